Source: an optimization exercise on an open RTL-to-GDS flow (aim: small area, a short achievable clock period and few clock cycles). Production flows keep margins and buffers that such runs may drop. Function was checked by simulation only, so behaviour that the tests miss may differ from the original. The runs stand in the order in which they began. Some may have run side by side, so a run need not build on the results above it, and the first need not be the original design. Not every run is shown, and edits may drop behaviour that the tests do not exercise.

`design/flow/design.v`:
```
package cpu_pkg;
	typedef logic [8-1:0]             byte_t;
	typedef logic [$clog2(8)-1:0]    reg_addr_t;
	typedef logic [9-1:0]               pc_t;
	typedef logic [$clog2(256)-1:0]  mem_addr_t;
	typedef enum logic [3:0] {
		op_pass_imm,
		op_xori,
		op_addi,
		op_add,
		op_xor,
		op_and,
		op_or,
		op_sll,
		op_xorall,
		op_addr,
		op_bne,
		op_beq
	} alu_op_e;
	typedef enum logic [1:0] {
		st_idle,
		st_run,
		st_done
	} run_state_e;
endpackage
module cpu_ctrl (
	input  logic                   clk,
	input  logic                   arst_n,
	input  logic                   psel,
	input  logic                   penable,
	input  logic                   pwrite,
	input  logic [9-1:0] paddr,
	input  cpu_pkg::byte_t         pwdata,
	input  cpu_pkg::alu_op_e       alu_op,
	input  cpu_pkg::byte_t         imm,
	input  logic                   taken,
	output cpu_pkg::pc_t           pc,
	output logic                   busy,
	output logic                   core_en,
	output cpu_pkg::byte_t         status
);
	cpu_pkg::run_state_e state;
	logic       csr_write;
	logic       start;
	logic       is_branch;
	logic       at_halt;
	logic       done;
	assign csr_write = psel && penable && pwrite && (paddr == 9'h100);
	assign start = csr_write && pwdata[0] && (state != cpu_pkg::st_run);
	assign is_branch = (alu_op == cpu_pkg::op_bne) || (alu_op == cpu_pkg::op_beq);
	assign at_halt = (pc == 9'd26);
	always_ff @(posedge clk or negedge arst_n) begin
		if (!arst_n) begin
			state <= cpu_pkg::st_idle;
			pc    <= '0;
		end else if (start) begin
			state <= cpu_pkg::st_run;
			pc    <= '0;
		end else if (state == cpu_pkg::st_run) begin
			if (at_halt) begin
				state <= cpu_pkg::st_done;
			end else if (is_branch && taken) begin
				pc <= cpu_pkg::pc_t'(imm);
			end else begin
				pc <= pc + 1'b1;
			end
		end
	end
	assign busy = (state == cpu_pkg::st_run);
	assign done = (state == cpu_pkg::st_done);
	assign core_en = busy;
	assign status = {{(8-2){1'b0}}, done, busy};
endmodule
module program_table (
	input  cpu_pkg::pc_t       pc,
	output cpu_pkg::alu_op_e   alu_op,
	output cpu_pkg::reg_addr_t dst,
	output cpu_pkg::reg_addr_t src_a,
	output cpu_pkg::reg_addr_t src_b,
	output cpu_pkg::byte_t     imm,
	output logic               rf_write,
	output logic               mem_read,
	output logic               mem_write
);
	logic [23:0] word;
	logic [3:0]  op_bits;
	always_comb begin
		case (pc)
			9'd0:  word = {cpu_pkg::op_pass_imm, 3'd0, 3'd0, 3'd0, 8'd0, 3'b100};
			9'd1:  word = {cpu_pkg::op_addr, 3'd4, 3'd0, 3'd0, cpu_pkg::byte_t'(61), 3'b110};
			9'd2:  word = {cpu_pkg::op_addr, 3'd1, 3'd0, 3'd0, cpu_pkg::byte_t'(62), 3'b110};
			9'd3:  word = {cpu_pkg::op_addr, 3'd2, 3'd0, 3'd0, cpu_pkg::byte_t'(63), 3'b110};
			9'd4:  word = {cpu_pkg::op_pass_imm, 3'd3, 3'd0, 3'd0, 8'd0, 3'b100};
			9'd5:  word = {cpu_pkg::op_xori, 3'd5, 3'd2, 3'd0, 8'h20, 3'b100};
			9'd6:  word = {cpu_pkg::op_addr, 3'd0, 3'd3, 3'd5, cpu_pkg::byte_t'(64), 3'b001};
			9'd7:  word = {cpu_pkg::op_and, 3'd6, 3'd2, 3'd1, 8'd0, 3'b100};
			9'd8:  word = {cpu_pkg::op_xorall, 3'd6, 3'd6, 3'd0, 8'd0, 3'b100};
			9'd9:  word = {cpu_pkg::op_sll, 3'd2, 3'd2, 3'd0, 8'd1, 3'b100};
			9'd10: word = {cpu_pkg::op_or, 3'd2, 3'd2, 3'd6, 8'd0, 3'b100};
			9'd11: word = {cpu_pkg::op_addi, 3'd3, 3'd3, 3'd0, 8'd1, 3'b100};
			9'd12: word = {cpu_pkg::op_bne, 3'd0, 3'd3, 3'd4, 8'd5, 3'b000};
			9'd13: word = {cpu_pkg::op_add, 3'd7, 3'd4, 3'd0, 8'd0, 3'b100};
			9'd14: word = {cpu_pkg::op_pass_imm, 3'd3, 3'd0, 3'd0, 8'd0, 3'b100};
			9'd15: word = {cpu_pkg::op_pass_imm, 3'd4, 3'd0, 3'd0, cpu_pkg::byte_t'(59), 3'b100};
			9'd16: word = {cpu_pkg::op_addr, 3'd5, 3'd3, 3'd0, 8'd0, 3'b110};
			9'd17: word = {cpu_pkg::op_xor, 3'd5, 3'd5, 3'd2, 8'd0, 3'b100};
			9'd18: word = {cpu_pkg::op_addr, 3'd0, 3'd7, 3'd5, cpu_pkg::byte_t'(64), 3'b001};
			9'd19: word = {cpu_pkg::op_and, 3'd6, 3'd2, 3'd1, 8'd0, 3'b100};
			9'd20: word = {cpu_pkg::op_xorall, 3'd6, 3'd6, 3'd0, 8'd0, 3'b100};
			9'd21: word = {cpu_pkg::op_sll, 3'd2, 3'd2, 3'd0, 8'd1, 3'b100};
			9'd22: word = {cpu_pkg::op_or, 3'd2, 3'd2, 3'd6, 8'd0, 3'b100};
			9'd23: word = {cpu_pkg::op_addi, 3'd3, 3'd3, 3'd0, 8'd1, 3'b100};
			9'd24: word = {cpu_pkg::op_addi, 3'd7, 3'd7, 3'd0, 8'd1, 3'b100};
			9'd25: word = {cpu_pkg::op_bne, 3'd0, 3'd3, 3'd4, 8'd16, 3'b000};
			default: word = {cpu_pkg::op_bne, 3'd0, 3'd0, 3'd0, 8'd0, 3'b000};
		endcase
	end
	assign {op_bits, dst, src_a, src_b, imm, rf_write, mem_read, mem_write} = word;
	assign alu_op = cpu_pkg::alu_op_e'(op_bits);
endmodule
module reg_file (
	input  logic               clk,
	input  logic               we,
	input  cpu_pkg::reg_addr_t waddr,
	input  cpu_pkg::byte_t     wdata,
	input  cpu_pkg::reg_addr_t raddr_a,
	input  cpu_pkg::reg_addr_t raddr_b,
	output cpu_pkg::byte_t     rdata_a,
	output cpu_pkg::byte_t     rdata_b
);
	cpu_pkg::byte_t regs [8];
	always_ff @(posedge clk) begin
		if (we) begin
			regs[waddr] <= wdata;
		end
	end
	assign rdata_a = regs[raddr_a];
	assign rdata_b = regs[raddr_b];
endmodule
module alu (
	input  cpu_pkg::alu_op_e   alu_op,
	input  cpu_pkg::byte_t     a,
	input  cpu_pkg::byte_t     b,
	input  cpu_pkg::byte_t     imm,
	output cpu_pkg::byte_t     result,
	output cpu_pkg::mem_addr_t mem_addr,
	output logic               taken
);
	always_comb begin
		result = '0;
		taken  = 1'b0;
		case (alu_op)
			cpu_pkg::op_pass_imm: result = imm;
			cpu_pkg::op_xori:     result = a ^ imm;
			cpu_pkg::op_addi:     result = a + imm;
			cpu_pkg::op_add:      result = a + b;
			cpu_pkg::op_xor:      result = a ^ b;
			cpu_pkg::op_and:      result = a & b;
			cpu_pkg::op_or:       result = a | b;
			cpu_pkg::op_sll:      result = a << imm[2:0];
			cpu_pkg::op_xorall:   result = cpu_pkg::byte_t'(^a);
			cpu_pkg::op_addr:     result = a + imm;
			cpu_pkg::op_bne:      taken = (a != b);
			cpu_pkg::op_beq:      taken = (a == b);
			default:     result = '0;
		endcase
	end
	assign mem_addr = cpu_pkg::mem_addr_t'(a + imm);
endmodule
module data_mem (
	input  logic                   clk,
	input  logic                   busy,
	input  logic                   core_we,
	input  cpu_pkg::mem_addr_t     core_addr,
	input  cpu_pkg::byte_t         core_wdata,
	output cpu_pkg::byte_t         core_rdata,
	input  logic                   psel,
	input  logic                   penable,
	input  logic                   pwrite,
	input  logic [9-1:0] paddr,
	input  cpu_pkg::byte_t         pwdata,
	output cpu_pkg::byte_t         mem_rdata,
	output logic                   mem_ready
);
	cpu_pkg::byte_t     mem [256];
	cpu_pkg::mem_addr_t host_addr;
	logic      host_we;
	logic      wr_en;
	cpu_pkg::mem_addr_t wr_addr;
	cpu_pkg::byte_t     wr_data;
	assign host_addr = paddr[$clog2(256)-1:0];
	assign host_we = psel && penable && pwrite && !paddr[9-1];
	always_comb begin
		if (busy) begin
			wr_en   = core_we;
			wr_addr = core_addr;
			wr_data = core_wdata;
		end else begin
			wr_en   = host_we;
			wr_addr = host_addr;
			wr_data = pwdata;
		end
	end
	always_ff @(posedge clk) begin
		if (wr_en) begin
			mem[wr_addr] <= wr_data;
		end
	end
	assign core_rdata = mem[core_addr];
	assign mem_rdata  = mem[host_addr];
	assign mem_ready = !busy;
endmodule
module parity_cpu_top (
	input  logic                   clk,
	input  logic                   arst_n,
	input  logic                   psel,
	input  logic                   penable,
	input  logic                   pwrite,
	input  logic [9-1:0] paddr,
	input  cpu_pkg::byte_t         pwdata,
	output cpu_pkg::byte_t         prdata,
	output logic                   pready,
	output logic                   pslverr
);
	cpu_pkg::pc_t       pc;
	logic      busy;
	logic      core_en;
	cpu_pkg::byte_t     status;
	cpu_pkg::alu_op_e   alu_op;
	cpu_pkg::reg_addr_t dst;
	cpu_pkg::reg_addr_t src_a;
	cpu_pkg::reg_addr_t src_b;
	cpu_pkg::byte_t     imm;
	logic      rf_write;
	logic      mem_read;
	logic      mem_write;
	cpu_pkg::byte_t     rdata_a;
	cpu_pkg::byte_t     rdata_b;
	cpu_pkg::byte_t     result;
	cpu_pkg::mem_addr_t mem_addr;
	logic      taken;
	cpu_pkg::byte_t     core_rdata;
	cpu_pkg::byte_t     mem_rdata;
	logic      mem_ready;
	cpu_pkg::byte_t     wb_data;
	logic      csr_sel;
	assign csr_sel = paddr[9-1];
	assign wb_data = mem_read ? core_rdata : result;
	assign prdata  = csr_sel ? status : mem_rdata;
	assign pready  = csr_sel ? 1'b1 : mem_ready;
	assign pslverr = 1'b0;
	cpu_ctrl u_ctrl (
		.clk     (clk),
		.arst_n  (arst_n),
		.psel    (psel),
		.penable (penable),
		.pwrite  (pwrite),
		.paddr   (paddr),
		.pwdata  (pwdata),
		.alu_op  (alu_op),
		.imm     (imm),
		.taken   (taken),
		.pc      (pc),
		.busy    (busy),
		.core_en (core_en),
		.status  (status)
	);
	program_table u_prog (
		.pc        (pc),
		.alu_op    (alu_op),
		.dst       (dst),
		.src_a     (src_a),
		.src_b     (src_b),
		.imm       (imm),
		.rf_write  (rf_write),
		.mem_read  (mem_read),
		.mem_write (mem_write)
	);
	reg_file u_rf (
		.clk     (clk),
		.we      (rf_write && core_en),
		.waddr   (dst),
		.wdata   (wb_data),
		.raddr_a (src_a),
		.raddr_b (src_b),
		.rdata_a (rdata_a),
		.rdata_b (rdata_b)
	);
	alu u_alu (
		.alu_op   (alu_op),
		.a        (rdata_a),
		.b        (rdata_b),
		.imm      (imm),
		.result   (result),
		.mem_addr (mem_addr),
		.taken    (taken)
	);
	data_mem u_mem (
		.clk        (clk),
		.busy       (busy),
		.core_we    (mem_write && core_en),
		.core_addr  (mem_addr),
		.core_wdata (rdata_b),
		.core_rdata (core_rdata),
		.psel       (psel),
		.penable    (penable),
		.pwrite     (pwrite),
		.paddr      (paddr),
		.pwdata     (pwdata),
		.mem_rdata  (mem_rdata),
		.mem_ready  (mem_ready)
	);
endmodule
```
`design/flow/run.sh`:
```
#!/bin/bash
# synth_recipe.tcl (not shown) runs the flow's synth.tcl, then flattens the netlist and writes it again
# the make line also repeats each setting of config.mk as NAME=value (left out here)
make -C /OpenROAD-flow-scripts/flow DESIGN_CONFIG=/design/flow/config.mk WORK_HOME=/design/flow/orfs CLKGATE_MAP_FILE= SYNTH_SCRIPT=/design/flow/synth_recipe.tcl finish
```
`design/flow/config.mk`:
```
export PLATFORM = sky130hd
export DESIGN_NAME = parity_cpu_top
export DESIGN_NICKNAME = parity_cpu_top
export VERILOG_FILES = /design/flow/design.v
export SDC_FILE = /design/flow/constraint.sdc
export NUM_CORES = 4
export LEC_CHECK = 0
export CAP_MARGIN = 20
export CORE_MARGIN = 2
export CORE_UTILIZATION = 40
export SLEW_MARGIN = 20
```
`design/flow/constraint.sdc`:
```
create_clock -name core_clock -period 10.0 [get_ports {clk}]
set_input_delay 2.0000 -clock core_clock [delete_from_list [all_inputs] [get_ports {clk}]]
set_output_delay 2.0000 -clock core_clock [all_outputs]
set_load 0.01 [all_outputs]
```
==> metrics.md, run 1 <==
| Metric | Value |
|---|---|
| Outcome | timing/DRC/antenna clean |
| Routability cong. | between 0.8 and 0.9 |
| Min Tclk post-route | ~8400 ps |
| Sequential cell area | ~64000 µm² |
| Sequential area share after synthesis | 62.6% |
| Layout net count | 5028 |
| Pre-antenna DRT Iters | 5 |
| Number of global-route vias before repair | between 50000 and 60000 |
| Critical path fanouts, max | 48 |
| H-tree depth | 4 |
| Worst skew pair latency | 910 ps |
| Post-CTS Setup Bufs | 0 |
| Residual DRC count | 0 |
| Core area | 253000 µm² |
| Fin worst setup slack | 1600 ps |
| Design Area, Final | around 110000 µm² |
| Hold Crit Class | reg -> reg |
| Reg2reg setup slack | 1610 ps |
| Share of cells above drive strength 1 | a little over a third |
| Post-synth EDFFs | 2112 |
| Final Hold Viols | 0 |
| CTS Hold Buffers Added | 0 |
| R2R cell count | 23 |
| Total wire length | 318000 µm |
| Worst-margin pin slew | about 1200 ps |
| Die Span Y | 508 µm |
| Placed cell area | 107000 µm² |
| IO Port Bufs | 30 |
| Largest net degree at the start of global routing | around 260 |
| Metal-1 WL | 126000 µm |
| Critical setup path kind | in -> out |
| Die ar. | between 200000 and 300000 µm² |
| Antenna viol nets, final | 0 |
| Met2 wire len | 149000 µm |
| Clk root buf | clkbuf_16 |
| Max-slew violation total from the final report | 0 |
| Unrepaired setup endpoints after global routing | false |
| Global Route Usage Sum | 24.5% |
| Synthesized instance count | roughly 5000 |
| 1st-iter DRT viols | 8639 |
| Layout Area Growth over Synthesis | 11.8% |
| CTS Buf Count | between 200 and 250 |
| PostCTS Resize Cnt | 0 |
| Setup tns final | 0 ps |
| Initial Utilization | 40.1% |
| Hold-critical path depth | 1 |
| DP Wirelength | 202000 µm |
| Yosys reg bits | 2123 |
| Fillers | 21100 |
| Synth unique cells | 83 |
| DP Worst Slack | 1580 ps |
| WP data required | 8000 ps |
| Async SR Flop Fraction | 0.518% |
| Maxcap violations | 0 |
| Syn Area/Cell | 20.5 µm² |
| Slew margin rel. | 22.1% |
| IO Pins | 32 |
| Initial antenna violation count | 16 |
| GRT overflow | 0 |
| Syn_nets | 5016 |
| Total number of vias | 56900 |
| Multi-input gate area | 36500 µm² |
| WP data arrival | 6400 ps |
| Clk sink count | 2123 |
| Cell Area, Synth | 102000 µm² |
| Die width | 508 µm |
| Final Setup Violations | 0 |
| CTS tree | built |
| WL per Instance | 37.2 µm |
| Final Skew | 70.6 ps |
| Met3 Wirelength | 32400 µm |
| Worst setup EP type | output pin |
| Top sig layer | met4 |
| Vias per cell | between 6 and 7 |
| Yosys warnings | 5 |
| First-pass GRT wire length | roughly 450000 µm |
| Finished Core Util | 44.9% |
| Clock buffer depth | 3 |
| Clk slew on worst S/H paths | 60 ps |
| Final worst path period share | 84.0% |
| Primary FF master, synth | edfxtp_1 |
| CP Launch Type | primary input |
| FP Rows | 185 |
| Peak Freq | 119 MHz |
logic make-up (layout without fill, tap and decap cells):
group	count (synthesis)	after routing	share of synthesized area, %
muxes	1413	1413	30.3
AOI/OAI and AO/OA	254	254	1.77
other	1	16	0.00369
DFF	2123	2123	62.6
adders and majority gates	34	34	0.433
buffers and inverters	436	638	1.78
and+or+nand+nor	666	666	2.81
xor gates and xnor gates	33	33	0.303
worst paths after layout:
kind                                                  start                     endpoint
worst min-delay path            u_ctrl.state[0]$_DFFE_PN0P_  u_ctrl.state[0]$_DFFE_PN0P_
worst max-delay path                               paddr[4]                    prdata[1]
max in group asynchronous                            arst_n     u_ctrl.pc[3]$_DFFE_PN0P_
worst min register to register  u_ctrl.state[0]$_DFFE_PN0P_  u_ctrl.state[0]$_DFFE_PN0P_
worst max register to register     u_ctrl.pc[1]$_DFFE_PN0P_    u_rf.regs[4][2]$_DFFE_PP_
min in group asynchronous                            arst_n     u_ctrl.pc[2]$_DFFE_PN0P_
flip-flops by register name (all words and copies together), names as in the netlist:
name / cells
u_ctrl.pc: 9
u_rf.regs: 64
u_ctrl.state: 2
u_mem.mem: 2048
through the flow:
step / instances / hold slack [ps]
final: 8543 / 562
after global routing: 8529 / 577
after CTS: 8526 / 563
after detailed placement: 8114 / 541
after global placement: 8113 / 538
after floorplan: 4960 / 486
worst max-delay path, cell delays in order:
cell and delay [ps]:
clkdlybuf4s50_1 660, inv_8 420, buf_12 470, mux4_2 660, mux4_2 630, mux4_2 490, nand2_1 240, o31ai_1 120
clkdlybuf4s50_1 500
Yosys cell counts, types with 5 or more instances:
| library cell | count | area, µm² |
|---|---|---|
| edfxtp_1 | 2112 | 63400 |
| mux4_2 | 1325 | 29800 |
| nor2_1 | 310 | 1160 |
| clkbuf_1 | 228 | 856 |
| nand2_1 | 202 | 758 |
| buf_2 | 103 | 515 |
| mux2i_1 | 65 | 651 |
| o21ai_0 | 52 | 260 |
| buf_1 | 51 | 191 |
| a21oi_1 | 42 | 210 |
| inv_1 | 40 | 150 |
| ha_1 | 32 | 400 |
| nand3_1 | 31 | 155 |
| and2_1 | 27 | 169 |
| nor3_1 | 24 | 120 |
| xnor2_1 | 24 | 210 |
| a211oi_1 | 23 | 173 |
| o211ai_1 | 22 | 165 |
| nand2b_1 | 21 | 131 |
| mux2_2 | 19 | 214 |
| a31oi_1 | 17 | 106 |
| dfrtp_1 | 11 | 275 |
| nor2b_1 | 11 | 68.8 |
| a221oi_1 | 9 | 78.8 |
| a22oi_1 | 8 | 60.1 |
| buf_4 | 8 | 60.1 |
| o221ai_1 | 8 | 70.1 |
| xor2_1 | 8 | 70.1 |
| o32ai_1 | 7 | 61.3 |
| or3_1 | 7 | 43.8 |
| a21o_1 | 6 | 45.0 |
| and3_1 | 6 | 37.5 |
| nor4_1 | 6 | 37.5 |
| o22ai_1 | 5 | 31.3 |
layout by cell type, fill, tap and decap left out, types with 40 or more instances in the layout:
master     instances
edfxtp_1        2112
mux4_2          1325
nor2_1           310
clkbuf_16        222
nand2_1          185
buf_4             99
mux2i_1           65
clkinv_1          54
clkinv_2          51
buf_12            48
o21ai_0           44
a21oi_1           42
inv_1             40
final cells by class:
type / count / area share [%]
Tap cell: 3366 / 3.70
Inverter: 44 / 0.152
Multi-Input combinational cell: 2401 / 32.1
Clock buffer: 263 / 5.04
Sequential cell: 2123 / 56.0
Clock inverter: 149 / 1.16
Antenna cell: 15 / 0.0330
Timing Repair Buffer: 182 / 1.85
metal layers:
layer,vias up,global-route usage (%)
li1,21600,-
met1,31000,34.5
met2,3798,37.5
met3,480,5.74
met4,0,8.29
met5,-,0
Testbench counts, summed over its fixed seeds: cycles 37,342.
Power of run 1 is not shown: the default activity estimate is doubtful for this run.
==> inputs of run 2 (changes only) <==
==> design/flow/design.v (replaced) <==
package cpu_pkg;
	typedef logic [8-1:0]             byte_t;
	typedef logic [$clog2(8)-1:0]    reg_addr_t;
	typedef logic [9-1:0]               pc_t;
	typedef logic [$clog2(256)-1:0]  mem_addr_t;
	typedef enum logic [3:0] {
		op_pass_imm,
		op_xori,
		op_addi,
		op_add,
		op_xor,
		op_and,
		op_or,
		op_sll,
		op_xorall,
		op_addr,
		op_bne,
		op_beq
	} alu_op_e;
	typedef enum logic [1:0] {
		st_idle,
		st_run,
		st_done
	} run_state_e;
endpackage
module parity_cpu_top (
	input  logic                   clk,
	input  logic                   arst_n,
	input  logic                   psel,
	input  logic                   penable,
	input  logic                   pwrite,
	input  logic [9-1:0] paddr,
	input  cpu_pkg::byte_t         pwdata,
	output cpu_pkg::byte_t         prdata,
	output logic                   pready,
	output logic                   pslverr
);
	logic [7:0] mem [256];
	logic       busy;
	logic       done;
	logic [7:0] wp;       
	logic [5:0] ri;       
	logic [7:0] s;        
	logic [7:0] pad_end;
	logic       in_pad;
	logic       ready_q;
	logic       st_sel_q;
	logic       hw_v;
	logic [7:0] hw_a;
	logic [7:0] hw_d;
	logic [7:0] pred;
	logic [7:0] pf;
	logic       pf_valid;
	logic       access;
	logic       complete;
	logic       mem_sel;
	logic       start;
	logic       pref;
	logic [7:0] ra;
	logic [7:0] rd;
	logic       wen;
	logic [7:0] wa;
	logic [7:0] wd;
	logic       run_msg;
	logic       run_wr;
	logic       hit_w;
	logic       pend;
	logic       ready_d;
	logic [7:0] s_next;
	assign access   = psel && penable;
	assign complete = access && ready_q;
	assign mem_sel  = !paddr[9-1];
	assign start    = complete && pwrite && (paddr == 9'h100) && pwdata[0] && !busy;
	assign pad_end = mem[61] + 8'(64);
	assign in_pad  = (wp < pad_end);
	assign s_next  = {s[6:0], ^(s & mem[62])};
	assign pref    = !pf_valid;
	assign ra      = pref ? pred : {2'b00, ri};
	assign rd      = mem[ra];
	assign run_msg = busy && !in_pad && !pref;
	assign run_wr  = busy && (in_pad || !pref);
	always_comb begin
		if (busy) begin
			wen = run_wr;
			wa  = wp;
			wd  = in_pad ? (s ^ 8'h20) : (rd ^ s);
		end else begin
			wen = hw_v;
			wa  = hw_a;
			wd  = hw_d;
		end
	end
	always_ff @(posedge clk) begin
		if (wen) mem[wa] <= wd;
	end
	assign hit_w = wen && (wa == pred);
	assign pend  = busy && (pred >= wp) && !(run_wr && wp == pred);
	always_comb begin
		if (!psel) ready_d = 1'b0;
		else if (!mem_sel) ready_d = 1'b1;
		else if (pwrite) ready_d = !busy;
		else ready_d = (paddr[7:0] == pred) && !pend;
	end
	always_ff @(posedge clk or negedge arst_n) begin
		if (!arst_n) begin
			ready_q  <= 1'b0;
			busy     <= 1'b0;
			done     <= 1'b0;
			pf_valid <= 1'b0;
		end else begin
			ready_q <= ready_d && !complete;
			if (start) begin
				busy <= 1'b1;
				done <= 1'b0;
			end else if (run_msg && ri == 6'(59 - 1)) begin
				busy <= 1'b0;
				done <= 1'b1;
			end
			if (complete && mem_sel) pf_valid <= 1'b0;
			else if (psel && mem_sel && !pwrite && paddr[7:0] != pred) pf_valid <= 1'b0;
			else pf_valid <= 1'b1;
		end
	end
	always_ff @(posedge clk) begin
		st_sel_q <= !mem_sel;
		hw_v <= complete && mem_sel && pwrite;
		hw_a <= paddr[7:0];
		hw_d <= pwdata;
		if (complete && mem_sel) pred <= paddr[7:0] + 8'd1;
		else if (psel && mem_sel && !pwrite) pred <= paddr[7:0];
		if (pref) pf <= hit_w ? wd : rd;
		else if (hit_w) pf <= wd;
		if (start) begin
			wp <= 8'(64);
			ri <= '0;
			s  <= mem[63];
		end else if (run_wr) begin
			wp <= wp + 8'd1;
			s  <= s_next;
			if (run_msg) ri <= ri + 6'd1;
		end
	end
	assign prdata  = st_sel_q ? {6'b0, done, busy} : pf;
	assign pready  = ready_q;
	assign pslverr = 1'b0;
endmodule
==> run 2 against run 1 <==
  * Still clean
  * Global-route usage is 2.7 points lower
  * Synthesized cell count increased by 6.4%
  * First-iteration DRC count decreased by 28%
  * Die area down 16%
  * Critical path depth up 4
  * Clock skew shrank 25 ps
  * Register-to-register slack gained 1500 ps
  * Fmax increased by 21%
  * Utilization decreased by 0.20 points
  * Worst setup slack better by 1500 ps
  * Cell count decreased by 3.1%
  * Worst hold slack got worse by 42 ps
  * Critical path type is now reg -> reg
  * Largest cell class unchanged
==> metrics.md, run 2 <==
| Metric | Value |
|---|---|
| Capturing point of the worst reg2reg path | mem[206][0]$_DFFE_PP_ |
| Hold-critical path depth | 2 (+1) |
| Setup tns final | 0 ps (unchanged) |
| Vias per cell | 5.91 (-11%) |
| Synth unique cells | 84 (+1.2%) |
| Initial Utilization | 40.2% (about the same) |
| Reg2reg setup slack | 3060 ps (+1450 ps) |
| Total wire length | 239000 µm (-25%) |
| Cell Area, Synth | 84900 µm² (-17%) |
| Commonest cells after routing, fill and taps aside | edfxtp_1 (2072), nand2_1 (881), nand3_1 (417) |
| Commonest non-fill, non-tap cell in the layout | edfxtp_1 |
| WP data required | 10530 ps (+2530 ps) |
| DP Wirelength | 138000 µm (-32%) |
| Fillers | 18400 (-13%) |
| Top reg by flops | mem |
| Min Tclk post-route | 6940 ps (-1460 ps) |
| Clock buffer depth | 3 (unchanged) |
| Final Setup Violations | 0 (unchanged) |
| Unrepaired setup endpoints after global routing | false |
| Reg2reg start | pf_valid$_DFF_PN0_ |
| CTS Hold Buffers Added | 0 (unchanged) |
| Synthesized instance count | 5278 (+6.4%) |
| Maxcap violations | 0 (unchanged) |
| Worst setup EP type | flop |
| Initial antenna violation count | 11 (-5) |
| WP data arrival | 7470 ps (+1070 ps) |
| Sequential area share after synthesis | 74.2% (+12 points) |
| Primary FF master, synth | edfxtp_1 |
| Yosys warnings | 1 (-4) |
| Max FFs per register | 2048 (unchanged) |
| Area leader, netlist | edfxtp_1 |
| Clk slew on worst S/H paths | 60 ps (about the same) |
| Critical path fanouts, max | 163 (+240%) |
| Die width | 465 µm (-8.6%) |
| PostCTS Resize Cnt | 0 (unchanged) |
| WHS Endpoint | done$_DFFE_PN0P_ |
| Largest net degree at the start of global routing | 218 (-15%) |
| CP Launch Type | flop |
| Core area | 211000 µm² (-17%) |
| Clk sink count | 2108 (-0.71%) |
| Max-slew violation total from the final report | 0 (unchanged) |
| Number of global-route vias before repair | 46900 (-16%) |
| H-tree depth | 4 (unchanged) |
| GRT overflow | 0 (unchanged) |
| Delay-heaviest family, CP | compound AO/OA/AOI/OAI gates |
| Worst skew pair latency | 870 ps (-40 ps) |
| CTS Buf Count | 205 (-6.8%) |
| Async SR Flop Fraction | 0.190% (-0.33 points) |
| Routability cong. | 0.874 (-2.6%) |
| Design Area, Final | 94400 µm² (-17%) |
| Final worst path period share | 69.4% (-15 points) |
| Outcome | timing/DRC/antenna clean |
| Pre-antenna DRT Iters | 6 (+1) |
| Residual DRC count | 0 (unchanged) |
| Antenna viol nets, final | 0 (unchanged) |
| Global Route Usage Sum | 21.8% (-2.7 points) |
| Hold_sp | done$_DFFE_PN0P_ |
| Hold Crit Class | reg -> reg |
| Fin worst setup slack | 3060 ps (+1460 ps) |
| Crit path top cell by count | buf_4 |
| Syn_nets | 5320 (+6.1%) |
| Cell Chain, Critical Path | buf_4, mux2_8, buf_4, mux4_1, or2_2, a311oi_1, a221oi_1, a31oi_1, a2111oi_4, nand2_1, xor2_1, a21oi_4, buf_12 |
| Final Hold Viols | 0 (unchanged) |
| FP Rows | 169 (-8.6%) |
| Critical setup path kind | reg -> reg |
| Critical Path Max Stage Delay | 860 ps (+200 ps) |
| Yosys reg bits | 2108 (-0.71%) |
| Layout Area Growth over Synthesis | 11.2% |
| Area fraction of the dominant cell type after synthesis | 73.3% (+11 points) |
| Count leader, synth | edfxtp_1 |
| CTS tree | built |
| Final Skew | 45.4 ps (-25.2 ps) |
| Commonest cells in the netlist | edfxtp_1 (2072), nand2_1 (883), nand3_1 (422), nor2_1 (304), mux4_2 (228) |
| 1st-iter DRT viols | 6244 (-28%) |
| Die Span Y | 465 µm (-8.6%) |
| Top post-synthesis cells by area | edfxtp_1 (73%), mux4_2 (6.0%), nand2_1 (3.9%) |
| First-pass GRT wire length | 344000 µm (-23%) |
| DP Worst Slack | 3210 ps (+1640 ps) |
| Worst-margin pin slew | 1210 ps (+38.3 ps) |
| Buf+Inv Stages, Crit Path | 3 (-1) |
| IO Pins | 32 (unchanged) |
| Syn Area/Cell | 16.1 µm² (-22%) |
| R2R cell count | 13 (-43%) |
| Share of cells above drive strength 1 | 12.7% (-24 points) |
| Slowest-stage cell, CP | a21oi_4 |
| Clk root buf | clkbuf_16 |
| Post-CTS Setup Bufs | 0 (unchanged) |
| Placed cell area | 88000 µm² (-17%) |
| Peak Freq | 144 MHz (+21%) |
| Layout net count | 5328 (+6.0%) |
| Total number of vias | 48900 (-14%) |
| Slew margin rel. | 19.4% (-2.6 points) |
| IO Port Bufs | 30 (unchanged) |
| Die ar. | 216000 µm² (-16%) |
| Post-synth EDFFs | 2072 (-1.9%) |
| WL per Instance | 28.9 µm (-22%) |
## run 2: worst max-delay path by stage
stage	startpoint	endpoint	slack, ps	cells past startpoint
finish	pf_valid$_DFF_PN0_	mem[206][0]$_DFFE_PP_	3060	13
CTS	pf_valid$_DFF_PN0_	mem[112][0]$_DFFE_PP_	3170	13
detailed placement	pf_valid$_DFF_PN0_	mem[86][0]$_DFFE_PP_	3210	13
global placement	pf_valid$_DFF_PN0_	mem[192][0]$_DFFE_PP_	3290	13
floorplan	pf_valid$_DFF_PN0_	mem[0][4]$_DFFE_PP_	2440	14
global route	pf_valid$_DFF_PN0_	mem[205][0]$_DFFE_PP_	2740	13
## run 2: final cells by class
type / instances / area, µm² / share of cell area (%)
inverter: 31 / 116 / 0.123
antenna: 2 / 5.00 / 0.00530
clock inverter: 126 / 1030 / 1.10
multi-input combinational: 2805 / 20100 / 21.3
tap: 2821 / 3530 / 3.74
clock buffer: 248 / 5330 / 5.65
sequential: 2108 / 63000 / 66.7
timing repair buffer: 135 / 1390 / 1.47
## run 2: through the flow
stage | utilization [%] | hold WS, ps | cells
after floorplan | - | 460 | 5278
after global placement | 41.6 | 486 | 7897
after detailed placement | 41.6 | 501 | 7898
after CTS | 44.7 | 531 | 8272
after global routing | 44.7 | 574 | 8275
final | 44.7 | 520 | 8276
## run 2: logic make-up after synthesis
family / after synthesis / share of synthesized area, %
AOI/OAI and AO/OA: 572 / 5.12
adders and majority gates: 20 / 0.295
and+or+nand+nor: 1761 / 8.87
muxes: 405 / 8.47
DFF: 2108 / 74.2
other: 1 / 0.00442
buffers and inverters: 365 / 2.61
xor gates and xnor gates: 46 / 0.475
## run 2: routing by layer
layer | up-vias | track usage (%) | share of wire, %
li1 | 20700 | - | -
met5 | - | 0 | 0.0067
met4 | 2 | 7.59 | 3.5
met3 | 429 | 4.23 | 9.6
met2 | 2517 | 33.3 | 46
met1 | 25300 | 31.2 | 41
## run 2: worst reg2reg max path, stage by stage (launching register included)
cell,delay [ps]
dfrtp_2,340
buf_4,440
mux2_8,840
buf_4,630
mux4_1,640
or2_2,280
a311oi_1,420
a221oi_1,110
a31oi_1,830
a2111oi_4,180
nand2_1,150
xor2_1,110
a21oi_4,860
buf_12,590
Testbench counts for the RTL of run 2, summed over its fixed seeds: cycles 9,990.
Power of run 2 is not shown: the default activity estimate is doubtful for this run.
==> inputs of run 3 (changes only) <==
==> design/flow/design.v (replaced) <==
package cpu_pkg;
	typedef logic [8-1:0]             byte_t;
	typedef logic [$clog2(8)-1:0]    reg_addr_t;
	typedef logic [9-1:0]               pc_t;
	typedef logic [$clog2(256)-1:0]  mem_addr_t;
	typedef enum logic [3:0] {
		op_pass_imm,
		op_xori,
		op_addi,
		op_add,
		op_xor,
		op_and,
		op_or,
		op_sll,
		op_xorall,
		op_addr,
		op_bne,
		op_beq
	} alu_op_e;
	typedef enum logic [1:0] {
		st_idle,
		st_run,
		st_done
	} run_state_e;
endpackage
module parity_cpu_top (
	input  logic                   clk,
	input  logic                   arst_n,
	input  logic                   psel,
	input  logic                   penable,
	input  logic                   pwrite,
	input  logic [9-1:0] paddr,
	input  cpu_pkg::byte_t         pwdata,
	output cpu_pkg::byte_t         prdata,
	output logic                   pready,
	output logic                   pslverr
);
	localparam int NR = 17;
	localparam int NS = 15;
	function automatic logic [3:0] add15(input logic [3:0] a, input logic [3:0] k);
		logic [4:0] t;
		t = {1'b0, a} + {1'b0, k};
		if (t >= 5'd15) t = t - 5'd15;
		add15 = t[3:0];
	endfunction
	function automatic logic [4:0] sum15(input logic [7:0] x);
		sum15 = {1'b0, x[7:4]} + {1'b0, x[3:0]};
	endfunction
	function automatic logic at15(input logic [4:0] e, input logic [3:0] h);
		at15 = (e == {1'b0, h}) || (e == {1'b0, h} + 5'd15);
	endfunction
	function automatic logic [4:0] ridx(input logic [7:0] x);
		ridx = (x[7:4] == 4'hf) ? 5'd16 : {1'b0, x[3:0]};
	endfunction
	logic [NR-1:0][NS-1:0][7:0] ring;
	logic [NR-1:0][7:0] slot0_d;
	logic [3:0] h, h1, h3, h8;
	logic [3:0] h_next;
	logic [7:0] pad_q, tap_q, seed_q, top_q;
	logic       busy;
	logic       done;
	logic [7:0] wa;       
	logic [7:0] s;        
	logic [5:0] ri;       
	logic [5:0] wi;       
	logic [7:0] fifo [8];
	logic       ready_q;
	logic [7:0] prdata_q;
	logic       hw_v;
	logic [4:0] hw_r;
	logic [7:0] hw_d;
	logic       complete;
	logic       is_status;
	logic       is_fixed;
	logic       start;
	logic [7:0] pad_end;
	logic       in_pad;
	logic       wa_at1;
	logic       run_pad;
	logic       run_msg;
	logic       run_wr;
	logic       ri_at8;
	logic       fill;
	logic       q_hit;
	logic [7:0] q_in;
	logic [7:0] q_out;
	logic [5:0] qn;
	logic       wen;
	logic [4:0] wr_r;
	logic [7:0] wd;
	logic [7:0] s_next;
	logic [4:0] pe;
	logic       wa_top;
	logic       run_top;
	logic       at1, at3;
	logic       pend;
	logic       ready_d;
	logic [7:0] rd_ring;
	logic [7:0] rd_next;
	assign h_next = (h >= 4'd15) ? 4'd0 : add15(h, 4'd8);
	always_ff @(posedge clk) begin
		h  <= h_next;
		h1 <= add15(h_next, 4'd8);
		h3 <= add15(h_next, 4'd9);
		h8 <= add15(h_next, 4'd4);
	end
	always_comb begin
		for (int r = 0; r < NR; r++) begin
			slot0_d[r] = (wen && wr_r == 5'(r)) ? wd : ring[r][1];
		end
	end
	always_ff @(posedge clk) begin
		for (int r = 0; r < NR; r++) begin
			ring[r][0] <= slot0_d[r];
			for (int p = 1; p < NS - 1; p++) ring[r][p] <= ring[r][p+1];
			ring[r][NS-1] <= ring[r][0];
		end
	end
	assign pad_end = pad_q + 8'(64);
	assign in_pad  = (wa < pad_end);
	assign s_next  = {s[6:0], ^(s & tap_q)};
	assign wa_top  = (wa == 8'hff);
	assign wa_at1  = at15(sum15(wa), h1) || wa_top;
	assign run_pad = busy && in_pad && wa_at1;
	assign q_hit   = ri_at8 && (ri != 6'(59));
	assign run_msg = busy && !in_pad && wa_at1 && ((ri != wi) || q_hit);
	assign run_wr  = run_pad || run_msg;
	assign run_top = run_wr && wa_top;
	assign ri_at8  = at15(sum15({2'b00, ri}), h8);
	assign qn      = ri - wi;
	assign fill    = busy && q_hit && (qn != 6'd8 || run_msg);
	assign q_in    = ring[ri[3:0]][8];
	assign q_out   = (ri == wi) ? q_in : fifo[wi[2:0]];
	always_comb begin
		if (busy) begin
			wen  = run_wr && !wa_top;
			wr_r = ridx(wa);
			wd   = (in_pad ? 8'h20 : q_out) ^ s;
		end else begin
			wen  = hw_v;
			wr_r = hw_r;
			wd   = hw_d;
		end
	end
	assign complete  = psel && penable && ready_q;
	assign is_status = paddr[9-1];
	assign is_fixed  = !is_status && (((paddr[7:0] >= 8'(61)) && (paddr[7:0] <= 8'(63))) || (paddr[7:0] == 8'hff));
	assign start     = complete && pwrite && (paddr == 9'h100) && pwdata[0] && !busy;
	assign pe   = sum15(paddr[7:0]);
	assign at1  = at15(pe, h1);
	assign at3  = at15(pe, h3);
	assign pend = busy && ((paddr[7:0] > wa) || (paddr[7:0] == wa && !run_wr));
	always_comb begin
		if (is_status) ready_d = 1'b1;
		else if (is_fixed) ready_d = pwrite ? !busy : !pend;
		else if (pwrite) ready_d = at3 && !busy;
		else ready_d = at1 && !pend;
	end
	assign rd_ring = (paddr[7:4] == 4'hf) ? slot0_d[16] : slot0_d[paddr[3:0]];
	always_comb begin
		if (is_status) rd_next = {6'b0, done, busy};
		else if (paddr[7:0] == 8'(61)) rd_next = pad_q;
		else if (paddr[7:0] == 8'(62)) rd_next = tap_q;
		else if (paddr[7:0] == 8'(63)) rd_next = seed_q;
		else if (paddr[7:0] == 8'hff) rd_next = top_q;
		else rd_next = rd_ring;
	end
	always_ff @(posedge clk or negedge arst_n) begin
		if (!arst_n) begin
			ready_q <= 1'b0;
			busy    <= 1'b0;
			done    <= 1'b0;
		end else begin
			ready_q <= psel && ready_d;
			if (start) begin
				busy <= 1'b1;
				done <= 1'b0;
			end else if (run_msg && wi == 6'(59 - 1)) begin
				busy <= 1'b0;
				done <= 1'b1;
			end
		end
	end
	always_ff @(posedge clk) begin
		prdata_q <= rd_next;
		hw_v <= complete && pwrite && !is_status && !is_fixed;
		hw_r <= ridx(paddr[7:0]);
		hw_d <= pwdata;
		if (complete && pwrite && paddr[7:0] == 8'(61) && !is_status) pad_q <= pwdata;
		if (complete && pwrite && paddr[7:0] == 8'(62) && !is_status) tap_q <= pwdata;
		if (complete && pwrite && paddr[7:0] == 8'(63) && !is_status) seed_q <= pwdata;
		if (run_top) top_q <= wd;
		else if (complete && pwrite && paddr[7:0] == 8'hff && !is_status) top_q <= pwdata;
		if (start) begin
			wa <= 8'(64);
			s  <= seed_q;
			ri <= '0;
			wi <= '0;
		end else begin
			if (run_wr) begin
				wa <= wa + 8'd1;
				s  <= s_next;
			end
			if (run_msg) wi <= wi + 6'd1;
			if (fill) ri <= ri + 6'd1;
		end
		if (fill) fifo[ri[2:0]] <= q_in;
	end
	assign prdata  = prdata_q;
	assign pready  = ready_q;
	assign pslverr = 1'b0;
endmodule
==> run 3 against run 2 <==
  * Worst hold slack got worse by 220 ps
  * Flip-flop and latch count increased by 100
  * Cell count decreased by 35%
  * Non-clock buffer count decreased by 70
  * Synthesized area decreased by 37%
  * Critical path depth increased by 2
  * Critical path type unchanged
  * Largest cell class unchanged
==> metrics.md, run 3 <==
| Metric | Value |
|---|---|
| Outcome | timing/DRC/antenna clean |
| Critical setup path kind | reg -> reg |
| Worst setup EP type | flop |
| Clk sink count | 2208 (+4.7%) |
| CTS Hold Buffers Added | 0 (unchanged) |
| Capturing point of the worst reg2reg path | prdata_q[7]$_SDFF_PP0_ |
| GRT overflow | 0 (unchanged) |
| IO Port Bufs | 30 (unchanged) |
| Synthesized instance count | 3228 (-39%) |
| Async SR Flop Fraction | 0.136% (-0.054 points) |
| Final Hold Viols | 0 (unchanged) |
| Routability cong. | 0.862 (-1.4%) |
| Worst-margin pin slew | 1050 ps (-160 ps) |
| Top reg by flops | ring |
| Fin cells | 5347 (-35%) |
| Critical path fanouts, max | 32 (-80%) |
| Count leader, synth | dfxtp_1 |
| Hold Crit Class | reg -> reg |
| Number of global-route vias before repair | 22800 (-51%) |
| Unrepaired setup endpoints after global routing | false |
| Clock buffer depth | 3 (unchanged) |
| Initial antenna violation count | 12 (+1) |
| CTS tree | built |
| Max FFs per register | 2040 (-0.39%) |
| Hold-critical path depth | 0 (-2) |
| Total wire length | 101000 µm (-58%) |
| Synth unique cells | 91 (+8.3%) |
| Reg2reg start | ri[1]$_SDFFE_PP0P_ |
| R2R cell count | 15 (+2) |
| Vias per cell | 4.34 (-27%) |
| Clk slew on worst S/H paths | 60 ps (about the same) |
| Commonest non-fill, non-tap cell in the layout | dfxtp_1 |
| Total number of vias | 23200 (-53%) |
| First-pass GRT wire length | 148000 µm (-57%) |
| Post-synth EDFFs | 104 (-95%) |
| H-tree depth | 4 (unchanged) |
| Fin worst setup slack | 4760 ps (+1700 ps) |
| WP data required | 10640 ps (+110 ps) |
| Placed cells | 4998 (-37%) |
| Final Skew | 44.1 ps (-1.34 ps) |
| 1st-iter DRT viols | 1523 (-76%) |
| Cell Area, Synth | 53600 µm² (-37%) |
| Worst skew pair latency | 790 ps (-80 ps) |
| Layout Area Growth over Synthesis | 17.2% |
| Largest net degree at the start of global routing | 48 (-78%) |
| DP Worst Slack | 4140 ps (+930 ps) |
| WL per Instance | 19.0 µm (-34%) |
| WP data arrival | 5880 ps (-1590 ps) |
| Yosys reg bits | 2208 (+4.7%) |
| Syn Area/Cell | 16.6 µm² (+3.2%) |
| Area fraction of the dominant cell type after synthesis | 78.5% (+5.2 points) |
| Top post-synthesis cells by area | dfxtp_1 (79%), edfxtp_1 (5.8%), mux2_2 (3.2%) |
| FP Rows | 134 (-21%) |
| Layout net count | 3492 (-34%) |
| Reg2reg setup slack | 4760 ps (+1700 ps) |
| Commonest cells in the netlist | dfxtp_1 (2101), mux2_2 (153), nor2_1 (108), edfxtp_1 (104), nand2_1 (97) |
| Die Span Y | 370 µm (-20%) |
| Sequential area share after synthesis | 84.5% (+10 points) |
| DP Wirelength | 65700 µm (-52%) |
| Primary FF master, synth | dfxtp_1 |
| Max-slew violation total from the final report | 0 (unchanged) |
| Area leader, netlist | dfxtp_1 |
| Min Tclk post-route | 5240 ps (-1700 ps) |
| Maxcap violations | 0 (unchanged) |
| Hold_sp | ring[1137]$_DFF_P_ |
| Residual DRC count | 0 (unchanged) |
| Post-CTS Setup Bufs | 0 (unchanged) |
| Pre-antenna DRT Iters | 5 (-1) |
| Commonest cells after routing, fill and taps aside | dfxtp_1 (2098), clkbuf_16 (194), mux2_2 (153) |
| Peak Freq | 191 MHz (+32%) |
| Die ar. | 137000 µm² (-37%) |
| Initial Utilization | 40.2% (+0.095 points) |
| Yosys warnings | 1 (unchanged) |
| Share of cells above drive strength 1 | 16.4% (+3.7 points) |
| Syn_nets | 3296 (-38%) |
| Clk root buf | clkbuf_16 |
| CTS Buf Count | 192 (-6.3%) |
| CP Launch Type | flop |
| Final Setup Violations | 0 (unchanged) |
| Final worst path period share | 52.4% (-17 points) |
| Antenna viol nets, final | 0 (unchanged) |
| PostCTS Resize Cnt | 0 (unchanged) |
| IO Pins | 32 (unchanged) |
| Die width | 370 µm (-20%) |
| Setup tns final | 0 ps (unchanged) |
| Slew margin rel. | 30.0% (+11 points) |
| WHS Endpoint | ring[1129]$_DFF_P_ |
| Core area | 133000 µm² (-37%) |
| Global Route Usage Sum | 14.8% (-7.0 points) |
## run 3: cell count changes in the layout (fill, tap and decap cells not counted), moves of 53 or more
cell	before	now
edfxtp_1	2072	104
a221oi_1	58	5
mux2i_1	144	27
nor2_1	293	108
clkinv_1	68	2
mux2_2	10	153
dfxtp_1	32	2098
a31oi_1	87	9
o2111ai_1	104	3
nand3_1	417	24
mux4_2	228	53
nand2_1	881	97
## run 3: cells by family (layout without fill, tap and decap cells)
family,after synthesis,after routing,share of synthesized area (%)
AO/OA/AOI/OAI,197,197,2.59
XOR/XNOR,68,68,1.16
adder cells (fa/ha/maj),46,46,1.12
buffers and inverters,104,451,0.883
flip-flops,2208,2208,84.5
multiplexers,247,247,6.54
other,1,5,0.00700
AND/OR/NAND/NOR,357,357,3.22
## run 3: metal layers
layer  vias to the layer above  track usage, %  part of all wire (%)
li1                      11200               -                     -
met1                     11300            21.1                    49
met2                       514            22.2                    43
met3                       178            2.91                   4.4
met4                         0            5.57                   3.0
met5                         -               0                     0
## run 3: final cells by class
class | instances | area [µm²]
fillers | 11300 | 70300
flip-flops and latches | 2208 | 45300
multi-input cells | 916 | 7860
clock buffers | 275 | 5670
well taps | 1768 | 2210
clock inverters | 70 | 1080
repair buffers | 65 | 558
inverters | 41 | 154
diodes | 4 | 10.0
## run 3: how the worst max path moves through the flow
stage	from	end	slack, ps	cells after the start
3_3_place_gp	paddr[0]	prdata_q[3]$_SDFF_PP0_	4080	11
3_5_place_dp	paddr[0]	prdata_q[3]$_SDFF_PP0_	4140	11
6_report	ri[1]$_SDFFE_PP0P_	prdata_q[7]$_SDFF_PP0_	4760	15
2_1_floorplan	paddr[0]	ready_q$_DFF_PN0_	5530	14
5_1_grt	ri[1]$_SDFFE_PP0P_	ri[5]$_SDFFE_PP0P_	4400	14
4_1_cts	ri[1]$_SDFFE_PP0P_	ri[5]$_SDFFE_PP0P_	4720	14
## run 3: critical path: stages, from the launching register on
cell,delay (ps)
dfxtp_2,310
buf_4,640
fa_1,570
xor2_1,160
o311ai_0,160
a2111oi_2,410
o2bb2ai_2,270
o21ai_0,170
o22ai_1,530
nand2_1,370
buf_4,280
mux2_2,290
mux4_2,440
nand2b_1,160
a211oi_1,250
o21ai_1,100
## run 3: metrics by stage
stage / instance area [µm²] / hold WS [ps] / util [%]
floorplan: 53600 / 310 / -
global placement: 56000 / 310 / 42.1
detailed placement: 56000 / 312 / 42.1
CTS: 62800 / 292 / 47.2
global route: 62800 / 293 / 47.2
finish: 62800 / 301 / 47.2
Testbench counts for the RTL of run 3, summed over its fixed seeds: cycles 10,229.
Power of run 3 is not shown: the default activity estimate is doubtful for this run.
==> inputs of run 4 (changes only) <==
--- a/design/flow/config.mk
+++ b/design/flow/config.mk
@@ -7,5 +7,5 @@
 export LEC_CHECK = 0
 export CAP_MARGIN = 20
 export CORE_MARGIN = 2
-export CORE_UTILIZATION = 40
+export CORE_UTILIZATION = 65
 export SLEW_MARGIN = 20
==> run 4 against run 3 <==
  * Clock skew fell by 1.8 ps
  * Cell area fell by 1.7%
  * Critical path depth fell by 2
  * Via count rose by 3.4%
  * Synthesized cell count did not move
  * Largest cell class unchanged
  * Highest routed layer is now met5
==> metrics.md, run 4 <==
| Metric | Value |
|---|---|
| Outcome | timing/DRC/antenna clean |
| Yosys warnings | 1 (unchanged) |
| Top post-synthesis cells by area | dfxtp_1 (79%), edfxtp_1 (5.8%), mux2_2 (3.2%) |
| Syn_nets | 3296 (unchanged) |
| Pre-antenna DRT Iters | 5 (unchanged) |
| Clk sink count | 2208 (unchanged) |
| Layout net count | 3484 (-0.23%) |
| H-tree depth | 4 (unchanged) |
| Primary FF master, synth | dfxtp_1 |
| Multi-input gate area | 7860 µm² (about the same) |
| Min Tclk post-route | 5190 ps (-43.1 ps) |
| Worst-margin pin slew | 1220 ps (+172 ps) |
| CP Launch Type | flop |
| Top reg by flops | ring |
| Count leader, synth | dfxtp_1 |
| Placed cell area | 55200 µm² (-1.6%) |
| Peak Freq | 193 MHz (+0.83%) |
| Area leader, netlist | dfxtp_1 |
| Worst setup EP type | flop |
| Layout Area Growth over Synthesis | 15.2% |
| CTS tree | built |
| Placed cells | 4298 (-14%) |
| Synth unique cells | 91 (unchanged) |
| Design Area, Final | 61700 µm² (-1.7%) |
| Worst skew pair latency | 780 ps (about the same) |
| Commonest non-fill, non-tap cell in the layout | dfxtp_1 |
| Area fraction of the dominant cell type after synthesis | 78.5% (unchanged) |
| Finished Core Util | 75.4% (+28 points) |
| Critical path fanouts, max | 13 (-59%) |
| Maxcap violations | 0 (unchanged) |
| Yosys reg bits | 2208 (unchanged) |
| GRT overflow | 0 (unchanged) |
| Post-synth EDFFs | 104 (unchanged) |
| WP data arrival | 5830 ps (-50 ps) |
| Post-CTS Setup Bufs | 0 (unchanged) |
| WP data required | 10640 ps (about the same) |
| Clk slew on worst S/H paths | 60 ps (about the same) |
| PostCTS Resize Cnt | 0 (unchanged) |
| Slew margin rel. | 18.4% (-12 points) |
| Largest net degree at the start of global routing | 31 (-35%) |
| WL per Instance | 24.3 µm (+28%) |
| Sequential cell area | 45300 µm² (unchanged) |
| Vias per cell | 5.17 (+19%) |
| CTS Hold Buffers Added | 0 (unchanged) |
| Antenna viol nets, final | 0 (unchanged) |
| CTS Buf Count | 186 (-3.1%) |
| Setup tns final | 0 ps (unchanged) |
| Syn Area/Cell | 16.6 µm² (unchanged) |
| Total wire length | 113000 µm (+12%) |
| Commonest cells in the netlist | dfxtp_1 (2101), mux2_2 (153), nor2_1 (108), edfxtp_1 (104), nand2_1 (97) |
| IO Pins | 32 (unchanged) |
| Sequential area share after synthesis | 84.5% (unchanged) |
| Die width | 291 µm (-21%) |
| Number of global-route vias before repair | 25800 (+13%) |
| Routability cong. | 0.900 (+4.4%) |
| Fin cells | 4643 (-13%) |
| Final Hold Viols | 0 (unchanged) |
| Cell Area, Synth | 53600 µm² (unchanged) |
| Die Span Y | 291 µm (-21%) |
| First-pass GRT wire length | 168000 µm (+14%) |
| Final Skew | 42.3 ps (-1.81 ps) |
| Max FFs per register | 2040 (unchanged) |
| Core area | 81800 µm² (-39%) |
| IO Port Bufs | 30 (unchanged) |
| Fillers | 4404 (-61%) |
| FP Rows | 105 (-22%) |
| Clk root buf | clkbuf_16 |
| Final worst path period share | 51.9% (-0.43 points) |
| Share of cells above drive strength 1 | 16.2% (-0.20 points) |
| Critical setup path kind | reg -> reg |
| Die ar. | 84700 µm² (-38%) |
| Hold Crit Class | reg -> reg |
| Total number of vias | 24000 (+3.4%) |
| Unrepaired setup endpoints after global routing | false |
| Synthesized instance count | 3228 (unchanged) |
| Commonest cells after routing, fill and taps aside | dfxtp_1 (2098), clkbuf_16 (196), mux2_2 (153) |
| Global Route Usage Sum | 27.2% (+12 points) |
| Clock buffer depth | 3 (unchanged) |
| Residual DRC count | 0 (unchanged) |
| DP Wirelength | 66000 µm (+0.47%) |
| Final Setup Violations | 0 (unchanged) |
| 1st-iter DRT viols | 1562 (+2.6%) |
| Initial Utilization | 65.5% (+25 points) |
| Max-slew violation total from the final report | 0 (unchanged) |
| Initial antenna violation count | 6 (-6) |
| Async SR Flop Fraction | 0.136% (unchanged) |
[run 4: final cells by class]
class	instances	share of cell area [%]
diodes	4	0.0162
clock buffers	276	9.20
clock inverters	65	1.41
inverters	41	0.249
multi-input cells	916	12.7
flip-flops and latches	2208	73.3
well taps	1070	2.17
repair buffers	63	0.880
[run 4: worst max-delay path: stages, from the launching register on]
cell and delay (ps):
dfxtp_2 720, fa_1 550, xor2_1 170, o311ai_0 180, a2111oi_2 400, o2bb2ai_2 270, o21ai_0 120, or3_1 410
a311oi_1 630, nand2_1 280, nor2_1 880, nand3_1 190, xor2_1 200, nor2_1 60
[run 4: path summary, 6_finish.rpt]
kind,startpoint,endpoint,slack (ps),cells after the start
setup / recovery,ri[1]$_SDFFE_PP0P_,ri[5]$_SDFFE_PP0P_,4810,13
hold / removal,ring[1648]$_DFF_P_,ring[1640]$_DFF_P_,300,0
setup reg to reg,ri[1]$_SDFFE_PP0P_,ri[5]$_SDFFE_PP0P_,4810,13
hold reg to reg,ring[1648]$_DFF_P_,ring[1640]$_DFF_P_,300,0
max in group asynchronous,arst_n,ready_q$_DFF_PN0_,8330,1
min in group asynchronous,arst_n,done$_DFFE_PN0P_,1460,1
[run 4: cell families after synthesis]
family,after synthesis,share of synthesized area (%)
flip-flops,2208,84.5
other,1,0.00700
AND/OR/NAND/NOR,357,3.22
adder cells (fa/ha/maj),46,1.12
buffers and inverters,104,0.883
AO/OA/AOI/OAI,197,2.59
multiplexers,247,6.54
XOR/XNOR,68,1.16
[run 4: stage by stage]
stage | hold slack (ps) | setup WS (ps)
2_1_floorplan | 310 | 5530
3_3_place_gp | 310 | 4390
3_5_place_dp | 312 | 4420
4_1_cts | 295 | 4810
5_1_grt | 302 | 4370
6_report | 296 | 4810
[run 4: per-layer routing]
layer  GRT usage [%]  vias up  routed length [µm]
met5               0        -                  13
met2            43.5      602               53300
met4            9.48        2                3170
met3            5.10      170                4830
li1                -    11200                   -
met1            37.7    12000               51700
Power of run 4 is not shown: the default activity estimate is doubtful for this run.
==> inputs of run 5 (changes only) <==
--- a/design/flow/design.v
+++ b/design/flow/design.v
@@ -49,12 +49,23 @@
 	function automatic logic at15(input logic [4:0] e, input logic [3:0] h);
 		at15 = (e == {1'b0, h}) || (e == {1'b0, h} + 5'd15);
 	endfunction
+	function automatic logic [3:0] step15(input logic [3:0] a, input logic up);
+		if (up) step15 = (a >= 4'd14) ? 4'd0 : a + 4'd1;
+		else step15 = (a == 4'd0 || a == 4'd15) ? 4'd14 : a - 4'd1;
+	endfunction
+	function automatic logic [3:0] pos15(input logic [3:0] m, input logic [3:0] hh);
+		logic [5:0] t;
+		t = 6'd30 + {1'b0, m, 1'b0} - {1'b0, hh, 1'b0} - 6'd1;
+		if (t >= 6'd30) t = t - 6'd30;
+		if (t >= 6'd15) t = t - 6'd15;
+		pos15 = t[3:0];
+	endfunction
 	function automatic logic [4:0] ridx(input logic [7:0] x);
 		ridx = (x[7:4] == 4'hf) ? 5'd16 : {1'b0, x[3:0]};
 	endfunction
 	logic [NR-1:0][NS-1:0][7:0] ring;
 	logic [NR-1:0][7:0] slot0_d;
-	logic [3:0] h, h1, h3, h8;
+	logic [3:0] h, h1, h3;
 	logic [3:0] h_next;
 	logic [7:0] pad_q, tap_q, seed_q, top_q;
 	logic       busy;
@@ -63,6 +74,9 @@
 	logic [7:0] s;        
 	logic [5:0] ri;       
 	logic [5:0] wi;       
+	logic [3:0] pw;       
+	logic [3:0] pr;       
+	logic       in_pad;
 	logic [7:0] fifo [8];
 	logic       ready_q;
 	logic [7:0] prdata_q;
@@ -73,8 +87,6 @@
 	logic       is_status;
 	logic       is_fixed;
 	logic       start;
-	logic [7:0] pad_end;
-	logic       in_pad;
 	logic       wa_at1;
 	logic       run_pad;
 	logic       run_msg;
@@ -102,7 +114,6 @@
 		h  <= h_next;
 		h1 <= add15(h_next, 4'd8);
 		h3 <= add15(h_next, 4'd9);
-		h8 <= add15(h_next, 4'd4);
 	end
 	always_comb begin
 		for (int r = 0; r < NR; r++) begin
@@ -116,17 +127,15 @@
 			ring[r][NS-1] <= ring[r][0];
 		end
 	end
-	assign pad_end = pad_q + 8'(64);
-	assign in_pad  = (wa < pad_end);
 	assign s_next  = {s[6:0], ^(s & tap_q)};
 	assign wa_top  = (wa == 8'hff);
-	assign wa_at1  = at15(sum15(wa), h1) || wa_top;
+	assign wa_at1  = (pw == 4'd1) || wa_top;
 	assign run_pad = busy && in_pad && wa_at1;
 	assign q_hit   = ri_at8 && (ri != 6'(59));
 	assign run_msg = busy && !in_pad && wa_at1 && ((ri != wi) || q_hit);
 	assign run_wr  = run_pad || run_msg;
 	assign run_top = run_wr && wa_top;
-	assign ri_at8  = at15(sum15({2'b00, ri}), h8);
+	assign ri_at8  = (pr == 4'd8);
 	assign qn      = ri - wi;
 	assign fill    = busy && q_hit && (qn != 6'd8 || run_msg);
 	assign q_in    = ring[ri[3:0]][8];
@@ -192,6 +201,15 @@
 		if (run_top) top_q <= wd;
 		else if (complete && pwrite && paddr[7:0] == 8'hff && !is_status) top_q <= pwdata;
 		if (start) begin
+			pw <= pos15(4'(64 % 15), h);
+			pr <= pos15(4'd0, h);
+			in_pad <= 1'b1;
+		end else begin
+			pw <= step15(pw, run_wr);
+			pr <= step15(pr, fill);
+			if (run_wr && wa == pad_q + 8'(64 - 1)) in_pad <= 1'b0;
+		end
+		if (start) begin
 			wa <= 8'(64);
 			s  <= seed_q;
 			ri <= '0;
--- a/design/flow/config.mk
+++ b/design/flow/config.mk
@@ -7,5 +7,5 @@
 export LEC_CHECK = 0
 export CAP_MARGIN = 20
 export CORE_MARGIN = 2
-export CORE_UTILIZATION = 65
+export CORE_UTILIZATION = 40
 export SLEW_MARGIN = 20
==> run 5 against run 4 <==
  * Cell count increased by 22%
  * Fmax increased by 0.78%
  * Critical path depth fell by 2
  * Global-route usage down 11 points
  * Flip-flop and latch count increased by 5
  * Worst hold slack worse by 18 ps
  * Register-to-register slack improved by 380 ps
  * Via count increased by 7.0%
  * Routed wire length is 1.8% lower
  * First-iteration DRC count up 36%
  * Critical endpoint is now prdata_q[5]$_SDFF_PP0_
==> metrics.md, run 5 <==
| Metric | Value |
|---|---|
| Reg2reg setup slack | 5190 ps (+380 ps) |
| Delay-heaviest family, CP | simple AND/OR/NAND/NOR gates |
| Fillers | 11500 (+160%) |
| Total number of vias | 25700 (+7.0%) |
| Vias per cell | 4.53 (-12%) |
| Clk slew on worst S/H paths | 70 ps (about the same) |
| Core area | 135000 µm² (+65%) |
| WP data arrival | 5850 ps (+20 ps) |
| Final Skew | 62.1 ps (+19.9 ps) |
| Syn_nets | 3616 (+9.7%) |
| PostCTS Resize Cnt | 0 (unchanged) |
| Yosys reg bits | 2213 (+0.23%) |
| Yosys warnings | 1 (unchanged) |
| Number of global-route vias before repair | 24500 (-5.1%) |
| Layout net count | 3775 (+8.4%) |
| Synth unique cells | 93 (+2.2%) |
| Maxcap violations | 0 (unchanged) |
| First-pass GRT wire length | 161000 µm (-4.3%) |
| Hold_sp | ring[1995]$_DFF_P_ |
| Commonest cells after routing, fill and taps aside | dfxtp_1 (2103), nand2_1 (238), clkbuf_16 (204) |
| Antenna viol nets, final | 0 (unchanged) |
| Buf+Inv Stages, Crit Path | 4 (+4) |
| 1st-iter DRT viols | 2123 (+36%) |
| Peak Freq | 194 MHz (+0.78%) |
| Hold-critical path depth | 0 (unchanged) |
| Count leader, synth | dfxtp_1 |
| Post-synth EDFFs | 104 (unchanged) |
| Unrepaired setup endpoints after global routing | false |
| Final Hold Viols | 0 (unchanged) |
| Synthesized instance count | 3558 (+10%) |
| Worst setup EP type | flop |
| WHS Endpoint | ring[1987]$_DFF_P_ |
| IO Port Bufs | 30 (unchanged) |
| CTS tree | built |
| Min Tclk post-route | 5150 ps (-40.3 ps) |
| Commonest non-fill, non-tap cell in the layout | dfxtp_1 |
| CTS Hold Buffers Added | 0 (unchanged) |
| DP Wirelength | 74900 µm (+14%) |
| Outcome | timing/DRC/antenna clean |
| Worst-margin pin slew | 1190 ps (-24.8 ps) |
| Post-CTS Setup Bufs | 0 (unchanged) |
| Cell Area, Synth | 54200 µm² (+1.2%) |
| Commonest cells in the netlist | dfxtp_1 (2106), nand2_1 (238), o21ai_0 (155), nor2_1 (127), edfxtp_1 (104) |
| Crit path top cell by count | buf_4 |
| R2R cell count | 12 (-1) |
| Final Setup Violations | 0 (unchanged) |
| Layout Area Growth over Synthesis | 16.7% |
| CTS Buf Count | 196 (+5.4%) |
| Residual DRC count | 0 (unchanged) |
| Initial Utilization | 40.2% (-25 points) |
| Largest net degree at the start of global routing | 42 (+35%) |
| Clk sink count | 2213 (+0.23%) |
| Critical setup path kind | in -> reg |
| Total wire length | 111000 µm (-1.8%) |
| Max-slew violation total from the final report | 0 (unchanged) |
| Share of cells above drive strength 1 | 12.1% (-4.1 points) |
| Hold Crit Class | reg -> reg |
| GRT overflow | 0 (unchanged) |
| Global Route Usage Sum | 16.1% (-11 points) |
| Primary FF master, synth | dfxtp_1 |
| Die ar. | 139000 µm² (+63%) |
| Max FFs per register | 2040 (unchanged) |
| Sequential area share after synthesis | 83.7% (-0.82 points) |
| IO Pins | 32 (unchanged) |
| Routability cong. | 0.894 (-0.72%) |
| Capturing point of the worst reg2reg path | prdata_q[0]$_DFF_P_ |
| CP Launch Type | primary input |
| Initial antenna violation count | 11 (+5) |
| Die Span Y | 372 µm (+28%) |
| Clock buffer depth | 3 (unchanged) |
| Area leader, netlist | dfxtp_1 |
| Area fraction of the dominant cell type after synthesis | 77.8% (-0.75 points) |
| Critical Path Max Stage Delay | 890 ps (about the same) |
| Reg2reg start | ri[0]$_SDFFE_PP0P_ |
| Slew margin rel. | 20.1% (+1.7 points) |
| Clk root buf | clkbuf_16 |
| Worst skew pair latency | 810 ps (+30 ps) |
| Critical path fanouts, max | 38 (+25) |
| Slowest-stage cell, CP | nor2_1 |
| Top reg by flops | ring |
| Final worst path period share | 51.5% (-0.40 points) |
| WP data required | 10690 ps (+50 ps) |
| Cell Chain, Critical Path | buf_2, buf_4, clkinv_1, buf_4, nor2_1, nand2_1, o22ai_1, or3_1, a2111oi_0, and3_1, a211o_1 |
| H-tree depth | 4 (unchanged) |
| Syn Area/Cell | 15.2 µm² (-8.2%) |
| Pre-antenna DRT Iters | 5 (unchanged) |
| Die width | 372 µm (+28%) |
| WL per Instance | 19.6 µm (-20%) |
| FP Rows | 135 (+29%) |
| Setup tns final | 0 ps (unchanged) |
| Async SR Flop Fraction | 0.136% (-0.00031 points) |
| Top post-synthesis cells by area | dfxtp_1 (78%), edfxtp_1 (5.8%), mux4_2 (1.9%) |
==> run 5: changes by cell type after synthesis, sizes merged, moves of 11 or more <==
| cell | delta |
|---|---|
| nor2 | +18 |
| mux2 | -134 |
| nand2 | +138 |
| a31oi | +11 |
| a21oi | +16 |
| o21ai | +134 |
| o22ai | +13 |
| clkbuf | +39 |
| nand3 | +16 |
==> run 5: cell type report <==
type / instances / area [µm²] / area share [%]
diodes: 4 / 10.0 / 0.0158
clock buffers: 284 / 5860 / 9.25
clock inverters: 79 / 918 / 1.45
inverters: 48 / 180 / 0.285
multi-input cells: 1193 / 8180 / 12.9
flip-flops and latches: 2213 / 45400 / 71.7
well taps: 1781 / 2230 / 3.52
repair buffers: 65 / 558 / 0.882
==> run 5: cell families (layout without fill, tap and decap cells) <==
logic type                 count (synthesis)  after routing  share of synthesized area, %
DFF                                     2213           2213                          83.7
and+or+nand+nor                          570            570                          4.92
AOI/OAI and AO/OA                        414            414                          4.83
buffers and inverters                    152            476                          1.30
muxes                                    112            112                          3.47
xor gates and xnor gates                  60             60                         0.969
adders and majority gates                 36             36                         0.845
other                                      1              5                       0.00692
==> run 5: how the worst max path moves through the flow <==
| stage | start | to | slack [ps] | depth (start not counted) |
|---|---|---|---|---|
| after floorplan | paddr[0] | ready_q$_DFF_PN0_ | 5370 | 12 |
| after global placement | paddr[0] | ready_q$_DFF_PN0_ | 4160 | 14 |
| after detailed placement | paddr[1] | prdata_q[5]$_SDFF_PP0_ | 4220 | 11 |
| after CTS | paddr[1] | prdata_q[5]$_SDFF_PP0_ | 5090 | 11 |
| after global routing | paddr[1] | prdata_q[5]$_SDFF_PP0_ | 4840 | 11 |
| final | paddr[1] | prdata_q[5]$_SDFF_PP0_ | 4850 | 11 |
==> run 5: per-layer routing <==
metal / global-route usage, % / wire length, µm / up-vias
li1: - / - / 12300
met1: 23.8 / 54600 / 12400
met2: 22.6 / 45500 / 793
met3: 3.97 / 7560 / 201
met4: 5.89 / 3320 / 0
met5: 0 / 0 / -
==> run 5: stage by stage <==
step                area (µm²)  setup slack [ps]  utilization, %  cells  hold slack [ps]
detailed placement       56500              4220            41.9   5300              312
floorplan                54200              5370               -   3558              310
finish                   63300              4850            46.9   5667              278
global route             63300              4840            46.9   5663              274
global placement         56500              4160            41.9   5300              310
CTS                      63300              5090            46.9   5663              269
==> run 5: worst register-to-register path, delay by kind of cell (launching register included) <==
kind	cells	cell delay, ps
and+or+nand+nor	6	2180
AOI/OAI and AO/OA	3	760
DFF	1	720
adders and majority gates	1	370
muxes	1	370
buffers and inverters	1	290
Testbench counts for the RTL of run 5, summed over its fixed seeds: cycles 10,229.
Power of run 5 is not shown: the default activity estimate is doubtful for this run.
==> inputs of run 6 (changes only) <==
--- a/design/flow/design.v
+++ b/design/flow/design.v
@@ -71,12 +71,14 @@
 	logic       busy;
 	logic       done;
 	logic [7:0] wa;       
+	logic [3:0] pw;       
+	logic       in_pad;   
 	logic [7:0] s;        
+	logic [7:0] wd_q;     
 	logic [5:0] ri;       
+	logic [3:0] pr;       
 	logic [5:0] wi;       
-	logic [3:0] pw;       
-	logic [3:0] pr;       
-	logic       in_pad;
+	logic [3:0] qn;       
 	logic [7:0] fifo [8];
 	logic       ready_q;
 	logic [7:0] prdata_q;
@@ -87,23 +89,22 @@
 	logic       is_status;
 	logic       is_fixed;
 	logic       start;
-	logic       wa_at1;
+	logic       in0_at9;
+	logic       wa_top;
 	logic       run_pad;
 	logic       run_msg;
 	logic       run_wr;
-	logic       ri_at8;
+	logic       run_top;
 	logic       fill;
-	logic       q_hit;
 	logic [7:0] q_in;
-	logic [7:0] q_out;
-	logic [5:0] qn;
 	logic       wen;
 	logic [4:0] wr_r;
 	logic [7:0] wd;
-	logic [7:0] s_next;
+	logic [7:0] s_new;
+	logic       in_pad_new;
+	logic [5:0] wi_new;
+	logic [7:0] byte_new;
 	logic [4:0] pe;
-	logic       wa_top;
-	logic       run_top;
 	logic       at1, at3;
 	logic       pend;
 	logic       ready_d;
@@ -127,24 +128,23 @@
 			ring[r][NS-1] <= ring[r][0];
 		end
 	end
-	assign s_next  = {s[6:0], ^(s & tap_q)};
 	assign wa_top  = (wa == 8'hff);
-	assign wa_at1  = (pw == 4'd1) || wa_top;
-	assign run_pad = busy && in_pad && wa_at1;
-	assign q_hit   = ri_at8 && (ri != 6'(59));
-	assign run_msg = busy && !in_pad && wa_at1 && ((ri != wi) || q_hit);
+	assign run_pad = busy && in_pad && ((pw == 4'd1) || wa_top);
+	assign run_msg = busy && !in_pad && ((pw == 4'd1) || wa_top) && (qn != 4'd0);
 	assign run_wr  = run_pad || run_msg;
 	assign run_top = run_wr && wa_top;
-	assign ri_at8  = (pr == 4'd8);
-	assign qn      = ri - wi;
-	assign fill    = busy && q_hit && (qn != 6'd8 || run_msg);
-	assign q_in    = ring[ri[3:0]][8];
-	assign q_out   = (ri == wi) ? q_in : fifo[wi[2:0]];
+	assign fill    = busy && (pr == 4'd9) && (ri != 6'(59)) && (qn != 4'd8 || run_msg);
+	assign q_in    = ring[ri[3:0]][9];
+	assign in0_at9 = (h == 4'd3);
+	assign s_new      = run_wr ? {s[6:0], ^(s & tap_q)} : s;
+	assign in_pad_new = in_pad && !(run_wr && wa == pad_q + 8'(64 - 1));
+	assign wi_new     = run_msg ? wi + 6'd1 : wi;
+	assign byte_new   = (fill && ri[2:0] == wi_new[2:0]) ? q_in : fifo[wi_new[2:0]];
 	always_comb begin
 		if (busy) begin
 			wen  = run_wr && !wa_top;
 			wr_r = ridx(wa);
-			wd   = (in_pad ? 8'h20 : q_out) ^ s;
+			wd   = wd_q;
 		end else begin
 			wen  = hw_v;
 			wr_r = hw_r;
@@ -201,28 +201,36 @@
 		if (run_top) top_q <= wd;
 		else if (complete && pwrite && paddr[7:0] == 8'hff && !is_status) top_q <= pwdata;
 		if (start) begin
-			pw <= pos15(4'(64 % 15), h);
-			pr <= pos15(4'd0, h);
+			wa     <= 8'(64);
+			pw     <= pos15(4'(64 % 15), h);
 			in_pad <= 1'b1;
+			s      <= seed_q;
+			wd_q   <= seed_q ^ 8'h20;
+			wi     <= '0;
+			if (in0_at9) begin
+				fifo[0] <= ring[0][9];
+				ri <= 6'd1;
+				pr <= pos15(4'd1, h);
+				qn <= 4'd1;
+			end else begin
+				ri <= '0;
+				pr <= pos15(4'd0, h);
+				qn <= 4'd0;
+			end
 		end else begin
-			pw <= step15(pw, run_wr);
+			if (run_wr) wa <= wa + 8'd1;
+			pw     <= step15(pw, run_wr);
+			in_pad <= in_pad_new;
+			s      <= s_new;
+			wd_q   <= (in_pad_new ? 8'h20 : byte_new) ^ s_new;
+			wi     <= wi_new;
+			if (fill) begin
+				fifo[ri[2:0]] <= q_in;
+				ri <= ri + 6'd1;
+			end
 			pr <= step15(pr, fill);
-			if (run_wr && wa == pad_q + 8'(64 - 1)) in_pad <= 1'b0;
-		end
-		if (start) begin
-			wa <= 8'(64);
-			s  <= seed_q;
-			ri <= '0;
-			wi <= '0;
-		end else begin
-			if (run_wr) begin
-				wa <= wa + 8'd1;
-				s  <= s_next;
-			end
-			if (run_msg) wi <= wi + 6'd1;
-			if (fill) ri <= ri + 6'd1;
-		end
-		if (fill) fifo[ri[2:0]] <= q_in;
+			qn <= qn + 4'(fill) - 4'(run_msg);
+		end
 	end
 	assign prdata  = prdata_q;
 	assign pready  = ready_q;
--- a/design/flow/config.mk
+++ b/design/flow/config.mk
@@ -8,4 +8,7 @@
 export CAP_MARGIN = 20
 export CORE_MARGIN = 2
 export CORE_UTILIZATION = 40
+export CTS_BUF_LIST = sky130_fd_sc_hd__clkbuf_16
+export CTS_CLUSTER_DIAMETER = 80
+export CTS_CLUSTER_SIZE = 25
 export SLEW_MARGIN = 20
==> run 6 against run 5 <==
  * Sequential share of layout area rose by 4.5 points
  * Cell count fell by 4.7%
  * Flip-flop and latch count rose by 9
  * Synthesized cell count fell by 0.93%
  * Global-route usage fell by 1.7 points
  * First-iteration DRC count fell by 14%
  * Critical path type unchanged
  * Synthesized area rose by 0.63%
  * Utilization fell by 2.8 points
==> metrics.md, run 6 <==
| Metric | Value |
|---|---|
| Async SR Flop Fraction | 0.135% (-0.00055 points) |
| First-pass GRT wire length | 148000 µm (-8.1%) |
| Critical Path Max Stage Delay | 900 ps (about the same) |
| WP data required | 10430 ps (-260 ps) |
| H-tree depth | 3 (-1) |
| Share of cells above drive strength 1 | 7.96% (-4.1 points) |
| GRT overflow | 0 (unchanged) |
| Commonest cells in the netlist | dfxtp_1 (2117), nand2_1 (182), nor2_1 (135), o21ai_0 (117), edfxtp_1 (102) |
| PostCTS Resize Cnt | 0 (unchanged) |
| Maxcap violations | 0 (unchanged) |
| Commonest non-fill, non-tap cell in the layout | dfxtp_1 |
| Min Tclk post-route | 4980 ps (-177 ps) |
| Cell Area, Synth | 54600 µm² (+0.63%) |
| Die width | 373 µm (+0.31%) |
| Max FFs per register | 2040 (unchanged) |
| Gr busiest metal | met1 |
| Global Route Usage Sum | 14.3% (-1.7 points) |
| Post-synth EDFFs | 102 (-1.9%) |
| Final Skew | 67.7 ps (+5.60 ps) |
| WP data arrival | 5410 ps (-440 ps) |
| Primary FF master, synth | dfxtp_1 |
| Total wire length | 102000 µm (-8.2%) |
| Clk slew on worst S/H paths | 100 ps (+30 ps) |
| Clk sink count | 2222 (+0.41%) |
| Count leader, synth | dfxtp_1 |
| Pre-antenna DRT Iters | 5 (unchanged) |
| WL per Instance | 18.9 µm (-3.7%) |
| 1st-iter DRT viols | 1829 (-14%) |
| Worst-margin pin slew | 1140 ps (-56.3 ps) |
| GR Util met2 | 21.1% (-1.5 points) |
| Slowest-stage cell, CP | nor2_1 |
| Synthesized instance count | 3525 (-0.93%) |
| Layout net count | 3660 (-3.0%) |
| Reg2reg start | busy$_DFFE_PN0P_ |
| Clk root buf | clkbuf_16 |
| Top reg by flops | ring |
| Final Setup Violations | 0 (unchanged) |
| Capturing point of the worst reg2reg path | prdata_q[3]$_SDFF_PP0_ |
| Area leader, netlist | dfxtp_1 |
| FP Rows | 135 (unchanged) |
| Met3 Track Usage GR | 2.55% (-1.4 points) |
| CTS Hold Buffers Added | 0 (unchanged) |
| WHS Endpoint | ring[131]$_DFF_P_ |
| Core area | 135000 µm² (+0.37%) |
| Top post-synthesis cells by area | dfxtp_1 (78%), edfxtp_1 (5.6%), mux4_2 (2.3%) |
| Post-CTS Setup Bufs | 0 (unchanged) |
| Peak Freq | 201 MHz (+3.6%) |
| Area fraction of the dominant cell type after synthesis | 77.7% (-0.085 points) |
| Worst setup EP type | flop |
| Die Span Y | 373 µm (+0.31%) |
| Initial antenna violation count | 7 (-4) |
| Clock buffer depth | 3 (unchanged) |
| CTS Buf Count | 100 (-49%) |
| GRT met1 Usage | 21.2% (-2.6 points) |
| Initial Utilization | 40.3% (+0.10 points) |
| DP Wirelength | 69100 µm (-7.8%) |
| Critical path fanouts, max | 21 (-45%) |
| Design Area, Final | 59800 µm² (-5.6%) |
| Antenna viol nets, final | 0 (unchanged) |
| Synth unique cells | 90 (-3.2%) |
| R2R cell count | 9 (-3) |
| Reg2reg setup slack | 5550 ps (+360 ps) |
| Critical setup path kind | in -> reg |
| Slew margin rel. | 24.1% (+4.0 points) |
| Setup tns final | 0 ps (unchanged) |
| IO Pins | 32 (unchanged) |
| Yosys warnings | 1 (unchanged) |
| Die ar. | 139000 µm² (+0.62%) |
| Cell Chain, Critical Path | buf_2, buf_4, nand2_1, nor2_1, nand2_1, o21ai_0, buf_4 |
| Unrepaired setup endpoints after global routing | false |
| Max-slew violation total from the final report | 0 (unchanged) |
| Placed cells | 5275 (-0.47%) |
| Fillers | 12000 (+4.0%) |
| Hold_sp | ring[139]$_DFF_P_ |
| Placed cell area | 57000 µm² (+0.84%) |
| CP Launch Type | primary input |
| Total number of vias | 24400 (-5.1%) |
| Largest net degree at the start of global routing | 43 (+2.4%) |
| Outcome | timing/DRC/antenna clean |
| Sequential area share after synthesis | 83.4% (-0.23 points) |
| Routability cong. | 0.893 (about the same) |
| Yosys reg bits | 2222 (+0.41%) |
| Final Hold Viols | 0 (unchanged) |
| Worst Hold Slack | 302 ps (+23.6 ps) |
| Vias per cell | 4.51 (-0.46%) |
| Final worst path period share | 49.8% (-1.8 points) |
| Residual DRC count | 0 (unchanged) |
| Syn_nets | 3589 (-0.75%) |
| Commonest cells after routing, fill and taps aside | dfxtp_1 (2117), nand2_1 (182), nor2_1 (134) |
| Worst skew pair latency | 740 ps (-70 ps) |
| Number of global-route vias before repair | 22700 (-7.3%) |
| Layout Area Growth over Synthesis | 9.53% |
| Syn Area/Cell | 15.5 µm² (+1.6%) |
| Hold-critical path depth | 0 (unchanged) |
| CTS tree | built |
| Fin cells | 5401 (-4.7%) |
| Hold Crit Class | reg -> reg |
| IO Port Bufs | 30 (unchanged) |
run 6: per-stage QoR:
step           utilization, %  setup WS [ps]
6_report                 44.1           5020
2_1_floorplan               -           5670
3_5_place_dp             42.1           4380
5_1_grt                  44.1           4870
3_3_place_gp             42.1           4420
4_1_cts                  44.1           5160
run 6: cell families (layout without fill, tap and decap cells):
logic type / count (synthesis) / after routing / synth area share [%]
other: 1 / 4 / 0.00687
muxes: 179 / 179 / 4.91
and+or+nand+nor: 479 / 479 / 4.09
AOI/OAI and AO/OA: 364 / 364 / 4.26
xor gates and xnor gates: 63 / 63 / 1.01
adders and majority gates: 42 / 42 / 0.991
buffers and inverters: 175 / 267 / 1.31
DFF: 2222 / 2222 / 83.4
run 6: metal layers:
metal	vias up	part of all wire [%]
met3	185	4.6
li1	11800	-
met1	11700	50
met5	-	0
met4	0	3.5
met2	595	42
run 6: worst max-delay path, delay by kind of cell:
family	cells	cell delay [ps]
compound gates	1	550
buf+inv	3	1180
simple gates	3	1640
run 6: worst max path at each step:
stage / start / endpoint / slack [ps]
finish: paddr[0] / top_q[2]$_DFFE_PP_ / 5020
global route: paddr[0] / top_q[2]$_DFFE_PP_ / 4870
CTS: paddr[0] / top_q[2]$_DFFE_PP_ / 5160
detailed placement: paddr[0] / top_q[2]$_DFFE_PP_ / 4380
global placement: paddr[0] / top_q[6]$_DFFE_PP_ / 4420
floorplan: paddr[0] / fifo[2][0]$_DFFE_PP_ / 5670
run 6: cell type report:
| cell class | count | area (µm²) | share of cell area, % |
|---|---|---|---|
| antenna | 3 | 7.51 | 0.0126 |
| clock buffer | 102 | 2550 | 4.27 |
| clock inverter | 21 | 214 | 0.358 |
| inverter | 69 | 259 | 0.433 |
| multi-input combinational | 1128 | 8350 | 14.0 |
| sequential | 2222 | 45500 | 76.2 |
| tap | 1781 | 2230 | 3.73 |
| timing repair buffer | 75 | 628 | 1.05 |
Testbench counts for the RTL of run 6, summed over its fixed seeds: cycles 10,229.
Power of run 6 is not shown: the default activity estimate is doubtful for this run.
==> inputs of run 7 (changes only) <==
--- a/design/flow/config.mk
+++ b/design/flow/config.mk
@@ -8,7 +8,7 @@
 export CAP_MARGIN = 20
 export CORE_MARGIN = 2
 export CORE_UTILIZATION = 40
-export CTS_BUF_LIST = sky130_fd_sc_hd__clkbuf_16
-export CTS_CLUSTER_DIAMETER = 80
-export CTS_CLUSTER_SIZE = 25
+export CTS_BUF_LIST = sky130_fd_sc_hd__clkbuf_8 sky130_fd_sc_hd__clkbuf_16
+export CTS_CLUSTER_DIAMETER = 60
+export CTS_CLUSTER_SIZE = 20
 export SLEW_MARGIN = 20
==> run 7 against run 6 <==
  * Register-to-register slack got worse by 30 ps
  * Fmax is 0.72% lower
  * Utilization grew 1.1 points
  * Cell area grew 2.5%
  * Routed wire length rose by 1.3%
  * Critical path depth stayed put
  * Synthesized cell count unchanged
  * Count of clock-buffer cells in the layout increased by 48
  * Critical endpoint is now top_q[5]$_DFFE_PP_
==> metrics.md, run 7 <==
| Metric | Value |
|---|---|
| Final worst path period share | 50.1% (+0.36 points) |
| Area fraction of the dominant cell type after synthesis | 77.7% (unchanged) |
| Final Setup Violations | 0 (unchanged) |
| Total wire length | 103000 µm (+1.3%) |
| Fin cells | 5473 (+1.3%) |
| Maxcap violations | 0 (unchanged) |
| Unrepaired setup endpoints after global routing | false |
| Hold_sp | ring[943]$_DFF_P_ |
| Number of global-route vias before repair | 23300 (+2.8%) |
| Syn Area/Cell | 15.5 µm² (unchanged) |
| Layout net count | 3704 (+1.2%) |
| Routability cong. | 0.893 (unchanged) |
| Pre-antenna DRT Iters | 5 (unchanged) |
| Slowest-stage cell, CP | nor2_1 |
| Top reg by flops | ring |
| Layout Area Growth over Synthesis | 12.2% |
| Hold Crit Class | reg -> reg |
| Critical path fanouts, max | 21 (unchanged) |
| Primary FF master, synth | dfxtp_1 |
| Residual DRC count | 0 (unchanged) |
| Min Tclk post-route | 5010 ps (+36.3 ps) |
| Mux cell area share after synthesis | 4.91% (unchanged) |
| CTS tree | built |
| Core area | 135000 µm² (unchanged) |
| Post-CTS Setup Bufs | 0 (unchanged) |
| Final Hold Viols | 0 (unchanged) |
| Initial antenna violation count | 7 (unchanged) |
| 1st-iter DRT viols | 1692 (-7.5%) |
| Compound-Gate Fraction of Synth Area | 4.26% (unchanged) |
| Commonest non-fill, non-tap cell in the layout | dfxtp_1 |
| Slew margin rel. | 24.2% (+0.075 points) |
| Synthesized instance count | 3525 (unchanged) |
| Critical setup path kind | in -> reg |
| Commonest cells in the netlist | dfxtp_1 (2117), nand2_1 (182), nor2_1 (135), o21ai_0 (117), edfxtp_1 (102) |
| Yosys warnings | 1 (unchanged) |
| FP Rows | 135 (unchanged) |
| XOR/XNOR share of the synthesized area | 1.01% (unchanged) |
| Crit path launch | paddr[0] |
| Async SR Flop Fraction | 0.135% (unchanged) |
| Placed cells | 5275 (unchanged) |
| Initial Utilization | 40.3% (unchanged) |
| Max-slew violation total from the final report | 0 (unchanged) |
| Reg2reg start | qn[2]$_SDFF_PP0_ |
| Worst Hold Slack | 313 ps (+11.5 ps) |
| IO Pins | 32 (unchanged) |
| Vias per cell | 4.50 (-0.17%) |
| Sequential area share after synthesis | 83.4% (unchanged) |
| Yosys reg bits | 2222 (unchanged) |
| Placed cell area | 57000 µm² (unchanged) |
| First-pass GRT wire length | 150000 µm (+1.4%) |
| H-tree depth | 4 (+1) |
| WP data arrival | 5460 ps (+50 ps) |
| IO Port Bufs | 30 (unchanged) |
| Clk slew on worst S/H paths | 70 ps (-30 ps) |
| Syn_nets | 3589 (unchanged) |
| Commonest cells after routing, fill and taps aside | dfxtp_1 (2117), nand2_1 (182), clkbuf_16 (149) |
| Total number of vias | 24600 (+1.2%) |
| Count leader, synth | dfxtp_1 |
| Global Route Usage Sum | 14.6% (+0.26 points) |
| Die ar. | 139000 µm² (unchanged) |
| WP data required | 10450 ps (+20 ps) |
| Cell Area, Synth | 54600 µm² (unchanged) |
| Final Skew | 26.2 ps (-41.5 ps) |
| Clock buffer depth | 3 (unchanged) |
| Cell Chain, Critical Path | buf_2, buf_4, nand2_1, nor2_1, nand2_1, o21ai_0, buf_4 |
| Peak Freq | 199 MHz (-0.72%) |
| CTS Buf Count | 144 (+44%) |
| CP Launch Type | primary input |
| Die width | 373 µm (unchanged) |
| Fillers | 11800 (-1.2%) |
| Design Area, Final | 61200 µm² (+2.5%) |
| Worst skew pair latency | 760 ps (+20 ps) |
| Synth unique cells | 90 (unchanged) |
| CTS Hold Buffers Added | 0 (unchanged) |
| Antenna viol nets, final | 0 (unchanged) |
| Largest net degree at the start of global routing | 43 (unchanged) |
| Max FFs per register | 2040 (unchanged) |
| Outcome | timing/DRC/antenna clean |
| DP Wirelength | 69100 µm (unchanged) |
| Worst setup EP type | flop |
| PostCTS Resize Cnt | 0 (unchanged) |
| Setup tns final | 0 ps (unchanged) |
| Share of cells above drive strength 1 | 9.73% (+1.8 points) |
| Area leader, netlist | dfxtp_1 |
| Clk root buf | clkbuf_16 |
| Top post-synthesis cells by area | dfxtp_1 (78%), edfxtp_1 (5.6%), mux4_2 (2.3%) |
| Die Span Y | 373 µm (unchanged) |
| Clk sink count | 2222 (unchanged) |
| Post-synth EDFFs | 102 (unchanged) |
| Post-synthesis adder-cell area fraction | 0.991% (unchanged) |
| Largest family of logic cells by synthesized area | multiplexers |
| GRT overflow | 0 (unchanged) |
| Post-synthesis simple-gate area fraction | 4.09% (unchanged) |
| WL per Instance | 18.9 µm (about the same) |
| Worst-margin pin slew | 1140 ps (-1.12 ps) |
| Critical Path Max Stage Delay | 930 ps (+30 ps) |
-- run 7: final timing paths --
kind,cells after the start,slack (ps),endpoint
max,7,4990,top_q[5]$_DFFE_PP_
min,0,310,ring[935]$_DFF_P_
max reg2reg,11,5520,prdata_q[3]$_SDFF_PP0_
min reg2reg,0,310,ring[935]$_DFF_P_
max in group asynchronous,1,8350,ready_q$_DFF_PN0_
min in group asynchronous,1,1470,busy$_DFFE_PN0P_
-- run 7: worst max-delay path, delay by kind of cell --
kind	cells	cell delay, ps
and+or+nand+nor	3	1680
AOI/OAI and AO/OA	1	570
buffers and inverters	3	1180
-- run 7: cells by family after synthesis --
group,Yosys count
DFF,2222
and+or+nand+nor,479
AOI/OAI and AO/OA,364
muxes,179
buffers and inverters,175
xor gates and xnor gates,63
adders and majority gates,42
other,1
-- run 7: metal layers --
layer	vias up	GRT usage, %	share of wire (%)
li1	12000	-	-
met3	195	3.05	5.6
met2	615	21.3	42
met1	11900	21.1	49
met5	-	0	0.013
met4	2	5.92	3.3
-- run 7: through the flow --
| step | util, % | setup slack, ps |
|---|---|---|
| after floorplan | - | 5670 |
| after global placement | 42.1 | 4420 |
| after global routing | 45.2 | 4860 |
| after CTS | 45.2 | 5160 |
| after detailed placement | 42.1 | 4380 |
| final | 45.2 | 4990 |
-- run 7: area by class of cell --
class | instances | area, µm² | share of cell area [%]
multi-input cells | 1128 | 8360 | 13.7
diodes | 4 | 10.0 | 0.0163
clock buffers | 150 | 3740 | 6.11
flip-flops and latches | 2222 | 45500 | 74.3
clock inverters | 44 | 488 | 0.797
inverters | 69 | 259 | 0.423
well taps | 1781 | 2230 | 3.64
repair buffers | 75 | 628 | 1.03
Power of run 7 is not shown: the default activity estimate is doubtful for this run.
==> inputs of run 8 (changes only) <==
--- a/design/flow/design.v
+++ b/design/flow/design.v
@@ -83,6 +83,7 @@
 	logic       ready_q;
 	logic [7:0] prdata_q;
 	logic       hw_v;
+	logic [3:0] hw_f;     
 	logic [4:0] hw_r;
 	logic [7:0] hw_d;
 	logic       complete;
@@ -168,10 +169,10 @@
 	assign rd_ring = (paddr[7:4] == 4'hf) ? slot0_d[16] : slot0_d[paddr[3:0]];
 	always_comb begin
 		if (is_status) rd_next = {6'b0, done, busy};
-		else if (paddr[7:0] == 8'(61)) rd_next = pad_q;
-		else if (paddr[7:0] == 8'(62)) rd_next = tap_q;
-		else if (paddr[7:0] == 8'(63)) rd_next = seed_q;
-		else if (paddr[7:0] == 8'hff) rd_next = top_q;
+		else if (paddr[7:0] == 8'(61)) rd_next = hw_f[0] ? hw_d : pad_q;
+		else if (paddr[7:0] == 8'(62)) rd_next = hw_f[1] ? hw_d : tap_q;
+		else if (paddr[7:0] == 8'(63)) rd_next = hw_f[2] ? hw_d : seed_q;
+		else if (paddr[7:0] == 8'hff) rd_next = hw_f[3] ? hw_d : top_q;
 		else rd_next = rd_ring;
 	end
 	always_ff @(posedge clk or negedge arst_n) begin
@@ -195,12 +196,16 @@
 		hw_v <= complete && pwrite && !is_status && !is_fixed;
 		hw_r <= ridx(paddr[7:0]);
 		hw_d <= pwdata;
-		if (complete && pwrite && paddr[7:0] == 8'(61) && !is_status) pad_q <= pwdata;
-		if (complete && pwrite && paddr[7:0] == 8'(62) && !is_status) tap_q <= pwdata;
-		if (complete && pwrite && paddr[7:0] == 8'(63) && !is_status) seed_q <= pwdata;
+		hw_f[0] <= complete && pwrite && !is_status && paddr[7:0] == 8'(61);
+		hw_f[1] <= complete && pwrite && !is_status && paddr[7:0] == 8'(62);
+		hw_f[2] <= complete && pwrite && !is_status && paddr[7:0] == 8'(63);
+		hw_f[3] <= complete && pwrite && !is_status && paddr[7:0] == 8'hff;
+		if (hw_f[0]) pad_q <= hw_d;
+		if (hw_f[1]) tap_q <= hw_d;
+		if (hw_f[2]) seed_q <= hw_d;
 		if (run_top) top_q <= wd;
-		else if (complete && pwrite && paddr[7:0] == 8'hff && !is_status) top_q <= pwdata;
-		if (start) begin
+		else if (hw_f[3]) top_q <= hw_d;
+		if (!busy) begin
 			wa     <= 8'(64);
 			pw     <= pos15(4'(64 % 15), h);
 			in_pad <= 1'b1;
--- a/design/flow/config.mk
+++ b/design/flow/config.mk
@@ -8,7 +8,7 @@
 export CAP_MARGIN = 20
 export CORE_MARGIN = 2
 export CORE_UTILIZATION = 40
-export CTS_BUF_LIST = sky130_fd_sc_hd__clkbuf_8 sky130_fd_sc_hd__clkbuf_16
-export CTS_CLUSTER_DIAMETER = 60
-export CTS_CLUSTER_SIZE = 20
+export CTS_BUF_LIST = sky130_fd_sc_hd__clkbuf_16
+export CTS_CLUSTER_DIAMETER = 80
+export CTS_CLUSTER_SIZE = 25
 export SLEW_MARGIN = 20
==> run 8 against run 7 <==
  * Still clean
  * Register-to-register slack is essentially flat
  * Clock skew is 8.4 ps higher
  * Global-route usage rose by 0.16 points
==> metrics.md, run 8 <==
| Metric | Value |
|---|---|
| Layout net count | 3691 (-0.35%) |
| Critical setup path kind | reg -> reg |
| IO Port Bufs | 30 (unchanged) |
| Unrepaired setup endpoints after global routing | false |
| Critical path fanouts, max | 38 (+81%) |
| Outcome | timing/DRC/antenna clean |
| CTS Hold Buffers Added | 0 (unchanged) |
| Buf+Inv Stages, Crit Path | 1 (-2) |
| Cell Chain, Critical Path | inv_2, a31oi_2, and2_1, nand3_1, o41ai_2, nand2_1, a211oi_2, mux2_4 |
| Global Route Usage Sum | 14.7% (+0.16 points) |
| Setup tns final | 0 ps (unchanged) |
| Syn_nets | 3621 (+0.89%) |
| Worst setup EP type | flop |
| Async SR Flop Fraction | 0.135% (-0.00024 points) |
| Critical Path Max Stage Delay | 980 ps (+50 ps) |
| Top reg by flops | ring |
| Delay-heaviest family, CP | compound AO/OA/AOI/OAI gates |
| Clock buffer depth | 3 (unchanged) |
| IO Pins | 32 (unchanged) |
| Peak Freq | 222 MHz (+12%) |
| Commonest cells in the netlist | dfxtp_1 (2153), nand2_1 (175), nor2_1 (132), a21oi_1 (100), o21ai_0 (92) |
| Hold Crit Class | reg -> reg |
| Total number of vias | 24600 (-0.19%) |
| Clk root buf | clkbuf_16 |
| First-pass GRT wire length | 152000 µm (+1.7%) |
| Core area | 136000 µm² (+0.12%) |
| Total wire length | 104000 µm (+0.92%) |
| Slew margin rel. | 27.0% (+2.8 points) |
| Sequential cell area | 45300 µm² (-0.53%) |
| Fillers | 11900 (+0.73%) |
| Slowest-stage cell, CP | o41ai_2 |
| Count leader, synth | dfxtp_1 |
| Vias per cell | 4.53 (+0.53%) |
| 1st-iter DRT viols | 1935 (+14%) |
| Synthesized instance count | 3559 (+0.96%) |
| Number of global-route vias before repair | 23500 (+0.91%) |
| WP data required | 10630 ps (+180 ps) |
| Post-CTS Setup Bufs | 0 (unchanged) |
| Final Hold Viols | 0 (unchanged) |
| Area leader, netlist | dfxtp_1 |
| Max-slew violation total from the final report | 0 (unchanged) |
| Synth unique cells | 90 (unchanged) |
| Final worst path period share | 44.9% (-5.2 points) |
| WL per Instance | 19.2 µm (+1.6%) |
| DP Wirelength | 69600 µm (+0.76%) |
| PostCTS Resize Cnt | 0 (unchanged) |
| Residual DRC count | 0 (unchanged) |
| GRT overflow | 0 (unchanged) |
| Antenna viol nets, final | 0 (unchanged) |
| Area fraction of the dominant cell type after synthesis | 78.8% (+1.2 points) |
| Share of cells above drive strength 1 | 8.22% (-1.5 points) |
| CP Launch Type | flop |
| Cell Area, Synth | 54700 µm² (+0.19%) |
| Worst skew pair latency | 730 ps (-30 ps) |
| Min Tclk post-route | 4490 ps (-519 ps) |
| Maxcap violations | 0 (unchanged) |
| Routability cong. | 0.869 (-2.6%) |
| Primary FF master, synth | dfxtp_1 |
| Clk sink count | 2226 (+0.18%) |
| H-tree depth | 3 (-1) |
| Sequential area share after synthesis | 82.8% (-0.60 points) |
| Largest net degree at the start of global routing | 51 (+19%) |
| CTS Buf Count | 103 (-28%) |
| Top post-synthesis cells by area | dfxtp_1 (79%), edfxtp_1 (3.8%), mux4_2 (2.8%) |
| Final Skew | 34.6 ps (+8.36 ps) |
| Die width | 374 µm (about the same) |
| Worst-margin pin slew | 1080 ps (-53.6 ps) |
| Initial antenna violation count | 13 (+6) |
| Die Span Y | 374 µm (about the same) |
| Yosys reg bits | 2226 (+0.18%) |
| Max FFs per register | 2040 (unchanged) |
| Commonest non-fill, non-tap cell in the layout | dfxtp_1 |
| Final Setup Violations | 0 (unchanged) |
| Clk slew on worst S/H paths | 90 ps (+20 ps) |
| Layout Area Growth over Synthesis | 9.61% |
| Yosys warnings | 1 (unchanged) |
| Pre-antenna DRT Iters | 5 (unchanged) |
| Commonest cells after routing, fill and taps aside | dfxtp_1 (2153), nand2_1 (175), nor2_1 (132) |
| Multi-input gate area | 8740 µm² (+4.5%) |
| Initial Utilization | 40.3% (about the same) |
| FP Rows | 135 (unchanged) |
| WP data arrival | 5130 ps (-330 ps) |
| Post-synth EDFFs | 70 (-31%) |
| Syn Area/Cell | 15.4 µm² (-0.76%) |
| CTS tree | built |
| Die ar. | 140000 µm² (+0.19%) |
## run 8: area by class of cell
type | count | share of cell area (%)
clock buffer | 104 | 4.34
timing repair buffer | 67 | 0.948
sequential | 2226 | 75.6
tap | 1781 | 3.72
multi-input combinational | 1157 | 14.6
clock inverter | 23 | 0.365
antenna | 2 | 0.00835
inverter | 74 | 0.464
## run 8: final timing paths
| check | from | endpoint | slack [ps] | cells after the start |
|---|---|---|---|---|
| worst max-delay path | busy$_DFFE_PN0P_ | wd_q[7]$_DFF_P_ | 5510 | 8 |
| worst min-delay path | ring[1420]$_DFF_P_ | ring[1412]$_DFF_P_ | 290 | 0 |
| worst max register to register | busy$_DFFE_PN0P_ | wd_q[7]$_DFF_P_ | 5510 | 8 |
| worst min register to register | ring[1420]$_DFF_P_ | ring[1412]$_DFF_P_ | 290 | 0 |
| max in group asynchronous | arst_n | busy$_DFFE_PN0P_ | 8310 | 1 |
| min in group asynchronous | arst_n | done$_DFFE_PN0P_ | 1480 | 1 |
## run 8: stage by stage
stage	hold WS [ps]	setup slack, ps	utilization, %	area, µm²	cells
finish	293	5510	44.2	59900	5434
detailed placement	312	4920	42.1	57100	5305
global placement	310	4800	42.1	57100	5305
global route	295	5150	44.2	59900	5432
CTS	290	5510	44.2	59900	5432
floorplan	310	5680	-	54700	3559
## run 8: kinds of logic after synthesis
kind of cell / count (synthesis) / share of synthesized area [%]
flops: 2226 / 82.8
xor+xnor: 60 / 1.03
compound gates: 390 / 4.58
simple gates: 461 / 3.89
other cells: 1 / 0.00686
mux: 205 / 5.42
fa+ha+maj: 40 / 0.943
buf+inv: 176 / 1.31
## run 8: per-layer routing
layer,vias to the layer above,track usage (%),part of all wire (%)
met5,-,0,0
met4,0,3.96,2.0
met3,144,2.73,4.8
met2,514,21.5,42
met1,11900,22.3,51
li1,12000,-,-
Testbench counts for the RTL of run 8, summed over its fixed seeds: cycles 10,229.
Power of run 8 is not shown: the default activity estimate is doubtful for this run.
==> inputs of run 9 (changes only) <==
==> design/flow/flow/run.sh (new file) <==
#!/bin/bash
set -euo pipefail
bash standard.sh SETUP_SLACK_MARGIN=6.5 finish > standard.log 2>&1
==> design/flow/standard.sh (new file) <==
#!/bin/bash
# synth_recipe.tcl (not shown) runs the flow's synth.tcl, then flattens the netlist and writes it again
# the make line also repeats each setting of config.mk as NAME=value (left out here)
make -C /OpenROAD-flow-scripts/flow DESIGN_CONFIG=/design/flow/config.mk WORK_HOME=/design/flow/orfs CLKGATE_MAP_FILE= SYNTH_SCRIPT=/design/flow/synth_recipe.tcl "${@:-finish}"
removed: design/flow/run.sh
==> run 9 against run 8 <==
  * Global-route usage increased by 0.40 points
  * Routed wire length increased by 3.5%
  * Via count up 1.1%
  * Fmax grew 29%
==> metrics.md, run 9 <==
| Metric | Value |
|---|---|
| Cell Area, Synth | 54700 µm² (unchanged) |
| Finished Core Util | 44.9% (+0.72 points) |
| Primary FF master, synth | dfxtp_1 |
| Fin worst setup slack | 6520 ps (+1020 ps) |
| Die ar. | 140000 µm² (unchanged) |
| Maxcap violations | 0 (unchanged) |
| Worst setup EP type | flop |
| Count leader, synth | dfxtp_1 |
| Residual DRC count | 0 (unchanged) |
| Post-synthesis simple-gate area fraction | 3.89% (unchanged) |
| Worst-margin pin slew | 1080 ps (-8.73 ps) |
| Max FFs per register | 2040 (unchanged) |
| Final Skew | 36.7 ps (+2.12 ps) |
| CP Launch Type | primary input |
| Largest family of logic cells by synthesized area | multiplexers |
| WL per Instance | 19.7 µm (+2.9%) |
| Total number of vias | 24900 (+1.1%) |
| Post-synth EDFFs | 70 (unchanged) |
| Area leader, netlist | dfxtp_1 |
| Global Route Usage Sum | 15.1% (+0.40 points) |
| Post-synthesis adder-cell area fraction | 0.943% (unchanged) |
| Critical path fanouts, max | 5 (-87%) |
| Top reg by flops | ring |
| Async SR Flop Fraction | 0.135% (unchanged) |
| Min Tclk post-route | 3480 ps (-1020 ps) |
| IO Port Bufs | 30 (unchanged) |
| CTS Hold Buffers Added | 0 (unchanged) |
| Final Hold Viols | 0 (unchanged) |
| WP data arrival | 4140 ps (-990 ps) |
| Routability cong. | 0.897 (+3.2%) |
| Largest net degree at the start of global routing | 64 (+25%) |
| Compound-Gate Fraction of Synth Area | 4.58% (unchanged) |
| Clock buffer depth | 3 (unchanged) |
| Total wire length | 108000 µm (+3.5%) |
| XOR/XNOR share of the synthesized area | 1.03% (unchanged) |
| Worst skew pair latency | 730 ps (about the same) |
| Clk root buf | clkbuf_16 |
| Mux cell area share after synthesis | 5.42% (unchanged) |
| Peak Freq | 288 MHz (+29%) |
| GRT overflow | 0 (unchanged) |
| Vias per cell | 4.55 (+0.42%) |
| Synth unique cells | 90 (unchanged) |
| CTS Buf Count | 103 (unchanged) |
| Worst Hold Slack | 298 ps (+5.16 ps) |
| Initial Utilization | 40.3% (unchanged) |
| FP Rows | 135 (unchanged) |
| Fillers | 11900 (-0.050%) |
| Share of cells above drive strength 1 | 11.3% (+3.1 points) |
| Die width | 374 µm (unchanged) |
| Pre-antenna DRT Iters | 5 (unchanged) |
| Sequential area share after synthesis | 82.8% (unchanged) |
| Clk sink count | 2226 (unchanged) |
| Synthesized instance count | 3559 (unchanged) |
| Max-slew violation total from the final report | 0 (unchanged) |
| Unrepaired setup endpoints after global routing | true |
| Syn_nets | 3621 (unchanged) |
| Setup tns final | 0 ps (unchanged) |
| CTS tree | built |
| Top post-synthesis cells by area | dfxtp_1 (79%), edfxtp_1 (3.8%), mux4_2 (2.8%) |
| 1st-iter DRT viols | 1954 (+0.98%) |
| Syn Area/Cell | 15.4 µm² (unchanged) |
| Final Setup Violations | 0 (unchanged) |
| Area fraction of the dominant cell type after synthesis | 78.8% (unchanged) |
| Core area | 136000 µm² (unchanged) |
| Die Span Y | 374 µm (unchanged) |
| Yosys reg bits | 2226 (unchanged) |
| Layout Area Growth over Synthesis | 11.4% |
| Hold Crit Class | reg -> reg |
| DP Wirelength | 71700 µm (+3.0%) |
| Yosys warnings | 1 (unchanged) |
| Slew margin rel. | 27.8% (+0.86 points) |
| Number of global-route vias before repair | 23600 (+0.51%) |
| Commonest cells in the netlist | dfxtp_1 (2153), nand2_1 (175), nor2_1 (132), a21oi_1 (100), o21ai_0 (92) |
| Antenna viol nets, final | 0 (unchanged) |
| First-pass GRT wire length | 156000 µm (+2.2%) |
| Clk slew on worst S/H paths | 100 ps (about the same) |
| H-tree depth | 3 (unchanged) |
| WP data required | 10660 ps (+30 ps) |
| DP Worst Slack | 4830 ps (-92.9 ps) |
| Outcome | timing/DRC/antenna clean |
| Critical setup path kind | in -> reg |
| Commonest cells after routing, fill and taps aside | dfxtp_1 (2140), nand2_1 (162), nor2_1 (123) |
| Initial antenna violation count | 6 (-7) |
| IO Pins | 32 (unchanged) |
| Layout net count | 3718 (+0.73%) |
| Final worst path period share | 34.8% (-10 points) |
| Commonest non-fill, non-tap cell in the layout | dfxtp_1 |
## run 9: per-layer routing
| layer | vias to the layer above | GRT usage [%] | wire length, µm |
|---|---|---|---|
| met2 | 531 | 22.9 | 46500 |
| li1 | 12000 | - | - |
| met4 | 0 | 5.06 | 3540 |
| met5 | - | 0 | 0 |
| met1 | 12100 | 22.1 | 53300 |
| met3 | 181 | 2.46 | 4530 |
## run 9: area by class of cell
class / instances / area [µm²] / area share (%)
repair buffers: 93 / 973 / 1.60
multi-input cells: 1158 / 9180 / 15.1
well taps: 1781 / 2230 / 3.66
flip-flops and latches: 2226 / 45300 / 74.4
inverters: 74 / 292 / 0.479
diodes: 8 / 20.0 / 0.0329
clock buffers: 103 / 2580 / 4.23
clock inverters: 25 / 317 / 0.520
## run 9: worst max-delay path, stage by stage
cell and delay, ps:
clkdlybuf4s50_1 500, buf_12 150, ha_4 220, xnor2_2 140, xnor2_1 150, or4_1 430
a21oi_2 150, nor3_2 60, a41oi_2 170, o311a_1 160
## run 9: worst paths after layout
path	from	end	slack, ps	cells past startpoint
max in group asynchronous	arst_n	busy$_DFFE_PN0P_	8340	1
worst max register to register	busy$_DFFE_PN0P_	prdata_q[2]$_SDFF_PP0_	6560	10
worst min-delay path	ring[2025]$_DFF_P_	ring[2017]$_DFF_P_	300	0
min in group asynchronous	arst_n	ready_q$_DFF_PN0_	1470	1
worst min register to register	ring[2025]$_DFF_P_	ring[2017]$_DFF_P_	300	0
worst max-delay path	paddr[3]	ready_q$_DFF_PN0_	6520	10
## run 9: metrics by stage
stage,cells,cell area (µm²)
floorplan,3559,54700
global placement,5297,57100
detailed placement,5297,57100
CTS,5453,60700
global route,5462,60900
finish,5468,60900
## run 9: logic make-up after synthesis
| family | Yosys count |
|---|---|
| DFF | 2226 |
| and+or+nand+nor | 461 |
| AOI/OAI and AO/OA | 390 |
| muxes | 205 |
| buffers and inverters | 176 |
| xor gates and xnor gates | 60 |
| adders and majority gates | 40 |
| other | 1 |
## run 9: repair_timing
| action | in CTS | in global routing |
|---|---|---|
| pin swaps | 9 | 12 |
| cloned | 2 | 1 |
| setup endpoints to repair | 150 | 14 |
| gates resized for setup | 139 | 25 |
| setup buffers | 26 | 6 |
Power of run 9 is not shown: the default activity estimate is doubtful for this run.
==> inputs of run 10 (changes only) <==
--- a/design/flow/design.v
+++ b/design/flow/design.v
@@ -177,11 +177,9 @@
 	end
 	always_ff @(posedge clk or negedge arst_n) begin
 		if (!arst_n) begin
-			ready_q <= 1'b0;
 			busy    <= 1'b0;
 			done    <= 1'b0;
 		end else begin
-			ready_q <= psel && ready_d;
 			if (start) begin
 				busy <= 1'b1;
 				done <= 1'b0;
@@ -192,6 +190,7 @@
 		end
 	end
 	always_ff @(posedge clk) begin
+		ready_q  <= psel && ready_d;
 		prdata_q <= rd_next;
 		hw_v <= complete && pwrite && !is_status && !is_fixed;
 		hw_r <= ridx(paddr[7:0]);
==> design/flow/flow/run.sh (replaced) <==
#!/bin/bash
set -euo pipefail
bash standard.sh SETUP_SLACK_MARGIN=7.0 finish > standard.log 2>&1
==> run 10 against run 9 <==
  * Still clean
  * Synthesized area is 1.9% higher
  * Clock skew up 29 ps
  * Non-clock buffer count is 190 higher
  * Worst setup slack worse by 83 ps
  * First-iteration DRC count decreased by 1.4%
  * Routed wire length rose by 15%
  * Critical endpoint is now prdata_q[7]$_SDFF_PP0_
==> metrics.md, run 10 <==
| Metric | Value |
|---|---|
| Commonest non-fill, non-tap cell in the layout | dfxtp_1 |
| Die Span Y | 377 µm (+0.92%) |
| Syn Area/Cell | 14.9 µm² (-3.2%) |
| Die width | 377 µm (+0.92%) |
| Commonest cells in the netlist | dfxtp_1 (2154), nor2_1 (221), a21oi_1 (161), nand2_1 (133), clkbuf_1 (77) |
| Buf+Inv Stages, Crit Path | 3 (+1) |
| Max-slew violation total from the final report | 0 (unchanged) |
| Worst setup EP type | flop |
| Worst skew pair latency | 780 ps (+50 ps) |
| Yosys reg bits | 2226 (unchanged) |
| Critical Path Max Stage Delay | 490 ps (about the same) |
| Worst Hold Slack | 284 ps (-13.8 ps) |
| Commonest cells after routing, fill and taps aside | dfxtp_1 (2131), nor2_1 (201), buf_4 (168) |
| Clk slew on worst S/H paths | 100 ps (about the same) |
| Residual DRC count | 0 (unchanged) |
| Finished Core Util | 47.3% (+2.4 points) |
| Total wire length | 124000 µm (+15%) |
| Async SR Flop Fraction | 0.0898% (-0.045 points) |
| Top post-synthesis cells by area | dfxtp_1 (77%), edfxtp_1 (3.8%), mux4_2 (2.1%) |
| Clock buffer depth | 3 (unchanged) |
| Top reg by flops | ring |
| Initial Utilization | 40.4% (+0.10 points) |
| CP Launch Type | primary input |
| Critical setup path kind | in -> reg |
| Synthesized instance count | 3747 (+5.3%) |
| WP data required | 10670 ps (about the same) |
| Layout Area Growth over Synthesis | 17.0% |
| Number of global-route vias before repair | 26100 (+11%) |
| Final Hold Viols | 0 (unchanged) |
| Sequential cell area | 45300 µm² (about the same) |
| Hold Crit Class | reg -> reg |
| Unrepaired setup endpoints after global routing | true |
| 1st-iter DRT viols | 1926 (-1.4%) |
| Share of cells above drive strength 1 | 18.7% (+7.4 points) |
| Routability cong. | 0.894 (-0.39%) |
| Final Setup Violations | 0 (unchanged) |
| Largest net degree at the start of global routing | 38 (-41%) |
| Maxcap violations | 0 (unchanged) |
| Total number of vias | 27600 (+11%) |
| Outcome | timing/DRC/antenna clean |
| Layout net count | 4084 (+9.8%) |
| Delay-heaviest family, CP | simple AND/OR/NAND/NOR gates |
| Min Tclk post-route | 3560 ps (+83.4 ps) |
| Final worst path period share | 35.6% (+0.83 points) |
| Global Route Usage Sum | 17.2% (+2.1 points) |
| Primary FF master, synth | dfxtp_1 |
| Sequential area share after synthesis | 81.3% (-1.5 points) |
| Worst-margin pin slew | 912 ps (-164 ps) |
| Initial antenna violation count | 14 (+8) |
| Count leader, synth | dfxtp_1 |
| Peak Freq | 281 MHz (-2.3%) |
| Placed cell area | 58300 µm² (+2.1%) |
| IO Port Bufs | 30 (unchanged) |
| Cell Chain, Critical Path | buf_6, buf_8, and2_4, nand4_1, buf_4, nor2_4, a21oi_2, o211ai_1, or4_1, or4_4, a22o_1 |
| Syn_nets | 3809 (+5.2%) |
| Setup tns final | 0 ps (unchanged) |
| Post-synth EDFFs | 70 (unchanged) |
| Core area | 138000 µm² (+1.6%) |
| GRT overflow | 0 (unchanged) |
| Area fraction of the dominant cell type after synthesis | 77.4% (-1.4 points) |
| Critical path fanouts, max | 4 (-1) |
| Cell Area, Synth | 55700 µm² (+1.9%) |
| CTS tree | built |
| Area leader, netlist | dfxtp_1 |
| Max FFs per register | 2040 (unchanged) |
| Multi-input gate area | 11100 µm² (+21%) |
| Final Skew | 65.9 ps (+29.2 ps) |
| CTS Buf Count | 106 (+2.9%) |
| WL per Instance | 21.3 µm (+7.9%) |
| Antenna viol nets, final | 0 (unchanged) |
| Slowest-stage cell, CP | or4_4 |
| Fillers | 11800 (-0.93%) |
| FP Rows | 136 (+0.74%) |
| IO Pins | 32 (unchanged) |
| Slew margin rel. | 37.9% (+10 points) |
| DP Wirelength | 79600 µm (+11%) |
| Synth unique cells | 96 (+6.7%) |
| Pre-antenna DRT Iters | 7 (+2) |
| First-pass GRT wire length | 177000 µm (+14%) |
| Die ar. | 142000 µm² (+1.9%) |
| Clk root buf | clkbuf_16 |
| Yosys warnings | 1 (unchanged) |
| WP data arrival | 4230 ps (+90 ps) |
| Design Area, Final | 65100 µm² (+7.0%) |
| H-tree depth | 3 (unchanged) |
| Vias per cell | 4.72 (+3.8%) |
| Clk sink count | 2226 (unchanged) |
run 10: path summary, 6_finish.rpt:
check                                  startpoint                     end  cells after the start  slack [ps]
worst max register to register   busy$_DFFE_PN0P_  prdata_q[7]$_SDFF_PP0_                     10        6510
worst min-delay path            ring[351]$_DFF_P_       ring[343]$_DFF_P_                      0         280
min in group asynchronous                  arst_n        done$_DFFE_PN0P_                      1        1430
worst max-delay path                     paddr[3]  prdata_q[7]$_SDFF_PP0_                     11        6440
worst min register to register  ring[351]$_DFF_P_       ring[343]$_DFF_P_                      0         280
max in group asynchronous                  arst_n        busy$_DFFE_PN0P_                      1        8370
run 10: final cells by class:
type                            instances  area share (%)
Antenna cell                            5          0.0192
Clock buffer                          107            4.11
Timing Repair Buffer                  283            4.75
Tap cell                             1794            3.45
Inverter                               74           0.459
Sequential cell                      2226            69.6
Timing Repair inverter                  1         0.00768
Clock inverter                         30           0.586
Multi-Input combinational cell       1330            17.0
run 10: per-layer routing:
metal	global-route usage, %	routed length [µm]	share of wire [%]	up-vias
met4	5.64	3680	3.0	8
met5	0	45	0.036	-
met2	26.2	53700	43	646
met1	25.0	60800	49	13600
li1	-	-	-	13200
met3	2.81	6180	5.0	202
run 10: logic make-up after synthesis:
group | synth area share, %
AND/OR/NAND/NOR | 4.77
other | 0.00673
adder cells (fa/ha/maj) | 0.926
multiplexers | 4.59
XOR/XNOR | 1.04
flip-flops | 81.3
buffers and inverters | 1.37
AO/OA/AOI/OAI | 6.02
run 10: stage by stage:
stage,cells,setup WS (ps)
floorplan,3747,5950
global placement,5505,4330
detailed placement,5505,4250
CTS,5783,6460
global route,5845,6390
finish,5850,6440
run 10: what timing repair did:
item,CTS,global route
setup buffers,130,60
setup endpoints to repair,302,63
hold buffers,0,0
pin swaps,54,56
gates cloned,11,2
gates resized for setup,397,112
Testbench counts for the RTL of run 10, summed over its fixed seeds: cycles 10,229.
Power of run 10 is not shown: the default activity estimate is doubtful for this run.
==> inputs of run 11 (changes only) <==
--- a/design/flow/design.v
+++ b/design/flow/design.v
@@ -60,6 +60,12 @@
 		if (t >= 6'd15) t = t - 6'd15;
 		pos15 = t[3:0];
 	endfunction
+	function automatic logic sumeq(input logic [4:0] a, input logic [4:0] b, input logic [4:0] k);
+		logic [4:0] x, c;
+		x = a ^ b ^ k;
+		c = (a & b) | ((a | b) & ~k);
+		sumeq = (x == {c[3:0], 1'b0});
+	endfunction
 	function automatic logic [4:0] ridx(input logic [7:0] x);
 		ridx = (x[7:4] == 4'hf) ? 5'd16 : {1'b0, x[3:0]};
 	endfunction
@@ -105,12 +111,12 @@
 	logic       in_pad_new;
 	logic [5:0] wi_new;
 	logic [7:0] byte_new;
-	logic [4:0] pe;
 	logic       at1, at3;
 	logic       pend;
 	logic       ready_d;
 	logic [7:0] rd_ring;
 	logic [7:0] rd_next;
+	logic [7:0] rd_fixed;
 	assign h_next = (h >= 4'd15) ? 4'd0 : add15(h, 4'd8);
 	always_ff @(posedge clk) begin
 		h  <= h_next;
@@ -154,25 +160,27 @@
 	end
 	assign complete  = psel && penable && ready_q;
 	assign is_status = paddr[9-1];
-	assign is_fixed  = !is_status && (((paddr[7:0] >= 8'(61)) && (paddr[7:0] <= 8'(63))) || (paddr[7:0] == 8'hff));
+	assign is_fixed  = !is_status && (((paddr[7:2] == 6'b001111) && (paddr[1:0] != 2'b00)) || (paddr[7:0] == 8'hff));
 	assign start     = complete && pwrite && (paddr == 9'h100) && pwdata[0] && !busy;
-	assign pe   = sum15(paddr[7:0]);
-	assign at1  = at15(pe, h1);
-	assign at3  = at15(pe, h3);
-	assign pend = busy && ((paddr[7:0] > wa) || (paddr[7:0] == wa && !run_wr));
+	assign at1  = sumeq({1'b0, paddr[7:4]}, {1'b0, paddr[3:0]}, {1'b0, h1})
+	           || sumeq({1'b0, paddr[7:4]}, {1'b0, paddr[3:0]}, {1'b0, h1} + 5'd15);
+	assign at3  = sumeq({1'b0, paddr[7:4]}, {1'b0, paddr[3:0]}, {1'b0, h3})
+	           || sumeq({1'b0, paddr[7:4]}, {1'b0, paddr[3:0]}, {1'b0, h3} + 5'd15);
+	assign pend = busy && (paddr[7:6] != 2'b00) && !(paddr[7:0] == wa && run_wr);
 	always_comb begin
 		if (is_status) ready_d = 1'b1;
-		else if (is_fixed) ready_d = pwrite ? !busy : !pend;
+		else if (is_fixed) ready_d = pwrite ? !busy : (!pend && hw_f == 4'd0);
 		else if (pwrite) ready_d = at3 && !busy;
 		else ready_d = at1 && !pend;
 	end
 	assign rd_ring = (paddr[7:4] == 4'hf) ? slot0_d[16] : slot0_d[paddr[3:0]];
 	always_comb begin
+		if (paddr[7]) rd_fixed = top_q;
+		else if (!paddr[1]) rd_fixed = pad_q;
+		else if (!paddr[0]) rd_fixed = tap_q;
+		else rd_fixed = seed_q;
 		if (is_status) rd_next = {6'b0, done, busy};
-		else if (paddr[7:0] == 8'(61)) rd_next = hw_f[0] ? hw_d : pad_q;
-		else if (paddr[7:0] == 8'(62)) rd_next = hw_f[1] ? hw_d : tap_q;
-		else if (paddr[7:0] == 8'(63)) rd_next = hw_f[2] ? hw_d : seed_q;
-		else if (paddr[7:0] == 8'hff) rd_next = hw_f[3] ? hw_d : top_q;
+		else if (is_fixed) rd_next = rd_fixed;
 		else rd_next = rd_ring;
 	end
 	always_ff @(posedge clk or negedge arst_n) begin
==> design/flow/flow/run.sh (replaced) <==
#!/bin/bash
set -euo pipefail
bash standard.sh SETUP_SLACK_MARGIN=6.5 finish > standard.log 2>&1
==> run 11 against run 10 <==
  * Still clean
  * Via count is 6.7% lower
  * Critical path type unchanged
  * Routed wire length is 8.3% lower
  * Worst setup slack better by 56 ps
  * Flip-flop and latch count stayed put
  * Fmax is 1.6% higher
  * Worst hold slack better by 6.4 ps
  * Critical endpoint is now ready_q$_DFF_P_
==> metrics.md, run 11 <==
| Metric | Value |
|---|---|
| Outcome | timing/DRC/antenna clean |
| IO Port Bufs | 30 (unchanged) |
| Top reg by flops | ring |
| WP data arrival | 4210 ps (-20 ps) |
| Placed cell area | 58000 µm² (-0.42%) |
| Max-slew violation total from the final report | 0 (unchanged) |
| Fin worst setup slack | 6500 ps (+56.1 ps) |
| Multi-input gate area | 9730 µm² (-12%) |
| Layout net count | 3801 (-6.9%) |
| Cell Area, Synth | 55600 µm² (-0.24%) |
| Pre-antenna DRT Iters | 8 (+1) |
| CTS tree | built |
| Unrepaired setup endpoints after global routing | true |
| Commonest non-fill, non-tap cell in the layout | dfxtp_1 |
| GRT overflow | 0 (unchanged) |
| Clk slew on worst S/H paths | 100 ps (about the same) |
| Reg2reg setup slack | 6500 ps (about the same) |
| Syn Area/Cell | 15.3 µm² (+2.9%) |
| Worst-margin pin slew | 1120 ps (+206 ps) |
| Maxcap violations | 0 (unchanged) |
| Initial antenna violation count | 15 (+1) |
| Total wire length | 114000 µm (-8.3%) |
| Max FFs per register | 2040 (unchanged) |
| DP Worst Slack | 4840 ps (+589 ps) |
| Count leader, synth | dfxtp_1 |
| Slowest-stage cell, CP | clkdlybuf4s18_2 |
| Yosys warnings | 1 (unchanged) |
| Global Route Usage Sum | 15.8% (-1.4 points) |
| Worst skew pair latency | 760 ps (-20 ps) |
| Antenna viol nets, final | 0 (unchanged) |
| Worst setup EP type | flop |
| Largest net degree at the start of global routing | 67 (+76%) |
| Area leader, netlist | dfxtp_1 |
| Routability cong. | 0.914 (+2.3%) |
| Critical path fanouts, max | 9 (+5) |
| Compound-Gate Fraction of Synth Area | 4.99% (-1.0 points) |
| Delay-heaviest family, CP | buffers and inverters |
| Sequential area share after synthesis | 82.1% (+0.77 points) |
| Setup tns final | 0 ps (unchanged) |
| Share of cells above drive strength 1 | 11.7% (-7.0 points) |
| Die Span Y | 377 µm (-0.12%) |
| First-pass GRT wire length | 163000 µm (-7.8%) |
| Min Tclk post-route | 3500 ps (-56.1 ps) |
| Mux cell area share after synthesis | 4.96% (+0.37 points) |
| H-tree depth | 3 (unchanged) |
| Post-synthesis simple-gate area fraction | 4.32% (-0.45 points) |
| Die width | 377 µm (-0.12%) |
| R2R cell count | 8 (-2) |
| Fillers | 12000 (+1.5%) |
| Layout Area Growth over Synthesis | 11.7% |
| Commonest cells in the netlist | dfxtp_1 (2122), nor2_1 (136), nand2_1 (123), o21ai_0 (108), edfxtp_1 (102) |
| Final Hold Viols | 0 (unchanged) |
| Primary FF master, synth | dfxtp_1 |
| Initial Utilization | 40.4% (-0.046 points) |
| Final Setup Violations | 0 (unchanged) |
| Area fraction of the dominant cell type after synthesis | 76.5% (-0.97 points) |
| Synth unique cells | 90 (-6.3%) |
| WP data required | 10700 ps (+30 ps) |
| Post-synthesis adder-cell area fraction | 1.24% (+0.32 points) |
| Top post-synthesis cells by area | dfxtp_1 (76%), edfxtp_1 (5.5%), mux4_2 (2.4%) |
| Clk root buf | clkbuf_16 |
| Synthesized instance count | 3634 (-3.0%) |
| Yosys reg bits | 2226 (unchanged) |
| Core area | 138000 µm² (-0.12%) |
| Hold Crit Class | reg -> reg |
| CTS Buf Count | 106 (unchanged) |
| Cell Chain, Critical Path | clkdlybuf4s18_2, clkinvlp_4, buf_4, fa_1, xor2_1, o31ai_1, a21oi_1, a21oi_1, o21a_1 |
| Clk sink count | 2226 (unchanged) |
| Total number of vias | 25800 (-6.7%) |
| Capturing point of the worst reg2reg path | prdata_q[2]$_SDFF_PP0_ |
| Buf+Inv Stages, Crit Path | 3 (unchanged) |
| Largest family of logic cells by synthesized area | compound AO/OA/AOI/OAI gates |
| Final Skew | 52.0 ps (-13.9 ps) |
| DP Wirelength | 77400 µm (-2.8%) |
| Design Area, Final | 62100 µm² (-4.7%) |
| Commonest cells after routing, fill and taps aside | dfxtp_1 (2107), nor2_1 (124), nand2_1 (113) |
| IO Pins | 32 (unchanged) |
| Syn_nets | 3701 (-2.8%) |
| Die ar. | 142000 µm² (-0.23%) |
| Crit path top cell by count | a21oi_1 |
| Final worst path period share | 35.0% (-0.56 points) |
| Worst Hold Slack | 291 ps (+6.37 ps) |
| Critical Path Max Stage Delay | 480 ps (about the same) |
| Async SR Flop Fraction | 0.0898% (unchanged) |
| WHS Endpoint | ring[13]$_DFF_P_ |
| Critical setup path kind | in -> reg |
| Clock buffer depth | 3 (unchanged) |
| Hold_sp | ring[21]$_DFF_P_ |
| WL per Instance | 20.5 µm (-3.6%) |
| Residual DRC count | 0 (unchanged) |
| 1st-iter DRT viols | 1901 (-1.3%) |
| Vias per cell | 4.63 (-1.9%) |
| Number of global-route vias before repair | 24600 (-5.9%) |
| Slew margin rel. | 25.2% (-13 points) |
| Peak Freq | 285 MHz (+1.6%) |
| CP Launch Type | primary input |
| XOR/XNOR share of the synthesized area | 1.10% (+0.066 points) |
| Hold-critical path depth | 0 (unchanged) |
| Sequential cell area | 45600 µm² (+0.65%) |
| Post-synth EDFFs | 102 (+46%) |
| FP Rows | 136 (unchanged) |
| Reg2reg start | wa[4]$_SDFFE_PN0N_ |
## run 11: cell count changes after synthesis, sizes merged, moves of 17 or more
cell    before   now
and2        28     9
o211ai      13    30
o21a         4    33
a211oi      44    14
nand3       33    86
o21ai       59   109
a21oi      162    89
edfxtp      70   102
dfxtp     2154  2122
nor2       223   137
xor2        19    36
## run 11: metal layers
| layer | routed length [µm] | track usage, % | part of all wire, % |
|---|---|---|---|
| met5 | 0 | 0 | 0 |
| met4 | 4070 | 6.31 | 3.6 |
| met3 | 6020 | 2.85 | 5.3 |
| met2 | 48300 | 23.5 | 42 |
| met1 | 55700 | 22.9 | 49 |
## run 11: cell families (layout without fill, tap and decap cells)
group | after synthesis | count (layout)
flops | 2226 | 2226
simple gates | 491 | 491
compound gates | 424 | 425
mux | 196 | 196
buf+inv | 181 | 309
xor+xnor | 70 | 70
fa+ha+maj | 45 | 45
other cells | 1 | 10
## run 11: per-stage QoR
stage	util [%]	std cells
2_1_floorplan	-	3634
3_3_place_gp	42.2	5382
3_5_place_dp	42.2	5382
4_1_cts	44.9	5543
5_1_grt	45.1	5557
6_report	45.1	5566
## run 11: repair_timing
action | in CTS | in global routing
gates resized for setup | 130 | 37
setup endpoints to repair | 179 | 41
hold buffers | 0 | 0
endpoints found under the hold margin | 0 | 0
gates cloned | 1 | 4
pin swaps | 7 | 1
setup buffers | 23 | 10
## run 11: layout make-up
class | count | area share [%]
antenna | 9 | 0.0363
clock buffer | 107 | 4.31
clock inverter | 30 | 0.704
inverter | 70 | 0.450
multi-input combinational | 1228 | 15.7
sequential | 2226 | 73.5
tap | 1794 | 3.62
timing repair buffer | 102 | 1.67
## run 11: worst max-delay path by stage
stage                      from                     end  slack (ps)  cells after the start
3_3_place_gp           paddr[0]     prdata_q[0]$_DFF_P_        4900                      8
5_1_grt           pw[0]$_DFF_P_  prdata_q[2]$_SDFF_PP0_        6400                     11
6_report               paddr[3]         ready_q$_DFF_P_        6500                      9
3_5_place_dp           paddr[0]     prdata_q[0]$_DFF_P_        4840                      8
2_1_floorplan          paddr[1]         ready_q$_DFF_P_        6250                     12
4_1_cts        qn[2]$_SDFF_PN0_  prdata_q[2]$_SDFF_PP0_        6410                     12
Testbench counts for the RTL of run 11, summed over its fixed seeds: cycles 10,229.
Power of run 11 is not shown: the default activity estimate is doubtful for this run.
==> inputs of run 12 (changes only) <==
==> design/flow/flow/run.sh (replaced) <==
#!/bin/bash
set -euo pipefail
bash standard.sh SETUP_SLACK_MARGIN=6.8 finish > standard.log 2>&1
==> run 12 against run 11 <==
  * Global-route usage increased by 0.32 points
  * Count of clock-buffer cells in the layout decreased by 2
  * Routed wire length increased by 2.6%
  * Largest cell class unchanged
  * Non-clock buffer count increased by 72
  * Register-to-register slack improved by 150 ps
  * Still clean
  * Fmax increased by 4.6%
  * Via count increased by 2.1%
  * Cell count increased by 1.1%
  * Utilization increased by 0.88 points
  * Critical endpoint is now prdata_q[4]$_SDFF_PP0_
==> metrics.md, run 12 <==
| Metric | Value |
|---|---|
| Area fraction of the dominant cell type after synthesis | 76.5% (unchanged) |
| Unrepaired setup endpoints after global routing | true |
| WL per Instance | 20.8 µm (+1.4%) |
| IO Pins | 32 (unchanged) |
| Total number of vias | 26300 (+2.1%) |
| Antenna viol nets, final | 0 (unchanged) |
| Count leader, synth | dfxtp_1 |
| Async SR Flop Fraction | 0.0898% (unchanged) |
| Worst Hold Slack | 303 ps (+12.5 ps) |
| Clock buffer depth | 3 (unchanged) |
| Final Setup Violations | 0 (unchanged) |
| CTS Buf Count | 104 (-1.9%) |
| Max-slew violation total from the final report | 0 (unchanged) |
| CTS Hold Buffers Added | 0 (unchanged) |
| Clk sink count | 2226 (unchanged) |
| Commonest cells in the netlist | dfxtp_1 (2122), nor2_1 (136), nand2_1 (123), o21ai_0 (108), edfxtp_1 (102) |
| Clk slew on worst S/H paths | 90 ps (about the same) |
| Global Route Usage Sum | 16.2% (+0.32 points) |
| Yosys reg bits | 2226 (unchanged) |
| Syn_nets | 3701 (unchanged) |
| Buf+Inv Stages, Crit Path | 3 (unchanged) |
| Initial Utilization | 40.4% (unchanged) |
| Core area | 138000 µm² (unchanged) |
| Synthesized instance count | 3634 (unchanged) |
| Top post-synthesis cells by area | dfxtp_1 (76%), edfxtp_1 (5.5%), mux4_2 (2.4%) |
| Vias per cell | 4.67 (+0.96%) |
| Critical setup path kind | reg -> reg |
| WP data required | 10590 ps (-110 ps) |
| First-pass GRT wire length | 168000 µm (+2.6%) |
| DP Wirelength | 77400 µm (about the same) |
| Cell Chain, Critical Path | inv_2, ha_4, or3b_4, o21a_4, a32oi_4, buf_12, nor3_4, buf_6, mux2_4, mux4_2, a21o_1, a221o_1 |
| FP Rows | 136 (unchanged) |
| Synth unique cells | 90 (unchanged) |
| Syn Area/Cell | 15.3 µm² (unchanged) |
| Slew margin rel. | 35.9% (+11 points) |
| Largest net degree at the start of global routing | 27 (-60%) |
| Maxcap violations | 0 (unchanged) |
| Post-synth EDFFs | 102 (unchanged) |
| Outcome | timing/DRC/antenna clean |
| Layout Area Growth over Synthesis | 13.9% |
| Pre-antenna DRT Iters | 6 (-2) |
| Share of cells above drive strength 1 | 14.6% (+2.9 points) |
| Number of global-route vias before repair | 25000 (+1.8%) |
| CP Launch Type | flop |
| Peak Freq | 298 MHz (+4.6%) |
| Cell Area, Synth | 55600 µm² (unchanged) |
| Max FFs per register | 2040 (unchanged) |
| Commonest cells after routing, fill and taps aside | dfxtp_1 (2100), nor2_1 (120), nand2_1 (111) |
| Yosys warnings | 1 (unchanged) |
| Final Skew | 47.1 ps (-4.86 ps) |
| GRT overflow | 0 (unchanged) |
| 1st-iter DRT viols | 2024 (+6.5%) |
| Die ar. | 142000 µm² (unchanged) |
| Area leader, netlist | dfxtp_1 |
| Commonest non-fill, non-tap cell in the layout | dfxtp_1 |
| Setup tns final | 0 ps (unchanged) |
| Worst skew pair latency | 730 ps (-30 ps) |
| Die Span Y | 377 µm (unchanged) |
| Layout net count | 3871 (+1.8%) |
| Slowest-stage cell, CP | mux4_2 |
| H-tree depth | 3 (unchanged) |
| Final worst path period share | 33.5% (-1.5 points) |
| Delay-heaviest family, CP | compound AO/OA/AOI/OAI gates |
| Top reg by flops | ring |
| Clk root buf | clkbuf_16 |
| WP data arrival | 3940 ps (-270 ps) |
| Hold Crit Class | reg -> reg |
| Critical Path Max Stage Delay | 510 ps (+30 ps) |
| Routability cong. | 0.889 (-2.7%) |
| Sequential area share after synthesis | 82.1% (unchanged) |
| Primary FF master, synth | dfxtp_1 |
| Worst-margin pin slew | 958 ps (-159 ps) |
| Die width | 377 µm (unchanged) |
| Critical path fanouts, max | 8 (-1) |
| Worst setup EP type | flop |
| Residual DRC count | 0 (unchanged) |
| CTS tree | built |
| Min Tclk post-route | 3350 ps (-153 ps) |
| IO Port Bufs | 30 (unchanged) |
| Final Hold Viols | 0 (unchanged) |
| Initial antenna violation count | 12 (-3) |
| Total wire length | 117000 µm (+2.6%) |
## run 12: cell count changes in the layout (fill, tap and decap cells not counted), moves of 5 or more
cell and change:
buf_6 +16, buf_4 +44, a21oi_1 -6, bufbuf_16 +7, mux2_4 +9, mux2_2 -9
dfxtp_1 -7, buf_12 +15, a21oi_2 +5
## run 12: per-stage QoR
step	worst slack, ps	instances	utilization [%]	area [µm²]
6_report	6650	5627	46.0	63300
5_1_grt	6590	5622	46.0	63300
4_1_cts	6630	5589	45.5	62600
3_5_place_dp	4800	5384	42.2	58000
3_3_place_gp	4850	5384	42.2	58000
2_1_floorplan	6250	3634	-	55700
## run 12: timing repair
item | CTS | global route
cloned | 10 | 4
pin swaps | 29 | 18
hold endpoints to repair | 0 | 0
setup buffers | 65 | 29
gates resized for setup | 272 | 73
setup endpoints to repair | 288 | 50
## run 12: kinds of logic after synthesis
kind of cell	Yosys count	synth area share, %
flip-flops	2226	82.1
AND/OR/NAND/NOR	491	4.32
AO/OA/AOI/OAI	424	4.99
multiplexers	196	4.96
buffers and inverters	181	1.32
XOR/XNOR	70	1.10
adder cells (fa/ha/maj)	45	1.24
other	1	0.00675
## run 12: worst paths after layout
| path | startpoint | endpoint | slack, ps | cells past startpoint |
|---|---|---|---|---|
| worst max register to register | qn[2]$_SDFF_PN0_ | prdata_q[4]$_SDFF_PP0_ | 6650 | 12 |
| worst min register to register | ring[1733]$_DFF_P_ | ring[1725]$_DFF_P_ | 300 | 0 |
| worst max-delay path | qn[2]$_SDFF_PN0_ | prdata_q[4]$_SDFF_PP0_ | 6650 | 12 |
| min in group asynchronous | arst_n | busy$_DFFE_PN0P_ | 1470 | 1 |
| worst min-delay path | ring[1733]$_DFF_P_ | ring[1725]$_DFF_P_ | 300 | 0 |
| max in group asynchronous | arst_n | busy$_DFFE_PN0P_ | 8350 | 1 |
## run 12: per-layer routing
metal | vias to the layer above | GRT usage (%) | wire length, µm
met2 | 741 | 24.9 | 51200
met1 | 12800 | 23.0 | 55400
met5 | - | 0 | 13
met3 | 204 | 2.87 | 6610
met4 | 2 | 5.50 | 3770
li1 | 12500 | - | -
## run 12: area by class of cell
cell class	count	area, µm²
sequential	2226	45600
timing repair buffer	174	2070
fill	11800	74400
tap	1794	2240
clock inverter	25	255
clock buffer	105	2630
inverter	70	314
multi-input combinational	1228	10100
antenna	5	12.5
Power of run 12 is not shown: the default activity estimate is doubtful for this run.
==> inputs of run 13 (changes only) <==
--- a/design/flow/design.v
+++ b/design/flow/design.v
@@ -59,12 +59,6 @@
 		if (t >= 6'd30) t = t - 6'd30;
 		if (t >= 6'd15) t = t - 6'd15;
 		pos15 = t[3:0];
-	endfunction
-	function automatic logic sumeq(input logic [4:0] a, input logic [4:0] b, input logic [4:0] k);
-		logic [4:0] x, c;
-		x = a ^ b ^ k;
-		c = (a & b) | ((a | b) & ~k);
-		sumeq = (x == {c[3:0], 1'b0});
 	endfunction
 	function automatic logic [4:0] ridx(input logic [7:0] x);
 		ridx = (x[7:4] == 4'hf) ? 5'd16 : {1'b0, x[3:0]};
@@ -117,6 +111,7 @@
 	logic [7:0] rd_ring;
 	logic [7:0] rd_next;
 	logic [7:0] rd_fixed;
+	logic       rd_byp;
 	assign h_next = (h >= 4'd15) ? 4'd0 : add15(h, 4'd8);
 	always_ff @(posedge clk) begin
 		h  <= h_next;
@@ -162,10 +157,8 @@
 	assign is_status = paddr[9-1];
 	assign is_fixed  = !is_status && (((paddr[7:2] == 6'b001111) && (paddr[1:0] != 2'b00)) || (paddr[7:0] == 8'hff));
 	assign start     = complete && pwrite && (paddr == 9'h100) && pwdata[0] && !busy;
-	assign at1  = sumeq({1'b0, paddr[7:4]}, {1'b0, paddr[3:0]}, {1'b0, h1})
-	           || sumeq({1'b0, paddr[7:4]}, {1'b0, paddr[3:0]}, {1'b0, h1} + 5'd15);
-	assign at3  = sumeq({1'b0, paddr[7:4]}, {1'b0, paddr[3:0]}, {1'b0, h3})
-	           || sumeq({1'b0, paddr[7:4]}, {1'b0, paddr[3:0]}, {1'b0, h3} + 5'd15);
+	assign at1  = at15(sum15(paddr[7:0]), h1);
+	assign at3  = at15(sum15(paddr[7:0]), h3);
 	assign pend = busy && (paddr[7:6] != 2'b00) && !(paddr[7:0] == wa && run_wr);
 	always_comb begin
 		if (is_status) ready_d = 1'b1;
@@ -173,7 +166,8 @@
 		else if (pwrite) ready_d = at3 && !busy;
 		else ready_d = at1 && !pend;
 	end
-	assign rd_ring = (paddr[7:4] == 4'hf) ? slot0_d[16] : slot0_d[paddr[3:0]];
+	assign rd_byp  = wen && (wr_r == ridx(paddr[7:0]));
+	assign rd_ring = (paddr[7:4] == 4'hf) ? ring[16][1] : ring[paddr[3:0]][1];
 	always_comb begin
 		if (paddr[7]) rd_fixed = top_q;
 		else if (!paddr[1]) rd_fixed = pad_q;
@@ -181,6 +175,7 @@
 		else rd_fixed = seed_q;
 		if (is_status) rd_next = {6'b0, done, busy};
 		else if (is_fixed) rd_next = rd_fixed;
+		else if (rd_byp) rd_next = wd;
 		else rd_next = rd_ring;
 	end
 	always_ff @(posedge clk or negedge arst_n) begin
==> run 13 against run 12 <==
  * Cell area shrank 3.4%
  * Die area shrank 1.8%
  * Highest routed layer is now met4
  * First-iteration DRC count shrank 8.3%
  * Flip-flop and latch count is the same
  * Fmax shrank 0.91%
  * Global-route usage shrank 1.6 points
  * Via count shrank 5.6%
  * Non-clock buffer count shrank 51
  * Cell count shrank 2.3%
  * Critical path depth shrank 4
  * Synthesized cell count shrank 1.7%
  * Largest cell class unchanged
  * Still clean
  * Register-to-register slack gained 250 ps
==> metrics.md, run 13 <==
| Metric | Value |
|---|---|
| Outcome | timing/DRC/antenna clean |
| Final Skew | 53.6 ps (+6.44 ps) |
| WL per Instance | 18.7 µm (-9.8%) |
| Worst-margin pin slew | 910 ps (-48.0 ps) |
| Total number of vias | 24800 (-5.6%) |
| Die Span Y | 373 µm (-0.91%) |
| Area leader, netlist | dfxtp_1 |
| 1st-iter DRT viols | 1855 (-8.3%) |
| Die ar. | 139000 µm² (-1.8%) |
| Worst Hold Slack | 297 ps (-6.02 ps) |
| Global Route Usage Sum | 14.6% (-1.6 points) |
| Clk sink count | 2226 (unchanged) |
| Antenna viol nets, final | 0 (unchanged) |
| WP data required | 10540 ps (-50 ps) |
| Synthesized instance count | 3573 (-1.7%) |
| Initial antenna violation count | 4 (-8) |
| Gr busiest metal | met2 |
| WP data arrival | 3920 ps (-20 ps) |
| IO Port Bufs | 30 (unchanged) |
| Worst setup EP type | flop |
| CP Launch Type | primary input |
| CTS tree | built |
| Final worst path period share | 33.8% (+0.31 points) |
| Slew margin rel. | 39.1% (+3.2 points) |
| Design Area, Final | 61100 µm² (-3.4%) |
| H-tree depth | 3 (unchanged) |
| Clk slew on worst S/H paths | 100 ps (about the same) |
| Final Setup Violations | 0 (unchanged) |
| Async SR Flop Fraction | 0.0898% (unchanged) |
| Final Hold Viols | 0 (unchanged) |
| Clock buffer depth | 3 (unchanged) |
| Residual DRC count | 0 (unchanged) |
| First-pass GRT wire length | 151000 µm (-9.7%) |
| Critical Path Max Stage Delay | 530 ps (+20 ps) |
| Core area | 135000 µm² (-1.6%) |
| Commonest cells in the netlist | dfxtp_1 (2122), nand2_1 (261), o21ai_0 (198), edfxtp_1 (102), nor2_1 (80) |
| Yosys warnings | 1 (unchanged) |
| Critical path fanouts, max | 5 (-3) |
| Share of cells above drive strength 1 | 11.6% (-3.0 points) |
| Primary FF master, synth | dfxtp_1 |
| Routability cong. | 0.840 (-5.5%) |
| Top reg by flops | ring |
| GR Util met2 | 22.0% (-2.8 points) |
| Initial Utilization | 40.3% (-0.098 points) |
| Sequential area share after synthesis | 83.6% (+1.5 points) |
| Fin cells | 5499 (-2.3%) |
| IO Pins | 32 (unchanged) |
| Pre-antenna DRT Iters | 6 (unchanged) |
| Synth unique cells | 86 (-4.4%) |
| Layout Area Growth over Synthesis | 12.0% |
| Area fraction of the dominant cell type after synthesis | 77.9% (+1.4 points) |
| DP Wirelength | 65100 µm (-16%) |
| Commonest non-fill, non-tap cell in the layout | dfxtp_1 |
| Total wire length | 103000 µm (-12%) |
| Die width | 373 µm (-0.91%) |
| Syn_nets | 3631 (-1.9%) |
| Met3 Track Usage GR | 2.18% (-0.69 points) |
| Cell Area, Synth | 54500 µm² (-1.8%) |
| Max FFs per register | 2040 (unchanged) |
| Unrepaired setup endpoints after global routing | true |
| Maxcap violations | 0 (unchanged) |
| GRT met1 Usage | 21.5% (-1.5 points) |
| Setup tns final | 0 ps (unchanged) |
| FP Rows | 135 (-0.74%) |
| Slowest-stage cell, CP | mux4_2 |
| Commonest cells after routing, fill and taps aside | dfxtp_1 (2108), nand2_1 (254), o21ai_0 (190) |
| CTS Buf Count | 101 (-2.9%) |
| Top post-synthesis cells by area | dfxtp_1 (78%), edfxtp_1 (5.6%), mux4_2 (2.3%) |
| Post-synth EDFFs | 102 (unchanged) |
| Placed cell area | 57000 µm² (-1.7%) |
| Syn Area/Cell | 15.3 µm² (-0.16%) |
| Vias per cell | 4.51 (-3.4%) |
| Yosys reg bits | 2226 (unchanged) |
| Cell Chain, Critical Path | buf_16, buf_12, buf_16, mux4_2, mux4_2, mux2i_1, mux2_4, a221oi_2 |
| Placed cells | 5316 (-1.3%) |
| Critical setup path kind | in -> reg |
| Min Tclk post-route | 3380 ps (+30.6 ps) |
| Max-slew violation total from the final report | 0 (unchanged) |
| Hold Crit Class | reg -> reg |
| Peak Freq | 296 MHz (-0.91%) |
| Clk root buf | clkbuf_16 |
| Worst skew pair latency | 720 ps (about the same) |
| Largest net degree at the start of global routing | 34 (+26%) |
| Layout net count | 3752 (-3.1%) |
| GRT overflow | 0 (unchanged) |
| Number of global-route vias before repair | 23600 (-5.8%) |
| Count leader, synth | dfxtp_1 |
==> run 13: layer usage <==
metal	wire length [µm]	vias up
li1	-	12200
met1	51600	12100
met2	44700	454
met5	0	-
met3	3650	155
met4	3210	0
==> run 13: final timing paths <==
check | slack, ps | to | depth (start not counted) | startpoint
max in group asynchronous | 8350 | busy$_DFFE_PN0P_ | 1 | arst_n
worst max-delay path | 6620 | prdata_q[0]$_DFF_P_ | 8 | paddr[0]
worst max register to register | 6900 | wd_q[0]$_DFF_P_ | 9 | busy$_DFFE_PN0P_
worst min register to register | 300 | ring[113]$_DFF_P_ | 0 | ring[1]$_DFF_P_
min in group asynchronous | 1480 | busy$_DFFE_PN0P_ | 1 | arst_n
worst min-delay path | 300 | ring[113]$_DFF_P_ | 0 | ring[1]$_DFF_P_
==> run 13: final cells by class <==
class,instances,area [µm²]
clock buffer,101,2530
clock inverter,24,234
timing repair buffer,123,1360
sequential,2226,45600
inverter,46,189
multi-input combinational,1196,8930
fill,11900,74400
antenna,2,5.00
tap,1781,2230
==> run 13: logic make-up (layout without fill, tap and decap cells) <==
kind of cell               count (synthesis)  count (layout)  synth area share (%)
DFF                                     2226            2226                  83.6
and+or+nand+nor                          509             509                  4.28
AOI/OAI and AO/OA                        432             433                  5.00
buffers and inverters                    152             294                  1.12
muxes                                    144             144                  3.98
xor gates and xnor gates                  73              73                  1.17
adders and majority gates                 36              36                 0.853
other                                      1               3               0.00687
==> run 13: timing repair <==
action | 4_1_cts | 5_1_grt
setup buffers | 30 | 17
gates cloned | 9 | 0
setup endpoints to repair | 265 | 119
hold buffers | 0 | 0
gates resized for setup | 194 | 58
pin swaps | 22 | 16
==> run 13: through the flow <==
stage / utilization (%) / setup slack, ps
finish: 45.1 / 6620
global route: 45.1 / 6550
CTS: 44.8 / 6660
detailed placement: 42.1 / 3880
global placement: 42.1 / 3940
floorplan: - / 6210
==> run 13: worst max-delay path, delay by kind of cell <==
| kind | cells | cell delay (ps) |
|---|---|---|
| buffers and inverters | 3 | 420 |
| multiplexers | 4 | 1440 |
| AO/OA/AOI/OAI | 1 | 50 |
Testbench counts for the RTL of run 13, summed over its fixed seeds: cycles 10,229.
Power of run 13 is not shown: the default activity estimate is doubtful for this run.
==> inputs of run 14 (changes only) <==
==> design/flow/flow/run.sh (replaced) <==
#!/bin/bash
set -euo pipefail
bash standard.sh SETUP_SLACK_MARGIN=7.0 finish > standard.log 2>&1
==> run 14 against run 13 <==
  * Still clean
  * Count of clock-buffer cells in the layout did not move
  * Clock skew fell by 17 ps
  * Via count rose by 1.3%
  * Critical path depth did not move
  * Sequential share of layout area fell by 0.78 points
  * First-iteration DRC count rose by 0.70%
  * Utilization rose by 0.49 points
  * Synthesized area did not move
  * Flip-flop and latch count did not move
  * Die area did not move
  * Worst hold slack improved by 7.3 ps
  * Largest cell class unchanged
==> metrics.md, run 14 <==
| Metric | Value |
|---|---|
| Die ar. | 139000 µm² (unchanged) |
| Buf+Inv Stages, Crit Path | 3 (unchanged) |
| CTS Buf Count | 101 (unchanged) |
| Clock buffer depth | 3 (unchanged) |
| 1st-iter DRT viols | 1868 (+0.70%) |
| Final worst path period share | 34.0% (+0.16 points) |
| Maxcap violations | 0 (unchanged) |
| Max FFs per register | 2040 (unchanged) |
| Max-slew violation total from the final report | 0 (unchanged) |
| Top reg by flops | ring |
| Layout net count | 3780 (+0.75%) |
| DP Worst Slack | 3780 ps (-99.7 ps) |
| First-pass GRT wire length | 150000 µm (-0.76%) |
| Total number of vias | 25100 (+1.3%) |
| GRT met1 Usage | 21.0% (-0.50 points) |
| WP data arrival | 3980 ps (+60 ps) |
| Crit path top cell by count | buf_16 |
| Commonest non-fill, non-tap cell in the layout | dfxtp_1 |
| Vias per cell | 4.55 (+0.75%) |
| Cell Area, Synth | 54500 µm² (unchanged) |
| Syn Area/Cell | 15.3 µm² (unchanged) |
| IO Pins | 32 (unchanged) |
| Area leader, netlist | dfxtp_1 |
| Async SR Flop Fraction | 0.0898% (unchanged) |
| GR Util met2 | 21.8% (-0.26 points) |
| Yosys reg bits | 2226 (unchanged) |
| Reg2reg start | ri[0]$_DFFE_PP_ |
| Sequential cell area | 45600 µm² (about the same) |
| DP Wirelength | 63200 µm (-2.8%) |
| Share of cells above drive strength 1 | 13.6% (+2.0 points) |
| Critical setup path kind | in -> reg |
| Core area | 135000 µm² (unchanged) |
| Placed cells | 5315 (-0.019%) |
| Post-synthesis adder-cell area fraction | 0.853% (unchanged) |
| Initial Utilization | 40.3% (unchanged) |
| Slew margin rel. | 23.2% (-16 points) |
| Final Setup Violations | 0 (unchanged) |
| Worst setup EP type | flop |
| Peak Freq | 294 MHz (-0.47%) |
| Delay-heaviest family, CP | multiplexers |
| CP Launch Type | primary input |
| Critical path fanouts, max | 15 (+10) |
| Synth unique cells | 86 (unchanged) |
| Global Route Usage Sum | 14.5% (-0.089 points) |
| Final Hold Viols | 0 (unchanged) |
| Multi-input gate area | 9270 µm² (+3.8%) |
| Fin worst setup slack | 6600 ps (-16.0 ps) |
| Fillers | 11800 (-0.60%) |
| H-tree depth | 3 (unchanged) |
| Layout Area Growth over Synthesis | 13.2% |
| WL per Instance | 18.7 µm (-0.42%) |
| Syn_nets | 3631 (unchanged) |
| Largest net degree at the start of global routing | 33 (-2.9%) |
| CTS tree | built |
| Hold Crit Class | reg -> reg |
| IO Port Bufs | 30 (unchanged) |
| Number of global-route vias before repair | 23900 (+1.3%) |
| Yosys warnings | 1 (unchanged) |
| Sequential area share after synthesis | 83.6% (unchanged) |
| XOR/XNOR share of the synthesized area | 1.17% (unchanged) |
| Cell Chain, Critical Path | buf_16, buf_16, buf_16, mux4_2, mux4_2, mux2i_1, mux2_2, a211oi_2 |
| Worst skew pair latency | 730 ps (about the same) |
| Fin cells | 5529 (+0.55%) |
| Min Tclk post-route | 3400 ps (+16.0 ps) |
| Setup tns final | 0 ps (unchanged) |
| Mux cell area share after synthesis | 3.98% (unchanged) |
| Top post-synthesis cells by area | dfxtp_1 (78%), edfxtp_1 (5.6%), mux4_2 (2.3%) |
| Slowest-stage cell, CP | mux4_2 |
| Residual DRC count | 0 (unchanged) |
| Critical Path Max Stage Delay | 560 ps (+30 ps) |
| Unrepaired setup endpoints after global routing | true |
| Count leader, synth | dfxtp_1 |
| FP Rows | 135 (unchanged) |
| R2R cell count | 8 (-1) |
| Initial antenna violation count | 5 (+1) |
| Hold-critical path depth | 0 (unchanged) |
| Capturing point of the worst reg2reg path | wd_q[2]$_DFF_P_ |
| Die Span Y | 373 µm (unchanged) |
| Commonest cells in the netlist | dfxtp_1 (2122), nand2_1 (261), o21ai_0 (198), edfxtp_1 (102), nor2_1 (80) |
| Post-synth EDFFs | 102 (unchanged) |
| Area fraction of the dominant cell type after synthesis | 77.9% (unchanged) |
| Primary FF master, synth | dfxtp_1 |
| Die width | 373 µm (unchanged) |
| Clk slew on worst S/H paths | 100 ps (about the same) |
| Commonest cells after routing, fill and taps aside | dfxtp_1 (2100), nand2_1 (245), o21ai_0 (172) |
| Synthesized instance count | 3573 (unchanged) |
| Antenna viol nets, final | 0 (unchanged) |
| Total wire length | 103000 µm (+0.12%) |
| Clk sink count | 2226 (unchanged) |
| Routability cong. | 0.830 (-1.3%) |
| WP data required | 10580 ps (+40 ps) |
| Clk root buf | clkbuf_16 |
| Hold_sp | ring[271]$_DFF_P_ |
| Final Skew | 36.1 ps (-17.5 ps) |
| Largest family of logic cells by synthesized area | compound AO/OA/AOI/OAI gates |
| Met3 Track Usage GR | 2.57% (+0.40 points) |
| GRT overflow | 0 (unchanged) |
| Pre-antenna DRT Iters | 7 (+1) |
| Post-synthesis simple-gate area fraction | 4.28% (unchanged) |
| Worst-margin pin slew | 1120 ps (+209 ps) |
| WHS Endpoint | ring[263]$_DFF_P_ |
| Gr busiest metal | met2 |
| Reg2reg setup slack | 7020 ps (+120 ps) |
| Outcome | timing/DRC/antenna clean |
| Compound-Gate Fraction of Synth Area | 5.00% (unchanged) |
run 14: worst max path at each step:
stage / start / endpoint / slack (ps) / cells past startpoint
global route: paddr[7] / prdata_q[4]$_SDFF_PP0_ / 6570 / 10
detailed placement: paddr[7] / prdata_q[1]$_DFF_P_ / 3780 / 8
finish: paddr[0] / prdata_q[4]$_SDFF_PP0_ / 6600 / 8
CTS: prdata_q[6]$_SDFF_PP0_ / prdata[6] / 6660 / 1
global placement: paddr[7] / prdata_q[1]$_DFF_P_ / 3870 / 7
floorplan: paddr[0] / ready_q$_DFF_P_ / 6210 / 8
run 14: timing repair:
item | CTS | global route
setup endpoints to repair | 307 | 138
setup buffers | 46 | 30
resized for setup | 254 | 83
pin swaps | 24 | 31
cloned | 8 | 1
hold buffers | 0 | 0
run 14: metal layers:
| metal | routed length [µm] | vias to the layer above | share of wire (%) |
|---|---|---|---|
| met3 | 4130 | 175 | 4.0 |
| met5 | 24 | - | 0.023 |
| met2 | 43800 | 460 | 42 |
| li1 | - | 12200 | - |
| met1 | 51500 | 12300 | 50 |
| met4 | 3750 | 4 | 3.6 |
run 14: logic make-up after synthesis:
| kind of cell | Yosys count |
|---|---|
| flops | 2226 |
| simple gates | 509 |
| compound gates | 432 |
| buf+inv | 152 |
| mux | 144 |
| xor+xnor | 73 |
| fa+ha+maj | 36 |
| other cells | 1 |
run 14: area by class of cell:
| cell class | count | share of cell area (%) |
|---|---|---|
| clock buffers | 101 | 4.09 |
| flip-flops and latches | 2226 | 73.9 |
| multi-input cells | 1197 | 15.0 |
| diodes | 3 | 0.0122 |
| well taps | 1781 | 3.61 |
| inverters | 46 | 0.304 |
| clock inverters | 25 | 0.436 |
| repair buffers | 150 | 2.64 |
run 14: worst reg2reg max path: stages, from the launching register on:
cell	delay, ps
edfxtp_1	410
buf_4	220
buf_6	370
mux4_2	660
a22oi_2	330
nand2_1	280
o21a_1	250
o221a_2	240
o22ai_1	150
run 14: through the flow:
step	utilization (%)	area (µm²)	hold slack (ps)
detailed placement	42.1	57100	312
finish	45.6	61800	304
global route	45.6	61800	317
global placement	42.1	57100	310
CTS	45.2	61200	313
floorplan	-	54800	310
Power of run 14 is not shown: the default activity estimate is doubtful for this run.
==> inputs of run 15 (changes only) <==
--- a/design/flow/design.v
+++ b/design/flow/design.v
@@ -159,7 +159,7 @@
 	assign start     = complete && pwrite && (paddr == 9'h100) && pwdata[0] && !busy;
 	assign at1  = at15(sum15(paddr[7:0]), h1);
 	assign at3  = at15(sum15(paddr[7:0]), h3);
-	assign pend = busy && (paddr[7:6] != 2'b00) && !(paddr[7:0] == wa && run_wr);
+	assign pend = busy && (paddr[7:6] != 2'b00) && !(paddr[7:0] == wa && run_wr && !wa_top);
 	always_comb begin
 		if (is_status) ready_d = 1'b1;
 		else if (is_fixed) ready_d = pwrite ? !busy : (!pend && hw_f == 4'd0);
==> design/flow/flow/run.sh (replaced) <==
#!/bin/bash
set -euo pipefail
bash standard.sh SETUP_SLACK_MARGIN=6.8 finish > standard.log 2>&1
==> run 15 against run 14 <==
  * Worst setup slack lost 190 ps
  * Global-route usage down 0.51 points
  * Count of clock-buffer cells in the layout increased by 2
  * Fmax shrank 5.4%
  * Critical path depth is 5 higher
  * Synthesized area barely moved
  * Cell count down 1.4%
  * Synthesized cell count down 1.1%
  * First-iteration DRC count down 5.8%
  * Routed wire length decreased by 4.2%
  * Critical endpoint is now ready_q$_DFF_P_
  * Highest routed layer is now met4
==> metrics.md, run 15 <==
| Metric | Value |
|---|---|
| Worst setup EP type | flop |
| H-tree depth | 3 (unchanged) |
| CTS Hold Buffers Added | 0 (unchanged) |
| Initial antenna violation count | 0 (-5) |
| Final Setup Violations | 0 (unchanged) |
| Area leader, netlist | dfxtp_1 |
| Primary FF master, synth | dfxtp_1 |
| Largest net degree at the start of global routing | 39 (+18%) |
| Synth unique cells | 90 (+4.7%) |
| Commonest non-fill, non-tap cell in the layout | dfxtp_1 |
| Fillers | 11800 (-0.28%) |
| Post-synth EDFFs | 102 (unchanged) |
| Worst skew pair latency | 730 ps (about the same) |
| Max FFs per register | 2040 (unchanged) |
| Clk root buf | clkbuf_16 |
| Total number of vias | 24500 (-2.6%) |
| Min Tclk post-route | 3590 ps (+195 ps) |
| Die width | 373 µm (about the same) |
| Crit path launch | paddr[1] |
| R2R cell count | 11 (+3) |
| Maxcap violations | 0 (unchanged) |
| Peak Freq | 278 MHz (-5.4%) |
| WL per Instance | 18.1 µm (-2.9%) |
| Share of cells above drive strength 1 | 11.1% (-2.4 points) |
| Number of global-route vias before repair | 23200 (-2.9%) |
| IO Pins | 32 (unchanged) |
| Slew margin rel. | 33.3% (+10 points) |
| Final Hold Viols | 0 (unchanged) |
| Commonest cells in the netlist | dfxtp_1 (2122), nor2_1 (180), a21oi_1 (141), nand2_1 (139), edfxtp_1 (102) |
| CTS Buf Count | 101 (unchanged) |
| Unrepaired setup endpoints after global routing | true |
| Antenna viol nets, final | 0 (unchanged) |
| 1st-iter DRT viols | 1759 (-5.8%) |
| Hold_sp | ring[94]$_DFF_P_ |
| Residual DRC count | 0 (unchanged) |
| Syn_nets | 3592 (-1.1%) |
| WP data required | 10660 ps (+80 ps) |
| Count leader, synth | dfxtp_1 |
| Worst Hold Slack | 305 ps (+0.907 ps) |
| Vias per cell | 4.49 (-1.2%) |
| Pre-antenna DRT Iters | 6 (-1) |
| Clock buffer depth | 3 (unchanged) |
| Reg2reg start | wa[0]$_SDFFE_PN0N_ |
| Core area | 135000 µm² (unchanged) |
| WHS Endpoint | ring[86]$_DFF_P_ |
| Cell Area, Synth | 54600 µm² (about the same) |
| Final worst path period share | 35.9% (+1.9 points) |
| Area fraction of the dominant cell type after synthesis | 77.9% (about the same) |
| Top reg by flops | ring |
| Max-slew violation total from the final report | 0 (unchanged) |
| Clk slew on worst S/H paths | 100 ps (about the same) |
| CP Launch Type | primary input |
| Reg2reg setup slack | 6840 ps (-180 ps) |
| Initial Utilization | 40.3% (about the same) |
| Commonest cells after routing, fill and taps aside | dfxtp_1 (2110), nor2_1 (176), a21oi_1 (140) |
| Outcome | timing/DRC/antenna clean |
| Hold-critical path depth | 0 (unchanged) |
| Async SR Flop Fraction | 0.0898% (unchanged) |
| Die Span Y | 373 µm (about the same) |
| Routability cong. | 0.822 (-0.96%) |
| First-pass GRT wire length | 146000 µm (-2.8%) |
| Die ar. | 139000 µm² (about the same) |
| Final Skew | 42.2 ps (+6.11 ps) |
| CTS tree | built |
| GRT overflow | 0 (unchanged) |
| Critical path fanouts, max | 7 (-8) |
| Total wire length | 98900 µm (-4.2%) |
| Setup tns final | 0 ps (unchanged) |
| Layout net count | 3705 (-2.0%) |
| Sequential area share after synthesis | 83.6% (about the same) |
| Capturing point of the worst reg2reg path | prdata_q[6]$_SDFF_PP0_ |
| Worst-margin pin slew | 999 ps (-120 ps) |
| Syn Area/Cell | 15.4 µm² (+1.1%) |
| Hold Crit Class | reg -> reg |
| Clk sink count | 2226 (unchanged) |
| IO Port Bufs | 30 (unchanged) |
| Critical setup path kind | in -> reg |
| Finished Core Util | 45.2% (-0.41 points) |
| DP Wirelength | 59700 µm (-5.6%) |
| Top post-synthesis cells by area | dfxtp_1 (78%), edfxtp_1 (5.6%), mux4_2 (2.3%) |
| Yosys warnings | 1 (unchanged) |
| Global Route Usage Sum | 14.0% (-0.51 points) |
| Layout Area Growth over Synthesis | 12.2% |
| Synthesized instance count | 3534 (-1.1%) |
| WP data arrival | 4250 ps (+270 ps) |
| Yosys reg bits | 2226 (unchanged) |
| FP Rows | 135 (unchanged) |
[run 15: cell types whose count changed after synthesis, sizes merged, moves of 10 or more]
cell / before / now
nand2: 262 / 140
o21ai: 201 / 90
nor2: 81 / 189
a21oi: 48 / 142
nand3: 40 / 20
and3: 15 / 34
a211oi: 46 / 56
[run 15: how the worst max path moves through the flow]
stage               slack (ps)  depth (start not counted)                endpoint
finish                    6410                         13         ready_q$_DFF_P_
global route              6380                         13         ready_q$_DFF_P_
CTS                       6540                         13         ready_q$_DFF_P_
detailed placement        3750                          8  prdata_q[3]$_SDFF_PP0_
global placement          3840                          8     prdata_q[1]$_DFF_P_
floorplan                 5910                         10         ready_q$_DFF_P_
[run 15: what timing repair did]
action | in CTS | in global routing
setup endpoints to repair | 266 | 117
gates resized for setup | 170 | 35
cloned | 8 | 1
setup buffers | 36 | 14
pin swaps | 17 | 8
[run 15: cell type report]
type                       count  area (µm²)  area share [%]
clock buffer                 103        2580            4.21
sequential                  2226       45600            74.5
tap                         1781        2230            3.64
clock inverter                23         260           0.425
inverter                      42         168           0.274
multi-input combinational   1158        8890            14.5
timing repair buffer         118        1450            2.37
antenna                        2        5.00         0.00818
[run 15: worst max-delay path: stages]
cell,delay [ps]
buf_6,130
buf_16,120
inv_2,60
fa_2,420
xnor2_4,280
buf_4,180
nand3_1,80
o21ai_0,90
o211ai_1,110
a2111oi_2,370
o21ai_1,90
o21bai_1,150
o311a_1,160
[run 15: cells by family after synthesis]
group           share of synthesized area, %
flops                                   83.6
simple gates                            4.30
compound gates                          4.80
buf+inv                                 1.19
mux                                     4.00
xor+xnor                                1.27
fa+ha+maj                              0.853
other cells                          0.00687
[run 15: layer usage]
metal	part of all wire, %	wire length (µm)	GRT usage [%]	up-vias
met1	49	48900	20.1	11900
met3	3.7	3630	2.01	132
met2	44	43600	21.6	434
li1	-	-	-	12000
met4	2.7	2700	4.83	0
met5	0	0	0	-
[run 15: metrics by stage]
stage | setup slack [ps] | instances | cell area, µm²
6_report | 6410 | 5453 | 61200
4_1_cts | 6540 | 5436 | 60900
3_5_place_dp | 3750 | 5266 | 57000
2_1_floorplan | 5910 | 3534 | 54700
5_1_grt | 6380 | 5451 | 61200
3_3_place_gp | 3840 | 5266 | 57000
Testbench counts for the RTL of run 15, summed over its fixed seeds: cycles 10,229.
Power of run 15 is not shown: the default activity estimate is doubtful for this run.
==> inputs of run 16 (changes only) <==
--- a/design/flow/config.mk
+++ b/design/flow/config.mk
@@ -7,7 +7,7 @@
 export LEC_CHECK = 0
 export CAP_MARGIN = 20
 export CORE_MARGIN = 2
-export CORE_UTILIZATION = 40
+export CORE_UTILIZATION = 55
 export CTS_BUF_LIST = sky130_fd_sc_hd__clkbuf_16
 export CTS_CLUSTER_DIAMETER = 80
 export CTS_CLUSTER_SIZE = 25
==> run 16 against run 15 <==
  * Critical path type unchanged
  * Critical path depth is 2 lower
  * Die area shrank 27%
  * Largest cell class unchanged
  * First-iteration DRC count grew 10%
  * Critical endpoint is now prdata_q[7]$_SDFF_PP0_
  * Clock skew decreased by 5.5 ps
  * Cell area down 1.0%
  * Sequential share of layout area rose by 0.77 points
  * Utilization is 16 points higher
  * Count of clock-buffer cells in the layout is 2 lower
==> metrics.md, run 16 <==
| Metric | Value |
|---|---|
| Outcome | timing/DRC/antenna clean |
| DP Wirelength | 61600 µm (+3.1%) |
| Total number of vias | 24900 (+1.5%) |
| Final worst path period share | 35.5% (-0.38 points) |
| Commonest non-fill, non-tap cell in the layout | dfxtp_1 |
| 1st-iter DRT viols | 1939 (+10%) |
| Initial Utilization | 55.4% (+15 points) |
| Syn Area/Cell | 15.4 µm² (unchanged) |
| R2R cell count | 8 (-3) |
| Number of global-route vias before repair | 24500 (+5.6%) |
| FP Rows | 115 (-15%) |
| Total wire length | 101000 µm (+1.7%) |
| GR Util met2 | 29.8% (+8.2 points) |
| IO Port Bufs | 30 (unchanged) |
| Worst skew pair latency | 720 ps (about the same) |
| Max-slew violation total from the final report | 0 (unchanged) |
| Initial antenna violation count | 4 (+4) |
| Layout Area Growth over Synthesis | 11.0% |
| Die ar. | 102000 µm² (-27%) |
| Syn_nets | 3592 (unchanged) |
| WP data required | 10580 ps (-80 ps) |
| Yosys warnings | 1 (unchanged) |
| Area fraction of the dominant cell type after synthesis | 77.9% (unchanged) |
| Post-synthesis adder-cell area fraction | 0.853% (unchanged) |
| WHS Endpoint | ring[1140]$_DFF_P_ |
| Synth unique cells | 90 (unchanged) |
| Count leader, synth | dfxtp_1 |
| Commonest cells in the netlist | dfxtp_1 (2122), nor2_1 (180), a21oi_1 (141), nand2_1 (139), edfxtp_1 (102) |
| Min Tclk post-route | 3550 ps (-38.3 ps) |
| Critical setup path kind | in -> reg |
| Core area | 98400 µm² (-27%) |
| Hold_sp | ring[1148]$_DFF_P_ |
| Final Setup Violations | 0 (unchanged) |
| WP data arrival | 4140 ps (-110 ps) |
| Clk root buf | clkbuf_16 |
| Critical path fanouts, max | 8 (+1) |
| Global Route Usage Sum | 19.5% (+5.5 points) |
| Peak Freq | 281 MHz (+1.1%) |
| Final Skew | 36.7 ps (-5.51 ps) |
| IO Pins | 32 (unchanged) |
| H-tree depth | 3 (unchanged) |
| Clock buffer depth | 3 (unchanged) |
| Worst setup EP type | flop |
| Clk slew on worst S/H paths | 90 ps (about the same) |
| Mux cell area share after synthesis | 4.00% (unchanged) |
| Layout net count | 3713 (+0.22%) |
| Pre-antenna DRT Iters | 6 (unchanged) |
| Maxcap violations | 0 (unchanged) |
| Sequential area share after synthesis | 83.6% (unchanged) |
| Area leader, netlist | dfxtp_1 |
| Unrepaired setup endpoints after global routing | true |
| CP Launch Type | primary input |
| Routability cong. | 0.842 (+2.5%) |
| Clk sink count | 2226 (unchanged) |
| Synthesized instance count | 3534 (unchanged) |
| Share of cells above drive strength 1 | 11.7% (+0.53 points) |
| Setup tns final | 0 ps (unchanged) |
| WL per Instance | 20.3 µm (+12%) |
| Residual DRC count | 0 (unchanged) |
| Die Span Y | 319 µm (-15%) |
| Max FFs per register | 2040 (unchanged) |
| Fillers | 7450 (-37%) |
| Die width | 319 µm (-15%) |
| XOR/XNOR share of the synthesized area | 1.27% (unchanged) |
| Post-synth EDFFs | 102 (unchanged) |
| Compound-Gate Fraction of Synth Area | 4.80% (unchanged) |
| Reg2reg start | ri[2]$_SDFFCE_PN0P_ |
| Async SR Flop Fraction | 0.0898% (unchanged) |
| Final Hold Viols | 0 (unchanged) |
| Gr busiest metal | met2 |
| CTS Hold Buffers Added | 0 (unchanged) |
| Met3 Track Usage GR | 3.75% (+1.7 points) |
| GRT overflow | 0 (unchanged) |
| Cell Area, Synth | 54600 µm² (unchanged) |
| Hold Crit Class | reg -> reg |
| Top post-synthesis cells by area | dfxtp_1 (78%), edfxtp_1 (5.6%), mux4_2 (2.3%) |
| Slew margin rel. | 34.3% (+1.0 points) |
| Post-synthesis simple-gate area fraction | 4.30% (unchanged) |
| Top reg by flops | ring |
| Capturing point of the worst reg2reg path | wd_q[5]$_DFF_P_ |
| Worst-margin pin slew | 984 ps (-15.0 ps) |
| Primary FF master, synth | dfxtp_1 |
| GRT met1 Usage | 28.1% (+8.0 points) |
| Hold-critical path depth | 0 (unchanged) |
| Yosys reg bits | 2226 (unchanged) |
| Largest family of logic cells by synthesized area | compound AO/OA/AOI/OAI gates |
| CTS Buf Count | 101 (unchanged) |
| CTS tree | built |
| Antenna viol nets, final | 0 (unchanged) |
| First-pass GRT wire length | 149000 µm (+2.1%) |
| Commonest cells after routing, fill and taps aside | dfxtp_1 (2108), nor2_1 (179), a21oi_1 (138) |
| Reg2reg setup slack | 6790 ps (-50 ps) |
| Vias per cell | 5.01 (+12%) |
| Largest net degree at the start of global routing | 61 (+56%) |
run 16: cell counts after synthesis:
No cell type changed its count.
run 16: final cells by class:
cell class / instances / area (µm²) / area share, %
antenna: 1 / 2.50 / 0.00413
clock inverter: 21 / 215 / 0.355
timing repair buffer: 124 / 1440 / 2.38
tap: 1287 / 1610 / 2.66
sequential: 2226 / 45600 / 75.3
clock buffer: 101 / 2530 / 4.17
multi-input combinational: 1160 / 8990 / 14.8
inverter: 42 / 169 / 0.279
run 16: layer usage:
metal / wire length [µm] / part of all wire (%)
met3: 5480 / 5.4
met4: 3260 / 3.2
met1: 48100 / 48
met5: 10 / 0.0099
met2: 43700 / 43
run 16: logic make-up (layout without fill, tap and decap cells):
logic type	Yosys count	after routing
buf+inv	151	288
flops	2226	2226
fa+ha+maj	36	36
xor+xnor	76	76
simple gates	494	496
compound gates	404	405
other cells	1	2
mux	146	146
run 16: worst max-delay path by stage:
| stage | startpoint | end | cells after the start |
|---|---|---|---|
| after floorplan | paddr[0] | ready_q$_DFF_P_ | 10 |
| after global placement | paddr[7] | prdata_q[1]$_DFF_P_ | 8 |
| after detailed placement | paddr[7] | prdata_q[7]$_SDFF_PP0_ | 8 |
| after CTS | paddr[0] | ready_q$_DFF_P_ | 11 |
| after global routing | paddr[0] | ready_q$_DFF_P_ | 13 |
| final | paddr[0] | prdata_q[7]$_SDFF_PP0_ | 11 |
run 16: what timing repair did:
item	4_1_cts	5_1_grt
pin swaps	19	28
gates resized for setup	185	42
setup endpoints to repair	277	90
setup buffers	32	21
cloned	6	4
run 16: stage by stage:
step	instance area [µm²]	utilization (%)	hold WS [ps]	setup slack [ps]	cells
after floorplan	54700	-	310	5910	3534
after global placement	56400	57.3	309	3850	4774
after detailed placement	56400	57.3	312	3770	4776
after CTS	60100	61.1	306	6450	4936
after global routing	60600	61.5	319	6410	4961
final	60600	61.5	305	6450	4962
run 16: worst max-delay path: stages:
cell and delay, ps:
buf_16 110, buf_8 140, buf_6 120, buf_12 140, and2_4 140, xnor2_1 120
or4_4 520, nor2_4 120, buf_12 150, mux2_4 300, a211oi_1 280
Power of run 16 is not shown: the default activity estimate is doubtful for this run.
==> inputs of run 17 (changes only) <==
--- a/design/flow/design.v
+++ b/design/flow/design.v
@@ -108,9 +108,11 @@
 	logic       at1, at3;
 	logic       pend;
 	logic       ready_d;
+	logic       rdy_now, rdy_rd, rdy_wr;
 	logic [7:0] rd_ring;
 	logic [7:0] rd_next;
 	logic [7:0] rd_fixed;
+	logic [7:0] rd_other;
 	logic       rd_byp;
 	assign h_next = (h >= 4'd15) ? 4'd0 : add15(h, 4'd8);
 	always_ff @(posedge clk) begin
@@ -160,12 +162,10 @@
 	assign at1  = at15(sum15(paddr[7:0]), h1);
 	assign at3  = at15(sum15(paddr[7:0]), h3);
 	assign pend = busy && (paddr[7:6] != 2'b00) && !(paddr[7:0] == wa && run_wr && !wa_top);
-	always_comb begin
-		if (is_status) ready_d = 1'b1;
-		else if (is_fixed) ready_d = pwrite ? !busy : (!pend && hw_f == 4'd0);
-		else if (pwrite) ready_d = at3 && !busy;
-		else ready_d = at1 && !pend;
-	end
+	assign rdy_now = is_status || (is_fixed && (pwrite ? !busy : (!pend && hw_f == 4'd0)));
+	assign rdy_rd  = !is_status && !is_fixed && !pwrite && !pend;
+	assign rdy_wr  = !is_status && !is_fixed && pwrite && !busy;
+	assign ready_d = rdy_now || (rdy_rd && at1) || (rdy_wr && at3);
 	assign rd_byp  = wen && (wr_r == ridx(paddr[7:0]));
 	assign rd_ring = (paddr[7:4] == 4'hf) ? ring[16][1] : ring[paddr[3:0]][1];
 	always_comb begin
@@ -173,10 +173,10 @@
 		else if (!paddr[1]) rd_fixed = pad_q;
 		else if (!paddr[0]) rd_fixed = tap_q;
 		else rd_fixed = seed_q;
-		if (is_status) rd_next = {6'b0, done, busy};
-		else if (is_fixed) rd_next = rd_fixed;
-		else if (rd_byp) rd_next = wd;
-		else rd_next = rd_ring;
+		if (is_status) rd_other = {6'b0, done, busy};
+		else if (is_fixed) rd_other = rd_fixed;
+		else rd_other = wd;
+		rd_next = (is_status || is_fixed || rd_byp) ? rd_other : rd_ring;
 	end
 	always_ff @(posedge clk or negedge arst_n) begin
 		if (!arst_n) begin
==> run 17 against run 16 <==
  * Still clean
  * Critical path depth down 2
  * Clock skew up 5.2 ps
  * Non-clock buffer count down 14
  * Global-route usage up 0.13 points
  * Routed wire length down 1.7%
  * Synthesized area down 0.47%
  * Largest cell class unchanged
==> metrics.md, run 17 <==
| Metric | Value |
|---|---|
| Outcome | timing/DRC/antenna clean |
| Slew margin rel. | 35.9% (+1.6 points) |
| Peak Freq | 292 MHz (+3.8%) |
| Area leader, netlist | dfxtp_1 |
| Area fraction of the dominant cell type after synthesis | 78.2% (+0.37 points) |
| WP data arrival | 3980 ps (-160 ps) |
| Synth unique cells | 82 (-8.9%) |
| Maxcap violations | 0 (unchanged) |
| FP Rows | 115 (unchanged) |
| CP Launch Type | primary input |
| Vias per cell | 4.94 (-1.4%) |
| Core area | 98100 µm² (-0.29%) |
| Design Area, Final | 60000 µm² (-1.0%) |
| Min Tclk post-route | 3420 ps (-132 ps) |
| Die ar. | 101000 µm² (-0.47%) |
| Delay-heaviest family, CP | multiplexers |
| Worst setup EP type | flop |
| Yosys reg bits | 2226 (unchanged) |
| CTS tree | built |
| Largest net degree at the start of global routing | 66 (+8.2%) |
| Clk slew on worst S/H paths | 100 ps (about the same) |
| Critical Path Max Stage Delay | 590 ps (+70 ps) |
| Layout net count | 3647 (-1.8%) |
| WP data required | 10560 ps (-20 ps) |
| Yosys warnings | 1 (unchanged) |
| DP Wirelength | 61100 µm (-0.78%) |
| Final worst path period share | 34.2% (-1.3 points) |
| H-tree depth | 3 (unchanged) |
| Global Route Usage Sum | 19.7% (+0.13 points) |
| Slowest-stage cell, CP | mux4_2 |
| Worst skew pair latency | 710 ps (about the same) |
| CTS Hold Buffers Added | 0 (unchanged) |
| Fin worst setup slack | 6580 ps (+132 ps) |
| Commonest non-fill, non-tap cell in the layout | dfxtp_1 |
| CTS Buf Count | 101 (unchanged) |
| Finished Core Util | 61.1% (-0.43 points) |
| Initial Utilization | 55.3% (-0.10 points) |
| Async SR Flop Fraction | 0.0898% (unchanged) |
| First-pass GRT wire length | 150000 µm (+0.51%) |
| DP Worst Slack | 4300 ps (+530 ps) |
| Syn_nets | 3537 (-1.5%) |
| Cell Area, Synth | 54300 µm² (-0.47%) |
| Post-synth EDFFs | 102 (unchanged) |
| Max FFs per register | 2040 (unchanged) |
| Total number of vias | 24200 (-2.6%) |
| Count leader, synth | dfxtp_1 |
| Share of cells above drive strength 1 | 11.4% (-0.30 points) |
| Fillers | 7366 (-1.1%) |
| Hold_sp | ring[597]$_DFF_P_ |
| Pre-antenna DRT Iters | 5 (-1) |
| Cell Chain, Critical Path | buf_16, buf_12, buf_16, mux4_2, mux4_2, mux2i_1, nor3_1, a21oi_1, o21ai_0 |
| Routability cong. | 0.829 (-1.6%) |
| Critical path fanouts, max | 7 (-1) |
| Worst-margin pin slew | 958 ps (-25.6 ps) |
| Clk sink count | 2226 (unchanged) |
| Placed cell area | 56100 µm² (-0.65%) |
| Clock buffer depth | 3 (unchanged) |
| Crit path launch | paddr[0] |
| Number of global-route vias before repair | 24600 (+0.55%) |
| Final Hold Viols | 0 (unchanged) |
| Buf+Inv Stages, Crit Path | 3 (-2) |
| Primary FF master, synth | dfxtp_1 |
| Hold Crit Class | reg -> reg |
| Synthesized instance count | 3480 (-1.5%) |
| Final Setup Violations | 0 (unchanged) |
| Die Span Y | 318 µm (-0.23%) |
| Initial antenna violation count | 1 (-3) |
| Commonest cells in the netlist | dfxtp_1 (2122), nand2_1 (260), o21ai_0 (197), edfxtp_1 (102), mux4_2 (88) |
| IO Port Bufs | 30 (unchanged) |
| Antenna viol nets, final | 0 (unchanged) |
| Critical setup path kind | in -> reg |
| Sequential area share after synthesis | 84.0% (+0.40 points) |
| Layout Area Growth over Synthesis | 10.4% |
| Top reg by flops | ring |
| Final Skew | 41.9 ps (+5.22 ps) |
| Residual DRC count | 0 (unchanged) |
| Clk root buf | clkbuf_16 |
| Top post-synthesis cells by area | dfxtp_1 (78%), edfxtp_1 (5.6%), mux4_2 (3.7%) |
| Total wire length | 98800 µm (-1.7%) |
| 1st-iter DRT viols | 1751 (-9.7%) |
| IO Pins | 32 (unchanged) |
| Unrepaired setup endpoints after global routing | true |
| Max-slew violation total from the final report | 0 (unchanged) |
| Setup tns final | 0 ps (unchanged) |
| GRT overflow | 0 (unchanged) |
| Syn Area/Cell | 15.6 µm² (+1.1%) |
| Commonest cells after routing, fill and taps aside | dfxtp_1 (2103), nand2_1 (248), o21ai_0 (180) |
| Die width | 318 µm (-0.23%) |
| Reg2reg start | busy$_DFFE_PN0P_ |
| WL per Instance | 20.2 µm (-0.44%) |
-- run 17: cell types whose count changed after synthesis, moves of 31 or more --
cell | previous run | this run
nor2_1 | 180 | 87
mux4_2 | 56 | 88
and3_1 | 34 | 3
a211oi_1 | 56 | 25
a21oi_1 | 141 | 52
nand2_1 | 139 | 260
o21ai_0 | 87 | 197
-- run 17: repair_timing --
item                                    in CTS  in global routing
resized for setup                          167                 47
endpoints found under the setup margin     285                125
setup buffers                               31                  9
gates cloned                                 6                  0
pin swaps                                   15                 19
-- run 17: metal layers --
metal  up-vias  routed length [µm]  global-route usage [%]
li1      11700                   -                       -
met2       424               45300                    31.5
met1     12000               47900                    28.1
met3       128                3490                    2.75
met4         0                2190                    5.72
met5         -                   0                       0
-- run 17: worst paths after layout --
path	slack, ps	endpoint	cells past startpoint
worst max-delay path	6580	prdata_q[1]$_DFF_P_	9
worst min-delay path	310	ring[589]$_DFF_P_	0
worst max register to register	6840	wd_q[0]$_DFF_P_	9
worst min register to register	310	ring[589]$_DFF_P_	0
max in group asynchronous	8420	busy$_DFFE_PN0P_	1
min in group asynchronous	1450	busy$_DFFE_PN0P_	1
-- run 17: through the flow --
step / std cells / hold slack [ps]
detailed placement: 4728 / 312
global route: 4899 / 312
finish: 4900 / 313
global placement: 4728 / 310
CTS: 4890 / 308
floorplan: 3480 / 310
-- run 17: layout make-up --
cell class	instances	area, µm²	area share (%)
repair buffers	110	1220	2.04
flip-flops and latches	2226	45600	76.1
inverters	42	178	0.296
well taps	1287	1610	2.69
multi-input cells	1109	8520	14.2
diodes	1	2.50	0.00417
clock buffers	105	2630	4.38
clock inverters	20	175	0.292
-- run 17: cell families after synthesis --
logic type	Yosys count	share of synthesized area, %
simple gates	481	3.94
mux	154	4.89
xor+xnor	70	1.13
fa+ha+maj	35	0.834
other cells	1	0.00691
compound gates	368	4.12
flops	2226	84.0
buf+inv	145	1.11
Testbench counts for the RTL of run 17, summed over its fixed seeds: cycles 10,229.
Power of run 17 is not shown: the default activity estimate is doubtful for this run.
==> inputs of run 18 (changes only) <==
--- a/design/flow/config.mk
+++ b/design/flow/config.mk
@@ -10,5 +10,5 @@
 export CORE_UTILIZATION = 55
 export CTS_BUF_LIST = sky130_fd_sc_hd__clkbuf_16
 export CTS_CLUSTER_DIAMETER = 80
-export CTS_CLUSTER_SIZE = 25
+export CTS_CLUSTER_SIZE = 30
 export SLEW_MARGIN = 20
==> run 18 against run 17 <==
  * First-iteration DRC count rose by 8.7%
  * Via count barely moved
  * Critical endpoint unchanged
  * Flip-flop and latch count did not move
  * Synthesized cell count did not move
  * Count of clock-buffer cells in the layout fell by 16
  * Die area did not move
  * Register-to-register slack barely moved
  * Fmax fell by 2.4%
  * Utilization fell by 0.45 points
  * Highest routed layer unchanged
==> metrics.md, run 18 <==
| Metric | Value |
|---|---|
| Async SR Flop Fraction | 0.0898% (unchanged) |
| Total number of vias | 24200 (-0.017%) |
| Synthesized instance count | 3480 (unchanged) |
| Final Hold Viols | 0 (unchanged) |
| Maxcap violations | 0 (unchanged) |
| Number of global-route vias before repair | 24200 (-1.6%) |
| Die width | 318 µm (unchanged) |
| Sequential cell area | 45600 µm² (about the same) |
| Outcome | timing/DRC/antenna clean |
| Routability cong. | 0.829 (unchanged) |
| Slowest-stage cell, CP | mux4_2 |
| Unrepaired setup endpoints after global routing | true |
| Clk sink count | 2226 (unchanged) |
| DP Wirelength | 61100 µm (unchanged) |
| Area fraction of the dominant cell type after synthesis | 78.2% (unchanged) |
| Top reg by flops | ring |
| Cell Chain, Critical Path | buf_16, buf_12, buf_16, mux4_2, mux4_2, mux2i_2, nor3_2, a21oi_1, o21ai_1 |
| Worst Hold Slack | 322 ps (+9.18 ps) |
| CTS tree | built |
| Multi-input gate area | 8530 µm² (+0.10%) |
| Post-synth EDFFs | 102 (unchanged) |
| Count leader, synth | dfxtp_1 |
| GRT met1 Usage | 28.1% (+0.031 points) |
| Core area | 98100 µm² (unchanged) |
| Gr busiest metal | met2 |
| Final Skew | 32.2 ps (-9.75 ps) |
| Synth unique cells | 82 (unchanged) |
| Clk slew on worst S/H paths | 100 ps (about the same) |
| Final worst path period share | 35.1% (+0.85 points) |
| Total wire length | 99100 µm (+0.26%) |
| Layout net count | 3631 (-0.44%) |
| GR Util met2 | 31.1% (-0.42 points) |
| Pre-antenna DRT Iters | 6 (+1) |
| Final Setup Violations | 0 (unchanged) |
| Commonest cells in the netlist | dfxtp_1 (2122), nand2_1 (260), o21ai_0 (197), edfxtp_1 (102), mux4_2 (88) |
| Fillers | 7407 (+0.56%) |
| Area leader, netlist | dfxtp_1 |
| Die ar. | 101000 µm² (unchanged) |
| CTS Hold Buffers Added | 0 (unchanged) |
| Peak Freq | 285 MHz (-2.4%) |
| 1st-iter DRT viols | 1903 (+8.7%) |
| WL per Instance | 20.3 µm (+0.65%) |
| Die Span Y | 318 µm (unchanged) |
| Vias per cell | 4.96 (+0.37%) |
| Worst skew pair latency | 690 ps (-20 ps) |
| Max-slew violation total from the final report | 0 (unchanged) |
| Worst setup EP type | flop |
| Yosys reg bits | 2226 (unchanged) |
| Layout Area Growth over Synthesis | 9.64% |
| Syn Area/Cell | 15.6 µm² (unchanged) |
| Top post-synthesis cells by area | dfxtp_1 (78%), edfxtp_1 (5.6%), mux4_2 (3.7%) |
| Share of cells above drive strength 1 | 11.0% (-0.33 points) |
| First-pass GRT wire length | 148000 µm (-1.0%) |
| Sequential area share after synthesis | 84.0% (unchanged) |
| Max FFs per register | 2040 (unchanged) |
| Residual DRC count | 0 (unchanged) |
| Reg2reg setup slack | 6840 ps (about the same) |
| WP data required | 10550 ps (about the same) |
| Commonest cells after routing, fill and taps aside | dfxtp_1 (2103), nand2_1 (248), o21ai_0 (180) |
| Yosys warnings | 1 (unchanged) |
| Hold Crit Class | reg -> reg |
| Primary FF master, synth | dfxtp_1 |
| Global Route Usage Sum | 19.5% (-0.11 points) |
| WP data arrival | 4060 ps (+80 ps) |
| Min Tclk post-route | 3510 ps (+85.1 ps) |
| Critical path fanouts, max | 7 (unchanged) |
| Initial Utilization | 55.3% (unchanged) |
| Slew margin rel. | 35.6% (-0.29 points) |
| CTS Buf Count | 86 (-15%) |
| Critical setup path kind | in -> reg |
| Cell Area, Synth | 54300 µm² (unchanged) |
| Clock buffer depth | 3 (unchanged) |
| Critical Path Max Stage Delay | 610 ps (+20 ps) |
| IO Port Bufs | 30 (unchanged) |
| FP Rows | 115 (unchanged) |
| Setup tns final | 0 ps (unchanged) |
| Syn_nets | 3537 (unchanged) |
| Clk root buf | clkbuf_16 |
| Initial antenna violation count | 3 (+2) |
| CP Launch Type | primary input |
| Worst-margin pin slew | 963 ps (+4.33 ps) |
| IO Pins | 32 (unchanged) |
| H-tree depth | 3 (unchanged) |
| Commonest non-fill, non-tap cell in the layout | dfxtp_1 |
| Met3 Track Usage GR | 2.75% (unchanged) |
| Antenna viol nets, final | 0 (unchanged) |
| GRT overflow | 0 (unchanged) |
| Largest net degree at the start of global routing | 66 (unchanged) |
==> run 18: cell counts after synthesis <==
Identical to the previous run, type by type.
==> run 18: kinds of logic (layout without fill, tap and decap cells) <==
group                      count (synthesis)  count (layout)  share of synthesized area (%)
AOI/OAI and AO/OA                        368             369                           4.12
muxes                                    154             154                           4.89
other                                      1               2                        0.00691
and+or+nand+nor                          481             481                           3.94
buffers and inverters                    145             257                           1.11
xor gates and xnor gates                  70              70                           1.13
DFF                                     2226            2226                           84.0
adders and majority gates                 35              35                          0.834
==> run 18: final timing paths <==
check	start	to	cells past startpoint
worst min-delay path	ring[1724]$_DFF_P_	ring[1716]$_DFF_P_	0
max in group asynchronous	arst_n	busy$_DFFE_PN0P_	1
worst max register to register	qn[2]$_SDFF_PN0_	ring[1325]$_DFF_P_	10
worst min register to register	ring[1724]$_DFF_P_	ring[1716]$_DFF_P_	0
min in group asynchronous	arst_n	busy$_DFFE_PN0P_	1
worst max-delay path	paddr[0]	prdata_q[1]$_DFF_P_	9
==> run 18: area by class of cell <==
| type | instances | share of cell area, % |
|---|---|---|
| Sequential cell | 2226 | 76.7 |
| Multi-Input combinational cell | 1110 | 14.3 |
| Clock buffer | 89 | 3.74 |
| Tap cell | 1287 | 2.70 |
| Timing Repair Buffer | 108 | 2.01 |
| Inverter | 42 | 0.298 |
| Clock inverter | 18 | 0.261 |
| Antenna cell | 1 | 0.00420 |
==> run 18: critical path: cells and delay by family <==
| kind | cells | cell delay [ps] |
|---|---|---|
| buffers and inverters | 3 | 410 |
| AND/OR/NAND/NOR | 1 | 60 |
| AO/OA/AOI/OAI | 2 | 220 |
| multiplexers | 3 | 1350 |
==> run 18: stage by stage <==
step	util [%]	instances	instance area (µm²)	worst slack (ps)
floorplan	-	3480	54400	6260
global placement	57.1	4728	56100	4360
detailed placement	57.1	4728	56100	4300
CTS	60.4	4869	59200	6570
global route	60.7	4880	59500	6490
finish	60.7	4881	59500	6490
==> run 18: repair_timing <==
action / in CTS / in global routing
pin swaps: 14 / 16
setup endpoints to repair: 285 / 92
setup buffers: 28 / 9
resized for setup: 157 / 52
cloned: 6 / 2
==> run 18: per-layer routing <==
metal	part of all wire [%]	routed length, µm	vias to the layer above
met4	2.3	2260	0
li1	-	-	11700
met1	49	48200	11900
met3	3.8	3800	137
met2	45	44900	460
met5	0	0	-
Power of run 18 is not shown: the default activity estimate is doubtful for this run.
==> inputs of run 19 (changes only) <==
==> design/flow/flow/run.sh (replaced) <==
#!/bin/bash
set -euo pipefail
bash standard.sh SETUP_SLACK_MARGIN=6.9 finish > standard.log 2>&1
--- a/design/flow/config.mk
+++ b/design/flow/config.mk
@@ -10,5 +10,5 @@
 export CORE_UTILIZATION = 55
 export CTS_BUF_LIST = sky130_fd_sc_hd__clkbuf_16
 export CTS_CLUSTER_DIAMETER = 80
-export CTS_CLUSTER_SIZE = 30
+export CTS_CLUSTER_SIZE = 25
 export SLEW_MARGIN = 20
==> run 19 against run 18 <==
  * Count of clock-buffer cells in the layout increased by 15
  * Clock skew increased by 16 ps
  * Register-to-register slack improved by 40 ps
  * Flip-flop and latch count unchanged
  * Worst setup slack got worse by 21 ps
  * Routed wire length increased by 1.3%
  * Critical endpoint is now ready_q$_DFF_P_
  * Highest routed layer unchanged
==> metrics.md, run 19 <==
| Metric | Value |
|---|---|
| Vias per cell | 4.96 (about the same) |
| Final Skew | 47.8 ps (+15.6 ps) |
| Primary FF master, synth | dfxtp_1 |
| Delay-heaviest family, CP | compound AO/OA/AOI/OAI gates |
| Reg2reg start | pw[1]$_DFF_P_ |
| Share of cells above drive strength 1 | 11.9% (+0.86 points) |
| Crit path top cell by count | buf_16 |
| Post-synth EDFFs | 102 (unchanged) |
| CP endpoint | ready_q$_DFF_P_ |
| CTS Buf Count | 100 (+16%) |
| Area fraction of the dominant cell type after synthesis | 78.2% (unchanged) |
| Worst Hold Slack | 311 ps (-11.1 ps) |
| Sequential area share after synthesis | 84.0% (unchanged) |
| Largest net degree at the start of global routing | 39 (-41%) |
| Die width | 318 µm (unchanged) |
| Syn_nets | 3537 (unchanged) |
| Capturing point of the worst reg2reg path | ring[1327]$_DFF_P_ |
| Slew margin rel. | 28.9% (-6.7 points) |
| Peak Freq | 283 MHz (-0.60%) |
| Cell Area, Synth | 54300 µm² (unchanged) |
| Number of global-route vias before repair | 24500 (+1.2%) |
| Max-slew violation total from the final report | 0 (unchanged) |
| Reg2reg setup slack | 6880 ps (+40 ps) |
| R2R cell count | 9 (-1) |
| Maxcap violations | 0 (unchanged) |
| Commonest cells after routing, fill and taps aside | dfxtp_1 (2103), nand2_1 (251), o21ai_0 (167) |
| FP Rows | 115 (unchanged) |
| Gr busiest metal | met2 |
| Worst-margin pin slew | 1060 ps (+102 ps) |
| Slowest-stage cell, CP | fa_2 |
| Clock buffer depth | 3 (unchanged) |
| Cell Chain, Critical Path | buf_16, buf_16, ha_4, fa_2, xor2_4, and3_1, o311ai_2, o41ai_2, a31o_2, o21ai_1, o41ai_1 |
| WL per Instance | 20.4 µm (+0.52%) |
| Yosys reg bits | 2226 (unchanged) |
| CTS Hold Buffers Added | 0 (unchanged) |
| Hold Crit Class | reg -> reg |
| WP data arrival | 4120 ps (+60 ps) |
| Initial Utilization | 55.3% (unchanged) |
| Total number of vias | 24400 (+0.75%) |
| Antenna viol nets, final | 0 (unchanged) |
| Max FFs per register | 2040 (unchanged) |
| Area leader, netlist | dfxtp_1 |
| Met3 Track Usage GR | 2.63% (-0.12 points) |
| CTS tree | built |
| Core area | 98100 µm² (unchanged) |
| Count leader, synth | dfxtp_1 |
| GRT overflow | 0 (unchanged) |
| Synthesized instance count | 3480 (unchanged) |
| Routability cong. | 0.834 (+0.59%) |
| Total wire length | 100000 µm (+1.3%) |
| 1st-iter DRT viols | 1560 (-18%) |
| Clk root buf | clkbuf_16 |
| Worst skew pair latency | 720 ps (+30 ps) |
| Clk sink count | 2226 (unchanged) |
| Final Hold Viols | 0 (unchanged) |
| Buf+Inv Stages, Crit Path | 2 (-1) |
| Die Span Y | 318 µm (unchanged) |
| Global Route Usage Sum | 19.6% (about the same) |
| Critical Path Max Stage Delay | 450 ps (-160 ps) |
| H-tree depth | 3 (unchanged) |
| Top reg by flops | ring |
| Crit path launch | paddr[0] |
| Setup tns final | 0 ps (unchanged) |
| Commonest cells in the netlist | dfxtp_1 (2122), nand2_1 (260), o21ai_0 (197), edfxtp_1 (102), mux4_2 (88) |
| Critical setup path kind | in -> reg |
| Min Tclk post-route | 3530 ps (+21.2 ps) |
| CP Launch Type | primary input |
| Unrepaired setup endpoints after global routing | true |
| WP data required | 10590 ps (+40 ps) |
| DP Wirelength | 61400 µm (+0.52%) |
| Synth unique cells | 82 (unchanged) |
| Yosys warnings | 1 (unchanged) |
| Commonest non-fill, non-tap cell in the layout | dfxtp_1 |
| IO Port Bufs | 30 (unchanged) |
| Die ar. | 101000 µm² (unchanged) |
| First-pass GRT wire length | 149000 µm (+0.31%) |
| Finished Core Util | 61.3% (+0.59 points) |
| Worst setup EP type | flop |
| Pre-antenna DRT Iters | 5 (-1) |
| Outcome | timing/DRC/antenna clean |
| Layout net count | 3666 (+0.96%) |
| GRT met1 Usage | 27.6% (-0.54 points) |
| Critical path fanouts, max | 5 (-2) |
| Initial antenna violation count | 2 (-1) |
| Final Setup Violations | 0 (unchanged) |
| Residual DRC count | 0 (unchanged) |
| Async SR Flop Fraction | 0.0898% (unchanged) |
| Crit path depth | 11 (+2) |
| GR Util met2 | 31.4% (+0.37 points) |
| Layout Area Growth over Synthesis | 10.7% |
| Top post-synthesis cells by area | dfxtp_1 (78%), edfxtp_1 (5.6%), mux4_2 (3.7%) |
| Final worst path period share | 35.3% (+0.21 points) |
| Syn Area/Cell | 15.6 µm² (unchanged) |
| Clk slew on worst S/H paths | 110 ps (about the same) |
| IO Pins | 32 (unchanged) |
run 19: how the worst min path moves through the flow:
stage | from | endpoint | slack, ps | cells after the start
2_1_floorplan | ring[1008]$_DFF_P_ | ring[1000]$_DFF_P_ | 310 | 0
3_3_place_gp | ring[2009]$_DFF_P_ | ring[2001]$_DFF_P_ | 310 | 0
3_5_place_dp | ring[1675]$_DFF_P_ | ring[1667]$_DFF_P_ | 310 | 0
4_1_cts | ring[298]$_DFF_P_ | ring[290]$_DFF_P_ | 310 | 0
5_1_grt | ring[142]$_DFF_P_ | ring[134]$_DFF_P_ | 320 | 0
6_report | ring[574]$_DFF_P_ | ring[566]$_DFF_P_ | 310 | 0
run 19: logic make-up (layout without fill, tap and decap cells):
family                   count (synthesis)  after routing  share of synthesized area (%)
flip-flops                            2226           2226                           84.0
AND/OR/NAND/NOR                        481            481                           3.94
AO/OA/AOI/OAI                          368            369                           4.12
multiplexers                           154            154                           4.89
buffers and inverters                  145            291                           1.11
XOR/XNOR                                70             71                           1.13
adder cells (fa/ha/maj)                 35             35                          0.834
other                                    1              3                        0.00691
run 19: metrics by stage:
stage / instances / worst slack, ps / instance area, µm²
after CTS: 4891 / 6510 / 59700
after detailed placement: 4730 / 4300 / 56100
final: 4917 / 6470 / 60100
after floorplan: 3480 / 6260 / 54500
after global routing: 4915 / 6380 / 60100
after global placement: 4729 / 4350 / 56100
run 19: layout make-up:
| class | instances | area [µm²] |
|---|---|---|
| Sequential cell | 2226 | 45600 |
| Fill cell | 7344 | 38000 |
| Multi-Input combinational cell | 1111 | 8570 |
| Clock buffer | 104 | 2600 |
| Tap cell | 1287 | 1610 |
| Timing Repair Buffer | 128 | 1380 |
| Inverter | 42 | 170 |
| Clock inverter | 17 | 130 |
| Antenna cell | 2 | 5.00 |
run 19: metal layers:
| metal | routed length (µm) | part of all wire [%] |
|---|---|---|
| met5 | 0 | 0 |
| met3 | 3550 | 3.5 |
| met4 | 2850 | 2.8 |
| met1 | 48300 | 48 |
| met2 | 45600 | 45 |
run 19: what timing repair did:
action                                  4_1_cts  5_1_grt
setup buffers                                33       23
gates resized for setup                     192       47
cloned                                        7        1
pin swaps                                    26       14
endpoints found under the setup margin      287      118
Power of run 19 is not shown: the default activity estimate is doubtful for this run.
==> inputs of run 20 (changes only) <==
==> design/flow/flow/run.sh (replaced) <==
#!/bin/bash
set -euo pipefail
bash standard.sh SETUP_SLACK_MARGIN=6.8 finish > standard.log 2>&1
--- a/design/flow/config.mk
+++ b/design/flow/config.mk
@@ -7,7 +7,7 @@
 export LEC_CHECK = 0
 export CAP_MARGIN = 20
 export CORE_MARGIN = 2
-export CORE_UTILIZATION = 55
+export CORE_UTILIZATION = 65
 export CTS_BUF_LIST = sky130_fd_sc_hd__clkbuf_16
 export CTS_CLUSTER_DIAMETER = 80
 export CTS_CLUSTER_SIZE = 25
==> run 20 against run 19 <==
  * First-iteration DRC count rose by 1.9%
  * Register-to-register slack got worse by 70 ps
  * Still clean on timing, DRC and antenna
  * Sequential share of layout area rose by 0.41 points
  * Global-route usage rose by 3.1 points
  * Synthesized cell count did not move
  * Utilization rose by 11 points
  * Cell area fell by 0.56%
  * Via count fell by 0.72%
  * Synthesized area did not move
  * Clock skew rose by 6.3 ps
==> metrics.md, run 20 <==
| Metric | Value |
|---|---|
| WP data arrival | 3960 ps (-160 ps) |
| Primary FF master, synth | dfxtp_1 |
| Buf+Inv Stages, Crit Path | 2 (unchanged) |
| CP Launch Type | primary input |
| Clk root buf | clkbuf_16 |
| DP Wirelength | 60300 µm (-1.9%) |
| Commonest non-fill, non-tap cell in the layout | dfxtp_1 |
| WL per Instance | 20.8 µm (+1.7%) |
| Core area | 82400 µm² (-16%) |
| Slowest-stage cell, CP | ha_4 |
| Clock buffer depth | 3 (unchanged) |
| Ant. Diodes | 0 (-2) |
| Final worst path period share | 33.9% (-1.3 points) |
| Post-synth EDFFs | 102 (unchanged) |
| Final Skew | 54.1 ps (+6.32 ps) |
| Synthesized instance count | 3480 (unchanged) |
| Die Span Y | 293 µm (-7.9%) |
| CTS tree | built |
| XOR/XNOR share of the synthesized area | 1.13% (unchanged) |
| Die width | 293 µm (-7.9%) |
| IO Pins | 32 (unchanged) |
| Residual DRC count | 0 (unchanged) |
| Peak Freq | 295 MHz (+4.0%) |
| Critical path fanouts, max | 4 (-1) |
| IO Port Bufs | 30 (unchanged) |
| Outcome | timing/DRC/antenna clean |
| Antenna viol nets, final | 0 (unchanged) |
| Post-synthesis simple-gate area fraction | 3.94% (unchanged) |
| Critical setup path kind | in -> reg |
| Cell Chain, Critical Path | dlygate4sd2_1, buf_12, ha_4, a21oi_2, xnor2_2, xor2_2, xor2_1, o22ai_1, a211oi_2, o41ai_1 |
| Initial antenna violation count | 0 (-2) |
| Worst-margin pin slew | 897 ps (-167 ps) |
| Clk slew on worst S/H paths | 100 ps (about the same) |
| DP Worst Slack | 4950 ps (+652 ps) |
| Worst Hold Slack | 290 ps (-20.8 ps) |
| Cell Area, Synth | 54300 µm² (unchanged) |
| Synth unique cells | 82 (unchanged) |
| Largest family of logic cells by synthesized area | multiplexers |
| Global Route Usage Sum | 22.7% (+3.1 points) |
| Compound-Gate Fraction of Synth Area | 4.12% (unchanged) |
| Syn_nets | 3537 (unchanged) |
| Commonest cells in the netlist | dfxtp_1 (2122), nand2_1 (260), o21ai_0 (197), edfxtp_1 (102), mux4_2 (88) |
| Total number of vias | 24200 (-0.72%) |
| Yosys reg bits | 2226 (unchanged) |
| Area leader, netlist | dfxtp_1 |
| Mux cell area share after synthesis | 4.89% (unchanged) |
| Top reg by flops | ring |
| 1st-iter DRT viols | 1589 (+1.9%) |
| Largest net degree at the start of global routing | 44 (+13%) |
| Worst setup EP type | flop |
| Vias per cell | 5.16 (+4.0%) |
| Maxcap violations | 0 (unchanged) |
| Routability cong. | 0.912 (+9.3%) |
| Final Setup Violations | 0 (unchanged) |
| Slew margin rel. | 40.0% (+11 points) |
| Area fraction of the dominant cell type after synthesis | 78.2% (unchanged) |
| Unrepaired setup endpoints after global routing | true |
| Post-synthesis adder-cell area fraction | 0.834% (unchanged) |
| Layout Area Growth over Synthesis | 10.1% |
| Total wire length | 97400 µm (-2.9%) |
| Critical Path Max Stage Delay | 350 ps (-100 ps) |
| Worst skew pair latency | 700 ps (-20 ps) |
| Clk sink count | 2226 (unchanged) |
| Die ar. | 85900 µm² (-15%) |
| Met3 Track Usage GR | 3.44% (+0.81 points) |
| Hold Crit Class | reg -> reg |
| Top post-synthesis cells by area | dfxtp_1 (78%), edfxtp_1 (5.6%), mux4_2 (3.7%) |
| CTS Buf Count | 100 (unchanged) |
| GRT overflow | 0 (unchanged) |
| Number of global-route vias before repair | 24200 (-1.5%) |
| Yosys warnings | 1 (unchanged) |
| Gr busiest metal | met2 |
| Setup tns final | 0 ps (unchanged) |
| Delay-heaviest family, CP | XOR/XNOR gates |
| Min Tclk post-route | 3390 ps (-135 ps) |
| Final Hold Viols | 0 (unchanged) |
| Max-slew violation total from the final report | 0 (unchanged) |
| Max FFs per register | 2040 (unchanged) |
| FP Rows | 105 (-8.7%) |
| GRT met1 Usage | 32.5% (+4.9 points) |
| Pre-antenna DRT Iters | 7 (+2) |
| Share of cells above drive strength 1 | 11.5% (-0.42 points) |
| WP data required | 10570 ps (-20 ps) |
| H-tree depth | 3 (unchanged) |
| GR Util met2 | 36.2% (+4.8 points) |
| Layout net count | 3660 (-0.16%) |
| Count leader, synth | dfxtp_1 |
| Initial Utilization | 65.9% (+11 points) |
| First-pass GRT wire length | 145000 µm (-2.6%) |
| Fin worst setup slack | 6610 ps (+135 ps) |
| Commonest cells after routing, fill and taps aside | dfxtp_1 (2103), nand2_1 (247), o21ai_0 (178) |
| Sequential area share after synthesis | 84.0% (unchanged) |
| Async SR Flop Fraction | 0.0898% (unchanged) |
| Syn Area/Cell | 15.6 µm² (unchanged) |
-- run 20: cell families (layout without fill, tap and decap cells) --
group | Yosys count | count (layout)
AOI/OAI and AO/OA | 368 | 368
xor gates and xnor gates | 70 | 71
adders and majority gates | 35 | 35
buffers and inverters | 145 | 286
DFF | 2226 | 2226
muxes | 154 | 154
other | 1 | 1
and+or+nand+nor | 481 | 481
-- run 20: what timing repair did --
item / 4_1_cts / 5_1_grt
endpoints found under the setup margin: 292 / 100
setup buffers: 21 / 23
pin swaps: 21 / 11
hold endpoints to repair: 0 / 0
hold buffers: 0 / 0
gates resized for setup: 173 / 44
gates cloned: 8 / 1
-- run 20: final cells by class --
class                      count  area (µm²)
clock buffer                 100        2500
tap                         1070        1340
fill                        5242       22600
sequential                  2226       45600
timing repair buffer         123        1390
multi-input combinational   1110        8480
inverter                      42         170
clock inverter                21         256
-- run 20: final timing paths --
kind                       slack [ps]            endpoint  depth (start not counted)             start
min                               290    ring[45]$_DFF_P_                          0  ring[53]$_DFF_P_
max                              6610     ready_q$_DFF_P_                         10          paddr[2]
min reg2reg                       290    ring[45]$_DFF_P_                          0  ring[53]$_DFF_P_
max reg2reg                      6810  ring[1323]$_DFF_P_                         10  qn[2]$_SDFF_PN0_
max in group asynchronous        8400    busy$_DFFE_PN0P_                          1            arst_n
min in group asynchronous        1460    busy$_DFFE_PN0P_                          1            arst_n
-- run 20: through the flow --
stage | cell area [µm²] | utilization (%) | std cells
6_report | 59800 | 72.6 | 4692
5_1_grt | 59800 | 72.6 | 4692
4_1_cts | 59400 | 72.1 | 4668
3_5_place_dp | 55800 | 67.8 | 4518
3_3_place_gp | 55800 | 67.8 | 4518
2_1_floorplan | 54400 | - | 3480
-- run 20: routing by layer --
| metal | part of all wire, % | wire length, µm |
|---|---|---|
| met1 | 47 | 45800 |
| met2 | 46 | 44300 |
| met3 | 4.4 | 4280 |
| met4 | 3.0 | 2940 |
| met5 | 0 | 0 |
-- run 20: worst reg2reg max path, cell delays in order (launching register included) --
cell,delay (ps)
dfxtp_1,320
inv_1,70
ha_1,210
or3b_1,280
o21ai_0,220
o32ai_4,450
nand2_2,230
nor3_2,370
nand2_1,240
buf_4,300
o21ai_0,380
Power of run 20 is not shown: the default activity estimate is doubtful for this run.
==> inputs of run 21 (changes only) <==
--- a/design/flow/config.mk
+++ b/design/flow/config.mk
@@ -10,5 +10,5 @@
 export CORE_UTILIZATION = 65
 export CTS_BUF_LIST = sky130_fd_sc_hd__clkbuf_16
 export CTS_CLUSTER_DIAMETER = 80
-export CTS_CLUSTER_SIZE = 25
+export CTS_CLUSTER_SIZE = 30
 export SLEW_MARGIN = 20
==> run 21 against run 20 <==
  * Still clean
  * Cell count is 0.19% lower
  * Register-to-register slack worse by 20 ps
  * Utilization fell by 0.28 points
  * Global-route usage decreased by 0.22 points
  * Via count decreased by 0.62%
  * Critical path depth unchanged
  * Fmax is 0.89% lower
  * Worst hold slack better by 20 ps
  * Die area did not move
  * Clock skew decreased by 13 ps
==> metrics.md, run 21 <==
| Metric | Value |
|---|---|
| Outcome | timing/DRC/antenna clean |
| Total number of vias | 24100 (-0.62%) |
| Min Tclk post-route | 3420 ps (+30.5 ps) |
| Largest net degree at the start of global routing | 44 (unchanged) |
| Fillers | 5314 (+1.4%) |
| Clk sink count | 2226 (unchanged) |
| Commonest cells in the netlist | dfxtp_1 (2122), nand2_1 (260), o21ai_0 (197), edfxtp_1 (102), mux4_2 (88) |
| Unrepaired setup endpoints after global routing | true |
| GRT overflow | 0 (unchanged) |
| Reg2reg setup slack | 6790 ps (-20 ps) |
| Layout Area Growth over Synthesis | 9.66% |
| Clock buffer depth | 3 (unchanged) |
| Max FFs per register | 2040 (unchanged) |
| Vias per cell | 5.14 (-0.42%) |
| IO Pins | 32 (unchanged) |
| Slew margin rel. | 37.2% (-2.8 points) |
| Global Route Usage Sum | 22.5% (-0.22 points) |
| Post-synth EDFFs | 102 (unchanged) |
| Sequential area share after synthesis | 84.0% (unchanged) |
| Commonest non-fill, non-tap cell in the layout | dfxtp_1 |
| Clk slew on worst S/H paths | 120 ps (+20 ps) |
| Residual DRC count | 0 (unchanged) |
| Hold Crit Class | reg -> reg |
| Critical setup path kind | in -> reg |
| Setup tns final | 0 ps (unchanged) |
| Cell Area, Synth | 54300 µm² (unchanged) |
| Synthesized instance count | 3480 (unchanged) |
| 1st-iter DRT viols | 1553 (-2.3%) |
| H-tree depth | 3 (unchanged) |
| Top reg by flops | ring |
| DP Worst Slack | 4950 ps (unchanged) |
| Fin cells | 4683 (-0.19%) |
| Primary FF master, synth | dfxtp_1 |
| Die ar. | 85900 µm² (unchanged) |
| Worst skew pair latency | 680 ps (-20 ps) |
| Number of global-route vias before repair | 23900 (-1.2%) |
| Fin worst setup slack | 6580 ps (-30.5 ps) |
| Syn_nets | 3537 (unchanged) |
| Final Skew | 41.1 ps (-13.0 ps) |
| Routability cong. | 0.912 (unchanged) |
| DP Wirelength | 60300 µm (unchanged) |
| Reg2reg start | pw[1]$_DFF_P_ |
| Pre-antenna DRT Iters | 5 (-2) |
| Maxcap violations | 0 (unchanged) |
| WL per Instance | 20.6 µm (-0.55%) |
| Die Span Y | 293 µm (unchanged) |
| Crit path launch | paddr[2] |
| Count leader, synth | dfxtp_1 |
| CTS Hold Buffers Added | 0 (unchanged) |
| Max-slew violation total from the final report | 0 (unchanged) |
| Area leader, netlist | dfxtp_1 |
| CTS tree | built |
| WP data arrival | 3960 ps (about the same) |
| Commonest cells after routing, fill and taps aside | dfxtp_1 (2103), nand2_1 (246), o21ai_0 (172) |
| CP Launch Type | primary input |
| Hold_sp | ring[86]$_DFF_P_ |
| Area fraction of the dominant cell type after synthesis | 78.2% (unchanged) |
| WP data required | 10540 ps (-30 ps) |
| Initial Utilization | 65.9% (unchanged) |
| CTS Buf Count | 86 (-14%) |
| Async SR Flop Fraction | 0.0898% (unchanged) |
| Core area | 82400 µm² (unchanged) |
| Clk root buf | clkbuf_16 |
| Synth unique cells | 82 (unchanged) |
| Total wire length | 96700 µm (-0.74%) |
| Yosys warnings | 1 (unchanged) |
| Die width | 293 µm (unchanged) |
| Worst-margin pin slew | 939 ps (+41.8 ps) |
| Top post-synthesis cells by area | dfxtp_1 (78%), edfxtp_1 (5.6%), mux4_2 (3.7%) |
| Ant. Diodes | 0 (unchanged) |
| Peak Freq | 292 MHz (-0.89%) |
| Final Setup Violations | 0 (unchanged) |
| Final Hold Viols | 0 (unchanged) |
| Critical path fanouts, max | 4 (unchanged) |
| Layout net count | 3651 (-0.25%) |
| Initial antenna violation count | 3 (+3) |
| Final worst path period share | 34.2% (+0.30 points) |
| Share of cells above drive strength 1 | 11.3% (-0.19 points) |
| Yosys reg bits | 2226 (unchanged) |
| Slowest-stage cell, CP | ha_4 |
| IO Port Bufs | 30 (unchanged) |
| Finished Core Util | 72.3% (-0.28 points) |
| Critical Path Max Stage Delay | 350 ps (about the same) |
| Cell Chain, Critical Path | dlygate4sd2_1, buf_12, ha_4, a21oi_2, xnor2_2, xor2_2, xor2_1, o22ai_1, a211oi_2, o41ai_1 |
| FP Rows | 105 (unchanged) |
| Placed cells | 4518 (unchanged) |
| Syn Area/Cell | 15.6 µm² (unchanged) |
| Antenna viol nets, final | 0 (unchanged) |
| First-pass GRT wire length | 144000 µm (-0.87%) |
| Worst setup EP type | flop |
## run 21: stage by stage
| stage | instance area [µm²] | hold slack (ps) |
|---|---|---|
| after floorplan | 54400 | 310 |
| after CTS | 59100 | 316 |
| final | 59500 | 311 |
| after detailed placement | 55800 | 312 |
| after global routing | 59500 | 318 |
| after global placement | 55800 | 310 |
## run 21: area by class of cell
type	instances	area, µm²	share of cell area [%]
Clock buffer	87	2180	3.66
Clock inverter	20	236	0.397
Inverter	42	170	0.286
Multi-Input combinational cell	1110	8470	14.2
Sequential cell	2226	45600	76.7
Tap cell	1070	1340	2.25
Timing Repair Buffer	128	1500	2.52
## run 21: critical path: cells and delay by family
kind / cells / cell delay [ps]
buffers and inverters: 2 / 400
adder cells (fa/ha/maj): 1 / 350
AO/OA/AOI/OAI: 4 / 550
XOR/XNOR: 3 / 650
## run 21: kinds of logic after synthesis
| kind of cell | synth area share, % |
|---|---|
| multiplexers | 4.89 |
| adder cells (fa/ha/maj) | 0.834 |
| other | 0.00691 |
| buffers and inverters | 1.11 |
| XOR/XNOR | 1.13 |
| AO/OA/AOI/OAI | 4.12 |
| AND/OR/NAND/NOR | 3.94 |
| flip-flops | 84.0 |
## run 21: worst paths after layout
check,to,cells past startpoint
setup / recovery,ready_q$_DFF_P_,10
hold / removal,ring[78]$_DFF_P_,0
setup reg to reg,wd_q[0]$_DFF_P_,12
hold reg to reg,ring[78]$_DFF_P_,0
max in group asynchronous,busy$_DFFE_PN0P_,1
min in group asynchronous,busy$_DFFE_PN0P_,1
## run 21: what timing repair did
item / in CTS / in global routing
resized for setup: 168 / 67
pin swaps: 15 / 16
endpoints found under the setup margin: 287 / 105
cloned: 8 / 2
setup buffers: 23 / 25
## run 21: per-layer routing
layer / global-route usage, % / up-vias / wire, µm
met2: 36.0 / 431 / 44000
met4: 5.60 / 0 / 2350
met3: 3.24 / 111 / 3820
li1: - / 11700 / -
met5: 0 / - / 0
met1: 32.6 / 11800 / 46500
Power of run 21 is not shown: the default activity estimate is doubtful for this run.
==> inputs of run 22 (changes only) <==
==> design/flow/flow/run.sh (replaced) <==
#!/bin/bash
set -euo pipefail
bash standard.sh SETUP_SLACK_MARGIN=6.7 finish > standard.log 2>&1
--- a/design/flow/config.mk
+++ b/design/flow/config.mk
@@ -10,5 +10,5 @@
 export CORE_UTILIZATION = 65
 export CTS_BUF_LIST = sky130_fd_sc_hd__clkbuf_16
 export CTS_CLUSTER_DIAMETER = 80
-export CTS_CLUSTER_SIZE = 30
+export CTS_CLUSTER_SIZE = 25
 export SLEW_MARGIN = 20
==> run 22 against run 21 <==
  * Synthesized cell count stayed put
  * Die area unchanged
  * Utilization about the same
  * Fmax up 0.97%
  * Sequential share of layout area about the same
  * Via count is 0.96% higher
  * First-iteration DRC count rose by 1.5%
==> metrics.md, run 22 <==
| Metric | Value |
|---|---|
| Clock buffer depth | 3 (unchanged) |
| Min Tclk post-route | 3390 ps (-32.9 ps) |
| Global Route Usage Sum | 23.4% (+0.91 points) |
| Final Skew | 50.0 ps (+8.94 ps) |
| Crit path top cell by count | o41ai_2 |
| CP Launch Type | primary input |
| IO Port Bufs | 30 (unchanged) |
| Initial antenna violation count | 4 (+1) |
| Antenna viol nets, final | 0 (unchanged) |
| Critical Path Max Stage Delay | 430 ps (+80 ps) |
| Area fraction of the dominant cell type after synthesis | 78.2% (unchanged) |
| Max FFs per register | 2040 (unchanged) |
| Number of global-route vias before repair | 24600 (+3.0%) |
| Primary FF master, synth | dfxtp_1 |
| Commonest cells after routing, fill and taps aside | dfxtp_1 (2107), nand2_1 (246), o21ai_0 (183) |
| Vias per cell | 5.20 (+1.1%) |
| Cell Chain, Critical Path | buf_16, ha_4, fa_2, xor2_4, buf_6, and2_1, o21ai_0, o311ai_1, o41ai_2, a31o_2, o21ai_2, o41ai_2 |
| Peak Freq | 295 MHz (+0.97%) |
| Final Hold Viols | 0 (unchanged) |
| Clk root buf | clkbuf_16 |
| Commonest cells in the netlist | dfxtp_1 (2122), nand2_1 (260), o21ai_0 (197), edfxtp_1 (102), mux4_2 (88) |
| Setup tns final | 0 ps (unchanged) |
| Buf+Inv Stages, Crit Path | 2 (unchanged) |
| CTS tree | built |
| Max-slew violation total from the final report | 0 (unchanged) |
| Fin worst setup slack | 6610 ps (+32.9 ps) |
| Fillers | 5092 (-4.2%) |
| Final Setup Violations | 0 (unchanged) |
| Synthesized instance count | 3480 (unchanged) |
| FP Rows | 105 (unchanged) |
| Commonest non-fill, non-tap cell in the layout | dfxtp_1 |
| WP data required | 10560 ps (+20 ps) |
| Total number of vias | 24300 (+0.96%) |
| Multi-input gate area | 8430 µm² (-0.55%) |
| IO Pins | 32 (unchanged) |
| Sequential cell area | 45600 µm² (about the same) |
| Cell Area, Synth | 54300 µm² (unchanged) |
| CTS Hold Buffers Added | 0 (unchanged) |
| Share of cells above drive strength 1 | 10.8% (-0.47 points) |
| Syn_nets | 3537 (unchanged) |
| Yosys reg bits | 2226 (unchanged) |
| Top post-synthesis cells by area | dfxtp_1 (78%), edfxtp_1 (5.6%), mux4_2 (3.7%) |
| Initial Utilization | 65.9% (unchanged) |
| Maxcap violations | 0 (unchanged) |
| DP Wirelength | 61900 µm (+2.7%) |
| Die ar. | 85900 µm² (unchanged) |
| Largest net degree at the start of global routing | 65 (+48%) |
| Final worst path period share | 33.9% (-0.33 points) |
| Total wire length | 99700 µm (+3.1%) |
| H-tree depth | 3 (unchanged) |
| Slew margin rel. | 30.6% (-6.5 points) |
| Core area | 82400 µm² (unchanged) |
| Routability cong. | 0.856 (-6.1%) |
| Clk slew on worst S/H paths | 90 ps (-30 ps) |
| Die Span Y | 293 µm (unchanged) |
| Layout Area Growth over Synthesis | 9.61% (about the same) |
| Die width | 293 µm (unchanged) |
| WL per Instance | 21.3 µm (+3.3%) |
| GRT overflow | 0 (unchanged) |
| Unrepaired setup endpoints after global routing | true |
| Worst setup EP type | flop |
| Count leader, synth | dfxtp_1 |
| Pre-antenna DRT Iters | 5 (unchanged) |
| Area leader, netlist | dfxtp_1 |
| Yosys warnings | 1 (unchanged) |
| Worst skew pair latency | 700 ps (+20 ps) |
| Critical path fanouts, max | 5 (+1) |
| Post-synth EDFFs | 102 (unchanged) |
| Top reg by flops | ring |
| CTS Buf Count | 100 (+16%) |
| Clk sink count | 2226 (unchanged) |
| 1st-iter DRT viols | 1576 (+1.5%) |
| Critical setup path kind | in -> reg |
| WP data arrival | 3950 ps (about the same) |
| DP Worst Slack | 4950 ps (-1.99 ps) |
| Residual DRC count | 0 (unchanged) |
| First-pass GRT wire length | 149000 µm (+3.8%) |
| Delay-heaviest family, CP | compound AO/OA/AOI/OAI gates |
| Worst-margin pin slew | 1040 ps (+102 ps) |
| Syn Area/Cell | 15.6 µm² (unchanged) |
| Layout net count | 3641 (-0.27%) |
| Synth unique cells | 82 (unchanged) |
| Slowest-stage cell, CP | fa_2 |
| Hold Crit Class | reg -> reg |
| Outcome | timing/DRC/antenna clean |
| Async SR Flop Fraction | 0.0898% (unchanged) |
| Sequential area share after synthesis | 84.0% (unchanged) |
## run 22: cell types whose count changed in the layout (fill, tap and decap cells not counted), sizes merged
cell | before | now
clkinv | 9 | 10
dlymetal6s2s | 0 | 1
dlygate4sd2 | 2 | 1
diode | 0 | 1
clkdlybuf4s15 | 0 | 4
clkbuf | 90 | 103
inv | 52 | 53
buf | 106 | 79
bufinv | 1 | 0
## run 22: logic make-up (layout without fill, tap and decap cells)
logic type,Yosys count,in the layout,synth area share (%)
flip-flops,2226,2226,84.0
AND/OR/NAND/NOR,481,481,3.94
AO/OA/AOI/OAI,368,368,4.12
multiplexers,154,154,4.89
buffers and inverters,145,268,1.11
XOR/XNOR,70,71,1.13
adder cells (fa/ha/maj),35,35,0.834
other,1,2,0.00691
## run 22: path summary, 6_finish.rpt
kind | startpoint | endpoint | slack [ps] | cells past startpoint
worst max-delay path | paddr[0] | ready_q$_DFF_P_ | 6610 | 12
worst min-delay path | ring[119]$_DFF_P_ | ring[111]$_DFF_P_ | 300 | 0
worst max register to register | qn[2]$_SDFF_PN0_ | ring[962]$_DFF_P_ | 6700 | 9
worst min register to register | ring[119]$_DFF_P_ | ring[111]$_DFF_P_ | 300 | 0
max in group asynchronous | arst_n | busy$_DFFE_PN0P_ | 8360 | 1
min in group asynchronous | arst_n | busy$_DFFE_PN0P_ | 1480 | 1
## run 22: what timing repair did
action,4_1_cts,5_1_grt
pin swaps,12,13
resized for setup,133,48
gates cloned,6,1
setup endpoints to repair,260,133
setup buffers,26,7
hold endpoints to repair,0,0
## run 22: final cells by class
| cell class | count | share of cell area (%) |
|---|---|---|
| Timing Repair Buffer | 104 | 2.00 |
| Tap cell | 1070 | 2.25 |
| Multi-Input combinational cell | 1110 | 14.2 |
| Antenna cell | 1 | 0.00420 |
| Inverter | 42 | 0.286 |
| Clock inverter | 21 | 0.381 |
| Clock buffer | 101 | 4.25 |
| Sequential cell | 2226 | 76.7 |
## run 22: per-stage QoR
step | hold slack (ps) | cells | cell area, µm² | utilization (%)
floorplan | 310 | 3480 | 54400 | -
global placement | 310 | 4512 | 55800 | 67.7
detailed placement | 312 | 4512 | 55800 | 67.7
CTS | 288 | 4666 | 59300 | 72.0
global route | 297 | 4674 | 59500 | 72.2
finish | 295 | 4675 | 59500 | 72.3
## run 22: metal layers
layer	vias to the layer above	share of wire, %	track usage [%]
met4	0	3.2	7.62
met5	-	0	0
met1	11900	47	33.6
li1	11700	-	-
met3	157	3.4	2.87
met2	501	46	37.4
Power of run 22 is not shown: the default activity estimate is doubtful for this run.
==> inputs of run 23 (changes only) <==
==> design/flow/flow/run.sh (replaced) <==
#!/bin/bash
set -euo pipefail
bash standard.sh SETUP_SLACK_MARGIN=6.6 finish > standard.log 2>&1
==> run 23 against run 22 <==
  * Still clean
  * Via count decreased by 0.15%
  * Sequential share of layout area is 0.17 points higher
  * Synthesized cell count is the same
  * Largest cell class unchanged
==> metrics.md, run 23 <==
| Metric | Value |
|---|---|
| Die ar. | 85900 µm² (unchanged) |
| Hold-critical path depth | 0 (unchanged) |
| Syn Area/Cell | 15.6 µm² (unchanged) |
| DP Wirelength | 61900 µm (unchanged) |
| Setup tns final | 0 ps (unchanged) |
| Capturing point of the worst reg2reg path | wd_q[5]$_DFF_P_ |
| Async SR Flop Fraction | 0.0898% (unchanged) |
| Sequential cell area | 45600 µm² (about the same) |
| FP Rows | 105 (unchanged) |
| Fillers | 5112 (+0.39%) |
| First-pass GRT wire length | 149000 µm (+0.12%) |
| Antenna viol nets, final | 0 (unchanged) |
| Min Tclk post-route | 3400 ps (+6.18 ps) |
| WL per Instance | 21.3 µm (-0.23%) |
| Share of cells above drive strength 1 | 10.1% (-0.72 points) |
| Maxcap violations | 0 (unchanged) |
| Post-synth EDFFs | 102 (unchanged) |
| DP Worst Slack | 4950 ps (unchanged) |
| GRT overflow | 0 (unchanged) |
| Final Skew | 49.2 ps (-0.819 ps) |
| CTS Hold Buffers Added | 0 (unchanged) |
| Total number of vias | 24300 (-0.15%) |
| Largest net degree at the start of global routing | 65 (unchanged) |
| Slew margin rel. | 29.5% (-1.2 points) |
| Critical Path Max Stage Delay | 430 ps (about the same) |
| Commonest cells in the netlist | dfxtp_1 (2122), nand2_1 (260), o21ai_0 (197), edfxtp_1 (102), mux4_2 (88) |
| Initial antenna violation count | 4 (unchanged) |
| Final Hold Viols | 0 (unchanged) |
| Crit path launch | paddr[4] |
| Fin worst setup slack | 6600 ps (-6.18 ps) |
| Syn_nets | 3537 (unchanged) |
| Worst skew pair latency | 700 ps (about the same) |
| Clk slew on worst S/H paths | 90 ps (about the same) |
| H-tree depth | 3 (unchanged) |
| Multi-input gate area | 8410 µm² (-0.25%) |
| IO Port Bufs | 30 (unchanged) |
| WHS Endpoint | ring[111]$_DFF_P_ |
| Critical setup path kind | in -> reg |
| Layout net count | 3631 (-0.27%) |
| Cell Area, Synth | 54300 µm² (unchanged) |
| Count leader, synth | dfxtp_1 |
| Routability cong. | 0.856 (unchanged) |
| Hold_sp | ring[119]$_DFF_P_ |
| CP Launch Type | primary input |
| IO Pins | 32 (unchanged) |
| Commonest cells after routing, fill and taps aside | dfxtp_1 (2112), nand2_1 (248), o21ai_0 (185) |
| Reg2reg setup slack | 6700 ps (about the same) |
| Primary FF master, synth | dfxtp_1 |
| Finished Core Util | 72.1% (-0.19 points) |
| Hold Crit Class | reg -> reg |
| Unrepaired setup endpoints after global routing | true |
| Number of global-route vias before repair | 24600 (+0.17%) |
| Top post-synthesis cells by area | dfxtp_1 (78%), edfxtp_1 (5.6%), mux4_2 (3.7%) |
| Area fraction of the dominant cell type after synthesis | 78.2% (unchanged) |
| Critical path fanouts, max | 5 (unchanged) |
| Yosys reg bits | 2226 (unchanged) |
| Initial Utilization | 65.9% (unchanged) |
| Clk sink count | 2226 (unchanged) |
| Layout Area Growth over Synthesis | 9.32% |
| Vias per cell | 5.20 (about the same) |
| Outcome | timing/DRC/antenna clean |
| Area leader, netlist | dfxtp_1 |
| WP data arrival | 3960 ps (about the same) |
| Global Route Usage Sum | 23.4% (+0.025 points) |
| Clk root buf | clkbuf_16 |
| Yosys warnings | 1 (unchanged) |
| Worst-margin pin slew | 1060 ps (+17.4 ps) |
| Final worst path period share | 34.0% (+0.062 points) |
| WP data required | 10560 ps (about the same) |
| Peak Freq | 294 MHz (-0.18%) |
| Sequential area share after synthesis | 84.0% (unchanged) |
| Cell Chain, Critical Path | buf_4, ha_4, fa_2, xor2_4, buf_6, and2_1, o21ai_0, o311ai_1, o41ai_2, a31o_2, o21ai_2, o41ai_2 |
| Total wire length | 99300 µm (-0.40%) |
| Max-slew violation total from the final report | 0 (unchanged) |
| Buf+Inv Stages, Crit Path | 2 (unchanged) |
| R2R cell count | 8 (-1) |
| Slowest-stage cell, CP | fa_2 |
| Core area | 82400 µm² (unchanged) |
| 1st-iter DRT viols | 1616 (+2.5%) |
| Crit path top cell by count | o41ai_2 |
| Final Setup Violations | 0 (unchanged) |
| Pre-antenna DRT Iters | 5 (unchanged) |
| Top reg by flops | ring |
| Synthesized instance count | 3480 (unchanged) |
| Worst setup EP type | flop |
| Synth unique cells | 82 (unchanged) |
| Die Span Y | 293 µm (unchanged) |
| Commonest non-fill, non-tap cell in the layout | dfxtp_1 |
| Clock buffer depth | 3 (unchanged) |
| Delay-heaviest family, CP | compound AO/OA/AOI/OAI gates |
| CTS Buf Count | 100 (unchanged) |
| Reg2reg start | wa[4]$_SDFFE_PN0N_ |
| CTS tree | built |
| Die width | 293 µm (unchanged) |
| Max FFs per register | 2040 (unchanged) |
| Residual DRC count | 0 (unchanged) |
[run 23: changes by cell type in the layout (fill, tap and decap cells not counted), moves of 4 or more]
cell	change
dfxtp_1	+5
buf_4	-6
buf_2	-6
dfxtp_4	-4
dlygate4sd2_1	+6
[run 23: repair_timing]
action	in CTS	in global routing
setup buffers	23	1
setup endpoints to repair	228	85
resized for setup	92	51
endpoints found under the hold margin	0	0
gates cloned	6	0
pin swaps	13	5
[run 23: worst max-delay path by stage]
stage / endpoint / slack, ps / cells after the start
after global placement: prdata_q[4]$_DFF_P_ / 5000 / 9
after global routing: ready_q$_DFF_P_ / 6530 / 11
final: ready_q$_DFF_P_ / 6600 / 12
after CTS: ring[602]$_DFF_P_ / 6550 / 8
after detailed placement: prdata_q[4]$_DFF_P_ / 4950 / 9
after floorplan: ready_q$_DFF_P_ / 6260 / 9
[run 23: through the flow]
| step | hold WS, ps | std cells | cell area [µm²] |
|---|---|---|---|
| 2_1_floorplan | 310 | 3480 | 54400 |
| 3_3_place_gp | 310 | 4512 | 55800 |
| 3_5_place_dp | 312 | 4512 | 55800 |
| 4_1_cts | 288 | 4663 | 59200 |
| 5_1_grt | 296 | 4664 | 59400 |
| 6_report | 294 | 4667 | 59400 |
[run 23: kinds of logic (layout without fill, tap and decap cells)]
logic type / after synthesis / after routing / share of synthesized area (%)
and+or+nand+nor: 481 / 481 / 3.94
adders and majority gates: 35 / 35 / 0.834
other: 1 / 4 / 0.00691
muxes: 154 / 154 / 4.89
xor gates and xnor gates: 70 / 71 / 1.13
DFF: 2226 / 2226 / 84.0
buffers and inverters: 145 / 258 / 1.11
AOI/OAI and AO/OA: 368 / 368 / 4.12
[run 23: per-layer routing]
layer  track usage (%)  share of wire [%]  vias up
met5                 0                  0        -
met4              7.47                3.1        0
met3              2.87                3.6      158
met2              37.4                 46      512
met1              33.7                 47    11900
li1                  -                  -    11700
[run 23: cell type report]
class | instances | share of cell area, %
antenna | 3 | 0.0126
tap | 1070 | 2.26
inverter | 42 | 0.278
sequential | 2226 | 76.8
clock buffer | 101 | 4.26
multi-input combinational | 1110 | 14.2
clock inverter | 21 | 0.382
timing repair buffer | 94 | 1.81
Power of run 23 is not shown: the default activity estimate is doubtful for this run.

[static timing again, ports no longer ideal]
No port has a modelled driver above. Below, the same layouts with a new extraction and two added sets of constraints. Step 1 assumes that a clkbuf_16 drives the clock port and a buf_2 every other input. Step 2, shift: input delay + t, output delay - t, t = (earliest + latest rising clock arrival at the registers) / 2. This alone moves slack from input paths to output paths. Slacks: ideal / step 1 / step 2; pairs: ideal / step 1.
| run | t, ns | setup slack, ns | worst slew at a driven data input, ns |
|---|---|---|---|
| run 1 | 0.970 | 1.600 / 1.577 / 1.577 | 0.05 |
| run 2 | 0.936 | 3.061 / 3.061 / 3.061 | 0.04 |
| run 3 | 0.841 | 4.762 / 4.762 / 4.219 | 0.11 |
| run 4 | 0.826 | 4.805 / 4.805 / 4.370 | 0.08 |
| run 5 | 0.859 | 4.846 / 4.901 / 4.043 | 0.12 |
| run 6 | 0.789 | 5.022 / 5.077 / 4.288 | 0.07 |
| run 7 | 0.819 | 4.986 / 5.042 / 4.223 | 0.07 |
| run 8 | 0.796 | 5.505 / 5.505 / 4.949 | 0.11 |
| run 9 | 0.782 | 6.524 / 6.470 / 5.789 | 0.11 |
| run 10 | 0.816 | 6.440 / 6.483 / 5.667 | 0.14 |
| run 11 | 0.808 | 6.496 / 6.487 / 5.727 | 0.09 |
| run 12 | 0.780 | 6.649 / 6.610 / 5.833 | 0.23 |
| run 13 | 0.766 | 6.618 / 6.597 / 5.831 | 0.14 |
| run 14 | 0.782 | 6.602 / 6.535 / 5.753 | 0.15 |
| run 15 | 0.786 | 6.408 / 6.447 / 5.661 | 0.16 |
| run 16 | 0.762 | 6.446 / 6.439 / 5.677 | 0.14 |
| run 17 | 0.764 | 6.578 / 6.439 / 5.675 | 0.21 |
| run 18 | 0.740 | 6.493 / 6.352 / 5.612 | 0.21 |
| run 19 | 0.766 | 6.471 / 6.364 / 5.599 | 0.18 |
| run 20 | 0.740 | 6.606 / 6.540 / 5.800 | 0.18 |
| run 21 | 0.727 | 6.576 / 6.427 / 5.700 | 0.24 |
| run 22 | 0.738 | 6.609 / 6.520 / 5.782 | 0.16 |
| run 23 | 0.738 | 6.602 / 6.550 / 5.812 | 0.17 |
After both steps setup and hold are still met in every run listed. The setup slack of run 17, which loses most, moves by -0.139 ns with the drivers and by -0.903 ns with both steps.
